This design comes from an exercise in tuning for small area, a short achievable clock period and few clock cycles per item on the open sky130 flow, not from production work.
RTL that was checked went through simulation tests only; none was proved equivalent to the original.
The runs stand in the order in which they began. Some may have run side by side, so a run need not build on the results above it, and the first need not be the original design.
Some runs may be left out. An edit can pass the tests and still lose a function that they never use.
Function not checked in runs 1 to 3, 5 to 7, 13 to 16, 20, 21 and 27: the RTL went through the layout flow alone.
Power and IR drop assume default switching activity.

==> flow/config.mk <==
export PLATFORM = sky130hd
export DESIGN_NAME = feistel_sbox_cipher_integral_sum
export DESIGN_NICKNAME = feistel_sbox_cipher_integral_sum
export VERILOG_FILES = /design/flow/design.v
export SDC_FILE = /design/flow/constraint.sdc
export NUM_CORES = 4
export LEC_CHECK = 0
export CAP_MARGIN = 20
export CORE_MARGIN = 2
export CORE_UTILIZATION = 40
export SLEW_MARGIN = 20
==> flow/constraint.sdc <==
create_clock -name core_clock -period 5.0 [get_ports {clk}]
set_input_delay 1.0000 -clock core_clock [delete_from_list [all_inputs] [get_ports {clk}]]
set_output_delay 1.0000 -clock core_clock [all_outputs]
set_load 0.01 [all_outputs]
==> flow/design.v <==
`default_nettype none
package fsc_pkg;
  localparam int HALF_W          = 16;
  localparam int KEY_BANK_W      = 64;
  localparam int ROUND_COUNT_DEF = 9;
  localparam int CFG_INDEX_W = 2;
  localparam int CFG_DATA_W  = KEY_BANK_W;
  localparam logic [CFG_INDEX_W-1:0] CFG_KEYS_1_TO_4 = 2'd0;
  localparam logic [CFG_INDEX_W-1:0] CFG_KEYS_5_TO_8 = 2'd1;
  localparam logic [CFG_INDEX_W-1:0] CFG_KEY_9       = 2'd2;
  localparam int QUEUE_DEPTH = 4;
  localparam int QUEUE_PTR_W = $clog2(QUEUE_DEPTH);
  localparam int QUEUE_CNT_W = $clog2(QUEUE_DEPTH + 1);
  localparam logic [63:0] SBOX = 64'h2174_8fe3_da09_b65c;
  localparam logic [63:0] PERM_DEST = 64'h5ae0_b61c_f287_39d4;
  typedef struct packed {
    logic [HALF_W-1:0] left;
    logic [HALF_W-1:0] right;
    logic              first;
    logic              last;
  } fsc_item_t;
  typedef struct packed {
    logic full;
    logic empty;
  } fsc_queue_status_t;
  function automatic logic [HALF_W-1:0] round_fn(input logic [HALF_W-1:0] x);
    logic [HALF_W-1:0] w;
    logic [HALF_W-1:0] z;
    for (int i = 0; i < 4; i++) begin
      w[4*i +: 4] = SBOX[4*x[4*i +: 4] +: 4];
    end
    z = '0;
    for (int i = 0; i < HALF_W; i++) begin
      z[PERM_DEST[4*i +: 4]] = w[HALF_W-1-i];
    end
    round_fn = z;
  endfunction
  function automatic logic [HALF_W-1:0] subkey_of(
    input int unsigned             rnd,
    input logic [KEY_BANK_W-1:0]   keys_1_to_4,
    input logic [KEY_BANK_W-1:0]   keys_5_to_8,
    input logic [HALF_W-1:0]       key_9
  );
    logic [HALF_W-1:0] k;
    if (rnd >= 1 && rnd <= 4) begin
      k = keys_1_to_4[HALF_W*(rnd-1) +: HALF_W];
    end else if (rnd >= 5 && rnd <= 8) begin
      k = keys_5_to_8[HALF_W*(rnd-5) +: HALF_W];
    end else begin
      k = key_9;
    end
    subkey_of = k;
  endfunction
endpackage
`default_nettype wire
`default_nettype none
module fsc_round_pipe #(
  parameter int ROUND_COUNT = fsc_pkg::ROUND_COUNT_DEF
) (
  input  wire logic                            clk,
  input  wire logic                            rst_n,
  input  wire logic                            in_valid,
  output logic                                 in_stall,
  input  wire fsc_pkg::fsc_item_t              in_item,
  input  wire logic [fsc_pkg::KEY_BANK_W-1:0]  keys_1_to_4,
  input  wire logic [fsc_pkg::KEY_BANK_W-1:0]  keys_5_to_8,
  input  wire logic [fsc_pkg::HALF_W-1:0]      key_9,
  input  wire fsc_pkg::fsc_queue_status_t      q_status,
  output logic                                 q_push,
  output fsc_pkg::fsc_item_t                   q_item
);
  logic [fsc_pkg::HALF_W-1:0] l_r    [ROUND_COUNT];
  logic [fsc_pkg::HALF_W-1:0] r_r    [ROUND_COUNT];
  logic                       fst_r  [ROUND_COUNT];
  logic                       lst_r  [ROUND_COUNT];
  logic                       vld_r  [ROUND_COUNT];
  logic [fsc_pkg::HALF_W-1:0] l_in   [ROUND_COUNT];
  logic [fsc_pkg::HALF_W-1:0] r_in   [ROUND_COUNT];
  logic                       fst_in [ROUND_COUNT];
  logic                       lst_in [ROUND_COUNT];
  logic [fsc_pkg::HALF_W-1:0] l_nxt  [ROUND_COUNT];
  logic [fsc_pkg::HALF_W-1:0] r_nxt  [ROUND_COUNT];
  logic                       adv;
  assign adv          = !(vld_r[ROUND_COUNT-1] && q_status.full);
  assign in_stall     = !adv;
  assign q_push       = vld_r[ROUND_COUNT-1] && !q_status.full;
  assign q_item.left  = l_r[ROUND_COUNT-1];
  assign q_item.right = r_r[ROUND_COUNT-1];
  assign q_item.first = fst_r[ROUND_COUNT-1];
  assign q_item.last  = lst_r[ROUND_COUNT-1];
  for (genvar g = 0; g < ROUND_COUNT; g++) begin : g_round
    logic [fsc_pkg::HALF_W-1:0] key;
    logic [fsc_pkg::HALF_W-1:0] f;
    if (g == 0) begin : g_head
      assign l_in[g]   = in_item.left;
      assign r_in[g]   = in_item.right;
      assign fst_in[g] = in_item.first;
      assign lst_in[g] = in_item.last;
    end else begin : g_body
      assign l_in[g]   = l_r[g-1];
      assign r_in[g]   = r_r[g-1];
      assign fst_in[g] = fst_r[g-1];
      assign lst_in[g] = lst_r[g-1];
    end
    assign key      = fsc_pkg::subkey_of(g + 1, keys_1_to_4, keys_5_to_8, key_9);
    assign f        = fsc_pkg::round_fn(r_in[g] ^ key);
    assign l_nxt[g] = r_in[g];
    assign r_nxt[g] = l_in[g] ^ f;
  end
  always_ff @(posedge clk) begin
    if (!rst_n) begin
      for (int k = 0; k < ROUND_COUNT; k++) begin
        vld_r[k] <= 1'b0;
      end
    end else if (adv) begin
      vld_r[0] <= in_valid;
      for (int k = 1; k < ROUND_COUNT; k++) begin
        vld_r[k] <= vld_r[k-1];
      end
    end
  end
  always_ff @(posedge clk) begin
    if (adv) begin
      for (int k = 0; k < ROUND_COUNT; k++) begin
        l_r[k]   <= l_nxt[k];
        r_r[k]   <= r_nxt[k];
        fst_r[k] <= fst_in[k];
        lst_r[k] <= lst_in[k];
      end
    end
  end
endmodule
`default_nettype wire
`default_nettype none
module fsc_queue (
  input  wire logic                       clk,
  input  wire logic                       rst_n,
  input  wire logic                       push,
  input  wire fsc_pkg::fsc_item_t         push_item,
  input  wire logic                       pop,
  output fsc_pkg::fsc_item_t              pop_item,
  output fsc_pkg::fsc_queue_status_t      status
);
  logic [2*fsc_pkg::HALF_W+1:0]        mem_r [fsc_pkg::QUEUE_DEPTH];
  logic [fsc_pkg::QUEUE_PTR_W-1:0]     wr_ptr_r;
  logic [fsc_pkg::QUEUE_PTR_W-1:0]     rd_ptr_r;
  logic [fsc_pkg::QUEUE_CNT_W-1:0]     cnt_r;
  logic [fsc_pkg::QUEUE_CNT_W-1:0]     cnt_nxt;
  assign status.full  = (cnt_r == fsc_pkg::QUEUE_CNT_W'(fsc_pkg::QUEUE_DEPTH));
  assign status.empty = (cnt_r == '0);
  assign pop_item     = mem_r[rd_ptr_r];
  always_comb begin
    cnt_nxt = cnt_r;
    if (push && !pop) begin
      cnt_nxt = cnt_r + 1'b1;
    end else if (pop && !push) begin
      cnt_nxt = cnt_r - 1'b1;
    end
  end
  always_ff @(posedge clk) begin
    if (!rst_n) begin
      wr_ptr_r <= '0;
      rd_ptr_r <= '0;
      cnt_r    <= '0;
    end else begin
      if (push) begin
        wr_ptr_r <= wr_ptr_r + 1'b1;
      end
      if (pop) begin
        rd_ptr_r <= rd_ptr_r + 1'b1;
      end
      cnt_r <= cnt_nxt;
    end
  end
  always_ff @(posedge clk) begin
    if (push) begin
      mem_r[wr_ptr_r] <= push_item;
    end
  end
endmodule
`default_nettype wire
`default_nettype none
module fsc_accum (
  input  wire logic                        clk,
  input  wire logic                        rst_n,
  input  wire fsc_pkg::fsc_queue_status_t  q_status,
  input  wire fsc_pkg::fsc_item_t          q_item,
  output logic                             q_pop,
  output logic                             out_valid,
  input  wire logic                        out_stall,
  output logic [fsc_pkg::HALF_W-1:0]       out_cipher_left,
  output logic [fsc_pkg::HALF_W-1:0]       out_cipher_right,
  output logic [fsc_pkg::HALF_W-1:0]       out_xor_sum_left_out,
  output logic [fsc_pkg::HALF_W-1:0]       out_xor_sum_right_out,
  output logic [fsc_pkg::HALF_W-1:0]       out_sticky_left_out,
  output logic [fsc_pkg::HALF_W-1:0]       out_sticky_right_out
);
  logic                        out_valid_r;
  logic [fsc_pkg::HALF_W-1:0]  xsum_l_r, xsum_r_r, stk_l_r, stk_r_r;
  logic [fsc_pkg::HALF_W-1:0]  xsum_l_nxt, xsum_r_nxt, stk_l_nxt, stk_r_nxt;
  logic [fsc_pkg::HALF_W-1:0]  cl_r, cr_r;
  assign q_pop = !q_status.empty && (!out_valid_r || !out_stall);
  always_comb begin
    xsum_l_nxt = (q_item.first ? '0 : xsum_l_r) ^ q_item.left;
    xsum_r_nxt = (q_item.first ? '0 : xsum_r_r) ^ q_item.right;
    stk_l_nxt  = q_item.last ? (stk_l_r | xsum_l_nxt) : stk_l_r;
    stk_r_nxt  = q_item.last ? (stk_r_r | xsum_r_nxt) : stk_r_r;
  end
  always_ff @(posedge clk) begin
    if (!rst_n) begin
      out_valid_r <= 1'b0;
      xsum_l_r    <= '0;
      xsum_r_r    <= '0;
      stk_l_r     <= '0;
      stk_r_r     <= '0;
    end else begin
      if (q_pop) begin
        out_valid_r <= 1'b1;
        xsum_l_r    <= xsum_l_nxt;
        xsum_r_r    <= xsum_r_nxt;
        stk_l_r     <= stk_l_nxt;
        stk_r_r     <= stk_r_nxt;
      end else if (!out_stall) begin
        out_valid_r <= 1'b0;
      end
    end
  end
  always_ff @(posedge clk) begin
    if (q_pop) begin
      cl_r <= q_item.left;
      cr_r <= q_item.right;
    end
  end
  assign out_valid             = out_valid_r;
  assign out_cipher_left       = cl_r;
  assign out_cipher_right      = cr_r;
  assign out_xor_sum_left_out  = xsum_l_r;
  assign out_xor_sum_right_out = xsum_r_r;
  assign out_sticky_left_out   = stk_l_r;
  assign out_sticky_right_out  = stk_r_r;
endmodule
`default_nettype wire
`default_nettype none
module feistel_sbox_cipher_integral_sum #(
  parameter int ROUND_COUNT = fsc_pkg::ROUND_COUNT_DEF
) (
  input  wire logic                              clk,
  input  wire logic                              rst_n,
  input  wire logic                              cfg_wr_en,
  input  wire logic [fsc_pkg::CFG_INDEX_W-1:0]   cfg_index,
  input  wire logic [fsc_pkg::CFG_DATA_W-1:0]    cfg_wdata,
  input  wire logic                              in_valid,
  output logic                                   in_stall,
  input  wire logic [fsc_pkg::HALF_W-1:0]        in_plain_left,
  input  wire logic [fsc_pkg::HALF_W-1:0]        in_plain_right,
  input  wire logic                              in_first_of_set,
  input  wire logic                              in_last_of_set,
  output logic                                   out_valid,
  input  wire logic                              out_stall,
  output logic [fsc_pkg::HALF_W-1:0]             out_cipher_left,
  output logic [fsc_pkg::HALF_W-1:0]             out_cipher_right,
  output logic [fsc_pkg::HALF_W-1:0]             out_xor_sum_left_out,
  output logic [fsc_pkg::HALF_W-1:0]             out_xor_sum_right_out,
  output logic [fsc_pkg::HALF_W-1:0]             out_sticky_left_out,
  output logic [fsc_pkg::HALF_W-1:0]             out_sticky_right_out
);
  logic [fsc_pkg::KEY_BANK_W-1:0]  keys_1_to_4_r;
  logic [fsc_pkg::KEY_BANK_W-1:0]  keys_5_to_8_r;
  logic [fsc_pkg::HALF_W-1:0]      key_9_r;
  fsc_pkg::fsc_item_t              in_item;
  fsc_pkg::fsc_item_t              push_item;
  fsc_pkg::fsc_item_t              pop_item;
  fsc_pkg::fsc_queue_status_t      q_status;
  logic                            q_push;
  logic                            q_pop;
  always_ff @(posedge clk) begin
    if (!rst_n) begin
      keys_1_to_4_r <= '0;
      keys_5_to_8_r <= '0;
      key_9_r       <= '0;
    end else if (cfg_wr_en) begin
      unique case (cfg_index)
        fsc_pkg::CFG_KEYS_1_TO_4: keys_1_to_4_r <= cfg_wdata;
        fsc_pkg::CFG_KEYS_5_TO_8: keys_5_to_8_r <= cfg_wdata;
        fsc_pkg::CFG_KEY_9:       key_9_r       <= cfg_wdata[fsc_pkg::HALF_W-1:0];
        default: ;
      endcase
    end
  end
  always_comb begin
    in_item.left  = in_plain_left;
    in_item.right = in_plain_right;
    in_item.first = in_first_of_set;
    in_item.last  = in_last_of_set;
  end
  fsc_round_pipe #(
    .ROUND_COUNT (ROUND_COUNT)
  ) u_round_pipe (
    .clk         (clk),
    .rst_n       (rst_n),
    .in_valid    (in_valid),
    .in_stall    (in_stall),
    .in_item     (in_item),
    .keys_1_to_4 (keys_1_to_4_r),
    .keys_5_to_8 (keys_5_to_8_r),
    .key_9       (key_9_r),
    .q_status    (q_status),
    .q_push      (q_push),
    .q_item      (push_item)
  );
  fsc_queue u_queue (
    .clk       (clk),
    .rst_n     (rst_n),
    .push      (q_push),
    .push_item (push_item),
    .pop       (q_pop),
    .pop_item  (pop_item),
    .status    (q_status)
  );
  fsc_accum u_accum (
    .clk                   (clk),
    .rst_n                 (rst_n),
    .q_status              (q_status),
    .q_item                (pop_item),
    .q_pop                 (q_pop),
    .out_valid             (out_valid),
    .out_stall             (out_stall),
    .out_cipher_left       (out_cipher_left),
    .out_cipher_right      (out_cipher_right),
    .out_xor_sum_left_out  (out_xor_sum_left_out),
    .out_xor_sum_right_out (out_xor_sum_right_out),
    .out_sticky_left_out   (out_sticky_left_out),
    .out_sticky_right_out  (out_sticky_right_out)
  );
endmodule
`default_nettype wire
==> flow/run.sh <==
#!/bin/bash
# synth_recipe.tcl (not shown) runs the flow's synth.tcl, then flattens the netlist and writes it again
# the make line also repeats each setting of config.mk as NAME=value (left out here)
make -C /OpenROAD-flow-scripts/flow DESIGN_CONFIG=/design/flow/config.mk WORK_HOME=/design/flow/orfs CLKGATE_MAP_FILE= SYNTH_SCRIPT=/design/flow/synth_recipe.tcl finish
==> flow_metrics.env, run 1 <==
export IMPL_vdd_drop_max_mv=0.2714
export IMPL_reg2reg_slack_ns=1.99
export IMPL_final_hold_viol_count=0
export IMPL_p_leak_nw=13.97
export IMPL_drive_gt1_share_pct=10.15
export IMPL_antenna_found_initial=1
export IMPL_cts_buffers=78
export IMPL_clk_pin_slew_ns=0.06
export IMPL_final_common_cell="edfxtp_1"
export IMPL_path_class="reg2out"
export IMPL_worstHoldPathType="reg2reg"
export IMPL_io_pins=203
export IMPL_drt_wl_total_mm=73.23
export IMPL_post_cts_buffers=0
export IMPL_worstSkewPairLatency_ns=0.64
export IMPL_layout_nets=3004
export IMPL_ys_ff_latch=701
export IMPL_synth_seq_area_share_pct=58.24
export IMPL_critPathMaxFanout=28
export IMPL_cts_resized=0
export IMPL_grt_pass1_wl_mm=111.5
export IMPL_final_max_slew_violation_count=0
export IMPL_die_area_sq_mm=0.08289
export IMPL_via_per_inst=4.961
export IMPL_worst_slew_pin_slew_ns=0.9677
export IMPL_clock_tree_buffer_depth=3
export IMPL_num_rows=104
export IMPL_synth_edf_count=474
export IMPL_area_growth_pct=18.23
export IMPL_slew_headroom_pct=35.49
export IMPL_rsz0062_at_grt="no"
export IMPL_max_freq_mhz=287.5
export IMPL_ys_async_sr_fraction_pct=0
export IMPL_cp_arrival_ns=2.48
export IMPL_synth_cells=2496
export IMPL_cts_root_buf="clkbuf_16"
export IMPL_grt_pass1_vias=19260
export IMPL_status="no timing/DRC/antenna violations"
export IMPL_path_buf_inv=2
export IMPL_cts_tree="done"
export IMPL_grt_max_degree=113
export IMPL_die_w_um=287.9
export IMPL_initial_utilization_pct=40.22
export IMPL_layout_common_cells="474 x edfxtp_1, 341 x nand2_1, 245 x xnor2_1"
export IMPL_clock_sinks=701
export IMPL_cp_start_kind="register"
export IMPL_antennaDiodeCount=0
export IMPL_setup_violations=0
export IMPL_routabilityCongestion=0.8700
export IMPL_numPortBuffers=202
export IMPL_synth_area_sq_mm=0.03224
export IMPL_hold_buffers=0
export IMPL_slowest_stage="clkdlybuf4s50_1"
export IMPL_ys_warnings_count=15
export IMPL_period_minus_slack_ns=3.479
export IMPL_power_density_mw_per_mm2=645.8
export IMPL_path_cells="nor2_1 > nand3_4 > clkinv_1 > clkdlybuf4s50_1"
export IMPL_synth_net_count=2787
export IMPL_max_cap_viol_count=0
export IMPL_period_share_pct=69.57
export IMPL_wl_per_cell_um=19.07
export IMPL_crit_required_ns=4.00
export IMPL_cp_slowest_stage_delay_ns=0.59
export IMPL_critPathCaptureType="output port"
export IMPL_drt_pass1_iterations=5
export IMPL_synth_ff_type="edfxtp_1"
export IMPL_cp_top_family="buffers and inverters"
export IMPL_drtIter0Drc=1014
export IMPL_drc=0
export IMPL_die_height_um=287.9
export IMPL_vias=19040
export IMPL_synth_cell_types=40
export IMPL_dpl_hpwl_mm=52.04
export IMPL_gr_usage_all_layers_pct=17.66
export IMPL_grt_overflow_total=0
export IMPL_finClkSkew_ns=0.04677
export IMPL_core_sq_mm=0.08016
export IMPL_h_tree_depth=3
export IMPL_setup_tns_final_ns=0
export IMPL_power_mw=24.62
export IMPL_synth_area_per_cell_sq_um=12.92
export IMPL_ant_nets=0
-- flip-flops by register name (all words and copies together), names as in the netlist, 64 cells and up, named ones only --
register / cells
u_round_pipe.l_r: 144
u_round_pipe.r_r: 144
u_queue.mem_r: 136
keys_1_to_4_r: 64
keys_5_to_8_r: 64
-- where the power goes --
group | leakage, nW | switching [mW] | internal [mW]
clock | 1.32 | 2.42 | 3.50
combinational | 6.03 | 4.47 | 4.31
sequential | 6.62 | 1.21 | 8.70
-- worst register-to-register path: stages, from the launching register on --
cell	delay, ns
dfxtp_1	0.45
nor2_1	0.13
nand3_4	0.31
buf_4	0.75
buf_4	0.90
-- per-stage QoR --
stage	instance area (sq um)	hold WS (ns)	setup WS, ns	utilization, %	cells
after floorplan	32250	0.4003	0.1912	-	2496
final	38120	0.4045	1.521	47.56	3839
after global placement	35410	0.4046	1.503	44.17	3693
after detailed placement	35410	0.4061	1.502	44.17	3693
after global routing	38120	0.4017	1.330	47.56	3839
after CTS	38120	0.4063	1.453	47.55	3839
-- cell type report --
| type | count | area, sq um |
|---|---|---|
| fillers | 7072 | 42040 |
| clock buffers | 105 | 2230 |
| flip-flops and latches | 701 | 18780 |
| inverters | 131 | 496.7 |
| clock inverters | 41 | 479.2 |
| multi-input cells | 1577 | 12610 |
| well taps | 1060 | 1326 |
| repair buffers | 224 | 2200 |
-- logic make-up (layout without fill, tap and decap cells) --
logic type,count (synthesis),in the layout,share of synthesized area (%)
adders and majority gates,186,186,7.241
muxes,186,186,9.896
buffers and inverters,218,501,2.763
DFF,701,701,58.24
xor gates and xnor gates,361,361,9.806
AOI/OAI and AO/OA,314,314,4.897
and+or+nand+nor,530,530,7.156
-- cells in the mapped netlist (68+ instances only) --
cell type / number / area, sq um
inv_1: 129 / 484.2
edfxtp_1: 474 / 14230
o21ai_0: 68 / 340.3
clkbuf_1: 68 / 255.2
xnor2_1: 245 / 2146
xor2_1: 116 / 1016
mux2i_1: 78 / 780.8
a21oi_1: 214 / 1071
nand2_1: 341 / 1280
dfxtp_1: 227 / 4544
mux4_2: 106 / 2387
ha_1: 185 / 2315
-- worst paths after layout --
path	endpoint	cells after the start	startpoint
setup reg to reg	u_round_pipe.r_r[5][9]	4	u_queue.cnt_r[0]
hold reg to reg	u_round_pipe.lst_r[5]	0	u_round_pipe.lst_r[4]
setup / recovery	in_stall	4	u_queue.cnt_r[0]
hold / removal	u_round_pipe.lst_r[5]	0	u_round_pipe.lst_r[4]
-- per-layer routing --
layer	routed length, um	share of wire (%)	vias up	GRT usage (%)
met5	13	0.018	-	0
met4	2521	3.4	2	6.425
met3	3343	4.6	115	2.758
met2	36520	50	455	30.79
met1	30830	42	9332	22.16
li1	-	-	9140	-
==> run 2: changes to the inputs <==
==> flow/design.v (replaced) <==
`default_nettype none
package fsc_pkg;
  localparam int HALF_W          = 16;
  localparam int KEY_BANK_W      = 64;
  localparam int ROUND_COUNT_DEF = 9;
  localparam int CFG_INDEX_W = 2;
  localparam int CFG_DATA_W  = KEY_BANK_W;
  localparam logic [63:0] SBOX = 64'h2174_8fe3_da09_b65c;
  localparam logic [63:0] PERM_DEST = 64'h5ae0_b61c_f287_39d4;
  function automatic logic [HALF_W-1:0] round_fn(input logic [HALF_W-1:0] x);
    logic [HALF_W-1:0] w;
    logic [HALF_W-1:0] z;
    for (int i = 0; i < 4; i++) begin
      w[4*i +: 4] = SBOX[4*x[4*i +: 4] +: 4];
    end
    z = '0;
    for (int i = 0; i < HALF_W; i++) begin
      z[PERM_DEST[4*i +: 4]] = w[HALF_W-1-i];
    end
    round_fn = z;
  endfunction
endpackage
`default_nettype wire
`default_nettype none
module fsc_round_pipe (
  input  wire logic [fsc_pkg::HALF_W-1:0] l_in,
  input  wire logic [fsc_pkg::HALF_W-1:0] r_in,
  input  wire logic [fsc_pkg::HALF_W-1:0] key,
  output logic      [fsc_pkg::HALF_W-1:0] l_out,
  output logic      [fsc_pkg::HALF_W-1:0] r_out
);
  assign l_out = r_in;
  assign r_out = l_in ^ fsc_pkg::round_fn(r_in ^ key);
endmodule
`default_nettype wire
`default_nettype none
`default_nettype wire
`default_nettype none
module fsc_accum (
  input  wire logic                        clk,
  input  wire logic                        rst_n,
  input  wire logic                        ld,
  input  wire logic                        first,
  input  wire logic                        last,
  input  wire logic [fsc_pkg::HALF_W-1:0]  c_left,
  input  wire logic [fsc_pkg::HALF_W-1:0]  c_right,
  output logic [fsc_pkg::HALF_W-1:0]       out_cipher_left,
  output logic [fsc_pkg::HALF_W-1:0]       out_cipher_right,
  output logic [fsc_pkg::HALF_W-1:0]       out_xor_sum_left_out,
  output logic [fsc_pkg::HALF_W-1:0]       out_xor_sum_right_out,
  output logic [fsc_pkg::HALF_W-1:0]       out_sticky_left_out,
  output logic [fsc_pkg::HALF_W-1:0]       out_sticky_right_out
);
  logic [fsc_pkg::HALF_W-1:0] xs_l, xs_r, sk_l, sk_r, cl, cr;
  logic [fsc_pkg::HALF_W-1:0] xs_l_nxt, xs_r_nxt;
  assign xs_l_nxt = (first ? '0 : xs_l) ^ c_left;
  assign xs_r_nxt = (first ? '0 : xs_r) ^ c_right;
  always_ff @(posedge clk) begin
    if (!rst_n) begin
      xs_l <= '0;
      xs_r <= '0;
      sk_l <= '0;
      sk_r <= '0;
    end else if (ld) begin
      xs_l <= xs_l_nxt;
      xs_r <= xs_r_nxt;
      if (last) begin
        sk_l <= sk_l | xs_l_nxt;
        sk_r <= sk_r | xs_r_nxt;
      end
    end
  end
  always_ff @(posedge clk) begin
    if (ld) begin
      cl <= c_left;
      cr <= c_right;
    end
  end
  assign out_cipher_left       = cl;
  assign out_cipher_right      = cr;
  assign out_xor_sum_left_out  = xs_l;
  assign out_xor_sum_right_out = xs_r;
  assign out_sticky_left_out   = sk_l;
  assign out_sticky_right_out  = sk_r;
endmodule
`default_nettype wire
`default_nettype none
module feistel_sbox_cipher_integral_sum #(
  parameter int ROUND_COUNT = fsc_pkg::ROUND_COUNT_DEF,
  parameter logic [9:0] CUTS = 10'b00_0100_1000
) (
  input  wire logic                              clk,
  input  wire logic                              rst_n,
  input  wire logic                              cfg_wr_en,
  input  wire logic [fsc_pkg::CFG_INDEX_W-1:0]   cfg_index,
  input  wire logic [fsc_pkg::CFG_DATA_W-1:0]    cfg_wdata,
  input  wire logic                              in_valid,
  output logic                                   in_stall,
  input  wire logic [fsc_pkg::HALF_W-1:0]        in_plain_left,
  input  wire logic [fsc_pkg::HALF_W-1:0]        in_plain_right,
  input  wire logic                              in_first_of_set,
  input  wire logic                              in_last_of_set,
  output logic                                   out_valid,
  input  wire logic                              out_stall,
  output logic [fsc_pkg::HALF_W-1:0]             out_cipher_left,
  output logic [fsc_pkg::HALF_W-1:0]             out_cipher_right,
  output logic [fsc_pkg::HALF_W-1:0]             out_xor_sum_left_out,
  output logic [fsc_pkg::HALF_W-1:0]             out_xor_sum_right_out,
  output logic [fsc_pkg::HALF_W-1:0]             out_sticky_left_out,
  output logic [fsc_pkg::HALF_W-1:0]             out_sticky_right_out
);
  localparam int W = fsc_pkg::HALF_W;
  logic [63:0] k14, k58;
  logic [W-1:0] k9;
  logic [W-1:0] subkey [1:9];
  logic [63:0] kd;
  assign kd = cfg_wdata & {64{rst_n}};
  always_ff @(posedge clk) begin
    if (!rst_n || (cfg_wr_en && cfg_index == 2'd0)) k14 <= kd;
    if (!rst_n || (cfg_wr_en && cfg_index == 2'd1)) k58 <= kd;
    if (!rst_n || (cfg_wr_en && cfg_index == 2'd2)) k9  <= kd[W-1:0];
  end
  for (genvar k = 1; k <= 4; k++) begin : g_k14
    assign subkey[k]   = k14[W*(k-1) +: W];
    assign subkey[k+4] = k58[W*(k-1) +: W];
  end
  assign subkey[9] = k9;
  logic adv;
  logic out_valid_r;
  assign adv      = !(out_valid_r && out_stall);
  assign in_stall = !adv;
  logic [W-1:0] a_l [0:9];
  logic [W-1:0] a_r [0:9];
  logic         a_f [0:9];
  logic         a_t [0:9];
  logic         a_v [0:9];
  logic [W-1:0] b_l [0:9];
  logic [W-1:0] b_r [0:9];
  logic         b_f [0:9];
  logic         b_t [0:9];
  logic         b_v [0:9];
  assign a_l[0] = in_plain_left;
  assign a_r[0] = in_plain_right;
  assign a_f[0] = in_first_of_set;
  assign a_t[0] = in_last_of_set;
  assign a_v[0] = in_valid;
  for (genvar k = 0; k <= 9; k++) begin : g_stage
    if (CUTS[k]) begin : g_reg
      logic [W-1:0] l_q, r_q;
      logic         f_q, t_q, v_q;
      always_ff @(posedge clk) begin
        if (adv) begin
          l_q <= a_l[k];
          r_q <= a_r[k];
          f_q <= a_f[k];
          t_q <= a_t[k];
        end
      end
      always_ff @(posedge clk) begin
        if (!rst_n) v_q <= 1'b0;
        else if (adv) v_q <= a_v[k];
      end
      assign b_l[k] = l_q;
      assign b_r[k] = r_q;
      assign b_f[k] = f_q;
      assign b_t[k] = t_q;
      assign b_v[k] = v_q;
    end else begin : g_wire
      assign b_l[k] = a_l[k];
      assign b_r[k] = a_r[k];
      assign b_f[k] = a_f[k];
      assign b_t[k] = a_t[k];
      assign b_v[k] = a_v[k];
    end
    if (k < 9) begin : g_round
      fsc_round_pipe u_round (
        .l_in  (b_l[k]),
        .r_in  (b_r[k]),
        .key   (subkey[k+1]),
        .l_out (a_l[k+1]),
        .r_out (a_r[k+1])
      );
      assign a_f[k+1] = b_f[k];
      assign a_t[k+1] = b_t[k];
      assign a_v[k+1] = b_v[k];
    end
  end
  logic ld;
  assign ld = adv && b_v[9] && rst_n;
  always_ff @(posedge clk) begin
    if (!rst_n) out_valid_r <= 1'b0;
    else if (adv) out_valid_r <= b_v[9];
  end
  assign out_valid = out_valid_r;
  fsc_accum u_accum (
    .clk                   (clk),
    .rst_n                 (rst_n),
    .ld                    (ld),
    .first                 (b_f[9]),
    .last                  (b_t[9]),
    .c_left                (b_l[9]),
    .c_right               (b_r[9]),
    .out_cipher_left       (out_cipher_left),
    .out_cipher_right      (out_cipher_right),
    .out_xor_sum_left_out  (out_xor_sum_left_out),
    .out_xor_sum_right_out (out_xor_sum_right_out),
    .out_sticky_left_out   (out_sticky_left_out),
    .out_sticky_right_out  (out_sticky_right_out)
  );
endmodule
`default_nettype wire
==> flow_metrics.env, run 2 <==
export IMPL_synth_cell_types=78
export IMPL_status="no timing/DRC/antenna violations"
export IMPL_grt_max_degree=68
export IMPL_drt_wl_total_mm=54.38
export IMPL_cts_buffers=39
export IMPL_synth_seq_area_share_pct=40.94
export IMPL_yosys_top_cells_area="edfxtp_1 35%, ha_1 8.5%, xnor2_1 8.2%"
export IMPL_grt_pass1_wl_mm=81.35
export IMPL_synth_comb_area_leader="XOR/XNOR gates"
export IMPL_core_sq_mm=0.05245
export IMPL_cp_top_family="multiplexers"
export IMPL_synth_area_sq_mm=0.02117
export IMPL_stdcell_area_sq_mm=0.02728
export IMPL_drtIter0Drc=744
export IMPL_hold_depth=0
export IMPL_synth_top_area_cell="edfxtp_1"
export IMPL_r2r_end="u_accum.xs_r[4]"
export IMPL_num_rows=84
export IMPL_drt_pass1_iterations=5
export IMPL_cp_common_cell="ha_1"
export IMPL_path_class="in2reg"
export IMPL_layout_common_cells="244 x edfxtp_1, 229 x buf_4, 196 x clkdlybuf4s50_1"
export IMPL_max_freq_mhz=209.4
export IMPL_setup_violations=0
export IMPL_final_common_cell="edfxtp_1"
export IMPL_met2_length_mm=25.48
export IMPL_final_hold_viol_count=0
export IMPL_seq_area_sq_mm=0.008668
export IMPL_worstHoldPathType="reg2reg"
export IMPL_drive_gt1_share_pct=21.17
export IMPL_synth_commonest_cells="244 x edfxtp_1, 198 x xnor2_1, 170 x mux2i_1"
export IMPL_ys_ff_latch=311
export IMPL_synth_cells=1764
export IMPL_reg2reg_slack_ns=0.25
export IMPL_grt_overflow_total=0
export IMPL_slew_headroom_pct=31.12
export IMPL_cts_root_buf="clkbuf_16"
export IMPL_place_area_sq_mm=0.02571
export IMPL_cp_slowest_stage_delay_ns=0.53
export IMPL_wl_per_cell_um=18.64
export IMPL_drc=0
export IMPL_layout_nets=2451
export IMPL_synth_edf_count=244
export IMPL_area_growth_pct=28.85
export IMPL_dpl_hpwl_mm=43.29
export IMPL_path_buf_inv=3
export IMPL_top_layer="met5"
export IMPL_clock_tree_buffer_depth=3
export IMPL_via_per_inst=4.930
export IMPL_worstSkewPairLatency_ns=0.55
export IMPL_top_regs="k14 (64), k58 (64)"
export IMPL_period_share_pct=95.49
export IMPL_finClkSkew_ns=0.02363
export IMPL_period_minus_slack_ns=4.775
export IMPL_synth_mux_area_share_pct=13.82
export IMPL_yosys_area_share_xor_xnor_pct=19.76
export IMPL_clk_pin_slew_ns=0.06
export IMPL_numPortBuffers=202
export IMPL_rr_worst_depth=18
export IMPL_final_max_slew_violation_count=0
export IMPL_gr_usage_all_layers_pct=19.80
export IMPL_die_w_um=234.1
export IMPL_vias=14390
export IMPL_max_cap_viol_count=0
export IMPL_ys_warnings_count=25
export IMPL_rsz0062_at_grt="no"
export IMPL_cp_arrival_ns=5.07
export IMPL_multiInputGateArea_sq_mm=0.01219
export IMPL_io_pins=203
export IMPL_synth_area_per_cell_sq_um=12.00
export IMPL_path_cells="clkdlybuf4s50_1 > xnor2_1 > inv_1 > ha_1 > mux2i_1 > mux2i_1 > xor3_1 > ha_1 > mux4_2 > xor2_4 > xor2_2 > inv_1 > ha_1 > mux4_2 > xor2_1"
export IMPL_cp_start_kind="primary input"
export IMPL_synth_net_count=2012
export IMPL_fillCellCount=4524
export IMPL_synth_ff_type="edfxtp_1"
export IMPL_die_height_um=234.1
export IMPL_cts_tree="done"
export IMPL_crit_path_start="in_plain_right[4]"
export IMPL_crit_required_ns=5.30
export IMPL_synth_compound_area_share_pct=6.813
export IMPL_crit_cells=15
export IMPL_hold_buffers=0
export IMPL_antennaDiodeCount=0
export IMPL_drt_met1_wl_mm=24.24
export IMPL_die_area_sq_mm=0.05479
export IMPL_antenna_found_initial=3
export IMPL_critPathMaxFanout=4
export IMPL_critPathCaptureType="register"
export IMPL_synth_adder_area_share_pct=8.450
export IMPL_initial_utilization_pct=40.37
export IMPL_endpoint="g_stage[3].g_reg.r_q[13]"
export IMPL_grt_pass1_vias=14250
export IMPL_synth_top_cell_area_share_pct=34.60
export IMPL_worst_slew_pin_slew_ns=1.033
export IMPL_clock_sinks=311
export IMPL_ys_async_sr_fraction_pct=0
export IMPL_slowest_stage="mux4_2"
export IMPL_routabilityCongestion=0.8746
export IMPL_ant_nets=0
export IMPL_synthMostInstantiatedCell="edfxtp_1"
export IMPL_wl_met3_mm=2.260
export IMPL_r2r_start="g_stage[6].g_reg.r_q[12]"
export IMPL_h_tree_depth=2
export IMPL_synth_simple_area_share_pct=6.961
run 2: stage by stage:
stage | std cells | utilization [%] | setup WS (ns) | hold slack [ns] | TNS, ns
floorplan | 1764 | - | -1.221 | 0.4003 | -156.23
global placement | 2847 | 49.02 | -0.6637 | 0.4087 | -6.400
detailed placement | 2847 | 49.02 | -0.7046 | 0.4148 | -7.585
CTS | 2915 | 51.45 | 0.0003202 | 0.4263 | 0
global route | 2918 | 52.02 | 0.0006715 | 0.4335 | 0
finish | 2918 | 52.02 | 0.2254 | 0.4235 | 0
run 2: cell type report:
class | instances | area share, %
Clock buffer | 49 | 3.948
Clock inverter | 19 | 0.6925
Inverter | 148 | 2.036
Multi-Input combinational cell | 1273 | 44.68
Sequential cell | 311 | 31.77
Tap cell | 688 | 3.155
Timing Repair Buffer | 430 | 13.72
run 2: cells by family after synthesis:
kind of cell | count (synthesis)
and+or+nand+nor | 300
xor gates and xnor gates | 391
buffers and inverters | 180
AOI/OAI and AO/OA | 198
muxes | 241
adders and majority gates | 143
DFF | 311
run 2: worst reg2reg max path: stages (launching register included):
cell and delay [ns]:
edfxtp_1 0.49, xnor2_2 0.30, inv_2 0.09, ha_1 0.22, mux4_2 0.50, xnor2_2 0.18
xnor2_2 0.30, inv_1 0.14, ha_1 0.33, mux2i_1 0.15, o22ai_1 0.11, buf_4 0.17
xor2_1 0.29, inv_1 0.13, ha_1 0.22, nor3b_1 0.24, a211oi_1 0.12, or3_1 0.44
a22o_1 0.22
run 2: what timing repair did:
action	4_1_cts	5_1_grt
endpoints found under the setup margin	5	32
setup buffers	0	3
gates resized for setup	1	43
pin swaps	0	19
run 2: how the worst min path moves through the flow:
stage                                    start                    to
after floorplan           g_stage[3].g_reg.f_q  g_stage[6].g_reg.f_q
after global routing      g_stage[3].g_reg.f_q  g_stage[6].g_reg.f_q
after detailed placement  g_stage[3].g_reg.t_q  g_stage[6].g_reg.t_q
after global placement    g_stage[3].g_reg.f_q  g_stage[6].g_reg.f_q
after CTS                 g_stage[3].g_reg.f_q  g_stage[6].g_reg.f_q
final                     g_stage[3].g_reg.f_q  g_stage[6].g_reg.f_q
run 2: metal layers:
metal  up-vias  global-route usage (%)
li1       7063                       -
met1      6881                   25.81
met2       341                   32.99
met3        99                   2.347
met4         2                   9.039
met5         -                       0
Power of run 2 is left out: the tool's default activity adds up to more than one toggle a clock period on the data nets, which glitch-free logic cannot reach.
==> run 3: changes to the inputs <==
--- a/flow/design.v
+++ b/flow/design.v
@@ -42,8 +42,9 @@
   input  wire logic                        ld,
   input  wire logic                        first,
   input  wire logic                        last,
-  input  wire logic [fsc_pkg::HALF_W-1:0]  c_left,
-  input  wire logic [fsc_pkg::HALF_W-1:0]  c_right,
+  input  wire logic [fsc_pkg::HALF_W-1:0]  l8,
+  input  wire logic [fsc_pkg::HALF_W-1:0]  r8,
+  input  wire logic [fsc_pkg::HALF_W-1:0]  key,
   output logic [fsc_pkg::HALF_W-1:0]       out_cipher_left,
   output logic [fsc_pkg::HALF_W-1:0]       out_cipher_right,
   output logic [fsc_pkg::HALF_W-1:0]       out_xor_sum_left_out,
@@ -52,9 +53,11 @@
   output logic [fsc_pkg::HALF_W-1:0]       out_sticky_right_out
 );
   logic [fsc_pkg::HALF_W-1:0] xs_l, xs_r, sk_l, sk_r, cl, cr;
-  logic [fsc_pkg::HALF_W-1:0] xs_l_nxt, xs_r_nxt;
-  assign xs_l_nxt = (first ? '0 : xs_l) ^ c_left;
-  assign xs_r_nxt = (first ? '0 : xs_r) ^ c_right;
+  logic [fsc_pkg::HALF_W-1:0] f, base_r, xs_l_nxt, xs_r_nxt;
+  assign f        = fsc_pkg::round_fn(r8 ^ key);
+  assign base_r   = (first ? '0 : xs_r) ^ l8;
+  assign xs_l_nxt = (first ? '0 : xs_l) ^ r8;
+  assign xs_r_nxt = base_r ^ f;
   always_ff @(posedge clk) begin
     if (!rst_n) begin
       xs_l <= '0;
@@ -64,16 +67,14 @@
     end else if (ld) begin
       xs_l <= xs_l_nxt;
       xs_r <= xs_r_nxt;
-      if (last) begin
-        sk_l <= sk_l | xs_l_nxt;
-        sk_r <= sk_r | xs_r_nxt;
-      end
+      sk_l <= sk_l | ({fsc_pkg::HALF_W{last}} & xs_l_nxt);
+      sk_r <= sk_r | ({fsc_pkg::HALF_W{last}} & xs_r_nxt);
     end
   end
   always_ff @(posedge clk) begin
     if (ld) begin
-      cl <= c_left;
-      cr <= c_right;
+      cl <= r8;
+      cr <= l8 ^ f;
     end
   end
   assign out_cipher_left       = cl;
@@ -87,7 +88,7 @@
 `default_nettype none
 module feistel_sbox_cipher_integral_sum #(
   parameter int ROUND_COUNT = fsc_pkg::ROUND_COUNT_DEF,
-  parameter logic [9:0] CUTS = 10'b00_0100_1000
+  parameter logic [8:0] CUTS = 9'b1_1010_1010
 ) (
   input  wire logic                              clk,
   input  wire logic                              rst_n,
@@ -127,24 +128,39 @@
   assign subkey[9] = k9;
   logic adv;
   logic out_valid_r;
-  assign adv      = !(out_valid_r && out_stall);
-  assign in_stall = !adv;
-  logic [W-1:0] a_l [0:9];
-  logic [W-1:0] a_r [0:9];
-  logic         a_f [0:9];
-  logic         a_t [0:9];
-  logic         a_v [0:9];
-  logic [W-1:0] b_l [0:9];
-  logic [W-1:0] b_r [0:9];
-  logic         b_f [0:9];
-  logic         b_t [0:9];
-  logic         b_v [0:9];
-  assign a_l[0] = in_plain_left;
-  assign a_r[0] = in_plain_right;
-  assign a_f[0] = in_first_of_set;
-  assign a_t[0] = in_last_of_set;
-  assign a_v[0] = in_valid;
-  for (genvar k = 0; k <= 9; k++) begin : g_stage
+  assign adv = !(out_valid_r && out_stall);
+  logic         skid_v;
+  logic [W-1:0] skid_l, skid_r;
+  logic         skid_f, skid_t;
+  assign in_stall = skid_v;
+  always_ff @(posedge clk) begin
+    if (!rst_n) skid_v <= 1'b0;
+    else        skid_v <= !adv && (skid_v || in_valid);
+  end
+  always_ff @(posedge clk) begin
+    if (!skid_v) begin
+      skid_l <= in_plain_left;
+      skid_r <= in_plain_right;
+      skid_f <= in_first_of_set;
+      skid_t <= in_last_of_set;
+    end
+  end
+  logic [W-1:0] a_l [0:8];
+  logic [W-1:0] a_r [0:8];
+  logic         a_f [0:8];
+  logic         a_t [0:8];
+  logic         a_v [0:8];
+  logic [W-1:0] b_l [0:8];
+  logic [W-1:0] b_r [0:8];
+  logic         b_f [0:8];
+  logic         b_t [0:8];
+  logic         b_v [0:8];
+  assign a_l[0] = skid_v ? skid_l : in_plain_left;
+  assign a_r[0] = skid_v ? skid_r : in_plain_right;
+  assign a_f[0] = skid_v ? skid_f : in_first_of_set;
+  assign a_t[0] = skid_v ? skid_t : in_last_of_set;
+  assign a_v[0] = skid_v || in_valid;
+  for (genvar k = 0; k <= 8; k++) begin : g_stage
     if (CUTS[k]) begin : g_reg
       logic [W-1:0] l_q, r_q;
       logic         f_q, t_q, v_q;
@@ -172,7 +188,7 @@
       assign b_t[k] = a_t[k];
       assign b_v[k] = a_v[k];
     end
-    if (k < 9) begin : g_round
+    if (k < 8) begin : g_round
       fsc_round_pipe u_round (
         .l_in  (b_l[k]),
         .r_in  (b_r[k]),
@@ -185,21 +201,20 @@
       assign a_v[k+1] = b_v[k];
     end
   end
-  logic ld;
-  assign ld = adv && b_v[9] && rst_n;
   always_ff @(posedge clk) begin
     if (!rst_n) out_valid_r <= 1'b0;
-    else if (adv) out_valid_r <= b_v[9];
+    else if (adv) out_valid_r <= b_v[8];
   end
   assign out_valid = out_valid_r;
   fsc_accum u_accum (
     .clk                   (clk),
     .rst_n                 (rst_n),
-    .ld                    (ld),
-    .first                 (b_f[9]),
-    .last                  (b_t[9]),
-    .c_left                (b_l[9]),
-    .c_right               (b_r[9]),
+    .ld                    (adv && b_v[8]),
+    .first                 (b_f[8]),
+    .last                  (b_t[8]),
+    .l8                    (b_l[8]),
+    .r8                    (b_r[8]),
+    .key                   (subkey[9]),
     .out_cipher_left       (out_cipher_left),
     .out_cipher_right      (out_cipher_right),
     .out_xor_sum_left_out  (out_xor_sum_left_out),
--- a/flow/config.mk
+++ b/flow/config.mk
@@ -5,6 +5,7 @@
 export SDC_FILE = /design/flow/constraint.sdc
 export NUM_CORES = 4
 export LEC_CHECK = 0
+export ABC_AREA = 1
 export CAP_MARGIN = 20
 export CORE_MARGIN = 2
 export CORE_UTILIZATION = 40
==> flow_metrics.env, run 3 <==
export IMPL_max_freq_mhz=322.7
export IMPL_r2r_end="g_stage[7].g_reg.r_q[15]"
export IMPL_worstHoldPathType="reg2reg"
export IMPL_finClkSkew_ns=0.01761
export IMPL_rsz0062_at_grt="no"
export IMPL_cts_resized=0
export IMPL_die_area_sq_mm=0.06849
export IMPL_synth_top_cell_area_share_pct=39.11
export IMPL_cp_common_cell="nand2_1"
export IMPL_routabilityCongestion=0.9289
export IMPL_ys_warnings_count=25
export IMPL_path_cells="xnor2_1 > inv_1 > ha_1 > nand2_1 > nand3_1 > nand2_1 > nand2_1 > nand2_1 > nand2_1 > nand2_1 > inv_1 > ha_1 > inv_1 > nand2_1 > nand2_1 > nand2_1 > nand2_1 > nand2_1 > nand2_1"
export IMPL_worstHoldStart="g_stage[3].g_reg.t_q"
export IMPL_period_minus_slack_ns=3.099
export IMPL_synth_cell_types=45
export IMPL_synth_net_count=3447
export IMPL_synth_cells=3195
export IMPL_cp_start_kind="register"
export IMPL_die_height_um=261.7
export IMPL_clock_sinks=451
export IMPL_stdcell_area_sq_mm=0.03147
export IMPL_synth_seq_area_share_pct=47.02
export IMPL_place_area_sq_mm=0.02966
export IMPL_r2r_start="g_stage[5].g_reg.r_q[8]"
export IMPL_initial_utilization_pct=40.41
export IMPL_dpl_hpwl_mm=52.60
export IMPL_drt_wl_total_mm=68.65
export IMPL_hold_end="g_stage[5].g_reg.t_q"
export IMPL_vdd_drop_max_mv=0.3202
export IMPL_die_w_um=261.7
export IMPL_wl_per_cell_um=15.84
export IMPL_clk_pin_slew_ns=0.06
export IMPL_synth_top_area_cell="edfxtp_1"
export IMPL_synth_ff_type="edfxtp_1"
export IMPL_clock_tree_buffer_depth=3
export IMPL_hold_buffers=0
export IMPL_cts_tree="done"
export IMPL_numPortBuffers=202
export IMPL_worst_slew_pin_slew_ns=1.033
export IMPL_power_density_mw_per_mm2=646.4
export IMPL_cp_slowest_stage_delay_ns=0.51
export IMPL_grt_pass1_wl_mm=105.6
export IMPL_cp_arrival_ns=3.45
export IMPL_vias=20740
export IMPL_grt_overflow_total=0
export IMPL_synth_area_sq_mm=0.02657
export IMPL_synth_area_per_cell_sq_um=8.315
export IMPL_via_per_inst=4.785
export IMPL_worstSkewPairLatency_ns=0.61
export IMPL_setup_violations=0
export IMPL_area_growth_pct=18.46
export IMPL_cts_root_buf="clkbuf_16"
export IMPL_slew_headroom_pct=31.11
export IMPL_yosys_top_cells_area="edfxtp_1 39%, nand2_1 16%, dfxtp_1 7.9%"
export IMPL_antenna_found_initial=4
export IMPL_grt_pass1_vias=18940
export IMPL_setup_tns_final_ns=0
export IMPL_grt_max_degree=168
export IMPL_final_common_cell="nand2_1"
export IMPL_cts_buffers=51
export IMPL_io_pins=203
export IMPL_drive_gt1_share_pct=7.122
export IMPL_layout_nets=3677
export IMPL_max_cap_viol_count=0
export IMPL_layout_common_cells="1,144 x nand2_1, 421 x inv_1, 346 x edfxtp_1"
export IMPL_critPathCaptureType="register"
export IMPL_period_share_pct=61.98
export IMPL_ys_async_sr_fraction_pct=0
export IMPL_rr_worst_depth=19
export IMPL_gr_usage_all_layers_pct=20.12
export IMPL_final_max_slew_violation_count=0
export IMPL_slowest_stage="xnor2_1"
export IMPL_critPathMaxFanout=5
export IMPL_ant_nets=0
export IMPL_status="no timing/DRC/antenna violations"
export IMPL_crit_required_ns=5.36
export IMPL_drtIter0Drc=1294
export IMPL_synthMostInstantiatedCell="nand2_1"
export IMPL_num_rows=94
export IMPL_drc=0
export IMPL_top_regs="g_stage.g_reg.l_q (80), g_stage.g_reg.r_q (80)"
export IMPL_h_tree_depth=2
export IMPL_synth_commonest_cells="1,145 x nand2_1, 421 x inv_1, 346 x edfxtp_1"
export IMPL_hold_depth=0
export IMPL_path_class="reg2reg"
export IMPL_final_hold_viol_count=0
export IMPL_post_cts_buffers=0
export IMPL_reg2reg_slack_ns=1.90
export IMPL_drt_pass1_iterations=6
export IMPL_core_sq_mm=0.06575
export IMPL_p_leak_nw=14.82
export IMPL_synth_edf_count=346
export IMPL_ys_ff_latch=451
[run 3: through the flow]
step / std cells / setup WS (ns) / power, mW / hold slack [ns] / utilization, %
final: 4334 / 1.901 / 20.34 / 0.4162 / 47.86
after global routing: 4332 / 1.601 / 22.30 / 0.4267 / 47.86
after CTS: 4332 / 1.869 / 20.45 / 0.4200 / 47.86
after detailed placement: 4236 / 1.524 / 16.41 / 0.4056 / 45.11
after global placement: 4236 / 1.504 / 16.26 / 0.4008 / 45.11
after floorplan: 3195 / 0.5371 / 13.86 / 0.4003 / -
[run 3: worst max-delay path by stage]
stage | start | endpoint | depth (start not counted)
after floorplan | cfg_index[1] | k14[0] | 3
after global placement | in_plain_right[9] | g_stage[1].g_reg.r_q[15] | 10
after detailed placement | in_plain_right[9] | g_stage[1].g_reg.r_q[15] | 9
after CTS | g_stage[5].g_reg.r_q[8] | g_stage[7].g_reg.r_q[15] | 19
after global routing | g_stage[5].g_reg.r_q[8] | g_stage[7].g_reg.r_q[15] | 19
final | g_stage[5].g_reg.r_q[8] | g_stage[7].g_reg.r_q[15] | 19
[run 3: metal layers]
| layer | vias up | global-route usage (%) | routed length [um] | part of all wire, % |
|---|---|---|---|---|
| met5 | - | 0 | 0 | 0 |
| met4 | 0 | 6.108 | 1874 | 2.7 |
| met3 | 82 | 2.363 | 3415 | 5.0 |
| met2 | 457 | 33.74 | 31610 | 46 |
| met1 | 9403 | 27.29 | 31750 | 46 |
| li1 | 10800 | - | - | - |
[run 3: worst max-delay path, delay by kind of cell, from the launching register on]
family / cells / cell delay [ns]
flops: 1 / 0.43
simple gates: 13 / 0.92
buf+inv: 3 / 0.33
xor+xnor: 1 / 0.51
fa+ha+maj: 2 / 0.65
[run 3: power breakdown]
group	switching, mW	leakage, nW	internal (mW)	total [mW]
Sequential	0.796	4.40	5.37	6.16
Clock	1.59	0.897	2.42	4.00
Combinational	6.57	9.53	3.61	10.2
[run 3: cell families (layout without fill, tap and decap cells)]
group,Yosys count,count (layout),synth area share (%)
other,0,2,0
flip-flops,451,451,47.02
multiplexers,1,1,0.04239
XOR/XNOR,166,166,6.410
AND/OR/NAND/NOR,1698,1698,27.33
adder cells (fa/ha/maj),147,147,6.923
buffers and inverters,480,753,6.872
AO/OA/AOI/OAI,252,252,5.398
[run 3: area by class of cell]
class	count	area, sq um
antenna	2	5.005
fill	6229	34280
timing repair buffer	216	2150
inverter	441	1658
clock inverter	26	310.3
sequential	451	12490
tap	864	1081
multi-input combinational	2264	12280
clock buffer	70	1496
==> run 4: changes to the inputs <==
--- a/flow/design.v
+++ b/flow/design.v
@@ -88,7 +88,7 @@
 `default_nettype none
 module feistel_sbox_cipher_integral_sum #(
   parameter int ROUND_COUNT = fsc_pkg::ROUND_COUNT_DEF,
-  parameter logic [8:0] CUTS = 9'b1_1010_1010
+  parameter logic [8:0] CUTS = 9'b1_0101_0101
 ) (
   input  wire logic                              clk,
   input  wire logic                              rst_n,
==> flow_metrics.env, run 4 <==
export IMPL_status="no timing/DRC/antenna violations"
export IMPL_vias=21850
export IMPL_drtIter0Drc=1543
export IMPL_cts_resized=0
export IMPL_initial_utilization_pct=40.56
export IMPL_grt_pass1_wl_mm=105.4
export IMPL_wl_per_cell_um=15.37
export IMPL_path_class="reg2out"
export IMPL_h_tree_depth=2
export IMPL_die_height_um=265.4
export IMPL_worstHoldPathType="reg2reg"
export IMPL_path_buf_inv=2
export IMPL_slew_headroom_pct=32.18
export IMPL_max_freq_mhz=329.4
export IMPL_slowest_stage="clkdlybuf4s50_1"
export IMPL_synth_area_sq_mm=0.02733
export IMPL_p_leak_nw=15.29
export IMPL_period_share_pct=60.72
export IMPL_path_cells="buf_4 > clkdlybuf4s50_1"
export IMPL_crit_path_start="skid_v"
export IMPL_synth_seq_area_share_pct=45.70
export IMPL_final_max_slew_violation_count=0
export IMPL_worstSkewPairLatency_ns=0.59
export IMPL_cp_slowest_stage_delay_ns=0.66
export IMPL_final_common_cell="nand2_1"
export IMPL_cp_start_kind="register"
export IMPL_core_sq_mm=0.06740
export IMPL_numPortBuffers=202
export IMPL_grt_pass1_vias=19200
export IMPL_io_pins=203
export IMPL_drive_gt1_share_pct=7.575
export IMPL_cts_root_buf="clkbuf_16"
export IMPL_antenna_found_initial=3
export IMPL_period_minus_slack_ns=3.036
export IMPL_synth_area_per_cell_sq_um=8.152
export IMPL_synth_edf_count=346
export IMPL_power_density_mw_per_mm2=643.2
export IMPL_ant_nets=0
export IMPL_fin_cells=4491
export IMPL_synth_top_cell_area_share_pct=38.01
export IMPL_layout_common_cells="1,220 x nand2_1, 445 x inv_1, 437 x nand3_1"
export IMPL_synth_net_count=3594
export IMPL_layout_nets=3818
export IMPL_max_cap_viol_count=0
export IMPL_drt_pass1_iterations=6
export IMPL_rsz0062_at_grt="no"
export IMPL_finClkSkew_ns=0.01610
export IMPL_cp_arrival_ns=2.04
export IMPL_reg2reg_slack_ns=1.98
export IMPL_cp_top_family="buffers and inverters"
export IMPL_rr_worst_depth=15
export IMPL_hold_buffers=0
export IMPL_routabilityCongestion=0.9120
export IMPL_clk_pin_slew_ns=0.06
export IMPL_cts_tree="done"
export IMPL_ys_warnings_count=25
export IMPL_area_growth_pct=17.16
export IMPL_grt_overflow_total=0
export IMPL_critPathMaxFanout=36
export IMPL_drc=0
export IMPL_dpl_hpwl_mm=53.40
export IMPL_critPathCaptureType="output port"
export IMPL_crit_required_ns=4.00
export IMPL_synth_cells=3353
export IMPL_cts_buffers=49
export IMPL_num_rows=95
export IMPL_crit_cells=2
export IMPL_synth_commonest_cells="1,222 x nand2_1, 445 x inv_1, 437 x nand3_1"
export IMPL_dp_cells=4399
export IMPL_drt_wl_total_mm=69.02
export IMPL_yosys_top_cells_area="edfxtp_1 38%, nand2_1 17%, nand3_1 8.0%"
export IMPL_r2r_end="g_stage[6].g_reg.r_q[15]"
export IMPL_gr_usage_all_layers_pct=19.34
export IMPL_synth_cell_types=42
export IMPL_synthMostInstantiatedCell="nand2_1"
export IMPL_clock_tree_buffer_depth=3
export IMPL_worst_slew_pin_slew_ns=1.017
export IMPL_synth_top_area_cell="edfxtp_1"
export IMPL_grt_max_degree=129
export IMPL_clock_sinks=451
export IMPL_post_cts_buffers=0
export IMPL_ys_ff_latch=451
export IMPL_die_area_sq_mm=0.07044
export IMPL_setup_violations=0
export IMPL_top_regs="g_stage.g_reg.l_q (80), g_stage.g_reg.r_q (80)"
export IMPL_setup_tns_final_ns=0
export IMPL_via_per_inst=4.865
export IMPL_final_hold_viol_count=0
export IMPL_vdd_drop_max_mv=0.2822
export IMPL_die_w_um=265.4
export IMPL_r2r_start="g_stage[4].g_reg.r_q[8]"
export IMPL_ys_async_sr_fraction_pct=0
export IMPL_endpoint="in_stall"
export IMPL_synth_ff_type="edfxtp_1"
[run 4: changes by cell type after synthesis, sizes merged, moves of 14 or more]
cell / before / now
nand3: 345 / 460
inv: 440 / 472
o21ai: 112 / 71
mux2: 1 / 34
nand2: 1216 / 1289
xor2: 91 / 77
xnor2: 69 / 52
[run 4: cell families (layout without fill, tap and decap cells)]
logic type      count (synthesis)  in the layout  share of synthesized area, %
simple gates                 1895           1895                         30.01
mux                            34             34                         1.401
flops                         451            451                         45.70
other cells                     0              1                             0
compound gates                186            186                         3.827
fa+ha+maj                     136            136                         6.225
xor+xnor                      139            139                         5.736
buf+inv                       512            776                         7.100
[run 4: where the power goes]
part	switching, mW	total, mW	internal (mW)
clock	1.54	3.67	2.13
sequential	0.803	6.05	5.24
combinational	7.01	10.9	3.87
[run 4: area by class of cell]
type | instances | area, sq um
Clock buffer | 65 | 1370
Timing Repair Buffer | 212 | 2120
Antenna cell | 1 | 2.502
Fill cell | 6513 | 35370
Clock inverter | 26 | 236.5
Sequential cell | 451 | 12490
Inverter | 473 | 1778
Multi-Input combinational cell | 2390 | 12930
Tap cell | 873 | 1092
[run 4: per-stage QoR]
step           cell area, sq um  utilization [%]  power (mW)  hold slack [ns]  setup WS [ns]
5_1_grt                   32020            47.51       22.55           0.4270          1.730
6_report                  32020            47.52       20.60           0.4191          1.964
3_3_place_gp              30410            45.13       16.87           0.4012          1.600
2_1_floorplan             27340                -       14.37           0.4003         0.5371
4_1_cts                   32020            47.51       20.70           0.4195          1.854
3_5_place_dp              30410            45.13       16.99           0.4056          1.594
[run 4: worst min-delay path by stage]
| stage | startpoint | end | cells after the start |
|---|---|---|---|
| 2_1_floorplan | g_stage[0].g_reg.f_q | g_stage[2].g_reg.f_q | 0 |
| 3_3_place_gp | g_stage[4].g_reg.t_q | g_stage[6].g_reg.t_q | 0 |
| 3_5_place_dp | g_stage[6].g_reg.t_q | g_stage[8].g_reg.t_q | 0 |
| 4_1_cts | g_stage[4].g_reg.f_q | g_stage[6].g_reg.f_q | 0 |
| 5_1_grt | g_stage[4].g_reg.t_q | g_stage[6].g_reg.t_q | 0 |
| 6_report | g_stage[6].g_reg.t_q | g_stage[8].g_reg.t_q | 0 |
[run 4: routing by layer]
metal	wire length [um]	track usage (%)	vias up
met4	2441	6.887	0
met5	0	0	-
met1	31970	26.41	9881
met3	3494	2.240	114
met2	31120	31.78	549
li1	-	-	11310
Testbench counts for the RTL of run 4, summed over its fixed seeds: cycles 9,648, items 9,600.
==> run 5: changes to the inputs <==
--- a/flow/design.v
+++ b/flow/design.v
@@ -24,13 +24,14 @@
 `default_nettype none
 module fsc_round_pipe (
   input  wire logic [fsc_pkg::HALF_W-1:0] l_in,
-  input  wire logic [fsc_pkg::HALF_W-1:0] r_in,
+  input  wire logic [fsc_pkg::HALF_W-1:0] t_in,
   input  wire logic [fsc_pkg::HALF_W-1:0] key,
+  input  wire logic [fsc_pkg::HALF_W-1:0] key_nxt,
   output logic      [fsc_pkg::HALF_W-1:0] l_out,
-  output logic      [fsc_pkg::HALF_W-1:0] r_out
+  output logic      [fsc_pkg::HALF_W-1:0] t_out
 );
-  assign l_out = r_in;
-  assign r_out = l_in ^ fsc_pkg::round_fn(r_in ^ key);
+  assign l_out = t_in ^ key;
+  assign t_out = (l_in ^ key_nxt) ^ fsc_pkg::round_fn(t_in);
 endmodule
 `default_nettype wire
 `default_nettype none
@@ -43,7 +44,7 @@
   input  wire logic                        first,
   input  wire logic                        last,
   input  wire logic [fsc_pkg::HALF_W-1:0]  l8,
-  input  wire logic [fsc_pkg::HALF_W-1:0]  r8,
+  input  wire logic [fsc_pkg::HALF_W-1:0]  t9,
   input  wire logic [fsc_pkg::HALF_W-1:0]  key,
   output logic [fsc_pkg::HALF_W-1:0]       out_cipher_left,
   output logic [fsc_pkg::HALF_W-1:0]       out_cipher_right,
@@ -53,8 +54,9 @@
   output logic [fsc_pkg::HALF_W-1:0]       out_sticky_right_out
 );
   logic [fsc_pkg::HALF_W-1:0] xs_l, xs_r, sk_l, sk_r, cl, cr;
-  logic [fsc_pkg::HALF_W-1:0] f, base_r, xs_l_nxt, xs_r_nxt;
-  assign f        = fsc_pkg::round_fn(r8 ^ key);
+  logic [fsc_pkg::HALF_W-1:0] r8, f, base_r, xs_l_nxt, xs_r_nxt;
+  assign r8       = t9 ^ key;
+  assign f        = fsc_pkg::round_fn(t9);
   assign base_r   = (first ? '0 : xs_r) ^ l8;
   assign xs_l_nxt = (first ? '0 : xs_l) ^ r8;
   assign xs_r_nxt = base_r ^ f;
@@ -125,17 +127,23 @@
     assign subkey[k]   = k14[W*(k-1) +: W];
     assign subkey[k+4] = k58[W*(k-1) +: W];
   end
-  assign subkey[9] = k9;
+  assign subkey[9]  = k9;
   logic adv;
   logic out_valid_r;
   assign adv = !(out_valid_r && out_stall);
   logic         skid_v;
   logic [W-1:0] skid_l, skid_r;
   logic         skid_f, skid_t;
-  assign in_stall = skid_v;
-  always_ff @(posedge clk) begin
-    if (!rst_n) skid_v <= 1'b0;
-    else        skid_v <= !adv && (skid_v || in_valid);
+  logic         stall_q;
+  assign in_stall = stall_q;
+  always_ff @(posedge clk) begin
+    if (!rst_n) begin
+      skid_v  <= 1'b0;
+      stall_q <= 1'b0;
+    end else begin
+      skid_v  <= !adv && (skid_v || in_valid);
+      stall_q <= !adv && (stall_q || in_valid);
+    end
   end
   always_ff @(posedge clk) begin
     if (!skid_v) begin
@@ -156,7 +164,7 @@
   logic         b_t [0:8];
   logic         b_v [0:8];
   assign a_l[0] = skid_v ? skid_l : in_plain_left;
-  assign a_r[0] = skid_v ? skid_r : in_plain_right;
+  assign a_r[0] = (skid_v ? skid_r : in_plain_right) ^ subkey[1];
   assign a_f[0] = skid_v ? skid_f : in_first_of_set;
   assign a_t[0] = skid_v ? skid_t : in_last_of_set;
   assign a_v[0] = skid_v || in_valid;
@@ -190,11 +198,12 @@
     end
     if (k < 8) begin : g_round
       fsc_round_pipe u_round (
-        .l_in  (b_l[k]),
-        .r_in  (b_r[k]),
-        .key   (subkey[k+1]),
-        .l_out (a_l[k+1]),
-        .r_out (a_r[k+1])
+        .l_in    (b_l[k]),
+        .t_in    (b_r[k]),
+        .key     (subkey[k+1]),
+        .key_nxt (subkey[k+2 > 9 ? 9 : k+2]),
+        .l_out   (a_l[k+1]),
+        .t_out   (a_r[k+1])
       );
       assign a_f[k+1] = b_f[k];
       assign a_t[k+1] = b_t[k];
@@ -213,7 +222,7 @@
     .first                 (b_f[8]),
     .last                  (b_t[8]),
     .l8                    (b_l[8]),
-    .r8                    (b_r[8]),
+    .t9                    (b_r[8]),
     .key                   (subkey[9]),
     .out_cipher_left       (out_cipher_left),
     .out_cipher_right      (out_cipher_right),
==> flow_metrics.env, run 5 <==
export IMPL_status="no timing/DRC/antenna violations"
export IMPL_yosys_top_cells_area="edfxtp_1 39%, nand2_1 13%, dfxtp_1 7.9%"
export IMPL_synth_area_sq_mm=0.02693
export IMPL_vias=19810
export IMPL_grt_pass1_wl_mm=102.4
export IMPL_drc=0
export IMPL_num_rows=95
export IMPL_synthMostInstantiatedCell="nand2_1"
export IMPL_synth_ff_type="edfxtp_1"
export IMPL_antenna_found_initial=0
export IMPL_synth_cell_types=40
export IMPL_cp_start_kind="primary input"
export IMPL_dpl_hpwl_mm=50.79
export IMPL_grt_max_degree=108
export IMPL_synth_edf_count=346
export IMPL_slowest_stage="buf_4"
export IMPL_layout_common_cells="895 x nand2_1, 385 x inv_1, 346 x edfxtp_1"
export IMPL_crit_path_start="out_stall"
export IMPL_hold_buffers=0
export IMPL_final_hold_viol_count=0
export IMPL_die_w_um=263.5
export IMPL_period_share_pct=56.79
export IMPL_synth_top_cell_area_share_pct=38.58
export IMPL_cts_tree="done"
export IMPL_post_cts_buffers=0
export IMPL_worstSkewPairLatency_ns=0.60
export IMPL_setup_violations=0
export IMPL_ant_nets=0
export IMPL_synth_comb_area_leader="simple AND/OR/NAND/NOR gates"
export IMPL_via_per_inst=4.746
export IMPL_synth_adder_area_share_pct=6.736
export IMPL_worst_slew_pin_slew_ns=1.123
export IMPL_fin_cells=4174
export IMPL_gr_usage_all_layers_pct=19.03
export IMPL_routabilityCongestion=0.9233
export IMPL_drive_gt1_share_pct=5.939
export IMPL_clock_sinks=452
export IMPL_synth_net_count=3306
export IMPL_period_minus_slack_ns=2.840
export IMPL_reg2reg_slack_ns=2.23
export IMPL_drtIter0Drc=1334
export IMPL_synth_seq_area_share_pct=46.46
export IMPL_worstHoldStart="g_stage[2].g_reg.f_q"
export IMPL_ys_async_sr_fraction_pct=0
export IMPL_final_common_cell="nand2_1"
export IMPL_die_height_um=263.5
export IMPL_ys_ff_latch=452
export IMPL_numPortBuffers=202
export IMPL_drt_pass1_iterations=8
export IMPL_critPathCaptureType="register"
export IMPL_yosys_area_share_xor_xnor_pct=12.33
export IMPL_critPathMaxFanout=80
export IMPL_core_sq_mm=0.06692
export IMPL_synth_top_area_cell="edfxtp_1"
export IMPL_rsz0062_at_grt="no"
export IMPL_worstHoldPathType="reg2reg"
export IMPL_crit_required_ns=5.51
export IMPL_endpoint="u_accum.sk_r[3]"
export IMPL_synth_simple_area_share_pct=22.24
export IMPL_clock_tree_buffer_depth=3
export IMPL_synth_cells=3056
export IMPL_r2r_end="g_stage[6].g_reg.r_q[15]"
export IMPL_grt_overflow_total=0
export IMPL_path_class="in2reg"
export IMPL_ys_warnings_count=25
export IMPL_io_pins=203
export IMPL_dp_cells=4081
export IMPL_cts_buffers=49
export IMPL_final_max_slew_violation_count=0
export IMPL_setup_tns_final_ns=0
export IMPL_area_growth_pct=17.02
export IMPL_synth_compound_area_share_pct=4.000
export IMPL_max_freq_mhz=352.2
export IMPL_die_area_sq_mm=0.06942
export IMPL_max_cap_viol_count=0
export IMPL_r2r_start="g_stage[4].g_reg.r_q[8]"
export IMPL_cts_root_buf="clkbuf_16"
export IMPL_cts_resized=0
export IMPL_drt_wl_total_mm=66.23
export IMPL_h_tree_depth=2
export IMPL_synth_commonest_cells="897 x nand2_1, 385 x inv_1, 346 x edfxtp_1"
export IMPL_rr_worst_depth=15
export IMPL_synth_mux_area_share_pct=1.422
export IMPL_clk_pin_slew_ns=0.06
export IMPL_cp_slowest_stage_delay_ns=0.69
export IMPL_wl_per_cell_um=15.87
export IMPL_synth_area_per_cell_sq_um=8.813
export IMPL_layout_nets=3509
export IMPL_timing_hold_ws_ns=0.4168
export IMPL_initial_utilization_pct=40.24
export IMPL_path_cells="clkdlybuf4s50_1 > nand2_8 > inv_2 > nor2_4 > buf_4 > nand4_1 > a21oi_1"
export IMPL_top_regs="g_stage.g_reg.l_q (80), g_stage.g_reg.r_q (80)"
export IMPL_finClkSkew_ns=0.02037
export IMPL_slew_headroom_pct=25.11
export IMPL_fillCellCount=6387
export IMPL_grt_pass1_vias=18260
export IMPL_cp_arrival_ns=3.35
run 5: cell types whose count changed after synthesis, moves of 14 or more:
cell,before,now
nand3b_1,32,47
nand4_1,20,34
nand3_2,23,3
nand3_1,437,285
buf_2,1,16
xnor2_1,39,151
nor2_1,79,107
nand2_2,63,19
o21ai_1,26,6
nand2_1,1222,897
inv_1,445,385
o21ai_0,43,71
xor2_1,62,194
run 5: worst min path at each step:
stage                     cells after the start              endpoint  slack (ns)
after detailed placement                      0  g_stage[4].g_reg.f_q        0.40
final                                         0  g_stage[4].g_reg.f_q        0.42
after CTS                                     0  g_stage[4].g_reg.f_q        0.42
after global routing                          0  g_stage[4].g_reg.f_q        0.43
after global placement                        0  g_stage[6].g_reg.t_q        0.40
after floorplan                               0  g_stage[2].g_reg.f_q        0.40
run 5: cell type report:
class	count	area, sq um	area share, %
Inverter	409	1540	4.887
Clock buffer	73	1493	4.736
Clock inverter	19	153.9	0.4883
Timing Repair Buffer	211	2100	6.662
Sequential cell	452	12510	39.71
Tap cell	873	1092	3.466
Multi-Input combinational cell	2136	12620	40.05
Antenna cell	1	2.502	0.007940
run 5: critical path, delay by kind of cell:
family,cells,cell delay (ns)
buf+inv,3,1.35
compound gates,1,0.15
simple gates,3,0.74
run 5: cell families after synthesis:
family                     Yosys count
and+or+nand+nor                   1403
buffers and inverters              468
DFF                                452
xor gates and xnor gates           362
AOI/OAI and AO/OA                  192
adders and majority gates          145
muxes                               34
run 5: layer usage:
layer,wire length (um),up-vias,global-route usage [%]
met1,30590,8913,25.87
met4,3690,0,9.977
met5,0,-,0
li1,-,10270,-
met2,28650,504,29.60
met3,3304,121,2.535
run 5: stage by stage:
step                util (%)  area, sq um  setup slack (ns)
global placement       44.63        29870             1.566
global route           47.09        31510             1.919
detailed placement     44.63        29870             1.539
finish                 47.09        31520             2.160
CTS                    47.09        31510             2.167
floorplan                  -        26940            0.5371
Power of run 5 is not shown: the default activity estimate is doubtful for this run.
==> run 6: changes to the inputs <==
--- a/flow/design.v
+++ b/flow/design.v
@@ -131,28 +131,7 @@
   logic adv;
   logic out_valid_r;
   assign adv = !(out_valid_r && out_stall);
-  logic         skid_v;
-  logic [W-1:0] skid_l, skid_r;
-  logic         skid_f, skid_t;
-  logic         stall_q;
-  assign in_stall = stall_q;
-  always_ff @(posedge clk) begin
-    if (!rst_n) begin
-      skid_v  <= 1'b0;
-      stall_q <= 1'b0;
-    end else begin
-      skid_v  <= !adv && (skid_v || in_valid);
-      stall_q <= !adv && (stall_q || in_valid);
-    end
-  end
-  always_ff @(posedge clk) begin
-    if (!skid_v) begin
-      skid_l <= in_plain_left;
-      skid_r <= in_plain_right;
-      skid_f <= in_first_of_set;
-      skid_t <= in_last_of_set;
-    end
-  end
+  assign in_stall = !adv;
   logic [W-1:0] a_l [0:8];
   logic [W-1:0] a_r [0:8];
   logic         a_f [0:8];
@@ -163,11 +142,11 @@
   logic         b_f [0:8];
   logic         b_t [0:8];
   logic         b_v [0:8];
-  assign a_l[0] = skid_v ? skid_l : in_plain_left;
-  assign a_r[0] = (skid_v ? skid_r : in_plain_right) ^ subkey[1];
-  assign a_f[0] = skid_v ? skid_f : in_first_of_set;
-  assign a_t[0] = skid_v ? skid_t : in_last_of_set;
-  assign a_v[0] = skid_v || in_valid;
+  assign a_l[0] = in_plain_left;
+  assign a_r[0] = in_plain_right ^ subkey[1];
+  assign a_f[0] = in_first_of_set;
+  assign a_t[0] = in_last_of_set;
+  assign a_v[0] = in_valid;
   for (genvar k = 0; k <= 8; k++) begin : g_stage
     if (CUTS[k]) begin : g_reg
       logic [W-1:0] l_q, r_q;
==> flow/flow/run.sh (new file) <==
#!/bin/bash
# Own layout flow: the standard layout (standard.sh), unchanged except that the
# port buffers buffer_ports inserts are sky130_fd_sc_hd__buf_2 cells. Each tool's
# output goes to a log file in this folder; ORFS's per-step logs stay under orfs/logs.
set -euo pipefail
bash standard.sh synth > make_synth.log 2>&1
bash standard.sh "BUFFER_PORTS_ARGS=-buffer_cell sky130_fd_sc_hd__buf_2" finish > make_layout.log 2>&1
==> flow/standard.sh (new file) <==
#!/bin/bash
# synth_recipe.tcl (not shown) runs the flow's synth.tcl, then flattens the netlist and writes it again
# the make line also repeats each setting of config.mk as NAME=value (left out here)
make -C /OpenROAD-flow-scripts/flow DESIGN_CONFIG=/design/flow/config.mk WORK_HOME=/design/flow/orfs CLKGATE_MAP_FILE= SYNTH_SCRIPT=/design/flow/synth_recipe.tcl "${@:-finish}"
removed: flow/run.sh
==> flow_metrics.env, run 6 <==
export IMPL_status="no timing/DRC/antenna violations"
export IMPL_timing_hold_ws_ns=0.4173
export IMPL_max_freq_mhz=337.1
export IMPL_clock_sinks=416
export IMPL_synth_edf_count=346
export IMPL_vias=19620
export IMPL_dp_cells=4055
export IMPL_ant_nets=0
export IMPL_worst_slew_pin_slew_ns=1.045
export IMPL_final_max_slew_violation_count=0
export IMPL_ys_ff_latch=416
export IMPL_hold_end="g_stage[2].g_reg.f_q"
export IMPL_rsz0062_at_grt="no"
export IMPL_yosys_top_cells_area="edfxtp_1 40%, nand2_1 14%, ha_1 6.9%"
export IMPL_gr_usage_all_layers_pct=19.92
export IMPL_layout_nets=3499
export IMPL_cp_arrival_ns=1.97
export IMPL_finClkSkew_ns=0.02917
export IMPL_yosys_area_share_xor_xnor_pct=12.18
export IMPL_io_pins=203
export IMPL_ys_warnings_count=25
export IMPL_slowest_stage="nand2_8"
export IMPL_num_rows=93
export IMPL_wl_per_cell_um=16.23
export IMPL_cp_common_cell="buf_2"
export IMPL_synth_area_per_cell_sq_um=8.578
export IMPL_synth_adder_area_share_pct=6.943
export IMPL_path_class="in2out"
export IMPL_cts_resized=0
export IMPL_crit_required_ns=4.00
export IMPL_antenna_found_initial=0
export IMPL_antennaDiodeCount=0
export IMPL_die_height_um=259.6
export IMPL_post_cts_buffers=0
export IMPL_synth_compound_area_share_pct=3.903
export IMPL_grt_max_degree=83
export IMPL_grt_pass1_wl_mm=102.4
export IMPL_grt_pass1_vias=18080
export IMPL_final_hold_viol_count=0
export IMPL_initial_utilization_pct=40.53
export IMPL_synth_net_count=3296
export IMPL_r2r_start="g_stage[4].g_reg.r_q[0]"
export IMPL_setup_tns_final_ns=0
export IMPL_die_w_um=259.6
export IMPL_hold_buffers=0
export IMPL_synth_ff_type="edfxtp_1"
export IMPL_period_share_pct=59.33
export IMPL_via_per_inst=4.738
export IMPL_synth_top_cell_area_share_pct=39.76
export IMPL_setup_violations=0
export IMPL_synth_top_area_cell="edfxtp_1"
export IMPL_drt_wl_total_mm=67.22
export IMPL_final_common_cell="nand2_1"
export IMPL_synth_area_sq_mm=0.02613
export IMPL_synth_commonest_cells="946 x nand2_1, 397 x inv_1, 346 x edfxtp_1"
export IMPL_top_regs="g_stage.g_reg.l_q (80), g_stage.g_reg.r_q (80)"
export IMPL_worstSkewPairLatency_ns=0.59
export IMPL_cts_tree="done"
export IMPL_grt_overflow_total=0
export IMPL_synthMostInstantiatedCell="nand2_1"
export IMPL_numPortBuffers=202
export IMPL_clk_pin_slew_ns=0.06
export IMPL_synth_comb_area_leader="simple AND/OR/NAND/NOR gates"
export IMPL_drtIter0Drc=1673
export IMPL_layout_common_cells="945 x nand2_1, 397 x inv_1, 346 x edfxtp_1"
export IMPL_synth_simple_area_share_pct=24.30
export IMPL_max_cap_viol_count=0
export IMPL_h_tree_depth=2
export IMPL_worstHoldStart="g_stage[0].g_reg.f_q"
export IMPL_drt_pass1_iterations=5
export IMPL_die_area_sq_mm=0.06738
export IMPL_fillCellCount=6347
export IMPL_ys_async_sr_fraction_pct=0
export IMPL_worstHoldPathType="reg2reg"
export IMPL_synth_seq_area_share_pct=45.13
export IMPL_routabilityCongestion=0.8977
export IMPL_dpl_hpwl_mm=51.78
export IMPL_drc=0
export IMPL_critPathMaxFanout=82
export IMPL_rr_worst_depth=12
export IMPL_area_growth_pct=12.79
export IMPL_reg2reg_slack_ns=2.21
export IMPL_r2r_end="g_stage[6].g_reg.r_q[11]"
export IMPL_cts_buffers=47
export IMPL_cp_start_kind="primary input"
export IMPL_synth_mux_area_share_pct=0
export IMPL_cts_root_buf="clkbuf_16"
export IMPL_period_minus_slack_ns=2.966
export IMPL_slew_headroom_pct=30.34
export IMPL_synth_cell_types=41
export IMPL_drive_gt1_share_pct=11.74
export IMPL_hold_depth=0
export IMPL_cp_slowest_stage_delay_ns=0.42
export IMPL_synth_cells=3046
export IMPL_path_cells="buf_2 > nand2_8 > inv_2 > buf_2"
export IMPL_core_sq_mm=0.06446
export IMPL_fin_cells=4142
export IMPL_critPathCaptureType="output port"
export IMPL_clock_tree_buffer_depth=3
## run 6: cell count changes after synthesis, sizes merged, moves of 5 or more
cell / change
buf: +8
nand3: +29
nand3b: -22
nand2: +82
o21ai: -14
mux2: -34
inv: +14
nor2: -22
dfxtp: -36
nand4: -7
clkbuf: -9
or2: +5
## run 6: worst max path at each step
| stage | from | cells past startpoint | endpoint |
|---|---|---|---|
| after floorplan | cfg_index[1] | 3 | k14[0] |
| after global placement | out_stall | 8 | u_accum.xs_l[1] |
| after detailed placement | out_stall | 8 | u_accum.sk_r[12] |
| after CTS | out_stall | 4 | in_stall |
| after global routing | out_stall | 4 | in_stall |
| final | out_stall | 4 | in_stall |
## run 6: cell families after synthesis
| logic type | Yosys count |
|---|---|
| and+or+nand+nor | 1468 |
| buffers and inverters | 482 |
| DFF | 416 |
| xor gates and xnor gates | 357 |
| AOI/OAI and AO/OA | 178 |
| adders and majority gates | 145 |
## run 6: area by class of cell
cell class              instances  area [sq um]  area share (%)
multi-input cells            2148         12400           42.07
flip-flops and latches        416         11790           40.01
inverters                     424          1609           5.459
clock buffers                  65          1316           4.466
repair buffers                212          1089           3.693
well taps                     855          1070           3.630
clock inverters                22         198.9          0.6750
## run 6: per-layer routing
metal | global-route usage, % | vias to the layer above | part of all wire (%)
li1 | - | 10170 | -
met1 | 27.51 | 8891 | 47
met2 | 31.93 | 473 | 45
met3 | 2.622 | 87 | 5.0
met4 | 7.360 | 0 | 3.6
met5 | 0 | - | 0
## run 6: worst max-delay path: cells and delay by family
kind,cells,cell delay [ns]
AND/OR/NAND/NOR,1,0.42
buffers and inverters,3,0.52
## run 6: through the flow
stage                     setup slack, ns  cell area [sq um]  util (%)
after floorplan                    0.5371              26140         -
after global placement              1.839              27960     43.37
after detailed placement            1.823              27960     43.37
after CTS                           1.963              29470     45.72
after global routing                1.902              29470     45.72
final                               2.034              29470     45.72
Power of run 6 is not shown: the default activity estimate is doubtful for this run.
==> run 7: changes to the inputs <==
--- a/flow/design.v
+++ b/flow/design.v
@@ -131,7 +131,28 @@
   logic adv;
   logic out_valid_r;
   assign adv = !(out_valid_r && out_stall);
-  assign in_stall = !adv;
+  logic         skid_v;
+  logic [W-1:0] skid_l, skid_r;
+  logic         skid_f, skid_t;
+  logic         stall_q;
+  assign in_stall = stall_q;
+  always_ff @(posedge clk) begin
+    if (!rst_n) begin
+      skid_v  <= 1'b0;
+      stall_q <= 1'b0;
+    end else begin
+      skid_v  <= !adv && (skid_v || in_valid);
+      stall_q <= !adv && (stall_q || in_valid);
+    end
+  end
+  always_ff @(posedge clk) begin
+    if (!skid_v) begin
+      skid_l <= in_plain_left;
+      skid_r <= in_plain_right;
+      skid_f <= in_first_of_set;
+      skid_t <= in_last_of_set;
+    end
+  end
   logic [W-1:0] a_l [0:8];
   logic [W-1:0] a_r [0:8];
   logic         a_f [0:8];
@@ -142,11 +163,11 @@
   logic         b_f [0:8];
   logic         b_t [0:8];
   logic         b_v [0:8];
-  assign a_l[0] = in_plain_left;
-  assign a_r[0] = in_plain_right ^ subkey[1];
-  assign a_f[0] = in_first_of_set;
-  assign a_t[0] = in_last_of_set;
-  assign a_v[0] = in_valid;
+  assign a_l[0] = skid_v ? skid_l : in_plain_left;
+  assign a_r[0] = (skid_v ? skid_r : in_plain_right) ^ subkey[1];
+  assign a_f[0] = skid_v ? skid_f : in_first_of_set;
+  assign a_t[0] = skid_v ? skid_t : in_last_of_set;
+  assign a_v[0] = skid_v || in_valid;
   for (genvar k = 0; k <= 8; k++) begin : g_stage
     if (CUTS[k]) begin : g_reg
       logic [W-1:0] l_q, r_q;
==> flow/run.sh (new file) <==
#!/bin/bash
# synth_recipe.tcl (not shown) runs the flow's synth.tcl, then flattens the netlist and writes it again
# the make line also repeats each setting of config.mk as NAME=value (left out here)
make -C /OpenROAD-flow-scripts/flow DESIGN_CONFIG=/design/flow/config.mk WORK_HOME=/design/flow/orfs CLKGATE_MAP_FILE= SYNTH_SCRIPT=/design/flow/synth_recipe.tcl finish
--- a/flow/config.mk
+++ b/flow/config.mk
@@ -9,4 +9,5 @@
 export CAP_MARGIN = 20
 export CORE_MARGIN = 2
 export CORE_UTILIZATION = 40
+export SETUP_SLACK_MARGIN = 2.4
 export SLEW_MARGIN = 20
removed: flow/flow/run.sh
removed: flow/standard.sh
==> flow_metrics.env, run 7 <==
export IMPL_status="no timing/DRC/antenna violations"
export IMPL_layout_nets=3566
export IMPL_worstSkewPairLatency_ns=0.59
export IMPL_fillCellCount=6363
export IMPL_r2r_start="g_stage[2].g_reg.r_q[1]"
export IMPL_synth_top_cell_area_share_pct=38.58
export IMPL_area_growth_pct=19.24
export IMPL_ys_ff_latch=452
export IMPL_setup_tns_final_ns=0
export IMPL_grt_pass1_vias=18230
export IMPL_layout_common_cells="864 x nand2_1, 361 x inv_1, 346 x edfxtp_1"
export IMPL_grt_max_degree=174
export IMPL_top_regs="g_stage.g_reg.l_q (80), g_stage.g_reg.r_q (80)"
export IMPL_hold_end="g_stage[2].g_reg.f_q"
export IMPL_slew_headroom_pct=25.84
export IMPL_path_buf_inv=1
export IMPL_vias=20140
export IMPL_synth_seq_area_share_pct=46.46
export IMPL_cp_slowest_stage_delay_ns=0.57
export IMPL_die_height_um=263.5
export IMPL_dpl_hpwl_mm=50.10
export IMPL_timing_hold_ws_ns=0.4192
export IMPL_worstHoldStart="g_stage[0].g_reg.f_q"
export IMPL_gr_usage_all_layers_pct=19.15
export IMPL_hold_buffers=0
export IMPL_synth_area_per_cell_sq_um=8.813
export IMPL_cp_start_kind="register"
export IMPL_synth_area_sq_mm=0.02693
export IMPL_clk_pin_slew_ns=0.06
export IMPL_max_freq_mhz=391.1
export IMPL_setup_violations=0
export IMPL_wl_per_cell_um=16.05
export IMPL_clock_tree_buffer_depth=3
export IMPL_path_class="reg2out"
export IMPL_cp_arrival_ns=1.56
export IMPL_clock_sinks=452
export IMPL_rr_worst_depth=14
export IMPL_synth_net_count=3306
export IMPL_final_common_cell="nand2_1"
export IMPL_num_rows=95
export IMPL_synth_commonest_cells="897 x nand2_1, 385 x inv_1, 346 x edfxtp_1"
export IMPL_h_tree_depth=2
export IMPL_ys_async_sr_fraction_pct=0
export IMPL_antenna_found_initial=2
export IMPL_yosys_top_cells_area="edfxtp_1 39%, nand2_1 13%, dfxtp_1 7.9%"
export IMPL_r2r_end="g_stage[4].g_reg.r_q[1]"
export IMPL_critPathCaptureType="output port"
export IMPL_synth_ff_type="edfxtp_1"
export IMPL_place_area_sq_mm=0.02987
export IMPL_antennaDiodeCount=0
export IMPL_crit_required_ns=4.00
export IMPL_max_cap_viol_count=0
export IMPL_path_cells="clkdlybuf4s50_1"
export IMPL_cp_top_family="buffers and inverters"
export IMPL_critPathMaxFanout=3
export IMPL_synth_top_area_cell="edfxtp_1"
export IMPL_period_share_pct=51.14
export IMPL_core_sq_mm=0.06692
export IMPL_initial_utilization_pct=40.24
export IMPL_multiInputGateArea_sq_mm=0.01286
export IMPL_slowest_stage="clkdlybuf4s50_1"
export IMPL_numPortBuffers=202
export IMPL_io_pins=203
export IMPL_hold_depth=0
export IMPL_cts_buffers=50
export IMPL_finClkSkew_ns=0.01311
export IMPL_stdcell_area_sq_mm=0.03211
export IMPL_drtIter0Drc=1324
export IMPL_grt_pass1_wl_mm=103.1
export IMPL_routabilityCongestion=0.9165
export IMPL_drt_pass1_iterations=8
export IMPL_ant_nets=0
export IMPL_seq_area_sq_mm=0.01252
export IMPL_drive_gt1_share_pct=9.503
export IMPL_die_area_sq_mm=0.06942
export IMPL_worst_slew_pin_slew_ns=1.112
export IMPL_synth_cell_types=40
export IMPL_drc=0
export IMPL_final_max_slew_violation_count=0
export IMPL_die_w_um=263.5
export IMPL_synthMostInstantiatedCell="nand2_1"
export IMPL_via_per_inst=4.761
export IMPL_period_minus_slack_ns=2.557
export IMPL_ys_warnings_count=25
export IMPL_synth_edf_count=346
export IMPL_final_hold_viol_count=0
export IMPL_worstHoldPathType="reg2reg"
export IMPL_cts_tree="done"
export IMPL_grt_overflow_total=0
export IMPL_synth_cells=3056
export IMPL_drt_wl_total_mm=67.88
export IMPL_cts_root_buf="clkbuf_16"
export IMPL_rsz0062_at_grt="no"
export IMPL_reg2reg_slack_ns=2.53
==> run 7: cell count changes in the layout (fill, tap and decap cells not counted), sizes merged, moves of 29 or more <==
cell | previous run | this run
buf | 212 | 66
clkdlybuf4s50 | 0 | 198
dfxtp | 70 | 106
mux2 | 0 | 34
nand2 | 1000 | 918
nand3 | 317 | 288
==> run 7: worst max path at each step <==
| stage | from | end | slack, ns | cells after the start |
|---|---|---|---|---|
| floorplan | out_stall | u_accum.xs_r[11] | 2.39 | 7 |
| global placement | cfg_wr_en | k14[29] | 2.00 | 4 |
| detailed placement | out_stall | u_accum.sk_l[11] | 1.99 | 7 |
| CTS | g_stage[2].g_reg.r_q[1] | g_stage[4].g_reg.r_q[5] | 2.36 | 13 |
| global route | g_stage[4].g_reg.r_q[12] | g_stage[6].g_reg.r_q[13] | 2.39 | 13 |
| finish | u_accum.xs_r[2] | out_xor_sum_right_out[2] | 2.44 | 1 |
==> run 7: timing repair <==
action,4_1_cts,5_1_grt
setup buffers,16,42
endpoints found under the setup margin,38,60
pin swaps,1,15
gates resized for setup,17,72
==> run 7: cell type report <==
| cell class | count | share of cell area (%) |
|---|---|---|
| Inverter | 409 | 4.827 |
| Clock buffer | 65 | 4.391 |
| Timing Repair Buffer | 267 | 7.882 |
| Multi-Input combinational cell | 2136 | 40.05 |
| Sequential cell | 452 | 38.98 |
| Clock inverter | 28 | 0.4714 |
| Tap cell | 873 | 3.401 |
==> run 7: metrics by stage <==
stage / utilization, % / cells / setup WS, ns
2_1_floorplan: - / 3056 / 2.392
5_1_grt: 47.99 / 4230 / 2.387
3_3_place_gp: 44.63 / 4079 / 1.998
6_report: 47.99 / 4230 / 2.443
3_5_place_dp: 44.63 / 4079 / 1.985
4_1_cts: 47.20 / 4188 / 2.358
==> run 7: cell families after synthesis <==
logic type	synth area share, %
fa+ha+maj	6.736
buf+inv	6.811
flops	46.46
simple gates	22.24
compound gates	4.000
xor+xnor	12.33
mux	1.422
==> run 7: metal layers <==
metal	part of all wire, %	up-vias	routed length (um)	track usage (%)
met1	45	9044	30810	26.01
li1	-	10400	-	-
met3	5.8	118	3907	2.423
met5	0	-	0	0
met2	44	574	30020	30.54
met4	4.6	0	3133	8.726
Power of run 7 is not shown: the default activity estimate is doubtful for this run.
==> run 8: changes to the inputs <==
--- a/flow/design.v
+++ b/flow/design.v
@@ -131,28 +131,6 @@
   logic adv;
   logic out_valid_r;
   assign adv = !(out_valid_r && out_stall);
-  logic         skid_v;
-  logic [W-1:0] skid_l, skid_r;
-  logic         skid_f, skid_t;
-  logic         stall_q;
-  assign in_stall = stall_q;
-  always_ff @(posedge clk) begin
-    if (!rst_n) begin
-      skid_v  <= 1'b0;
-      stall_q <= 1'b0;
-    end else begin
-      skid_v  <= !adv && (skid_v || in_valid);
-      stall_q <= !adv && (stall_q || in_valid);
-    end
-  end
-  always_ff @(posedge clk) begin
-    if (!skid_v) begin
-      skid_l <= in_plain_left;
-      skid_r <= in_plain_right;
-      skid_f <= in_first_of_set;
-      skid_t <= in_last_of_set;
-    end
-  end
   logic [W-1:0] a_l [0:8];
   logic [W-1:0] a_r [0:8];
   logic         a_f [0:8];
@@ -163,11 +141,11 @@
   logic         b_f [0:8];
   logic         b_t [0:8];
   logic         b_v [0:8];
-  assign a_l[0] = skid_v ? skid_l : in_plain_left;
-  assign a_r[0] = (skid_v ? skid_r : in_plain_right) ^ subkey[1];
-  assign a_f[0] = skid_v ? skid_f : in_first_of_set;
-  assign a_t[0] = skid_v ? skid_t : in_last_of_set;
-  assign a_v[0] = skid_v || in_valid;
+  assign a_l[0] = in_plain_left;
+  assign a_r[0] = in_plain_right ^ subkey[1];
+  assign a_f[0] = in_first_of_set;
+  assign a_t[0] = in_last_of_set;
+  assign a_v[0] = in_valid;
   for (genvar k = 0; k <= 8; k++) begin : g_stage
     if (CUTS[k]) begin : g_reg
       logic [W-1:0] l_q, r_q;
@@ -215,6 +193,12 @@
     else if (adv) out_valid_r <= b_v[8];
   end
   assign out_valid = out_valid_r;
+  logic ov_stall;
+  assign in_stall = ov_stall && out_stall;
+  always_ff @(posedge clk) begin
+    if (!rst_n) ov_stall <= 1'b0;
+    else if (!in_stall) ov_stall <= b_v[8];
+  end
   fsc_accum u_accum (
     .clk                   (clk),
     .rst_n                 (rst_n),
==> flow/flow/run.sh (new file) <==
#!/bin/bash
# Own layout flow: the standard layout (standard.sh), unchanged except that the
# port buffers buffer_ports inserts are sky130_fd_sc_hd__buf_2 cells. Each tool's
# output goes to a log file in this folder; ORFS's per-step logs stay under orfs/logs.
set -euo pipefail
bash standard.sh synth > make_synth.log 2>&1
bash standard.sh "BUFFER_PORTS_ARGS=-buffer_cell sky130_fd_sc_hd__buf_2" finish > make_layout.log 2>&1
==> flow/standard.sh (new file) <==
#!/bin/bash
# synth_recipe.tcl (not shown) runs the flow's synth.tcl, then flattens the netlist and writes it again
# the make line also repeats each setting of config.mk as NAME=value (left out here)
make -C /OpenROAD-flow-scripts/flow DESIGN_CONFIG=/design/flow/config.mk WORK_HOME=/design/flow/orfs CLKGATE_MAP_FILE= SYNTH_SCRIPT=/design/flow/synth_recipe.tcl "${@:-finish}"
--- a/flow/config.mk
+++ b/flow/config.mk
@@ -9,5 +9,4 @@
 export CAP_MARGIN = 20
 export CORE_MARGIN = 2
 export CORE_UTILIZATION = 40
-export SETUP_SLACK_MARGIN = 2.4
 export SLEW_MARGIN = 20
removed: flow/run.sh
==> flow_metrics.env, run 8 <==
export IMPL_period_minus_slack_ns=2.792
export IMPL_max_cap_viol_count=0
export IMPL_dp_slack_ns=1.661
export IMPL_drtIter0Drc=1529
export IMPL_cts_root_buf="clkbuf_16"
export IMPL_via_per_inst=4.763
export IMPL_worstHoldPathType="reg2reg"
export IMPL_drive_gt1_share_pct=12.47
export IMPL_synth_area_per_cell_sq_um=8.696
export IMPL_grt_pass1_wl_mm=102.4
export IMPL_worst_slew_pin_slew_ns=1.022
export IMPL_grt_max_degree=91
export IMPL_ant_nets=0
export IMPL_cts_buffers=50
export IMPL_crit_required_ns=5.35
export IMPL_setup_tns_final_ns=0
export IMPL_critPathMaxFanout=6
export IMPL_yosys_top_cells_area="edfxtp_1 40%, nand2_1 13%, ha_1 6.9%"
export IMPL_slew_headroom_pct=31.88
export IMPL_critPathCaptureType="register"
export IMPL_grt_pass1_vias=18100
export IMPL_clock_sinks=417
export IMPL_cp_start_kind="register"
export IMPL_synth_area_sq_mm=0.02611
export IMPL_die_w_um=259.5
export IMPL_synth_top_area_cell="edfxtp_1"
export IMPL_h_tree_depth=2
export IMPL_timing_hold_ws_ns=0.4131
export IMPL_place_area_sq_mm=0.02799
export IMPL_layout_common_cells="875 x nand2_1, 381 x inv_1, 346 x edfxtp_1"
export IMPL_setup_ws_ns=2.208
export IMPL_gr_usage_all_layers_pct=19.76
export IMPL_hold_buffers=0
export IMPL_vias=19550
export IMPL_wl_per_cell_um=16.15
export IMPL_finClkSkew_ns=0.02992
export IMPL_area_growth_pct=14.39
export IMPL_rsz0062_at_grt="no"
export IMPL_ys_ff_latch=417
export IMPL_period_share_pct=55.85
export IMPL_drt_pass1_iterations=6
export IMPL_cts_resized=0
export IMPL_num_rows=93
export IMPL_synth_cells=3003
export IMPL_drt_wl_total_mm=66.30
export IMPL_final_common_cell="nand2_1"
export IMPL_synth_top_cell_area_share_pct=39.79
export IMPL_status="no timing/DRC/antenna violations"
export IMPL_layout_nets=3458
export IMPL_worstSkewPairLatency_ns=0.60
export IMPL_max_freq_mhz=358.1
export IMPL_synth_ff_type="edfxtp_1"
export IMPL_final_max_slew_violation_count=0
export IMPL_synth_net_count=3253
export IMPL_numPortBuffers=202
export IMPL_antenna_found_initial=1
export IMPL_routabilityCongestion=0.9224
export IMPL_initial_utilization_pct=40.51
export IMPL_top_regs="g_stage.g_reg.l_q (80), g_stage.g_reg.r_q (80)"
export IMPL_dpl_hpwl_mm=50.78
export IMPL_core_sq_mm=0.06446
export IMPL_grt_overflow_total=0
export IMPL_die_area_sq_mm=0.06735
export IMPL_final_hold_viol_count=0
export IMPL_stdcell_area_sq_mm=0.02987
export IMPL_ys_async_sr_fraction_pct=0
export IMPL_synth_commonest_cells="876 x nand2_1, 382 x inv_1, 346 x edfxtp_1"
export IMPL_synth_cell_types=42
export IMPL_drc=0
export IMPL_synthMostInstantiatedCell="nand2_1"
export IMPL_post_cts_buffers=0
export IMPL_synth_edf_count=346
export IMPL_path_class="reg2reg"
export IMPL_die_height_um=259.5
export IMPL_setup_violations=0
export IMPL_cts_tree="done"
export IMPL_ys_warnings_count=25
export IMPL_clock_tree_buffer_depth=3
export IMPL_cp_arrival_ns=3.14
export IMPL_io_pins=203
export IMPL_clk_pin_slew_ns=0.06
export IMPL_synth_seq_area_share_pct=45.23
[run 8: cell count changes in the layout (fill, tap and decap cells not counted), moves of 11 or more]
cell and delta:
xor2_1 +11, nand3b_1 -14, clkdlybuf4s50_1 -198, nand2_1 +11, inv_1 +20, mux2_2 -34, inv_2 -24, nand3_1 +16
dfxtp_1 -30, buf_4 -55, buf_2 +201
[run 8: worst paths after layout]
kind | from | to | slack, ns | cells past startpoint
max | g_stage[0].g_reg.r_q[13] | g_stage[2].g_reg.r_q[3] | 2.21 | 15
min | g_stage[4].g_reg.t_q | g_stage[6].g_reg.t_q | 0.41 | 0
max reg2reg | g_stage[0].g_reg.r_q[13] | g_stage[2].g_reg.r_q[3] | 2.21 | 15
min reg2reg | g_stage[4].g_reg.t_q | g_stage[6].g_reg.t_q | 0.41 | 0
[run 8: cell type report]
class                           instances  area, sq um
Antenna cell                            1        2.502
Clock buffer                           70         1536
Clock inverter                         23        315.3
Fill cell                            6251        34590
Inverter                              405         1533
Multi-Input combinational cell       2123        12490
Sequential cell                       417        11810
Tap cell                              855         1070
Timing Repair Buffer                  211         1114
[run 8: metrics by stage]
stage	util [%]	cells
4_1_cts	46.29	4103
2_1_floorplan	-	3003
5_1_grt	46.33	4104
6_report	46.34	4105
3_5_place_dp	43.42	4010
3_3_place_gp	43.42	4010
[run 8: critical path, stage by stage (launching register included)]
cell      delay [ns]
edfxtp_1        0.47
inv_1           0.12
ha_1            0.28
inv_1           0.05
nand2_1         0.08
nand3_1         0.07
nand2_1         0.13
xor2_2          0.34
inv_1           0.15
ha_1            0.31
inv_1           0.07
nor2_1          0.05
o21ai_0         0.24
nand2_1         0.08
nand2_1         0.06
nand2_1         0.04
[run 8: layer usage]
metal / global-route usage [%] / routed length [um] / up-vias
met1: 26.74 / 30660 / 8897
met3: 2.646 / 3256 / 93
met4: 6.705 / 2141 / 0
met5: 0 / 0 / -
met2: 32.56 / 30240 / 463
li1: - / - / 10100
[run 8: kinds of logic after synthesis]
kind of cell	synth area share, %
flops	45.23
buf+inv	7.067
fa+ha+maj	6.947
simple gates	23.19
compound gates	4.696
xor+xnor	12.87
Testbench counts for the RTL of run 8, summed over its fixed seeds: cycles 9,648, items 9,600.
Power of run 8 is not shown: the default activity estimate is doubtful for this run.
==> run 9: changes to the inputs <==
--- a/flow/config.mk
+++ b/flow/config.mk
@@ -9,4 +9,5 @@
 export CAP_MARGIN = 20
 export CORE_MARGIN = 2
 export CORE_UTILIZATION = 40
+export SETUP_SLACK_MARGIN = 2.7
 export SLEW_MARGIN = 20
==> flow_metrics.env, run 9 <==
export IMPL_setup_violations=0
export IMPL_clock_tree_buffer_depth=3
export IMPL_area_growth_pct=26.52
export IMPL_synth_area_sq_mm=0.02611
export IMPL_wl_per_cell_um=16.93
export IMPL_slowest_stage="edfxtp_1"
export IMPL_drive_gt1_share_pct=27.62
export IMPL_numPortBuffers=202
export IMPL_cp_common_cell="nand2_1"
export IMPL_worstSkewPairLatency_ns=0.60
export IMPL_synth_edf_count=346
export IMPL_rsz0062_at_grt="yes"
export IMPL_synth_cells=3003
export IMPL_synth_comb_area_leader="simple AND/OR/NAND/NOR gates"
export IMPL_drt_pass1_iterations=6
export IMPL_path_class="reg2reg"
export IMPL_grt_overflow_total=0
export IMPL_worstHoldPathType="reg2reg"
export IMPL_initial_utilization_pct=40.51
export IMPL_layout_nets=3629
export IMPL_h_tree_depth=2
export IMPL_grt_pass1_vias=18580
export IMPL_die_height_um=259.5
export IMPL_die_w_um=259.5
export IMPL_synth_cell_types=42
export IMPL_multiInputGateArea_sq_mm=0.01442
export IMPL_antenna_found_initial=2
export IMPL_slew_headroom_pct=31.45
export IMPL_grt_pass1_wl_mm=105.3
export IMPL_period_share_pct=47.37
export IMPL_antennaDiodeCount=0
export IMPL_period_minus_slack_ns=2.368
export IMPL_final_common_cell="nand2_1"
export IMPL_yosys_area_share_xor_xnor_pct=12.87
export IMPL_synth_ff_type="edfxtp_1"
export IMPL_routabilityCongestion=0.9416
export IMPL_vias=20730
export IMPL_status="no timing/DRC/antenna violations"
export IMPL_max_freq_mhz=422.2
export IMPL_finClkSkew_ns=0.01657
export IMPL_max_cap_viol_count=0
export IMPL_drc=0
export IMPL_ys_warnings_count=25
export IMPL_clock_sinks=417
export IMPL_io_pins=203
export IMPL_cp_start_kind="register"
export IMPL_synthMostInstantiatedCell="nand2_1"
export IMPL_synth_area_per_cell_sq_um=8.696
export IMPL_path_cells="buf_6 > ha_4 > inv_2 > nand2_1 > o211ai_1 > nand3b_1 > nand2_4 > inv_4 > ha_4 > o211ai_1 > nand2_1 > nand2_1 > nand2_1"
export IMPL_ys_ff_latch=417
export IMPL_cts_buffers=48
export IMPL_clk_pin_slew_ns=0.06
export IMPL_grt_max_degree=87
export IMPL_setup_tns_final_ns=0
export IMPL_cp_arrival_ns=2.72
export IMPL_cp_slowest_stage_delay_ns=0.52
export IMPL_path_buf_inv=3
export IMPL_synth_top_cell_area_share_pct=39.79
export IMPL_cp_top_family="simple AND/OR/NAND/NOR gates"
export IMPL_dpl_hpwl_mm=50.81
export IMPL_critPathCaptureType="register"
export IMPL_core_sq_mm=0.06446
export IMPL_yosys_top_cells_area="edfxtp_1 40%, nand2_1 13%, ha_1 6.9%"
export IMPL_drtIter0Drc=1596
export IMPL_crit_required_ns=5.35
export IMPL_synth_top_area_cell="edfxtp_1"
export IMPL_synth_compound_area_share_pct=4.696
export IMPL_drt_wl_total_mm=72.35
export IMPL_synth_simple_area_share_pct=23.19
export IMPL_critPathMaxFanout=5
export IMPL_final_max_slew_violation_count=0
export IMPL_num_rows=93
export IMPL_seq_area_sq_mm=0.01181
export IMPL_via_per_inst=4.850
export IMPL_synth_net_count=3253
export IMPL_cts_tree="done"
export IMPL_die_area_sq_mm=0.06735
export IMPL_fillCellCount=5955
export IMPL_worst_slew_pin_slew_ns=1.028
export IMPL_layout_common_cells="751 x nand2_1, 346 x edfxtp_1, 302 x inv_1"
export IMPL_synth_commonest_cells="876 x nand2_1, 382 x inv_1, 346 x edfxtp_1"
export IMPL_cts_root_buf="clkbuf_16"
export IMPL_ant_nets=0
export IMPL_ys_async_sr_fraction_pct=0
export IMPL_synth_seq_area_share_pct=45.23
export IMPL_gr_usage_all_layers_pct=20.47
export IMPL_final_hold_viol_count=0
export IMPL_top_regs="g_stage.g_reg.l_q (80), g_stage.g_reg.r_q (80)"
export IMPL_synth_adder_area_share_pct=6.947
export IMPL_synth_mux_area_share_pct=0
-- run 9: path summary, 6_finish.rpt --
check	startpoint	to	slack (ns)	depth (start not counted)
setup / recovery	g_stage[2].g_reg.r_q[13]	g_stage[4].g_reg.r_q[8]	2.63	13
hold / removal	g_stage[4].g_reg.t_q	g_stage[6].g_reg.t_q	0.41	0
setup reg to reg	g_stage[2].g_reg.r_q[13]	g_stage[4].g_reg.r_q[8]	2.63	13
hold reg to reg	g_stage[4].g_reg.t_q	g_stage[6].g_reg.t_q	0.41	0
-- run 9: logic make-up after synthesis --
family / count (synthesis)
buffers and inverters: 463
AO/OA/AOI/OAI: 211
flip-flops: 417
AND/OR/NAND/NOR: 1402
adder cells (fa/ha/maj): 145
XOR/XNOR: 365
-- run 9: cell type report --
cell class,instances,area share (%)
multi-input cells,2125,43.63
repair buffers,382,7.729
inverters,405,4.821
well taps,855,3.238
clock buffers,58,3.908
flip-flops and latches,417,35.75
clock inverters,31,0.9202
-- run 9: per-layer routing --
metal  vias up  wire length [um]  GRT usage, %
li1      10480                 -             -
met1      9495             31060         26.59
met2       612             34130         34.21
met3       141              3607         2.324
met4         0              3551         9.467
met5         -                 0             0
-- run 9: stage by stage --
step / cell area (sq um) / hold WS (ns) / cells / setup WS (ns) / utilization (%)
6_report: 33040 / 0.4128 / 4273 / 2.632 / 51.25
5_1_grt: 33040 / 0.4160 / 4273 / 2.516 / 51.25
3_3_place_gp: 28150 / 0.4019 / 4009 / 1.818 / 43.66
3_5_place_dp: 28150 / 0.4052 / 4009 / 1.796 / 43.66
4_1_cts: 31140 / 0.4157 / 4201 / 2.591 / 48.31
2_1_floorplan: 26390 / 0.4003 / 3003 / 2.426 / -
-- run 9: worst reg2reg max path, cell delays in order, from the launching register on --
cell and delay, ns:
edfxtp_1 0.52, buf_6 0.18, ha_4 0.14, inv_2 0.05
nand2_1 0.05, o211ai_1 0.14, nand3b_1 0.18, nand2_4 0.16
inv_4 0.07, ha_4 0.24, o211ai_1 0.20, nand2_1 0.07
nand2_1 0.07, nand2_1 0.05
-- run 9: timing repair --
item	CTS	global route
cloned	1	1
hold buffers	0	0
setup endpoints to repair	152	101
setup buffers	102	71
resized for setup	180	333
pin swaps	67	187
Power of run 9 is not shown: the default activity estimate is doubtful for this run.
==> run 10: changes to the inputs <==
--- a/flow/config.mk
+++ b/flow/config.mk
@@ -9,5 +9,8 @@
 export CAP_MARGIN = 20
 export CORE_MARGIN = 2
 export CORE_UTILIZATION = 40
+export CTS_BUF_LIST = sky130_fd_sc_hd__clkbuf_8
+export CTS_CLUSTER_DIAMETER = 60
+export CTS_CLUSTER_SIZE = 12
 export SETUP_SLACK_MARGIN = 2.7
 export SLEW_MARGIN = 20
==> flow_metrics.env, run 10 <==
export IMPL_status="no timing/DRC/antenna violations"
export IMPL_grt_max_degree=87
export IMPL_layout_common_cells="750 x nand2_1, 346 x edfxtp_1, 321 x inv_1"
export IMPL_drt_wl_total_mm=72.81
export IMPL_initial_utilization_pct=40.51
export IMPL_synth_commonest_cells="876 x nand2_1, 382 x inv_1, 346 x edfxtp_1"
export IMPL_period_minus_slack_ns=2.447
export IMPL_gr_usage_all_layers_pct=20.27
export IMPL_path_class="reg2reg"
export IMPL_max_freq_mhz=408.7
export IMPL_grt_pass1_vias=18480
export IMPL_crit_path_start="g_stage[6].g_reg.r_q[13]"
export IMPL_synth_area_sq_mm=0.02611
export IMPL_num_rows=93
export IMPL_synth_area_per_cell_sq_um=8.696
export IMPL_multiInputGateArea_sq_mm=0.01431
export IMPL_fillCellCount=6039
export IMPL_crit_required_ns=5.40
export IMPL_clock_sinks=417
export IMPL_synth_top_cell_area_share_pct=39.79
export IMPL_rsz0062_at_grt="yes"
export IMPL_antenna_found_initial=2
export IMPL_worst_slew_pin_slew_ns=0.9776
export IMPL_synth_cells=3003
export IMPL_core_sq_mm=0.06446
export IMPL_critPathMaxFanout=4
export IMPL_ys_ff_latch=417
export IMPL_final_common_cell="nand2_1"
export IMPL_area_growth_pct=23.61
export IMPL_r2r_start="g_stage[6].g_reg.r_q[13]"
export IMPL_wl_per_cell_um=17.05
export IMPL_via_per_inst=4.842
export IMPL_cts_root_buf="clkbuf_8"
export IMPL_dpl_hpwl_mm=50.81
export IMPL_max_cap_viol_count=0
export IMPL_die_height_um=259.5
export IMPL_yosys_top_cells_area="edfxtp_1 40%, nand2_1 13%, ha_1 6.9%"
export IMPL_io_pins=203
export IMPL_setup_violations=0
export IMPL_ys_warnings_count=25
export IMPL_die_area_sq_mm=0.06735
export IMPL_cp_start_kind="register"
export IMPL_period_share_pct=48.94
export IMPL_worstHoldPathType="reg2reg"
export IMPL_layout_nets=3634
export IMPL_slew_headroom_pct=34.67
export IMPL_timing_hold_ws_ns=0.4154
export IMPL_synthMostInstantiatedCell="nand2_1"
export IMPL_synth_ff_type="edfxtp_1"
export IMPL_finClkSkew_ns=0.05228
export IMPL_synth_seq_area_share_pct=45.23
export IMPL_synth_net_count=3253
export IMPL_grt_overflow_total=0
export IMPL_drtIter0Drc=1561
export IMPL_final_max_slew_violation_count=0
export IMPL_clk_pin_slew_ns=0.09
export IMPL_cts_buffers=46
export IMPL_drt_pass1_iterations=5
export IMPL_place_area_sq_mm=0.02815
export IMPL_cts_tree="done"
export IMPL_synth_cell_types=42
export IMPL_synth_top_area_cell="edfxtp_1"
export IMPL_stdcell_area_sq_mm=0.03228
export IMPL_h_tree_depth=2
export IMPL_synth_edf_count=346
export IMPL_numPortBuffers=202
export IMPL_ys_async_sr_fraction_pct=0
export IMPL_worstSkewPairLatency_ns=0.66
export IMPL_drive_gt1_share_pct=27.07
export IMPL_vias=20680
export IMPL_seq_area_sq_mm=0.01182
export IMPL_top_regs="g_stage.g_reg.l_q (80), g_stage.g_reg.r_q (80)"
export IMPL_setup_tns_final_ns=0
export IMPL_ant_nets=0
export IMPL_critPathCaptureType="register"
export IMPL_clock_tree_buffer_depth=3
export IMPL_worstHoldStart="g_stage[0].g_reg.t_q"
export IMPL_final_hold_viol_count=0
export IMPL_die_w_um=259.5
export IMPL_grt_pass1_wl_mm=104.4
export IMPL_drc=0
export IMPL_cp_arrival_ns=2.84
export IMPL_routabilityCongestion=0.9416
==> run 10: cell counts after synthesis <==
No cell type changed its count.
==> run 10: logic make-up after synthesis <==
| kind of cell | share of synthesized area (%) |
|---|---|
| buffers and inverters | 7.067 |
| AOI/OAI and AO/OA | 4.696 |
| DFF | 45.23 |
| and+or+nand+nor | 23.19 |
| adders and majority gates | 6.947 |
| xor gates and xnor gates | 12.87 |
==> run 10: layout make-up <==
class | instances | share of cell area (%)
well taps | 855 | 3.314
inverters | 405 | 4.958
repair buffers | 388 | 7.962
flip-flops and latches | 417 | 36.60
diodes | 1 | 0.007752
clock buffers | 50 | 2.132
multi-input cells | 2126 | 44.34
clock inverters | 28 | 0.6861
==> run 10: through the flow <==
stage | worst slack [ns] | cells | utilization (%)
finish | 2.553 | 4270 | 50.07
global route | 2.452 | 4269 | 50.07
global placement | 1.818 | 4009 | 43.66
detailed placement | 1.796 | 4009 | 43.66
floorplan | 2.426 | 3003 | -
CTS | 2.564 | 4190 | 47.10
==> run 10: timing repair <==
| item | in CTS | in global routing |
|---|---|---|
| setup endpoints to repair | 107 | 66 |
| setup buffers | 102 | 77 |
| resized for setup | 158 | 326 |
| pin swaps | 59 | 190 |
| gates cloned | 1 | 2 |
| hold buffers | 0 | 0 |
==> run 10: per-layer routing <==
metal  routed length [um]  track usage (%)  part of all wire, %
met5                    0                0                    0
met3                 3402            2.226                  4.7
met4                 3044            8.573                  4.2
met2                34890            34.14                   48
met1                31470            26.46                   43
==> run 10: worst max-delay path, stage by stage (launching register included) <==
cell,delay (ns)
edfxtp_1,0.49
buf_6,0.16
buf_6,0.11
buf_4,0.12
nor2_1,0.08
nor2_1,0.05
nand2_1,0.08
nand3b_1,0.12
nand2_4,0.14
inv_4,0.06
ha_4,0.15
or2_4,0.23
o21ai_2,0.15
nand2_2,0.09
nand3b_1,0.09
nand2_1,0.05
==> run 10: worst paths after layout <==
path / to / slack (ns) / cells after the start
hold reg to reg: g_stage[2].g_reg.t_q / 0.42 / 0
setup / recovery: g_stage[8].g_reg.r_q[15] / 2.55 / 15
hold / removal: g_stage[2].g_reg.t_q / 0.42 / 0
setup reg to reg: g_stage[8].g_reg.r_q[15] / 2.55 / 15
Power of run 10 is not shown: the default activity estimate is doubtful for this run.
==> run 11: changes to the inputs <==
--- a/flow/config.mk
+++ b/flow/config.mk
@@ -9,8 +9,5 @@
 export CAP_MARGIN = 20
 export CORE_MARGIN = 2
 export CORE_UTILIZATION = 40
-export CTS_BUF_LIST = sky130_fd_sc_hd__clkbuf_8
-export CTS_CLUSTER_DIAMETER = 60
-export CTS_CLUSTER_SIZE = 12
-export SETUP_SLACK_MARGIN = 2.7
+export SETUP_SLACK_MARGIN = 2.5
 export SLEW_MARGIN = 20
==> flow_metrics.env, run 11 <==
export IMPL_drc=0
export IMPL_die_height_um=259.5
export IMPL_ys_warnings_count=25
export IMPL_rsz0062_at_grt="yes"
export IMPL_cts_buffers=48
export IMPL_cts_tree="done"
export IMPL_hold_buffers=0
export IMPL_synth_area_per_cell_sq_um=8.696
export IMPL_worstHoldPathType="reg2reg"
export IMPL_path_class="reg2reg"
export IMPL_drtIter0Drc=1495
export IMPL_h_tree_depth=2
export IMPL_drt_pass1_iterations=5
export IMPL_synth_commonest_cells="876 x nand2_1, 382 x inv_1, 346 x edfxtp_1"
export IMPL_grt_pass1_wl_mm=103.4
export IMPL_dpl_hpwl_mm=51.05
export IMPL_max_freq_mhz=415.6
export IMPL_worstSkewPairLatency_ns=0.59
export IMPL_drt_wl_total_mm=68.38
export IMPL_ys_async_sr_fraction_pct=0
export IMPL_multiInputGateArea_sq_mm=0.01301
export IMPL_period_share_pct=48.13
export IMPL_gr_usage_all_layers_pct=20.02
export IMPL_synth_area_sq_mm=0.02611
export IMPL_dp_slack_ns=1.803
export IMPL_crit_required_ns=5.34
export IMPL_synth_top_cell_area_share_pct=39.79
export IMPL_yosys_top_cells_area="edfxtp_1 40%, nand2_1 13%, ha_1 6.9%"
export IMPL_die_area_sq_mm=0.06735
export IMPL_numPortBuffers=202
export IMPL_critPathCaptureType="register"
export IMPL_worst_slew_pin_slew_ns=1.028
export IMPL_seq_area_sq_mm=0.01181
export IMPL_wl_per_cell_um=16.26
export IMPL_cp_arrival_ns=2.75
export IMPL_final_hold_viol_count=0
export IMPL_ant_nets=0
export IMPL_drive_gt1_share_pct=18.60
export IMPL_layout_nets=3562
export IMPL_clock_sinks=417
export IMPL_cp_start_kind="register"
export IMPL_synth_top_area_cell="edfxtp_1"
export IMPL_fillCellCount=6193
export IMPL_die_w_um=259.5
export IMPL_synth_cells=3003
export IMPL_antennaDiodeCount=0
export IMPL_final_max_slew_violation_count=0
export IMPL_setup_violations=0
export IMPL_grt_max_degree=82
export IMPL_routabilityCongestion=0.9384
export IMPL_cts_root_buf="clkbuf_16"
export IMPL_core_sq_mm=0.06446
export IMPL_synth_cell_types=42
export IMPL_vias=20080
export IMPL_setup_ws_ns=2.594
export IMPL_num_rows=93
export IMPL_io_pins=203
export IMPL_antenna_found_initial=3
export IMPL_final_common_cell="nand2_1"
export IMPL_top_regs="g_stage.g_reg.l_q (80), g_stage.g_reg.r_q (80)"
export IMPL_critPathMaxFanout=6
export IMPL_finClkSkew_ns=0.01366
export IMPL_status="no timing/DRC/antenna violations"
export IMPL_ys_ff_latch=417
export IMPL_synth_ff_type="edfxtp_1"
export IMPL_area_growth_pct=18.39
export IMPL_layout_common_cells="834 x nand2_1, 346 x edfxtp_1, 339 x inv_1"
export IMPL_clk_pin_slew_ns=0.06
export IMPL_period_minus_slack_ns=2.406
export IMPL_synth_edf_count=346
export IMPL_synthMostInstantiatedCell="nand2_1"
export IMPL_synth_net_count=3253
export IMPL_grt_overflow_total=0
export IMPL_slew_headroom_pct=31.49
export IMPL_clock_tree_buffer_depth=3
export IMPL_grt_pass1_vias=18240
export IMPL_max_cap_viol_count=0
export IMPL_setup_tns_final_ns=0
export IMPL_via_per_inst=4.775
export IMPL_synth_seq_area_share_pct=45.23
export IMPL_initial_utilization_pct=40.51
## run 11: per-stage QoR
stage	instances	hold WS, ns	utilization (%)	instance area, sq um
after floorplan	3003	0.4003	-	26270
after global placement	4009	0.4017	43.52	28060
after detailed placement	4009	0.4045	43.52	28060
final	4205	0.4174	47.96	30920
after CTS	4132	0.4190	46.53	29990
after global routing	4205	0.4242	47.96	30920
## run 11: worst max-delay path, stage by stage (launching register included)
cell      delay [ns]
edfxtp_1        0.45
inv_2           0.11
ha_1            0.22
inv_1           0.07
nand2_1         0.07
nand3_1         0.09
nand2_1         0.05
nand2_1         0.07
nand2_2         0.14
ha_1            0.32
inv_1           0.09
nor2_1          0.07
o21ai_2         0.22
nand2_1         0.09
nand2_1         0.06
nand2_1         0.04
## run 11: per-layer routing
layer  wire, um  part of all wire [%]  up-vias  track usage, %
li1           -                     -    10320               -
met1      30460                    45     9107           26.52
met2      31800                    46      537           33.30
met3       3430                   5.0      110           2.402
met4       2689                   3.9        0           8.062
met5          0                     0        -               0
## run 11: logic make-up (layout without fill, tap and decap cells)
group,after synthesis,count (layout),synth area share (%)
adders and majority gates,145,145,6.947
and+or+nand+nor,1402,1402,23.19
buffers and inverters,463,809,7.067
AOI/OAI and AO/OA,211,212,4.696
DFF,417,417,45.23
xor gates and xnor gates,365,365,12.87
## run 11: worst paths after layout
kind | end | from | depth (start not counted) | slack (ns)
min | g_stage[6].g_reg.t_q | g_stage[4].g_reg.t_q | 0 | 0.42
max reg2reg | g_stage[2].g_reg.r_q[11] | g_stage[0].g_reg.r_q[13] | 15 | 2.59
min reg2reg | g_stage[6].g_reg.t_q | g_stage[4].g_reg.t_q | 0 | 0.42
max | g_stage[2].g_reg.r_q[11] | g_stage[0].g_reg.r_q[13] | 15 | 2.59
## run 11: final cells by class
class	instances	area share [%]
Multi-Input combinational cell	2124	42.08
Timing Repair Buffer	316	6.143
Clock buffer	62	4.290
Clock inverter	26	0.7892
Sequential cell	417	38.20
Inverter	405	5.030
Tap cell	855	3.460
## run 11: what timing repair did
item,in CTS,in global routing
endpoints found under the setup margin,87,54
cloned,1,0
resized for setup,31,123
setup buffers,34,73
pin swaps,6,52
Power of run 11 is not shown: the default activity estimate is doubtful for this run.
==> run 12: changes to the inputs <==
--- a/flow/config.mk
+++ b/flow/config.mk
@@ -6,8 +6,11 @@
 export NUM_CORES = 4
 export LEC_CHECK = 0
 export ABC_AREA = 1
-export CAP_MARGIN = 20
+export CAP_MARGIN = 0
 export CORE_MARGIN = 2
-export CORE_UTILIZATION = 40
+export CORE_UTILIZATION = 55
+export CTS_BUF_LIST = sky130_fd_sc_hd__clkbuf_8
+export CTS_CLUSTER_DIAMETER = 60
+export CTS_CLUSTER_SIZE = 12
 export SETUP_SLACK_MARGIN = 2.5
-export SLEW_MARGIN = 20
+export SLEW_MARGIN = 0
==> flow_metrics.env, run 12 <==
export IMPL_antennaDiodeCount=0
export IMPL_period_minus_slack_ns=2.631
export IMPL_synth_commonest_cells="876 x nand2_1, 382 x inv_1, 346 x edfxtp_1"
export IMPL_final_hold_viol_count=0
export IMPL_numPortBuffers=202
export IMPL_fillCellCount=3848
export IMPL_max_cap_viol_count=0
export IMPL_die_w_um=221.9
export IMPL_cts_tree="done"
export IMPL_grt_pass1_wl_mm=103.8
export IMPL_ys_warnings_count=25
export IMPL_synth_edf_count=346
export IMPL_max_freq_mhz=380.1
export IMPL_worst_slew_pin_slew_ns=1.084
export IMPL_rsz0062_at_grt="yes"
export IMPL_met2_usage_pct=46.78
export IMPL_grt_overflow_total=0
export IMPL_drt_pass1_iterations=7
export IMPL_critPathCaptureType="output port"
export IMPL_top_regs="g_stage.g_reg.l_q (80), g_stage.g_reg.r_q (80)"
export IMPL_hold_depth=0
export IMPL_layout_nets=3567
export IMPL_synth_seq_area_share_pct=45.23
export IMPL_worstSkewPairLatency_ns=0.65
export IMPL_routabilityCongestion=0.9489
export IMPL_cts_buffers=46
export IMPL_vias=20880
export IMPL_grt_pass1_vias=19400
export IMPL_worstHoldStart="g_stage[0].g_reg.t_q"
export IMPL_io_pins=203
export IMPL_grt_max_degree=105
export IMPL_hold_end="g_stage[2].g_reg.t_q"
export IMPL_final_common_cell="nand2_1"
export IMPL_dpl_hpwl_mm=50.56
export IMPL_synthMostInstantiatedCell="nand2_1"
export IMPL_ant_nets=0
export IMPL_drc=0
export IMPL_clock_tree_buffer_depth=3
export IMPL_setup_tns_final_ns=0
export IMPL_synth_net_count=3253
export IMPL_drt_wl_total_mm=69.84
export IMPL_gr_usage_all_layers_pct=27.29
export IMPL_ys_ff_latch=417
export IMPL_num_rows=79
export IMPL_crit_required_ns=4.00
export IMPL_synth_ff_type="edfxtp_1"
export IMPL_initial_utilization_pct=55.85
export IMPL_final_max_slew_violation_count=0
export IMPL_rr_worst_depth=17
export IMPL_synth_top_cell_area_share_pct=39.79
export IMPL_synth_area_sq_mm=0.02611
export IMPL_drive_gt1_share_pct=19.65
export IMPL_cp_start_kind="primary input"
export IMPL_via_per_inst=5.285
export IMPL_yosys_top_cells_area="edfxtp_1 40%, nand2_1 13%, ha_1 6.9%"
export IMPL_h_tree_depth=2
export IMPL_reg2reg_slack_ns=2.51
export IMPL_path_class="in2out"
export IMPL_worstHoldPathType="reg2reg"
export IMPL_wl_per_cell_um=17.68
export IMPL_hold_buffers=0
export IMPL_grt_most_used_layer="met2"
export IMPL_die_area_sq_mm=0.04924
export IMPL_setup_violations=0
export IMPL_finClkSkew_ns=0.04831
export IMPL_clock_sinks=417
export IMPL_clk_pin_slew_ns=0.08
export IMPL_status="no timing/DRC/antenna violations"
export IMPL_antenna_found_initial=1
export IMPL_area_growth_pct=16.05
export IMPL_core_sq_mm=0.04675
export IMPL_synth_area_per_cell_sq_um=8.696
export IMPL_critPathMaxFanout=3
export IMPL_slew_headroom_pct=27.75
export IMPL_use_met1_pct=33.17
export IMPL_cp_arrival_ns=1.63
export IMPL_layout_common_cells="823 x nand2_1, 346 x edfxtp_1, 344 x inv_1"
export IMPL_drtIter0Drc=1391
export IMPL_synth_cells=3003
export IMPL_r2r_end="g_stage[8].g_reg.r_q[13]"
export IMPL_period_share_pct=52.62
export IMPL_crit_path_start="out_stall"
export IMPL_die_height_um=221.9
export IMPL_synth_cell_types=42
export IMPL_cts_root_buf="clkbuf_8"
export IMPL_r2r_start="g_stage[6].g_reg.r_q[13]"
export IMPL_ys_async_sr_fraction_pct=0
export IMPL_use_met3_pct=3.340
export IMPL_synth_top_area_cell="edfxtp_1"
[run 12: through the flow]
stage	std cells	setup WS [ns]	hold WS, ns	utilization (%)	area [sq um]
floorplan	3003	2.426	0.4003	-	26270
global placement	3760	1.637	0.4026	59.33	27740
detailed placement	3760	1.539	0.4045	59.33	27740
CTS	3878	2.416	0.4254	62.31	29130
global route	3950	2.336	0.4335	64.82	30310
finish	3950	2.369	0.4229	64.82	30310
[run 12: cell type report]
cell class              count  area (sq um)  area share, %
multi-input cells        2125         13290          43.85
repair buffers            322          1978          6.527
inverters                 405          1560          5.148
well taps                 607         759.5          2.506
clock buffers              48         660.6          2.180
clock inverters            26         244.0         0.8051
flip-flops and latches    417         11810          38.98
[run 12: what timing repair did]
item / CTS / global route
setup buffers: 44 / 70
gates cloned: 0 / 2
pin swaps: 8 / 57
endpoints found under the setup margin: 112 / 237
gates resized for setup: 47 / 168
[run 12: routing by layer]
layer | vias up | part of all wire [%] | routed length (um)
met5 | - | 0.016 | 11
met4 | 2 | 6.5 | 4550
met3 | 163 | 5.5 | 3816
met1 | 9712 | 40 | 27970
li1 | 10290 | - | -
met2 | 706 | 48 | 33490
[run 12: critical path, cell delays in order]
cell,delay (ns)
buf_2,0.30
nand2_1,0.13
inv_1,0.07
buf_2,0.12
[run 12: how the worst max path moves through the flow]
stage | to | slack, ns
final | in_stall | 2.37
after global routing | in_stall | 2.34
after CTS | u_accum.xs_r[1] | 2.42
after detailed placement | u_accum.sk_l[14] | 1.54
after global placement | u_accum.xs_r[9] | 1.64
after floorplan | k14[0] | 2.43
[run 12: logic make-up (layout without fill, tap and decap cells)]
| logic type | after synthesis | in the layout | share of synthesized area, % |
|---|---|---|---|
| AO/OA/AOI/OAI | 211 | 211 | 4.696 |
| XOR/XNOR | 365 | 365 | 12.87 |
| adder cells (fa/ha/maj) | 145 | 145 | 6.947 |
| buffers and inverters | 463 | 801 | 7.067 |
| flip-flops | 417 | 417 | 45.23 |
| AND/OR/NAND/NOR | 1402 | 1404 | 23.19 |
Power of run 12 is not shown: the default activity estimate is doubtful for this run.
==> run 13: changes to the inputs <==
--- a/flow/design.v
+++ b/flow/design.v
@@ -7,11 +7,19 @@
   localparam int CFG_DATA_W  = KEY_BANK_W;
   localparam logic [63:0] SBOX = 64'h2174_8fe3_da09_b65c;
   localparam logic [63:0] PERM_DEST = 64'h5ae0_b61c_f287_39d4;
+  function automatic logic [3:0] sbox4(input logic [3:0] x);
+    logic [3:0] s;
+    s[0] = x[3] ? (x[1] ? ~x[0] : ~(x[2]^x[0])) : (x[1] ? x[0] : (x[2]^x[0]));
+    s[1] = x[3] ? (x[1] ? ~(x[2]^x[0]) : (~x[2]|x[0])) : (x[1] ? ~(x[2]&x[0]) : 1'b0);
+    s[2] = x[3] ? (x[1] ? ~(x[2]|x[0]) : (x[2]|x[0])) : (x[1] ? ~(x[2]^x[0]) : ~x[2]);
+    s[3] = x[3] ? (x[1] ? ~x[2] : (~x[2]&x[0])) : (x[1] ? (x[2]|x[0]) : ~x[0]);
+    sbox4 = s;
+  endfunction
   function automatic logic [HALF_W-1:0] round_fn(input logic [HALF_W-1:0] x);
     logic [HALF_W-1:0] w;
     logic [HALF_W-1:0] z;
     for (int i = 0; i < 4; i++) begin
-      w[4*i +: 4] = SBOX[4*x[4*i +: 4] +: 4];
+      w[4*i +: 4] = sbox4(x[4*i +: 4]);
     end
     z = '0;
     for (int i = 0; i < HALF_W; i++) begin
--- a/flow/config.mk
+++ b/flow/config.mk
@@ -6,11 +6,11 @@
 export NUM_CORES = 4
 export LEC_CHECK = 0
 export ABC_AREA = 1
-export CAP_MARGIN = 0
+export CAP_MARGIN = 20
 export CORE_MARGIN = 2
-export CORE_UTILIZATION = 55
+export CORE_UTILIZATION = 40
 export CTS_BUF_LIST = sky130_fd_sc_hd__clkbuf_8
 export CTS_CLUSTER_DIAMETER = 60
 export CTS_CLUSTER_SIZE = 12
 export SETUP_SLACK_MARGIN = 2.5
-export SLEW_MARGIN = 0
+export SLEW_MARGIN = 20
==> flow_metrics.env, run 13 <==
export IMPL_hold_end="g_stage[2].g_reg.f_q"
export IMPL_cp_top_family="buffers and inverters"
export IMPL_ys_warnings_count=25
export IMPL_synth_top_cell_area_share_pct=39.94
export IMPL_status="no timing/DRC/antenna violations"
export IMPL_yosys_area_share_xor_xnor_pct=13.57
export IMPL_synth_top_area_cell="edfxtp_1"
export IMPL_core_sq_mm=0.06435
export IMPL_final_hold_viol_count=0
export IMPL_worst_slew_pin_slew_ns=1.045
export IMPL_rsz0062_at_grt="yes"
export IMPL_max_cap_viol_count=0
export IMPL_die_w_um=259.0
export IMPL_crit_required_ns=5.27
export IMPL_drive_gt1_share_pct=15.42
export IMPL_r2r_end="g_stage[2].g_reg.r_q[8]"
export IMPL_cts_root_buf="clkbuf_8"
export IMPL_io_pins=203
export IMPL_synth_area_per_cell_sq_um=8.623
export IMPL_cp_start_kind="primary input"
export IMPL_reg2reg_slack_ns=2.63
export IMPL_synth_compound_area_share_pct=3.944
export IMPL_layout_nets=3487
export IMPL_final_common_cell="nand2_1"
export IMPL_place_area_sq_mm=0.02793
export IMPL_area_growth_pct=12.94
export IMPL_worstSkewPairLatency_ns=0.67
export IMPL_die_height_um=259.0
export IMPL_slew_headroom_pct=30.35
export IMPL_ant_nets=0
export IMPL_grt_overflow_total=0
export IMPL_clk_pin_slew_ns=0.09
export IMPL_dpl_hpwl_mm=52.08
export IMPL_synth_net_count=3234
export IMPL_synth_adder_area_share_pct=5.386
export IMPL_ys_ff_latch=417
export IMPL_setup_violations=0
export IMPL_synth_area_sq_mm=0.02602
export IMPL_die_area_sq_mm=0.06710
export IMPL_hold_depth=0
export IMPL_grt_pass1_vias=17830
export IMPL_finClkSkew_ns=0.03167
export IMPL_rr_worst_depth=15
export IMPL_worstHoldPathType="reg2reg"
export IMPL_hold_buffers=0
export IMPL_num_rows=93
export IMPL_antenna_found_initial=2
export IMPL_synth_mux_area_share_pct=0
export IMPL_period_minus_slack_ns=2.423
export IMPL_setup_tns_final_ns=0
export IMPL_grt_max_degree=113
export IMPL_cts_tree="done"
export IMPL_h_tree_depth=2
export IMPL_synth_commonest_cells="971 x nand2_1, 346 x edfxtp_1, 330 x nand3_1"
export IMPL_vias=19790
export IMPL_synth_comb_area_leader="simple AND/OR/NAND/NOR gates"
export IMPL_synth_cell_types=43
export IMPL_synth_edf_count=346
export IMPL_numPortBuffers=202
export IMPL_drt_pass1_iterations=5
export IMPL_synthMostInstantiatedCell="nand2_1"
export IMPL_critPathCaptureType="register"
export IMPL_slowest_stage="buf_4"
export IMPL_via_per_inst=4.755
export IMPL_path_cells="buf_2 > nand2_8 > buf_4"
export IMPL_synth_simple_area_share_pct=25.19
export IMPL_critPathMaxFanout=112
export IMPL_path_class="in2reg"
export IMPL_final_max_slew_violation_count=0
export IMPL_ys_async_sr_fraction_pct=0
export IMPL_cts_buffers=49
export IMPL_clock_tree_buffer_depth=3
export IMPL_wl_per_cell_um=16.26
export IMPL_initial_utilization_pct=40.43
export IMPL_r2r_start="g_stage[0].g_reg.r_q[12]"
export IMPL_drc=0
export IMPL_layout_common_cells="964 x nand2_1, 346 x edfxtp_1, 327 x inv_1"
export IMPL_routabilityCongestion=0.9186
export IMPL_drtIter0Drc=1587
export IMPL_stdcell_area_sq_mm=0.02938
export IMPL_worstHoldStart="g_stage[0].g_reg.f_q"
export IMPL_clock_sinks=417
export IMPL_drt_wl_total_mm=67.68
export IMPL_fin_cells=4163
export IMPL_synth_ff_type="edfxtp_1"
export IMPL_grt_pass1_wl_mm=101.5
export IMPL_dp_cells=4030
export IMPL_path_buf_inv=2
export IMPL_cp_slowest_stage_delay_ns=0.82
export IMPL_top_regs="g_stage.g_reg.l_q (80), g_stage.g_reg.r_q (80)"
export IMPL_cp_arrival_ns=2.69
export IMPL_synth_seq_area_share_pct=45.40
export IMPL_period_share_pct=48.46
export IMPL_synth_cells=3017
export IMPL_gr_usage_all_layers_pct=19.79
export IMPL_max_freq_mhz=412.7
export IMPL_yosys_top_cells_area="edfxtp_1 40%, nand2_1 14%, xor2_1 7.2%"
[run 13: metal layers]
layer | vias to the layer above | GRT usage [%] | share of wire (%)
met5 | - | 0 | 0
met4 | 0 | 6.294 | 3.2
met3 | 98 | 2.119 | 5.0
met2 | 489 | 32.72 | 46
met1 | 8946 | 27.20 | 46
li1 | 10260 | - | -
[run 13: worst reg2reg max path: cells and delay by family, from the launching register on]
kind	cells	cell delay, ns
buf+inv	3	0.30
fa+ha+maj	1	0.32
simple gates	10	0.81
flops	1	0.49
compound gates	1	0.21
[run 13: area by class of cell]
| type | instances | area [sq um] |
|---|---|---|
| fillers | 6293 | 34960 |
| repair buffers | 255 | 1413 |
| diodes | 1 | 2.502 |
| clock buffers | 49 | 674.4 |
| inverters | 365 | 1414 |
| multi-input cells | 2182 | 12620 |
| clock inverters | 39 | 374.1 |
| flip-flops and latches | 417 | 11810 |
| well taps | 855 | 1070 |
[run 13: through the flow]
stage / hold slack, ns / utilization [%] / worst slack [ns]
final: 0.4111 / 45.66 / 2.577
after global routing: 0.4122 / 45.66 / 2.416
after CTS: 0.4130 / 45.05 / 2.515
after detailed placement: 0.4061 / 43.40 / 1.747
after global placement: 0.4022 / 43.40 / 1.773
after floorplan: 0.4003 / - / 2.411
[run 13: cell families (layout without fill, tap and decap cells)]
group / count (synthesis) / after routing
AOI/OAI and AO/OA: 182 / 182
xor gates and xnor gates: 385 / 385
adders and majority gates: 112 / 112
buffers and inverters: 418 / 708
DFF: 417 / 417
other: 0 / 1
and+or+nand+nor: 1503 / 1503
[run 13: worst max-delay path by stage]
stage,from,end,slack (ns),cells past startpoint
detailed placement,out_stall,u_accum.sk_l[10],1.75,7
finish,out_stall,g_stage[2].g_reg.r_q[10],2.58,3
floorplan,out_stall,u_accum.cl[0],2.41,5
global route,out_stall,u_accum.sk_r[5],2.42,8
global placement,out_stall,u_accum.cr[15],1.77,5
CTS,g_stage[6].g_reg.r_q[2],g_stage[8].g_reg.r_q[9],2.52,15
[run 13: repair_timing]
action	in CTS	in global routing
endpoints found under the setup margin	20	126
setup buffers	1	43
pin swaps	0	5
cloned	0	0
resized for setup	2	24
Power of run 13 is not shown: the default activity estimate is doubtful for this run.
==> run 14: changes to the inputs <==
--- a/flow/design.v
+++ b/flow/design.v
@@ -139,6 +139,28 @@
   logic adv;
   logic out_valid_r;
   assign adv = !(out_valid_r && out_stall);
+  logic         skid_v;
+  logic [W-1:0] skid_l, skid_r;
+  logic         skid_f, skid_t;
+  logic         stall_q;
+  assign in_stall = stall_q;
+  always_ff @(posedge clk) begin
+    if (!rst_n) begin
+      skid_v  <= 1'b0;
+      stall_q <= 1'b0;
+    end else begin
+      skid_v  <= !adv && (skid_v || in_valid);
+      stall_q <= !adv && (stall_q || in_valid);
+    end
+  end
+  always_ff @(posedge clk) begin
+    if (!skid_v) begin
+      skid_l <= in_plain_left;
+      skid_r <= in_plain_right;
+      skid_f <= in_first_of_set;
+      skid_t <= in_last_of_set;
+    end
+  end
   logic [W-1:0] a_l [0:8];
   logic [W-1:0] a_r [0:8];
   logic         a_f [0:8];
@@ -149,11 +171,11 @@
   logic         b_f [0:8];
   logic         b_t [0:8];
   logic         b_v [0:8];
-  assign a_l[0] = in_plain_left;
-  assign a_r[0] = in_plain_right ^ subkey[1];
-  assign a_f[0] = in_first_of_set;
-  assign a_t[0] = in_last_of_set;
-  assign a_v[0] = in_valid;
+  assign a_l[0] = skid_v ? skid_l : in_plain_left;
+  assign a_r[0] = (skid_v ? skid_r : in_plain_right) ^ subkey[1];
+  assign a_f[0] = skid_v ? skid_f : in_first_of_set;
+  assign a_t[0] = skid_v ? skid_t : in_last_of_set;
+  assign a_v[0] = skid_v || in_valid;
   for (genvar k = 0; k <= 8; k++) begin : g_stage
     if (CUTS[k]) begin : g_reg
       logic [W-1:0] l_q, r_q;
@@ -201,12 +223,6 @@
     else if (adv) out_valid_r <= b_v[8];
   end
   assign out_valid = out_valid_r;
-  logic ov_stall;
-  assign in_stall = ov_stall && out_stall;
-  always_ff @(posedge clk) begin
-    if (!rst_n) ov_stall <= 1'b0;
-    else if (!in_stall) ov_stall <= b_v[8];
-  end
   fsc_accum u_accum (
     .clk                   (clk),
     .rst_n                 (rst_n),
--- a/flow/config.mk
+++ b/flow/config.mk
@@ -12,5 +12,5 @@
 export CTS_BUF_LIST = sky130_fd_sc_hd__clkbuf_8
 export CTS_CLUSTER_DIAMETER = 60
 export CTS_CLUSTER_SIZE = 12
-export SETUP_SLACK_MARGIN = 2.5
+export SETUP_SLACK_MARGIN = 2.6
 export SLEW_MARGIN = 20
==> flow_metrics.env, run 14 <==
export IMPL_area_growth_pct=13.77
export IMPL_cp_top_family="simple AND/OR/NAND/NOR gates"
export IMPL_drt_pass1_iterations=6
export IMPL_grt_pass1_wl_mm=107.4
export IMPL_dpl_hpwl_mm=53.78
export IMPL_critPathMaxFanout=7
export IMPL_ys_ff_latch=452
export IMPL_worstSkewPairLatency_ns=0.66
export IMPL_wl_per_cell_um=16.35
export IMPL_die_w_um=264.4
export IMPL_cp_common_cell="nand2_1"
export IMPL_drc=0
export IMPL_stdcell_area_sq_mm=0.03086
export IMPL_io_pins=203
export IMPL_final_hold_viol_count=0
export IMPL_layout_nets=3642
export IMPL_grt_max_degree=92
export IMPL_status="no timing/DRC/antenna violations"
export IMPL_rr_worst_depth=13
export IMPL_layout_common_cells="987 x nand2_1, 346 x edfxtp_1, 318 x nand3_1"
export IMPL_critPathCaptureType="register"
export IMPL_drt_wl_total_mm=70.92
export IMPL_cts_root_buf="clkbuf_8"
export IMPL_antenna_found_initial=4
export IMPL_slowest_stage="edfxtp_1"
export IMPL_hold_depth=0
export IMPL_drive_gt1_share_pct=16.75
export IMPL_cp_start_kind="register"
export IMPL_hold_buffers=0
export IMPL_synth_top_area_cell="edfxtp_1"
export IMPL_path_cells="inv_2 > ha_2 > nand2_2 > nand3_2 > nand2_1 > nand2_2 > nand2_4 > ha_1 > or2_1 > nand2_1 > nand2_1 > nand3_1 > nand2_1"
export IMPL_synth_area_per_cell_sq_um=8.616
export IMPL_crit_cells=13
export IMPL_synth_commonest_cells="1,018 x nand2_1, 346 x edfxtp_1, 342 x nand3_1"
export IMPL_yosys_top_cells_area="edfxtp_1 38%, nand2_1 14%, dfxtp_1 7.8%"
export IMPL_final_util_pct=45.95
export IMPL_path_buf_inv=1
export IMPL_clock_sinks=452
export IMPL_h_tree_depth=2
export IMPL_ys_warnings_count=25
export IMPL_ys_async_sr_fraction_pct=0
export IMPL_synth_top_cell_area_share_pct=38.31
export IMPL_grt_pass1_vias=19080
export IMPL_synth_area_sq_mm=0.02712
export IMPL_synth_seq_area_share_pct=46.13
export IMPL_synth_net_count=3365
export IMPL_clock_tree_buffer_depth=3
export IMPL_period_minus_slack_ns=2.291
export IMPL_via_per_inst=4.806
export IMPL_worstHoldPathType="reg2reg"
export IMPL_path_class="reg2reg"
export IMPL_ant_nets=0
export IMPL_rsz0062_at_grt="yes"
export IMPL_synth_cells=3148
export IMPL_die_height_um=264.4
export IMPL_routabilityCongestion=0.9349
export IMPL_cp_slowest_stage_delay_ns=0.53
export IMPL_synth_cell_types=40
export IMPL_place_area_sq_mm=0.02908
export IMPL_max_cap_viol_count=0
export IMPL_synth_ff_type="edfxtp_1"
export IMPL_finClkSkew_ns=0.03844
export IMPL_vias=20850
export IMPL_final_max_slew_violation_count=0
export IMPL_gr_usage_all_layers_pct=19.90
export IMPL_cts_tree="done"
export IMPL_final_common_cell="nand2_1"
export IMPL_dp_cells=4178
export IMPL_crit_required_ns=5.41
export IMPL_max_freq_mhz=436.5
export IMPL_core_sq_mm=0.06716
export IMPL_cp_arrival_ns=2.70
export IMPL_synthMostInstantiatedCell="nand2_1"
export IMPL_die_area_sq_mm=0.06991
export IMPL_clk_pin_slew_ns=0.08
export IMPL_numPortBuffers=202
export IMPL_drtIter0Drc=1727
export IMPL_period_share_pct=45.82
export IMPL_initial_utilization_pct=40.39
export IMPL_cts_buffers=47
export IMPL_grt_overflow_total=0
export IMPL_worst_slew_pin_slew_ns=1.043
export IMPL_fillCellCount=6497
export IMPL_synth_edf_count=346
export IMPL_setup_tns_final_ns=0
export IMPL_top_regs="g_stage.g_reg.l_q (80), g_stage.g_reg.r_q (80)"
export IMPL_setup_violations=0
export IMPL_num_rows=95
export IMPL_slew_headroom_pct=30.44
export IMPL_fin_cells=4338
-- run 14: cell types whose count changed after synthesis, sizes merged, moves of 5 or more --
cell and change:
a21oi -20, dfxtp +35, inv -21, mux2 +34, nand2 +43, nand3b +5, nand4 -16, nor2 +52
o21a +11, o21ai +8, or2 -7
-- run 14: final timing paths --
path | startpoint | endpoint | slack [ns]
setup / recovery | g_stage[6].g_reg.r_q[6] | g_stage[8].g_reg.r_q[13] | 2.71
hold / removal | g_stage[6].g_reg.f_q | g_stage[8].g_reg.f_q | 0.42
setup reg to reg | g_stage[6].g_reg.r_q[6] | g_stage[8].g_reg.r_q[13] | 2.71
hold reg to reg | g_stage[6].g_reg.f_q | g_stage[8].g_reg.f_q | 0.42
-- run 14: timing repair --
action	CTS	global route
cloned	0	0
setup endpoints to repair	35	57
endpoints found under the hold margin	0	0
setup buffers	15	56
gates resized for setup	5	94
pin swaps	0	15
-- run 14: logic make-up (layout without fill, tap and decap cells) --
group / after synthesis / after routing / share of synthesized area [%]
multiplexers: 34 / 34 / 1.412
XOR/XNOR: 386 / 386 / 12.80
AO/OA/AOI/OAI: 184 / 184 / 3.820
AND/OR/NAND/NOR: 1584 / 1584 / 24.85
other: 0 / 2 / 0
flip-flops: 452 / 452 / 46.13
buffers and inverters: 396 / 711 / 5.831
adder cells (fa/ha/maj): 112 / 112 / 5.167
-- run 14: area by class of cell --
type | instances | area, sq um | area share (%)
inverter | 344 | 1331 | 4.314
clock buffer | 52 | 715.7 | 2.319
multi-input combinational | 2300 | 13380 | 43.36
timing repair buffer | 280 | 1607 | 5.206
antenna | 2 | 5.005 | 0.01622
clock inverter | 35 | 214.0 | 0.6933
tap | 873 | 1092 | 3.540
sequential | 452 | 12510 | 40.55
-- run 14: per-layer routing --
layer  vias to the layer above  track usage (%)  part of all wire [%]
met5                         -                0                     0
met1                      9484            26.57                    45
met2                       526            32.75                    45
met3                       119            2.109                   4.7
li1                      10720                -                     -
met4                         0            8.891                   4.7
-- run 14: through the flow --
step / hold slack (ns) / setup slack, ns
2_1_floorplan: 0.4003 / 2.372
3_3_place_gp: 0.4015 / 1.938
3_5_place_dp: 0.4052 / 1.871
4_1_cts: 0.4217 / 2.547
5_1_grt: 0.4333 / 2.534
6_report: 0.4210 / 2.709
Power of run 14 is not shown: the default activity estimate is doubtful for this run.
==> run 15: changes to the inputs <==
--- a/flow/config.mk
+++ b/flow/config.mk
@@ -14,3 +14,4 @@
 export CTS_CLUSTER_SIZE = 12
 export SETUP_SLACK_MARGIN = 2.6
 export SLEW_MARGIN = 20
+export TNS_END_PERCENT = 5
==> flow_metrics.env, run 15 <==
export IMPL_numPortBuffers=202
export IMPL_period_share_pct=49.55
export IMPL_ys_ff_latch=452
export IMPL_synth_net_count=3365
export IMPL_max_cap_viol_count=0
export IMPL_synth_area_sq_mm=0.02712
export IMPL_synth_top_cell_area_share_pct=38.31
export IMPL_ant_nets=0
export IMPL_clock_tree_buffer_depth=3
export IMPL_final_hold_viol_count=0
export IMPL_ys_async_sr_fraction_pct=0
export IMPL_gr_usage_all_layers_pct=19.94
export IMPL_cp_start_kind="register"
export IMPL_synth_edf_count=346
export IMPL_cts_root_buf="clkbuf_8"
export IMPL_core_sq_mm=0.06716
export IMPL_synth_top_area_cell="edfxtp_1"
export IMPL_ys_warnings_count=25
export IMPL_vias=20620
export IMPL_area_growth_pct=12.35
export IMPL_finClkSkew_ns=0.03268
export IMPL_initial_utilization_pct=40.39
export IMPL_path_cells="inv_1 > ha_1 > nand2_1 > nand3_1 > nand3_1 > nand2_2 > ha_1 > inv_1 > o21ai_0 > nand2_1 > nand3_1 > nand2_1"
export IMPL_drt_pass1_iterations=7
export IMPL_setup_violations=0
export IMPL_synth_commonest_cells="1,018 x nand2_1, 346 x edfxtp_1, 342 x nand3_1"
export IMPL_synth_seq_area_share_pct=46.13
export IMPL_die_w_um=264.4
export IMPL_grt_pass1_vias=18720
export IMPL_period_minus_slack_ns=2.478
export IMPL_rsz0062_at_grt="yes"
export IMPL_synthMostInstantiatedCell="nand2_1"
export IMPL_critPathCaptureType="register"
export IMPL_cts_tree="done"
export IMPL_worst_slew_pin_slew_ns=1.008
export IMPL_drc=0
export IMPL_layout_nets=3617
export IMPL_synth_cell_types=40
export IMPL_clk_pin_slew_ns=0.08
export IMPL_synth_ff_type="edfxtp_1"
export IMPL_die_height_um=264.4
export IMPL_layout_common_cells="1,008 x nand2_1, 346 x edfxtp_1, 333 x nand3_1"
export IMPL_synth_area_per_cell_sq_um=8.616
export IMPL_stdcell_area_sq_mm=0.03047
export IMPL_path_class="reg2reg"
export IMPL_grt_max_degree=76
export IMPL_routabilityCongestion=0.9390
export IMPL_via_per_inst=4.784
export IMPL_dpl_hpwl_mm=54.12
export IMPL_drtIter0Drc=1637
export IMPL_synth_cells=3148
export IMPL_worstSkewPairLatency_ns=0.66
export IMPL_cts_buffers=46
export IMPL_cp_top_family="simple AND/OR/NAND/NOR gates"
export IMPL_antenna_found_initial=3
export IMPL_hold_buffers=0
export IMPL_place_area_sq_mm=0.02907
export IMPL_grt_overflow_total=0
export IMPL_setup_tns_final_ns=0
export IMPL_final_max_slew_violation_count=0
export IMPL_critPathMaxFanout=7
export IMPL_drive_gt1_share_pct=14.58
export IMPL_top_regs="g_stage.g_reg.l_q (80), g_stage.g_reg.r_q (80)"
export IMPL_io_pins=203
export IMPL_crit_required_ns=5.40
export IMPL_grt_pass1_wl_mm=106.8
export IMPL_slew_headroom_pct=32.80
export IMPL_drt_wl_total_mm=70.84
export IMPL_antennaDiodeCount=0
export IMPL_status="no timing/DRC/antenna violations"
export IMPL_final_common_cell="nand2_1"
export IMPL_die_area_sq_mm=0.06991
export IMPL_clock_sinks=452
export IMPL_path_buf_inv=2
export IMPL_cp_slowest_stage_delay_ns=0.55
export IMPL_worstHoldPathType="reg2reg"
export IMPL_max_freq_mhz=403.6
export IMPL_cp_arrival_ns=2.88
export IMPL_slowest_stage="edfxtp_1"
export IMPL_wl_per_cell_um=16.44
export IMPL_num_rows=95
export IMPL_h_tree_depth=2
export IMPL_yosys_top_cells_area="edfxtp_1 38%, nand2_1 14%, dfxtp_1 7.8%"
## run 15: changes by cell type in the layout (fill, tap and decap cells not counted), moves of 3 or more
cell        change
buf_4          -24
nand2_1        +21
nand2_2        -18
nand3_1        +15
inv_1          +13
inv_2          -11
nand3_2        -11
o21ai_0        +10
o21ai_1         -9
nand3_4         -4
clkinvlp_4      -3
inv_8           -3
## run 15: layout make-up
type | instances | area [sq um]
Timing Repair Buffer | 256 | 1443
Clock inverter | 34 | 216.5
Multi-Input combinational cell | 2300 | 13180
Fill cell | 6548 | 36690
Tap cell | 873 | 1092
Sequential cell | 452 | 12510
Inverter | 344 | 1329
Clock buffer | 51 | 701.9
## run 15: what timing repair did
action,4_1_cts,5_1_grt
setup buffers,9,37
setup endpoints to repair,61,108
gates resized for setup,3,31
pin swaps,1,1
## run 15: final timing paths
| kind | slack [ns] | cells after the start | endpoint | startpoint |
|---|---|---|---|---|
| setup / recovery | 2.52 | 12 | g_stage[6].g_reg.r_q[3] | g_stage[4].g_reg.r_q[4] |
| hold / removal | 0.42 | 0 | g_stage[8].g_reg.f_q | g_stage[6].g_reg.f_q |
| setup reg to reg | 2.52 | 12 | g_stage[6].g_reg.r_q[3] | g_stage[4].g_reg.r_q[4] |
| hold reg to reg | 0.42 | 0 | g_stage[8].g_reg.f_q | g_stage[6].g_reg.f_q |
## run 15: cells by family (layout without fill, tap and decap cells)
| group | Yosys count | after routing | synth area share, % |
|---|---|---|---|
| XOR/XNOR | 386 | 386 | 12.80 |
| flip-flops | 452 | 452 | 46.13 |
| adder cells (fa/ha/maj) | 112 | 112 | 5.167 |
| multiplexers | 34 | 34 | 1.412 |
| AND/OR/NAND/NOR | 1584 | 1584 | 24.85 |
| AO/OA/AOI/OAI | 184 | 184 | 3.820 |
| buffers and inverters | 396 | 685 | 5.831 |
## run 15: routing by layer
metal  part of all wire [%]  vias to the layer above  GRT usage [%]
li1                       -                    10680              -
met1                     46                     9292          27.28
met2                     44                      515          31.83
met3                    4.3                      130          2.146
met4                    5.1                        0          9.291
met5                      0                        -              0
## run 15: per-stage QoR
| stage | hold WS, ns | instances | utilization, % | worst slack (ns) |
|---|---|---|---|---|
| 5_1_grt | 0.4295 | 4310 | 45.37 | 2.421 |
| 2_1_floorplan | 0.4003 | 3148 | - | 2.355 |
| 3_5_place_dp | 0.4045 | 4178 | 43.28 | 1.783 |
| 6_report | 0.4236 | 4310 | 45.37 | 2.522 |
| 3_3_place_gp | 0.4017 | 4178 | 43.28 | 1.816 |
| 4_1_cts | 0.4254 | 4272 | 44.77 | 2.522 |
Power of run 15 is not shown: the default activity estimate is doubtful for this run.
==> run 16: changes to the inputs <==
--- a/flow/design.v
+++ b/flow/design.v
@@ -48,7 +48,8 @@
 module fsc_accum (
   input  wire logic                        clk,
   input  wire logic                        rst_n,
-  input  wire logic                        ld,
+  input  wire logic                        ld_c,
+  input  wire logic                        ld_s,
   input  wire logic                        first,
   input  wire logic                        last,
   input  wire logic [fsc_pkg::HALF_W-1:0]  l8,
@@ -74,7 +75,7 @@
       xs_r <= '0;
       sk_l <= '0;
       sk_r <= '0;
-    end else if (ld) begin
+    end else if (ld_s) begin
       xs_l <= xs_l_nxt;
       xs_r <= xs_r_nxt;
       sk_l <= sk_l | ({fsc_pkg::HALF_W{last}} & xs_l_nxt);
@@ -82,7 +83,10 @@
     end
   end
   always_ff @(posedge clk) begin
-    if (ld) begin
+    if (!rst_n) begin
+      cl <= '0;
+      cr <= '0;
+    end else if (ld_c) begin
       cl <= r8;
       cr <= l8 ^ f;
     end
@@ -138,6 +142,7 @@
   assign subkey[9]  = k9;
   logic adv;
   logic out_valid_r;
+  logic b_v8;
   assign adv = !(out_valid_r && out_stall);
   logic         skid_v;
   logic [W-1:0] skid_l, skid_r;
@@ -180,8 +185,14 @@
     if (CUTS[k]) begin : g_reg
       logic [W-1:0] l_q, r_q;
       logic         f_q, t_q, v_q;
+      logic         ov_q, en;
+      assign en = !(ov_q && out_stall);
       always_ff @(posedge clk) begin
-        if (adv) begin
+        if (!rst_n) ov_q <= 1'b0;
+        else if (en) ov_q <= b_v8;
+      end
+      always_ff @(posedge clk) begin
+        if (en) begin
           l_q <= a_l[k];
           r_q <= a_r[k];
           f_q <= a_f[k];
@@ -190,7 +201,7 @@
       end
       always_ff @(posedge clk) begin
         if (!rst_n) v_q <= 1'b0;
-        else if (adv) v_q <= a_v[k];
+        else if (en) v_q <= a_v[k];
       end
       assign b_l[k] = l_q;
       assign b_r[k] = r_q;
@@ -218,15 +229,27 @@
       assign a_v[k+1] = b_v[k];
     end
   end
-  always_ff @(posedge clk) begin
-    if (!rst_n) out_valid_r <= 1'b0;
-    else if (adv) out_valid_r <= b_v[8];
+  assign b_v8 = b_v[8];
+  logic ov_c, ov_s, en_c, en_s;
+  assign en_c = !(ov_c && out_stall);
+  assign en_s = !(ov_s && out_stall);
+  always_ff @(posedge clk) begin
+    if (!rst_n) begin
+      out_valid_r <= 1'b0;
+      ov_c        <= 1'b0;
+      ov_s        <= 1'b0;
+    end else begin
+      if (adv)  out_valid_r <= b_v8;
+      if (en_c) ov_c        <= b_v8;
+      if (en_s) ov_s        <= b_v8;
+    end
   end
   assign out_valid = out_valid_r;
   fsc_accum u_accum (
     .clk                   (clk),
     .rst_n                 (rst_n),
-    .ld                    (adv && b_v[8]),
+    .ld_c                  (en_c && b_v8),
+    .ld_s                  (en_s && b_v8),
     .first                 (b_f[8]),
     .last                  (b_t[8]),
     .l8                    (b_l[8]),
--- a/flow/config.mk
+++ b/flow/config.mk
@@ -12,6 +12,5 @@
 export CTS_BUF_LIST = sky130_fd_sc_hd__clkbuf_8
 export CTS_CLUSTER_DIAMETER = 60
 export CTS_CLUSTER_SIZE = 12
-export SETUP_SLACK_MARGIN = 2.6
+export SETUP_SLACK_MARGIN = 2.75
 export SLEW_MARGIN = 20
-export TNS_END_PERCENT = 5
==> flow_metrics.env, run 16 <==
export IMPL_seq_area_sq_mm=0.01234
export IMPL_dp_slack_ns=2.013
export IMPL_synth_top_area_cell="edfxtp_1"
export IMPL_finClkSkew_ns=0.05942
export IMPL_synth_top_cell_area_share_pct=35.06
export IMPL_worst_slew_pin_slew_ns=1.089
export IMPL_drt_pass1_iterations=8
export IMPL_setup_violations=0
export IMPL_synth_area_per_cell_sq_um=8.560
export IMPL_drive_gt1_share_pct=25.01
export IMPL_cts_tree="done"
export IMPL_cts_buffers=50
export IMPL_hold_buffers=0
export IMPL_ant_nets=0
export IMPL_gr_usage_all_layers_pct=21.09
export IMPL_multiInputGateArea_sq_mm=0.01453
export IMPL_rr_worst_depth=17
export IMPL_synth_compound_area_share_pct=5.075
export IMPL_rsz0062_at_grt="yes"
export IMPL_dpl_hpwl_mm=55.84
export IMPL_clock_tree_buffer_depth=3
export IMPL_h_tree_depth=2
export IMPL_final_common_cell="nand2_1"
export IMPL_ys_ff_latch=459
export IMPL_final_util_pct=48.59
export IMPL_hold_depth=0
export IMPL_fillCellCount=6358
export IMPL_grt_pass1_wl_mm=112.4
export IMPL_clk_pin_slew_ns=0.08
export IMPL_ys_async_sr_fraction_pct=0
export IMPL_die_height_um=263.3
export IMPL_synth_edf_count=314
export IMPL_crit_required_ns=5.40
export IMPL_critPathCaptureType="register"
export IMPL_critPathMaxFanout=4
export IMPL_status="no timing/DRC/antenna violations"
export IMPL_area_growth_pct=20.89
export IMPL_vias=21490
export IMPL_use_met3_pct=2.123
export IMPL_synthMostInstantiatedCell="nand2_1"
export IMPL_wl_per_cell_um=17.45
export IMPL_period_share_pct=46.06
export IMPL_synth_cell_types=39
export IMPL_num_rows=95
export IMPL_antennaDiodeCount=0
export IMPL_layout_nets=3690
export IMPL_synth_net_count=3359
export IMPL_met2_usage_pct=35.96
export IMPL_numPortBuffers=202
export IMPL_routabilityCongestion=0.8886
export IMPL_setup_tns_final_ns=0
export IMPL_cts_root_buf="clkbuf_8"
export IMPL_synth_ff_type="edfxtp_1"
export IMPL_die_w_um=263.3
export IMPL_initial_utilization_pct=40.19
export IMPL_ys_warnings_count=25
export IMPL_yosys_top_cells_area="edfxtp_1 35%, nand2_1 13%, dfxtp_1 11%"
export IMPL_synth_mux_area_share_pct=1.423
export IMPL_cp_start_kind="register"
export IMPL_max_cap_viol_count=0
export IMPL_grt_overflow_total=0
export IMPL_slew_headroom_pct=27.40
export IMPL_cp_arrival_ns=2.70
export IMPL_final_hold_viol_count=0
export IMPL_io_pins=203
export IMPL_grt_most_used_layer="met2"
export IMPL_grt_max_degree=65
export IMPL_worstHoldPathType="reg2reg"
export IMPL_final_max_slew_violation_count=0
export IMPL_synth_comb_area_leader="simple AND/OR/NAND/NOR gates"
export IMPL_period_minus_slack_ns=2.303
export IMPL_grt_pass1_vias=19500
export IMPL_drtIter0Drc=1866
export IMPL_layout_common_cells="808 x nand2_1, 314 x edfxtp_1, 286 x inv_1"
export IMPL_drt_wl_total_mm=76.50
export IMPL_drc=0
export IMPL_use_met1_pct=27.43
export IMPL_yosys_area_share_xor_xnor_pct=13.36
export IMPL_synth_cells=3142
export IMPL_core_sq_mm=0.06692
export IMPL_synth_seq_area_share_pct=45.85
export IMPL_path_class="reg2reg"
export IMPL_synth_commonest_cells="939 x nand2_1, 314 x edfxtp_1, 309 x inv_1"
export IMPL_max_freq_mhz=434.3
export IMPL_worstSkewPairLatency_ns=0.68
export IMPL_synth_area_sq_mm=0.02690
export IMPL_antenna_found_initial=0
export IMPL_via_per_inst=4.902
export IMPL_top_regs="g_stage.g_reg.l_q (80), g_stage.g_reg.r_q (80)"
export IMPL_synth_adder_area_share_pct=5.210
export IMPL_die_area_sq_mm=0.06933
export IMPL_synth_simple_area_share_pct=23.01
export IMPL_clock_sinks=459
export IMPL_setup_ws_ns=2.697
-- run 16: cell count changes after synthesis, sizes merged, moves of 3 or more --
cell    before  now
inv        343  346
nor2       118  162
dfxtp      106  145
nand2     1077  974
a21o         4    0
o211ai      17   14
a21oi       57   88
xnor2      161  164
xor2       225  229
edfxtp     346  314
nand3b      28   24
clkbuf      17   29
nand3      347  308
o21ai       93  135
-- run 16: area by class of cell --
type                    count  area share [%]
inverters                 347           4.141
well taps                 873           3.359
clock inverters            35          0.8735
clock buffers              54           2.286
repair buffers            342           6.684
flip-flops and latches    459           37.97
multi-input cells        2273           44.69
-- run 16: routing by layer --
metal	routed length [um]	share of wire [%]
met3	3540	4.6
met1	32890	43
met4	3282	4.3
met5	0	0
met2	36790	48
-- run 16: worst paths after layout --
path	from	to	slack, ns
max	g_stage[6].g_reg.r_q[0]	g_stage[8].g_reg.r_q[9]	2.70
min reg2reg	g_stage[0].g_reg.f_q	g_stage[2].g_reg.f_q	0.43
min	g_stage[0].g_reg.f_q	g_stage[2].g_reg.f_q	0.43
max reg2reg	g_stage[6].g_reg.r_q[0]	g_stage[8].g_reg.r_q[9]	2.70
-- run 16: logic make-up (layout without fill, tap and decap cells) --
logic type,after synthesis,in the layout
compound gates,252,252
xor+xnor,394,394
fa+ha+maj,112,112
buf+inv,410,778
flops,459,459
mux,34,34
simple gates,1481,1481
-- run 16: metrics by stage --
step | cell area [sq um] | cells | hold WS [ns]
after global placement | 28790 | 4160 | 0.4089
after floorplan | 26960 | 3142 | 0.4003
after CTS | 30530 | 4305 | 0.4261
final | 32510 | 4383 | 0.4275
after global routing | 32510 | 4383 | 0.4309
after detailed placement | 28790 | 4160 | 0.4084
-- run 16: timing repair --
| item | CTS | global route |
|---|---|---|
| pin swaps | 20 | 147 |
| gates resized for setup | 83 | 347 |
| setup buffers | 56 | 78 |
| hold endpoints to repair | 0 | 0 |
| endpoints found under the setup margin | 73 | 77 |
-- run 16: critical path, cell delays in order, from the launching register on --
cell      delay, ns
edfxtp_1       0.49
inv_2          0.09
ha_4           0.27
nand2_2        0.05
o21ai_1        0.11
nand2_1        0.09
nand2_1        0.09
nand2_2        0.06
nand2_4        0.10
inv_4          0.05
ha_4           0.26
inv_2          0.03
nand2_2        0.06
nand2_1        0.05
nand2_1        0.08
nand2_1        0.06
nand2_1        0.06
nand2_1        0.04
Power of run 16 is not shown: the default activity estimate is doubtful for this run.
==> run 17: changes to the inputs <==
--- a/flow/design.v
+++ b/flow/design.v
@@ -83,10 +83,7 @@
     end
   end
   always_ff @(posedge clk) begin
-    if (!rst_n) begin
-      cl <= '0;
-      cr <= '0;
-    end else if (ld_c) begin
+    if (ld_c) begin
       cl <= r8;
       cr <= l8 ^ f;
     end
--- a/flow/config.mk
+++ b/flow/config.mk
@@ -12,5 +12,5 @@
 export CTS_BUF_LIST = sky130_fd_sc_hd__clkbuf_8
 export CTS_CLUSTER_DIAMETER = 60
 export CTS_CLUSTER_SIZE = 12
-export SETUP_SLACK_MARGIN = 2.75
+export SETUP_SLACK_MARGIN = 2.6
 export SLEW_MARGIN = 20
==> flow_metrics.env, run 17 <==
export IMPL_core_sq_mm=0.06716
export IMPL_ant_nets=0
export IMPL_cts_buffers=51
export IMPL_synth_top_area_cell="edfxtp_1"
export IMPL_synth_area_sq_mm=0.02717
export IMPL_status="no timing/DRC/antenna violations"
export IMPL_worstHoldPathType="reg2reg"
export IMPL_drt_wl_total_mm=70.86
export IMPL_num_rows=95
export IMPL_path_class="reg2reg"
export IMPL_top_regs="g_stage.g_reg.l_q (80), g_stage.g_reg.r_q (80)"
export IMPL_synth_seq_area_share_pct=46.56
export IMPL_synth_commonest_cells="964 x nand2_1, 346 x edfxtp_1, 306 x inv_1"
export IMPL_die_height_um=264.6
export IMPL_drtIter0Drc=1582
export IMPL_die_area_sq_mm=0.07003
export IMPL_h_tree_depth=2
export IMPL_endpoint="g_stage[8].g_reg.r_q[9]"
export IMPL_antenna_found_initial=1
export IMPL_period_minus_slack_ns=2.297
export IMPL_critPathMaxFanout=6
export IMPL_synth_cells=3083
export IMPL_synthMostInstantiatedCell="nand2_1"
export IMPL_fillCellCount=6493
export IMPL_r2r_start="g_stage[6].g_reg.r_q[4]"
export IMPL_setup_tns_final_ns=0
export IMPL_vias=20360
export IMPL_final_hold_viol_count=0
export IMPL_worst_slew_pin_slew_ns=1.072
export IMPL_met2_length_mm=32.77
export IMPL_drt_pass1_iterations=5
export IMPL_ys_async_sr_fraction_pct=0
export IMPL_setup_violations=0
export IMPL_drc=0
export IMPL_r2r_end="g_stage[8].g_reg.r_q[9]"
export IMPL_dpl_hpwl_mm=54.22
export IMPL_gr_usage_all_layers_pct=19.80
export IMPL_via_per_inst=4.759
export IMPL_grt_overflow_total=0
export IMPL_layout_common_cells="937 x nand2_1, 346 x edfxtp_1, 310 x inv_1"
export IMPL_worstSkewPairLatency_ns=0.67
export IMPL_max_freq_mhz=435.3
export IMPL_initial_utilization_pct=40.46
export IMPL_io_pins=203
export IMPL_rsz0062_at_grt="yes"
export IMPL_reg2reg_slack_ns=2.70
export IMPL_grt_max_degree=65
export IMPL_cts_tree="done"
export IMPL_synth_edf_count=346
export IMPL_die_w_um=264.6
export IMPL_wl_met3_mm=3.008
export IMPL_cp_start_kind="register"
export IMPL_ys_ff_latch=459
export IMPL_synth_top_cell_area_share_pct=38.24
export IMPL_top_layer="met4"
export IMPL_cts_root_buf="clkbuf_8"
export IMPL_clk_pin_slew_ns=0.08
export IMPL_drive_gt1_share_pct=17.09
export IMPL_synth_area_per_cell_sq_um=8.814
export IMPL_synth_net_count=3300
export IMPL_antennaDiodeCount=0
export IMPL_finClkSkew_ns=0.03754
export IMPL_wl_per_cell_um=16.56
export IMPL_routabilityCongestion=0.9232
export IMPL_drt_met1_wl_mm=32.86
export IMPL_crit_path_start="g_stage[6].g_reg.r_q[4]"
export IMPL_grt_pass1_wl_mm=106.0
export IMPL_clock_tree_buffer_depth=3
export IMPL_area_growth_pct=13.94
export IMPL_clock_sinks=459
export IMPL_max_cap_viol_count=0
export IMPL_final_common_cell="nand2_1"
export IMPL_yosys_top_cells_area="edfxtp_1 38%, nand2_1 13%, dfxtp_1 8.3%"
export IMPL_rr_worst_depth=14
export IMPL_slew_headroom_pct=28.56
export IMPL_layout_nets=3583
export IMPL_critPathCaptureType="register"
export IMPL_synth_cell_types=44
export IMPL_crit_required_ns=5.39
export IMPL_final_max_slew_violation_count=0
export IMPL_numPortBuffers=202
export IMPL_cp_arrival_ns=2.69
export IMPL_ys_warnings_count=25
export IMPL_grt_pass1_vias=18220
export IMPL_synth_ff_type="edfxtp_1"
export IMPL_period_share_pct=45.95
==> run 17: changes by cell type in the layout (fill, tap and decap cells not counted), moves of 30 or more <==
| cell | change |
|---|---|
| buf_4 | -39 |
| edfxtp_1 | +32 |
| ha_1 | +30 |
| nand2_1 | +129 |
| nand2_2 | -60 |
| nand3_1 | +63 |
| nand3_2 | -49 |
==> run 17: logic make-up (layout without fill, tap and decap cells) <==
logic type / count (synthesis) / in the layout / share of synthesized area (%)
AO/OA/AOI/OAI: 196 / 197 / 4.024
XOR/XNOR: 387 / 387 / 13.37
adder cells (fa/ha/maj): 112 / 112 / 5.157
buffers and inverters: 394 / 716 / 5.857
flip-flops: 459 / 459 / 46.56
multiplexers: 34 / 34 / 1.409
AND/OR/NAND/NOR: 1501 / 1501 / 23.62
==> run 17: through the flow <==
| stage | std cells | utilization [%] | hold slack, ns | setup WS, ns | cell area (sq um) |
|---|---|---|---|---|---|
| after floorplan | 3083 | - | 0.4003 | 2.426 | 27230 |
| after global placement | 4111 | 43.34 | 0.4030 | 1.837 | 29110 |
| after detailed placement | 4111 | 43.34 | 0.4065 | 1.827 | 29110 |
| after CTS | 4217 | 45.11 | 0.4193 | 2.602 | 30300 |
| after global routing | 4279 | 46.10 | 0.4277 | 2.543 | 30960 |
| final | 4279 | 46.10 | 0.4216 | 2.703 | 30960 |
==> run 17: per-layer routing <==
metal  vias to the layer above  global-route usage, %
met2                       480                  32.90
met4                         0                  6.066
met1                      9278                  27.13
met5                         -                      0
li1                      10520                      -
met3                        86                  2.239
==> run 17: critical path, cell delays in order (launching register included) <==
cell and delay, ns:
edfxtp_1 0.43, buf_6 0.15, ha_1 0.19, or2_0 0.22, nand2_1 0.10, nand2_1 0.07
nand2_2 0.08, nand2_4 0.08, ha_1 0.31, inv_1 0.06, nand2_1 0.07, nand3_1 0.08
o21ai_0 0.09, nand2_1 0.07, nand2_1 0.05
==> run 17: cell type report <==
| class | count | area, sq um | area share (%) |
|---|---|---|---|
| Inverter | 340 | 1305 | 4.215 |
| Sequential cell | 459 | 12650 | 40.87 |
| Timing Repair Buffer | 283 | 1638 | 5.290 |
| Multi-Input combinational cell | 2231 | 13180 | 42.58 |
| Tap cell | 873 | 1092 | 3.528 |
| Clock inverter | 39 | 345.3 | 1.115 |
| Clock buffer | 54 | 743.2 | 2.400 |
==> run 17: how the worst min path moves through the flow <==
stage | from | endpoint | cells after the start
floorplan | g_stage[0].g_reg.f_q | g_stage[2].g_reg.f_q | 0
global placement | g_stage[4].g_reg.f_q | g_stage[6].g_reg.f_q | 0
detailed placement | g_stage[4].g_reg.f_q | g_stage[6].g_reg.f_q | 0
CTS | g_stage[2].g_reg.t_q | g_stage[4].g_reg.t_q | 0
global route | g_stage[2].g_reg.t_q | g_stage[4].g_reg.t_q | 0
finish | g_stage[2].g_reg.t_q | g_stage[4].g_reg.t_q | 0
==> run 17: timing repair <==
item / in CTS / in global routing
pin swaps: 1 / 9
setup buffers: 12 / 62
hold buffers: 0 / 0
cloned: 1 / 0
setup endpoints to repair: 63 / 47
gates resized for setup: 3 / 66
Testbench counts for the RTL of run 17, summed over its fixed seeds: cycles 9,648, items 9,600.
Power of run 17 is not shown: the default activity estimate is doubtful for this run.
==> run 18: changes to the inputs <==
--- a/flow/config.mk
+++ b/flow/config.mk
@@ -5,7 +5,7 @@
 export SDC_FILE = /design/flow/constraint.sdc
 export NUM_CORES = 4
 export LEC_CHECK = 0
-export ABC_AREA = 1
+export ABC_AREA = 0
 export CAP_MARGIN = 20
 export CORE_MARGIN = 2
 export CORE_UTILIZATION = 40
==> flow_metrics.env, run 18 <==
export IMPL_clk_pin_slew_ns=0.09
export IMPL_drt_wl_total_mm=66.30
export IMPL_seq_area_sq_mm=0.01265
export IMPL_gr_usage_all_layers_pct=19.54
export IMPL_die_area_sq_mm=0.06499
export IMPL_synth_area_sq_mm=0.02519
export IMPL_final_common_cell="edfxtp_1"
export IMPL_antennaDiodeCount=0
export IMPL_top_regs="g_stage.g_reg.l_q (80), g_stage.g_reg.r_q (80)"
export IMPL_layout_nets=2750
export IMPL_max_freq_mhz=367.4
export IMPL_synth_ff_type="edfxtp_1"
export IMPL_drtIter0Drc=985
export IMPL_area_growth_pct=29.82
export IMPL_antenna_found_initial=0
export IMPL_drc=0
export IMPL_core_sq_mm=0.06194
export IMPL_final_max_slew_violation_count=0
export IMPL_hold_depth=0
export IMPL_yosys_top_cells_area="edfxtp_1 41%, xnor2_1 14%, dfxtp_1 9.0%"
export IMPL_fillCellCount=5228
export IMPL_final_hold_viol_count=0
export IMPL_r2r_end="g_stage[6].g_reg.r_q[5]"
export IMPL_reg2reg_slack_ns=2.28
export IMPL_crit_required_ns=5.41
export IMPL_num_rows=91
export IMPL_period_share_pct=54.43
export IMPL_dpl_hpwl_mm=45.82
export IMPL_period_minus_slack_ns=2.722
export IMPL_ant_nets=0
export IMPL_worstHoldPathType="reg2reg"
export IMPL_synth_edf_count=346
export IMPL_ys_warnings_count=25
export IMPL_critPathCaptureType="register"
export IMPL_synth_net_count=2327
export IMPL_wl_per_cell_um=19.45
export IMPL_via_per_inst=4.982
export IMPL_cts_tree="done"
export IMPL_slew_headroom_pct=30.16
export IMPL_worstHoldStart="g_stage[4].g_reg.t_q"
export IMPL_grt_max_degree=97
export IMPL_finClkSkew_ns=0.01870
export IMPL_numPortBuffers=202
export IMPL_drive_gt1_share_pct=37.99
export IMPL_status="no timing/DRC/antenna violations"
export IMPL_critPathMaxFanout=3
export IMPL_rr_worst_depth=9
export IMPL_path_class="reg2reg"
export IMPL_ys_async_sr_fraction_pct=0
export IMPL_synth_cell_types=62
export IMPL_ys_ff_latch=459
export IMPL_cts_root_buf="clkbuf_8"
export IMPL_cp_arrival_ns=3.13
export IMPL_die_w_um=254.9
export IMPL_synth_seq_area_share_pct=50.23
export IMPL_rsz0062_at_grt="yes"
export IMPL_synth_top_area_cell="edfxtp_1"
export IMPL_hold_buffers=0
export IMPL_r2r_start="g_stage[4].g_reg.r_q[0]"
export IMPL_routabilityCongestion=0.8702
export IMPL_die_height_um=254.9
export IMPL_grt_pass1_wl_mm=96.60
export IMPL_synth_cells=2110
export IMPL_clock_sinks=459
export IMPL_cts_buffers=49
export IMPL_multiInputGateArea_sq_mm=0.01430
export IMPL_worstSkewPairLatency_ns=0.65
export IMPL_grt_pass1_vias=16580
export IMPL_cp_start_kind="register"
export IMPL_synth_area_per_cell_sq_um=11.94
export IMPL_setup_violations=0
export IMPL_clock_tree_buffer_depth=3
export IMPL_initial_utilization_pct=40.66
export IMPL_max_cap_viol_count=0
export IMPL_layout_common_cells="346 x edfxtp_1, 340 x xnor2_1, 202 x buf_2"
export IMPL_worst_slew_pin_slew_ns=1.048
export IMPL_vias=16980
export IMPL_h_tree_depth=2
export IMPL_drt_pass1_iterations=5
export IMPL_synth_commonest_cells="391 x xnor2_1, 346 x edfxtp_1, 113 x dfxtp_1"
export IMPL_io_pins=203
export IMPL_synth_top_cell_area_share_pct=41.25
export IMPL_grt_overflow_total=0
export IMPL_hold_end="g_stage[6].g_reg.t_q"
export IMPL_synthMostInstantiatedCell="xnor2_1"
export IMPL_setup_tns_final_ns=0
-- run 18: cell count changes after synthesis, sizes merged, moves of 82 or more --
cell	previous run	this run
nand2	1019	97
nand3	312	20
inv	337	90
xnor2	166	407
xor2	220	106
mux2i	0	82
-- run 18: layout make-up --
cell class              count  area share [%]
multi-input cells        1473           43.74
flip-flops and latches    459           38.70
repair buffers            460           10.07
well taps                 837           3.203
clock buffers              52           2.189
inverters                  90           1.064
clock inverters            38           1.037
-- run 18: cell families after synthesis --
| family | Yosys count | synth area share, % |
|---|---|---|
| xor gates and xnor gates | 513 | 18.45 |
| AOI/OAI and AO/OA | 305 | 7.675 |
| buffers and inverters | 179 | 2.961 |
| and+or+nand+nor | 399 | 8.237 |
| adders and majority gates | 112 | 5.564 |
| DFF | 459 | 50.23 |
| muxes | 143 | 6.880 |
-- run 18: routing by layer --
| layer | up-vias | global-route usage [%] | wire length [um] |
|---|---|---|---|
| met5 | - | 0 | 0 |
| li1 | 8149 | - | - |
| met1 | 8177 | 25.57 | 28550 |
| met4 | 0 | 8.705 | 3064 |
| met2 | 529 | 32.48 | 31330 |
| met3 | 129 | 2.502 | 3358 |
-- run 18: through the flow --
stage	cell area, sq um	std cells	hold slack [ns]	setup WS, ns	util (%)
CTS	30840	3336	0.4268	2.282	49.78
global placement	27260	3069	0.4048	1.774	44.01
global route	32700	3409	0.4310	2.217	52.79
floorplan	25550	2110	0.4003	2.347	-
detailed placement	27270	3069	0.4063	1.901	44.03
finish	32700	3409	0.4250	2.278	52.79
-- run 18: how the worst max path moves through the flow --
stage,from,to,slack [ns],cells after the start
global placement,out_stall,u_accum.sk_r[12],1.77,7
global route,g_stage[4].g_reg.r_q[0],g_stage[6].g_reg.r_q[5],2.22,9
floorplan,cfg_index[1],k58[0],2.35,2
CTS,g_stage[4].g_reg.r_q[0],g_stage[6].g_reg.r_q[5],2.28,9
finish,g_stage[4].g_reg.r_q[0],g_stage[6].g_reg.r_q[5],2.28,9
detailed placement,g_stage[6].g_reg.r_q[8],g_stage[8].g_reg.r_q[7],1.90,10
-- run 18: worst max-delay path: stages, from the launching register on --
cell,delay (ns)
edfxtp_1,0.46
inv_2,0.09
ha_4,0.17
mux4_2,0.54
xnor2_4,0.23
inv_2,0.09
ha_4,0.21
mux2_4,0.27
a211oi_4,0.30
xnor2_1,0.11
-- run 18: timing repair --
action                                  4_1_cts  5_1_grt
setup buffers                               176       71
pin swaps                                   118      163
cloned                                        1        1
endpoints found under the setup margin       64       67
gates resized for setup                     241      277
hold endpoints to repair                      0        0
Power of run 18 is left out: the tool's default activity adds up to more than one toggle a clock period on the data nets, which glitch-free logic cannot reach.
==> run 19: changes to the inputs <==
--- a/flow/config.mk
+++ b/flow/config.mk
@@ -5,10 +5,10 @@
 export SDC_FILE = /design/flow/constraint.sdc
 export NUM_CORES = 4
 export LEC_CHECK = 0
-export ABC_AREA = 0
+export ABC_AREA = 1
 export CAP_MARGIN = 20
 export CORE_MARGIN = 2
-export CORE_UTILIZATION = 40
+export CORE_UTILIZATION = 50
 export CTS_BUF_LIST = sky130_fd_sc_hd__clkbuf_8
 export CTS_CLUSTER_DIAMETER = 60
 export CTS_CLUSTER_SIZE = 12
==> flow_metrics.env, run 19 <==
export IMPL_grt_overflow_total=0
export IMPL_layout_common_cells="933 x nand2_1, 346 x edfxtp_1, 314 x inv_1"
export IMPL_max_cap_viol_count=0
export IMPL_endpoint="g_stage[2].g_reg.r_q[3]"
export IMPL_fillCellCount=4877
export IMPL_max_freq_mhz=433.5
export IMPL_crit_path_start="g_stage[0].g_reg.r_q[2]"
export IMPL_synthMostInstantiatedCell="nand2_1"
export IMPL_period_minus_slack_ns=2.307
export IMPL_h_tree_depth=2
export IMPL_drt_wl_total_mm=71.80
export IMPL_clock_tree_buffer_depth=3
export IMPL_die_height_um=237.1
export IMPL_cp_start_kind="register"
export IMPL_hold_buffers=0
export IMPL_via_per_inst=5.097
export IMPL_critPathCaptureType="register"
export IMPL_worst_slew_pin_slew_ns=1.009
export IMPL_synth_cell_types=44
export IMPL_slew_headroom_pct=32.76
export IMPL_routabilityCongestion=0.9110
export IMPL_rr_worst_depth=12
export IMPL_cts_root_buf="clkbuf_8"
export IMPL_drc=0
export IMPL_ys_ff_latch=459
export IMPL_cts_buffers=48
export IMPL_drive_gt1_share_pct=16.74
export IMPL_final_max_slew_violation_count=0
export IMPL_wl_per_cell_um=17.58
export IMPL_die_w_um=237.1
export IMPL_synth_cells=3083
export IMPL_area_growth_pct=12.46
export IMPL_grt_pass1_vias=19460
export IMPL_crit_required_ns=5.43
export IMPL_grt_max_degree=65
export IMPL_status="no timing/DRC/antenna violations"
export IMPL_reg2reg_slack_ns=2.69
export IMPL_synth_top_area_cell="edfxtp_1"
export IMPL_gr_usage_all_layers_pct=25.24
export IMPL_ys_warnings_count=25
export IMPL_cts_tree="done"
export IMPL_period_share_pct=46.13
export IMPL_io_pins=203
export IMPL_num_rows=85
export IMPL_synth_edf_count=346
export IMPL_synth_seq_area_share_pct=46.56
export IMPL_synth_commonest_cells="964 x nand2_1, 346 x edfxtp_1, 306 x inv_1"
export IMPL_ant_nets=0
export IMPL_synth_top_cell_area_share_pct=38.24
export IMPL_worstHoldPathType="reg2reg"
export IMPL_top_regs="g_stage.g_reg.l_q (80), g_stage.g_reg.r_q (80)"
export IMPL_rsz0062_at_grt="yes"
export IMPL_ys_async_sr_fraction_pct=0
export IMPL_cp_arrival_ns=2.74
export IMPL_finClkSkew_ns=0.02705
export IMPL_layout_nets=3565
export IMPL_worstSkewPairLatency_ns=0.66
export IMPL_final_util_pct=56.78
export IMPL_dpl_hpwl_mm=55.62
export IMPL_initial_utilization_pct=50.49
export IMPL_critPathMaxFanout=5
export IMPL_drtIter0Drc=1318
export IMPL_grt_pass1_wl_mm=108.4
export IMPL_setup_violations=0
export IMPL_clock_sinks=459
export IMPL_vias=20820
export IMPL_numPortBuffers=202
export IMPL_final_hold_viol_count=0
export IMPL_yosys_top_cells_area="edfxtp_1 38%, nand2_1 13%, dfxtp_1 8.3%"
export IMPL_core_sq_mm=0.05381
export IMPL_clk_pin_slew_ns=0.09
export IMPL_seq_area_sq_mm=0.01265
export IMPL_synth_ff_type="edfxtp_1"
export IMPL_r2r_start="g_stage[0].g_reg.r_q[2]"
export IMPL_dp_cells=3935
export IMPL_synth_area_per_cell_sq_um=8.814
export IMPL_setup_tns_final_ns=0
export IMPL_drt_pass1_iterations=8
export IMPL_synth_area_sq_mm=0.02717
export IMPL_r2r_end="g_stage[2].g_reg.r_q[3]"
export IMPL_antenna_found_initial=1
export IMPL_path_class="reg2reg"
export IMPL_fin_cells=4085
export IMPL_multiInputGateArea_sq_mm=0.01322
export IMPL_final_common_cell="nand2_1"
export IMPL_synth_net_count=3300
export IMPL_die_area_sq_mm=0.05623
[run 19: cell count changes in the layout (fill, tap and decap cells not counted), sizes merged, moves of 54 or more]
cell and delta:
and2 -69, buf -192, inv +251, mux2i -82
nand2 +922, nand3 +292, nor2 +54, nor2b -76
xnor2 -242, xor2 +114
[run 19: per-stage QoR]
stage / hold slack (ns) / setup WS, ns / cell area, sq um
final: 0.4236 / 2.693 / 30560
after global routing: 0.4309 / 2.469 / 30560
after CTS: 0.4246 / 2.605 / 30040
after detailed placement: 0.4045 / 1.852 / 28920
after global placement: 0.4078 / 1.854 / 28870
after floorplan: 0.4003 / 2.426 / 27230
[run 19: per-layer routing]
metal | track usage (%) | vias to the layer above | routed length, um
li1 | - | 10470 | -
met1 | 32.28 | 9698 | 30830
met2 | 42.92 | 542 | 34420
met3 | 2.611 | 114 | 3099
met4 | 12.33 | 0 | 3447
met5 | 0 | - | 0
[run 19: area by class of cell]
class | count | area share [%]
Multi-Input combinational cell | 2231 | 43.25
Sequential cell | 459 | 41.41
Timing Repair Buffer | 268 | 5.045
Inverter | 340 | 4.271
Tap cell | 696 | 2.850
Clock buffer | 52 | 2.342
Clock inverter | 38 | 0.8230
Antenna cell | 1 | 0.008189
[run 19: how the worst min path moves through the flow]
| stage | start | to | cells past startpoint | slack (ns) |
|---|---|---|---|---|
| after global placement | g_stage[6].g_reg.f_q | g_stage[8].g_reg.f_q | 0 | 0.41 |
| after global routing | g_stage[2].g_reg.f_q | g_stage[4].g_reg.f_q | 0 | 0.43 |
| after detailed placement | g_stage[2].g_reg.f_q | g_stage[4].g_reg.f_q | 0 | 0.40 |
| after floorplan | g_stage[0].g_reg.f_q | g_stage[2].g_reg.f_q | 0 | 0.40 |
| final | g_stage[2].g_reg.f_q | g_stage[4].g_reg.f_q | 0 | 0.42 |
| after CTS | g_stage[2].g_reg.f_q | g_stage[4].g_reg.f_q | 0 | 0.42 |
[run 19: cell families (layout without fill, tap and decap cells)]
family / count (synthesis) / count (layout) / share of synthesized area, %
XOR/XNOR: 387 / 387 / 13.37
multiplexers: 34 / 34 / 1.409
AO/OA/AOI/OAI: 196 / 197 / 4.024
other: 0 / 1 / 0
adder cells (fa/ha/maj): 112 / 112 / 5.157
flip-flops: 459 / 459 / 46.56
AND/OR/NAND/NOR: 1501 / 1501 / 23.62
buffers and inverters: 394 / 698 / 5.857
[run 19: what timing repair did]
action                     in CTS  in global routing
pin swaps                       1                 12
setup endpoints to repair      62                 47
resized for setup               2                 73
setup buffers                  19                 39
gates cloned                    1                  0
[run 19: critical path, cell delays in order (launching register included)]
cell and delay, ns:
edfxtp_1 0.45, inv_1 0.10, ha_1 0.30, nand2_1 0.07, nand3_1 0.15, nand2_1 0.09
nand2_1 0.06, nand2_1 0.15, ha_1 0.35, o21ai_2 0.20, nand2_1 0.07, nand2_1 0.06
nand2_1 0.04
Power of run 19 is not shown: the default activity estimate is doubtful for this run.
==> run 20: changes to the inputs <==
--- a/flow/design.v
+++ b/flow/design.v
@@ -52,9 +52,10 @@
   input  wire logic                        ld_s,
   input  wire logic                        first,
   input  wire logic                        last,
-  input  wire logic [fsc_pkg::HALF_W-1:0]  l8,
-  input  wire logic [fsc_pkg::HALF_W-1:0]  t9,
-  input  wire logic [fsc_pkg::HALF_W-1:0]  key,
+  input  wire logic [fsc_pkg::HALF_W-1:0]  l7,
+  input  wire logic [fsc_pkg::HALF_W-1:0]  t8,
+  input  wire logic [fsc_pkg::HALF_W-1:0]  key8,
+  input  wire logic [fsc_pkg::HALF_W-1:0]  key9,
   output logic [fsc_pkg::HALF_W-1:0]       out_cipher_left,
   output logic [fsc_pkg::HALF_W-1:0]       out_cipher_right,
   output logic [fsc_pkg::HALF_W-1:0]       out_xor_sum_left_out,
@@ -62,13 +63,15 @@
   output logic [fsc_pkg::HALF_W-1:0]       out_sticky_left_out,
   output logic [fsc_pkg::HALF_W-1:0]       out_sticky_right_out
 );
-  logic [fsc_pkg::HALF_W-1:0] xs_l, xs_r, sk_l, sk_r, cl, cr;
-  logic [fsc_pkg::HALF_W-1:0] r8, f, base_r, xs_l_nxt, xs_r_nxt;
-  assign r8       = t9 ^ key;
-  assign f        = fsc_pkg::round_fn(t9);
-  assign base_r   = (first ? '0 : xs_r) ^ l8;
-  assign xs_l_nxt = (first ? '0 : xs_l) ^ r8;
-  assign xs_r_nxt = base_r ^ f;
+  localparam int W = fsc_pkg::HALF_W;
+  logic [W-1:0] xs_l, xs_r, sk_l, sk_r, cl, cr;
+  logic [W-1:0] f8, l8, t9, f9, base_l, base_r;
+  assign f8 = fsc_pkg::round_fn(t8);
+  assign l8 = t8 ^ key8;
+  assign t9 = (l7 ^ key9) ^ f8;
+  assign f9 = fsc_pkg::round_fn(t9);
+  assign base_l = (first ? '0 : xs_l) ^ l7;
+  assign base_r = (first ? '0 : xs_r) ^ l8;
   always_ff @(posedge clk) begin
     if (!rst_n) begin
       xs_l <= '0;
@@ -76,16 +79,23 @@
       sk_l <= '0;
       sk_r <= '0;
     end else if (ld_s) begin
-      xs_l <= xs_l_nxt;
-      xs_r <= xs_r_nxt;
-      sk_l <= sk_l | ({fsc_pkg::HALF_W{last}} & xs_l_nxt);
-      sk_r <= sk_r | ({fsc_pkg::HALF_W{last}} & xs_r_nxt);
-    end
-  end
-  always_ff @(posedge clk) begin
-    if (ld_c) begin
-      cl <= r8;
-      cr <= l8 ^ f;
+      xs_l <= base_l ^ f8;
+      xs_r <= base_r ^ f9;
+      for (int i = 0; i < W; i++) begin
+        if (last) begin
+          sk_l[i] <= f8[i] ? (sk_l[i] | !base_l[i]) : (sk_l[i] | base_l[i]);
+          sk_r[i] <= f9[i] ? (sk_r[i] | !base_r[i]) : (sk_r[i] | base_r[i]);
+        end
+      end
+    end
+  end
+  always_ff @(posedge clk) begin
+    if (!rst_n) begin
+      cl <= '0;
+      cr <= '0;
+    end else if (ld_c) begin
+      cl <= l7 ^ f8;
+      cr <= l8 ^ f9;
     end
   end
   assign out_cipher_left       = cl;
@@ -99,7 +109,7 @@
 `default_nettype none
 module feistel_sbox_cipher_integral_sum #(
   parameter int ROUND_COUNT = fsc_pkg::ROUND_COUNT_DEF,
-  parameter logic [8:0] CUTS = 9'b1_0101_0101
+  parameter logic [7:0] CUTS = 8'b1010_1010
 ) (
   input  wire logic                              clk,
   input  wire logic                              rst_n,
@@ -139,7 +149,7 @@
   assign subkey[9]  = k9;
   logic adv;
   logic out_valid_r;
-  logic b_v8;
+  logic acc_v;   
   assign adv = !(out_valid_r && out_stall);
   logic         skid_v;
   logic [W-1:0] skid_l, skid_r;
@@ -163,22 +173,22 @@
       skid_t <= in_last_of_set;
     end
   end
-  logic [W-1:0] a_l [0:8];
-  logic [W-1:0] a_r [0:8];
-  logic         a_f [0:8];
-  logic         a_t [0:8];
-  logic         a_v [0:8];
-  logic [W-1:0] b_l [0:8];
-  logic [W-1:0] b_r [0:8];
-  logic         b_f [0:8];
-  logic         b_t [0:8];
-  logic         b_v [0:8];
+  logic [W-1:0] a_l [0:7];
+  logic [W-1:0] a_r [0:7];
+  logic         a_f [0:7];
+  logic         a_t [0:7];
+  logic         a_v [0:7];
+  logic [W-1:0] b_l [0:7];
+  logic [W-1:0] b_r [0:7];
+  logic         b_f [0:7];
+  logic         b_t [0:7];
+  logic         b_v [0:7];
   assign a_l[0] = skid_v ? skid_l : in_plain_left;
   assign a_r[0] = (skid_v ? skid_r : in_plain_right) ^ subkey[1];
   assign a_f[0] = skid_v ? skid_f : in_first_of_set;
   assign a_t[0] = skid_v ? skid_t : in_last_of_set;
   assign a_v[0] = skid_v || in_valid;
-  for (genvar k = 0; k <= 8; k++) begin : g_stage
+  for (genvar k = 0; k <= 7; k++) begin : g_stage
     if (CUTS[k]) begin : g_reg
       logic [W-1:0] l_q, r_q;
       logic         f_q, t_q, v_q;
@@ -186,7 +196,7 @@
       assign en = !(ov_q && out_stall);
       always_ff @(posedge clk) begin
         if (!rst_n) ov_q <= 1'b0;
-        else if (en) ov_q <= b_v8;
+        else if (en) ov_q <= acc_v;
       end
       always_ff @(posedge clk) begin
         if (en) begin
@@ -212,7 +222,7 @@
       assign b_t[k] = a_t[k];
       assign b_v[k] = a_v[k];
     end
-    if (k < 8) begin : g_round
+    if (k < 7) begin : g_round
       fsc_round_pipe u_round (
         .l_in    (b_l[k]),
         .t_in    (b_r[k]),
@@ -226,7 +236,7 @@
       assign a_v[k+1] = b_v[k];
     end
   end
-  assign b_v8 = b_v[8];
+  assign acc_v = b_v[7];
   logic ov_c, ov_s, en_c, en_s;
   assign en_c = !(ov_c && out_stall);
   assign en_s = !(ov_s && out_stall);
@@ -236,22 +246,23 @@
       ov_c        <= 1'b0;
       ov_s        <= 1'b0;
     end else begin
-      if (adv)  out_valid_r <= b_v8;
-      if (en_c) ov_c        <= b_v8;
-      if (en_s) ov_s        <= b_v8;
+      if (adv)  out_valid_r <= acc_v;
+      if (en_c) ov_c        <= acc_v;
+      if (en_s) ov_s        <= acc_v;
     end
   end
   assign out_valid = out_valid_r;
   fsc_accum u_accum (
     .clk                   (clk),
     .rst_n                 (rst_n),
-    .ld_c                  (en_c && b_v8),
-    .ld_s                  (en_s && b_v8),
-    .first                 (b_f[8]),
-    .last                  (b_t[8]),
-    .l8                    (b_l[8]),
-    .t9                    (b_r[8]),
-    .key                   (subkey[9]),
+    .ld_c                  (en_c && acc_v),
+    .ld_s                  (en_s && acc_v),
+    .first                 (b_f[7]),
+    .last                  (b_t[7]),
+    .l7                    (b_l[7]),
+    .t8                    (b_r[7]),
+    .key8                  (subkey[8]),
+    .key9                  (subkey[9]),
     .out_cipher_left       (out_cipher_left),
     .out_cipher_right      (out_cipher_right),
     .out_xor_sum_left_out  (out_xor_sum_left_out),
--- a/flow/config.mk
+++ b/flow/config.mk
@@ -8,7 +8,7 @@
 export ABC_AREA = 1
 export CAP_MARGIN = 20
 export CORE_MARGIN = 2
-export CORE_UTILIZATION = 50
+export CORE_UTILIZATION = 40
 export CTS_BUF_LIST = sky130_fd_sc_hd__clkbuf_8
 export CTS_CLUSTER_DIAMETER = 60
 export CTS_CLUSTER_SIZE = 12
==> flow_metrics.env, run 20 <==
export IMPL_period_share_pct=48.76
export IMPL_final_hold_viol_count=0
export IMPL_cts_tree="done"
export IMPL_drt_pass1_iterations=7
export IMPL_reg2reg_slack_ns=2.56
export IMPL_numPortBuffers=202
export IMPL_cp_top_family="flip-flops"
export IMPL_cp_slowest_stage_delay_ns=0.53
export IMPL_num_rows=91
export IMPL_die_w_um=254.0
export IMPL_vias=19310
export IMPL_slowest_stage="edfxtp_1"
export IMPL_cp_common_cell="inv_2"
export IMPL_synth_seq_area_share_pct=45.08
export IMPL_core_sq_mm=0.06171
export IMPL_synth_ff_type="edfxtp_1"
export IMPL_rsz0062_at_grt="yes"
export IMPL_cts_buffers=45
export IMPL_synth_cell_types=45
export IMPL_cp_start_kind="register"
export IMPL_status="no timing/DRC/antenna violations"
export IMPL_worst_slew_pin_slew_ns=1.045
export IMPL_synthMostInstantiatedCell="nand2_1"
export IMPL_drive_gt1_share_pct=26.21
export IMPL_ys_warnings_count=25
export IMPL_finClkSkew_ns=0.04029
export IMPL_period_minus_slack_ns=2.438
export IMPL_worstSkewPairLatency_ns=0.65
export IMPL_die_height_um=254.0
export IMPL_synth_top_area_cell="edfxtp_1"
export IMPL_final_common_cell="nand2_1"
export IMPL_critPathCaptureType="register"
export IMPL_grt_overflow_total=0
export IMPL_clk_pin_slew_ns=0.08
export IMPL_dpl_hpwl_mm=48.94
export IMPL_yosys_top_cells_area="edfxtp_1 34%, nand2_1 12%, dfxtp_1 11%"
export IMPL_antenna_found_initial=0
export IMPL_cp_arrival_ns=2.82
export IMPL_synth_commonest_cells="783 x nand2_1, 320 x inv_1, 280 x edfxtp_1"
export IMPL_crit_cells=10
export IMPL_ant_nets=0
export IMPL_slew_headroom_pct=30.31
export IMPL_synth_area_per_cell_sq_um=8.748
export IMPL_synth_edf_count=280
export IMPL_rr_worst_depth=10
export IMPL_hold_buffers=0
export IMPL_final_max_slew_violation_count=0
export IMPL_max_freq_mhz=410.2
export IMPL_path_cells="inv_2 > ha_4 > nand2_4 > o211ai_4 > xor2_4 > inv_2 > buf_4 > o211ai_1 > nand2_1 > xor2_1"
export IMPL_antennaDiodeCount=0
export IMPL_grt_pass1_wl_mm=97.95
export IMPL_clock_tree_buffer_depth=3
export IMPL_synth_area_sq_mm=0.02500
export IMPL_gr_usage_all_layers_pct=19.96
export IMPL_grt_max_degree=67
export IMPL_drt_wl_total_mm=67.88
export IMPL_cts_root_buf="clkbuf_8"
export IMPL_path_buf_inv=3
export IMPL_max_cap_viol_count=0
export IMPL_via_per_inst=4.737
export IMPL_synth_net_count=3075
export IMPL_critPathMaxFanout=4
export IMPL_ys_ff_latch=423
export IMPL_grt_pass1_vias=17310
export IMPL_layout_nets=3425
export IMPL_io_pins=203
export IMPL_synth_top_cell_area_share_pct=33.63
export IMPL_setup_tns_final_ns=0
export IMPL_path_class="reg2reg"
export IMPL_setup_violations=0
export IMPL_initial_utilization_pct=40.52
export IMPL_routabilityCongestion=0.9012
export IMPL_synth_cells=2858
export IMPL_clock_sinks=423
export IMPL_area_growth_pct=22.70
export IMPL_ys_async_sr_fraction_pct=0
export IMPL_drc=0
export IMPL_wl_per_cell_um=16.65
export IMPL_layout_common_cells="676 x nand2_1, 299 x inv_1, 280 x edfxtp_1"
export IMPL_die_area_sq_mm=0.06452
export IMPL_hold_depth=0
export IMPL_drtIter0Drc=1142
export IMPL_worstHoldPathType="reg2reg"
export IMPL_crit_required_ns=5.38
export IMPL_h_tree_depth=2
[run 20: kinds of logic after synthesis]
kind of cell | after synthesis | synth area share [%]
AND/OR/NAND/NOR | 1142 | 18.72
flip-flops | 423 | 45.08
adder cells (fa/ha/maj) | 112 | 5.605
AO/OA/AOI/OAI | 318 | 7.306
multiplexers | 1 | 0.04504
XOR/XNOR | 430 | 16.41
buffers and inverters | 432 | 6.831
[run 20: stage by stage]
step | setup slack (ns) | instances | instance area [sq um] | util (%) | hold WS, ns
2_1_floorplan | 2.426 | 2858 | 25080 | - | 0.4003
3_3_place_gp | 1.941 | 3840 | 26880 | 43.55 | 0.4015
3_5_place_dp | 1.916 | 3840 | 26880 | 43.55 | 0.4052
4_1_cts | 2.515 | 3989 | 28640 | 46.42 | 0.4170
5_1_grt | 2.448 | 4076 | 30680 | 49.71 | 0.4353
6_report | 2.562 | 4076 | 30680 | 49.71 | 0.4238
[run 20: final timing paths]
check,end,from
setup / recovery,g_stage[5].g_reg.r_q[0],g_stage[3].g_reg.r_q[10]
hold / removal,g_stage[3].g_reg.t_q,g_stage[1].g_reg.t_q
setup reg to reg,g_stage[5].g_reg.r_q[0],g_stage[3].g_reg.r_q[10]
hold reg to reg,g_stage[3].g_reg.t_q,g_stage[1].g_reg.t_q
[run 20: final cells by class]
type	instances	area, sq um
fillers	5791	31030
multi-input cells	2004	13720
flip-flops and latches	423	11270
repair buffers	365	2361
inverters	368	1421
well taps	837	1047
clock buffers	51	701.9
clock inverters	27	140.1
repair inverters	1	7.507
[run 20: routing by layer]
| metal | part of all wire (%) | global-route usage [%] | vias up |
|---|---|---|---|
| met3 | 5.0 | 2.253 | 118 |
| met2 | 46 | 32.84 | 480 |
| met1 | 44 | 26.75 | 8881 |
| li1 | - | - | 9829 |
| met5 | 0 | 0 | - |
| met4 | 4.7 | 8.218 | 0 |
[run 20: timing repair]
item	in CTS	in global routing
resized for setup	87	327
setup buffers	71	84
cloned	0	3
hold endpoints to repair	0	0
setup endpoints to repair	94	158
pin swaps	32	145
Power of run 20 is not shown: the default activity estimate is doubtful for this run.
==> run 21: changes to the inputs <==
--- a/flow/config.mk
+++ b/flow/config.mk
@@ -12,5 +12,5 @@
 export CTS_BUF_LIST = sky130_fd_sc_hd__clkbuf_8
 export CTS_CLUSTER_DIAMETER = 60
 export CTS_CLUSTER_SIZE = 12
-export SETUP_SLACK_MARGIN = 2.6
+export SETUP_SLACK_MARGIN = 2.75
 export SLEW_MARGIN = 20
==> flow_metrics.env, run 21 <==
export IMPL_drive_gt1_share_pct=36.10
export IMPL_synthMostInstantiatedCell="nand2_1"
export IMPL_synth_simple_area_share_pct=18.72
export IMPL_drt_pass1_iterations=5
export IMPL_cts_buffers=44
export IMPL_clk_pin_slew_ns=0.09
export IMPL_synth_seq_area_share_pct=45.08
export IMPL_final_hold_viol_count=0
export IMPL_fillCellCount=5394
export IMPL_cp_arrival_ns=2.93
export IMPL_setup_tns_final_ns=0
export IMPL_path_cells="buf_4 > buf_6 > ha_4 > o211ai_1 > nand2_4 > xnor2_4 > inv_2 > ha_4 > nand2_2 > nand2_2 > nand2_2 > nand2_2 > nand2_2 > nand2_1"
export IMPL_initial_utilization_pct=40.52
export IMPL_synth_top_cell_area_share_pct=33.63
export IMPL_cp_start_kind="register"
export IMPL_status="no timing/DRC/antenna violations"
export IMPL_grt_pass1_vias=19390
export IMPL_routabilityCongestion=0.9324
export IMPL_layout_common_cells="569 x nand2_1, 286 x inv_1, 280 x edfxtp_1"
export IMPL_clock_sinks=423
export IMPL_cts_tree="done"
export IMPL_core_sq_mm=0.06171
export IMPL_stdcell_area_sq_mm=0.03315
export IMPL_final_common_cell="nand2_1"
export IMPL_yosys_area_share_xor_xnor_pct=16.41
export IMPL_drc=0
export IMPL_vias=20530
export IMPL_synth_cells=2858
export IMPL_synth_area_per_cell_sq_um=8.748
export IMPL_cts_root_buf="clkbuf_8"
export IMPL_synth_mux_area_share_pct=0.04504
export IMPL_rsz0062_at_grt="yes"
export IMPL_worstSkewPairLatency_ns=0.65
export IMPL_r2r_start="g_stage[5].g_reg.r_q[0]"
export IMPL_gr_usage_all_layers_pct=21.33
export IMPL_die_w_um=254.0
export IMPL_path_class="reg2reg"
export IMPL_worstHoldPathType="reg2reg"
export IMPL_h_tree_depth=2
export IMPL_final_max_slew_violation_count=0
export IMPL_cp_slowest_stage_delay_ns=0.49
export IMPL_ant_nets=0
export IMPL_ys_async_sr_fraction_pct=0
export IMPL_die_area_sq_mm=0.06452
export IMPL_grt_max_degree=65
export IMPL_synth_ff_type="edfxtp_1"
export IMPL_die_height_um=254.0
export IMPL_dpl_hpwl_mm=51.08
export IMPL_hold_end="g_stage[5].g_reg.f_q"
export IMPL_area_growth_pct=32.58
export IMPL_ys_warnings_count=25
export IMPL_synth_net_count=3075
export IMPL_synth_adder_area_share_pct=5.605
export IMPL_synth_top_area_cell="edfxtp_1"
export IMPL_hold_depth=0
export IMPL_grt_pass1_wl_mm=105.8
export IMPL_io_pins=203
export IMPL_drtIter0Drc=1228
export IMPL_num_rows=91
export IMPL_place_area_sq_mm=0.02711
export IMPL_synth_compound_area_share_pct=7.306
export IMPL_synth_cell_types=45
export IMPL_slew_headroom_pct=33.98
export IMPL_synth_commonest_cells="783 x nand2_1, 320 x inv_1, 280 x edfxtp_1"
export IMPL_synth_comb_area_leader="simple AND/OR/NAND/NOR gates"
export IMPL_grt_overflow_total=0
export IMPL_period_minus_slack_ns=2.533
export IMPL_drt_wl_total_mm=74.54
export IMPL_finClkSkew_ns=0.04821
export IMPL_rr_worst_depth=14
export IMPL_worstHoldStart="g_stage[3].g_reg.f_q"
export IMPL_critPathCaptureType="register"
export IMPL_ys_ff_latch=423
export IMPL_cp_common_cell="nand2_2"
export IMPL_slowest_stage="edfxtp_1"
export IMPL_synth_edf_count=280
export IMPL_period_share_pct=50.67
export IMPL_antenna_found_initial=0
export IMPL_r2r_end="g_stage[7].g_reg.r_q[5]"
export IMPL_worst_slew_pin_slew_ns=0.9904
export IMPL_synth_area_sq_mm=0.02500
export IMPL_crit_required_ns=5.40
export IMPL_setup_violations=0
export IMPL_max_cap_viol_count=0
export IMPL_numPortBuffers=202
export IMPL_max_freq_mhz=394.7
export IMPL_layout_nets=3503
export IMPL_clock_tree_buffer_depth=3
export IMPL_reg2reg_slack_ns=2.47
export IMPL_wl_per_cell_um=17.94
export IMPL_critPathMaxFanout=5
export IMPL_yosys_top_cells_area="edfxtp_1 34%, nand2_1 12%, dfxtp_1 11%"
export IMPL_timing_hold_ws_ns=0.4265
export IMPL_via_per_inst=4.942
-- run 21: cell types whose count changed in the layout (fill, tap and decap cells not counted), sizes merged --
cell	delta
buf	+79
clkbuf	-3
bufinv	+2
clkinvlp	-2
clkinv	+1
diode	+1
-- run 21: kinds of logic after synthesis --
kind of cell    count (synthesis)
simple gates                 1142
buf+inv                       432
xor+xnor                      430
flops                         423
compound gates                318
fa+ha+maj                     112
mux                             1
-- run 21: critical path: cells and delay by family (launching register included) --
| family | cells | cell delay [ns] |
|---|---|---|
| DFF | 1 | 0.49 |
| and+or+nand+nor | 7 | 0.51 |
| buffers and inverters | 3 | 0.42 |
| AOI/OAI and AO/OA | 1 | 0.25 |
| adders and majority gates | 2 | 0.41 |
| xor gates and xnor gates | 1 | 0.20 |
-- run 21: cell type report --
| class | count | area (sq um) | share of cell area [%] |
|---|---|---|---|
| multi-input cells | 2004 | 15390 | 46.44 |
| flip-flops and latches | 423 | 11270 | 34.01 |
| repair buffers | 444 | 3112 | 9.387 |
| inverters | 368 | 1456 | 4.393 |
| well taps | 837 | 1047 | 3.159 |
| clock buffers | 48 | 660.6 | 1.993 |
| clock inverters | 28 | 191.4 | 0.5775 |
| repair inverters | 1 | 11.26 | 0.03397 |
| diodes | 1 | 2.502 | 0.007549 |
-- run 21: worst max-delay path by stage --
stage / start / end / slack [ns]
2_1_floorplan: cfg_index[1] / k14[0] / 2.43
3_3_place_gp: out_stall / u_accum.cl[14] / 2.16
3_5_place_dp: out_stall / u_accum.cl[14] / 2.07
4_1_cts: g_stage[7].g_reg.r_q[4] / u_accum.sk_r[11] / 2.56
5_1_grt: g_stage[5].g_reg.r_q[0] / g_stage[7].g_reg.r_q[5] / 2.41
6_report: g_stage[5].g_reg.r_q[0] / g_stage[7].g_reg.r_q[5] / 2.47
-- run 21: per-stage QoR --
stage | util (%) | instances | worst slack [ns]
floorplan | - | 2858 | 2.426
global placement | 43.90 | 3841 | 2.161
detailed placement | 43.93 | 3842 | 2.074
CTS | 49.31 | 4055 | 2.560
global route | 53.71 | 4153 | 2.412
finish | 53.72 | 4154 | 2.467
-- run 21: per-layer routing --
layer	GRT usage, %	wire length [um]
met2	36.07	35040
met3	2.192	3446
met1	27.56	31880
met5	0	0
met4	9.681	4176
-- run 21: repair_timing --
item                       CTS  global route
setup endpoints to repair  128           130
pin swaps                  186           277
hold buffers                 0             0
gates resized for setup    319           470
cloned                       1             2
setup buffers              136            96
Power of run 21 is left out: the tool's default activity adds up to more than one toggle a clock period on the data nets, which glitch-free logic cannot reach.
==> run 22: changes to the inputs <==
==> flow/design.v: back to that of run 17 <==
==> flow/flow/run.sh (replaced) <==
#!/bin/bash
# Own layout flow: the standard layout (standard.sh), unchanged except that the
# port buffers buffer_ports inserts are sky130_fd_sc_hd__buf_2 cells and that the
# power recovery step after global routing (RECOVER_POWER) downsizes gates on
# paths with slack to spare. Each tool's output goes to a log file in this folder;
# ORFS's per-step logs stay under orfs/logs.
set -euo pipefail
bash standard.sh synth > make_synth.log 2>&1
bash standard.sh "BUFFER_PORTS_ARGS=-buffer_cell sky130_fd_sc_hd__buf_2" RECOVER_POWER=100 finish > make_layout.log 2>&1
--- a/flow/config.mk
+++ b/flow/config.mk
@@ -12,5 +12,5 @@
 export CTS_BUF_LIST = sky130_fd_sc_hd__clkbuf_8
 export CTS_CLUSTER_DIAMETER = 60
 export CTS_CLUSTER_SIZE = 12
-export SETUP_SLACK_MARGIN = 2.75
+export SETUP_SLACK_MARGIN = 2.6
 export SLEW_MARGIN = 20
==> flow_metrics.env, run 22 <==
export IMPL_die_w_um=264.6
export IMPL_h_tree_depth=2
export IMPL_worstSkewPairLatency_ns=0.67
export IMPL_drc=0
export IMPL_stdcell_area_sq_mm=0.03044
export IMPL_final_util_pct=45.33
export IMPL_final_common_cell="nand2_1"
export IMPL_die_height_um=264.6
export IMPL_grt_overflow_total=0
export IMPL_critPathCaptureType="register"
export IMPL_place_area_sq_mm=0.02911
export IMPL_synth_top_cell_area_share_pct=38.24
export IMPL_synth_edf_count=346
export IMPL_clk_pin_slew_ns=0.08
export IMPL_slowest_stage="clkbuf_1"
export IMPL_drt_wl_total_mm=71.15
export IMPL_timing_hold_ws_ns=0.4222
export IMPL_via_per_inst=4.781
export IMPL_ys_ff_latch=459
export IMPL_rsz0062_at_grt="yes"
export IMPL_cp_slowest_stage_delay_ns=1.90
export IMPL_cp_start_kind="primary input"
export IMPL_r2r_start="g_stage[0].g_reg.r_q[11]"
export IMPL_vias=20460
export IMPL_core_sq_mm=0.06716
export IMPL_layout_nets=3583
export IMPL_antennaDiodeCount=0
export IMPL_initial_utilization_pct=40.46
export IMPL_cts_root_buf="clkbuf_8"
export IMPL_crit_path_start="rst_n"
export IMPL_antenna_found_initial=1
export IMPL_drtIter0Drc=1506
export IMPL_io_pins=203
export IMPL_worstHoldPathType="reg2reg"
export IMPL_path_class="in2reg"
export IMPL_grt_max_degree=65
export IMPL_routabilityCongestion=0.9232
export IMPL_synth_top_area_cell="edfxtp_1"
export IMPL_ant_nets=0
export IMPL_grt_pass1_wl_mm=106.0
export IMPL_clock_tree_buffer_depth=3
export IMPL_cp_arrival_ns=3.90
export IMPL_synth_commonest_cells="964 x nand2_1, 346 x edfxtp_1, 306 x inv_1"
export IMPL_ys_async_sr_fraction_pct=0
export IMPL_drt_pass1_iterations=6
export IMPL_cts_buffers=51
export IMPL_synthMostInstantiatedCell="nand2_1"
export IMPL_max_freq_mhz=295.3
export IMPL_crit_required_ns=5.52
export IMPL_yosys_top_cells_area="edfxtp_1 38%, nand2_1 13%, dfxtp_1 8.3%"
export IMPL_area_growth_pct=12.04
export IMPL_layout_common_cells="985 x nand2_1, 346 x edfxtp_1, 322 x inv_1"
export IMPL_max_cap_viol_count=9
export IMPL_top_regs="g_stage.g_reg.l_q (80), g_stage.g_reg.r_q (80)"
export IMPL_final_hold_viol_count=0
export IMPL_hold_buffers=0
export IMPL_clock_sinks=459
export IMPL_synth_cells=3083
export IMPL_wl_per_cell_um=16.63
export IMPL_synth_cell_types=44
export IMPL_period_minus_slack_ns=3.387
export IMPL_slew_headroom_pct=-77.96
export IMPL_cp_top_family="buffers and inverters"
export IMPL_critPathMaxFanout=50
export IMPL_checkFailReasons="max-capacitance violations, max-slew violations"
export IMPL_die_area_sq_mm=0.07003
export IMPL_path_buf_inv=3
export IMPL_finClkSkew_ns=0.03640
export IMPL_cts_tree="done"
export IMPL_setup_tns_final_ns=0
export IMPL_synth_net_count=3300
export IMPL_synth_seq_area_share_pct=46.56
export IMPL_drive_gt1_share_pct=10.72
export IMPL_synth_area_sq_mm=0.02717
export IMPL_num_rows=95
export IMPL_status="failed layout checks"
export IMPL_synth_area_per_cell_sq_um=8.814
export IMPL_final_max_slew_violation_count=284
export IMPL_worstHoldStart="g_stage[2].g_reg.t_q"
export IMPL_setup_violations=0
export IMPL_path_cells="buf_4 > clkbuf_1 > nand2_1 > inv_1"
export IMPL_worst_slew_pin_slew_ns=2.669
export IMPL_grt_pass1_vias=18220
export IMPL_ys_warnings_count=25
export IMPL_dpl_hpwl_mm=54.22
export IMPL_period_share_pct=67.73
export IMPL_numPortBuffers=202
export IMPL_gr_usage_all_layers_pct=19.80
export IMPL_synth_ff_type="edfxtp_1"
[run 22: cell count changes in the layout (fill, tap and decap cells not counted), sizes merged, moves of 29 or more]
cell / change
buf: -272
nand2: +219
nand3: +152
clkbuf: +117
o21ai: -79
edfxtp: +66
mux2: +33
o211ai: -32
dfxtp: -30
inv: -29
xor2: -29
[run 22: area by class of cell]
class	count	area, sq um
Clock inverter	39	345.3
Sequential cell	459	12650
Timing Repair Buffer	283	1459
Multi-Input combinational cell	2231	12850
Inverter	340	1305
Clock buffer	54	743.2
Tap cell	873	1092
Fill cell	6618	36720
[run 22: stage by stage]
step / setup WS [ns] / instances
floorplan: 2.426 / 3083
global placement: 1.837 / 4111
detailed placement: 1.827 / 4111
CTS: 2.602 / 4217
global route: 1.295 / 4279
finish: 1.613 / 4279
[run 22: worst paths after layout]
check,end,cells after the start,slack (ns)
worst max-delay path,k58[24],4,1.61
worst min-delay path,g_stage[4].g_reg.t_q,0,0.42
worst max register to register,g_stage[2].g_reg.r_q[11],9,2.19
worst min register to register,g_stage[4].g_reg.t_q,0,0.42
[run 22: cell families after synthesis]
logic type / count (synthesis) / share of synthesized area (%)
and+or+nand+nor: 1501 / 23.62
DFF: 459 / 46.56
buffers and inverters: 394 / 5.857
xor gates and xnor gates: 387 / 13.37
AOI/OAI and AO/OA: 196 / 4.024
adders and majority gates: 112 / 5.157
muxes: 34 / 1.409
[run 22: repair_timing]
| action | 4_1_cts | 5_1_grt |
|---|---|---|
| resized for setup | 3 | 66 |
| pin swaps | 1 | 9 |
| setup buffers | 12 | 62 |
| cloned | 1 | 0 |
| endpoints found under the setup margin | 63 | 47 |
[run 22: worst register-to-register path: stages, from the launching register on]
cell and delay, ns:
edfxtp_1 0.72, inv_2 0.14, nand3_1 0.11, o21ai_0 0.35, xnor2_1 0.67, clkinv_1 0.26, nand3_1 0.16, nand2_1 0.06
nand2_1 0.05, nand2_1 0.05
[run 22: metal layers]
metal,track usage (%),wire length [um],vias to the layer above
met1,27.13,33160,9390
li1,-,-,10510
met2,32.90,32830,473
met5,0,0,-
met3,2.239,3011,84
met4,6.066,2150,0
Testbench counts for the RTL of run 22, summed over its fixed seeds: cycles 9,648, items 9,600.
Power of run 22 is not shown: the default activity estimate is doubtful for this run.
==> run 23: changes to the inputs <==
==> flow/flow/run.sh (replaced) <==
#!/bin/bash
# Own layout flow: the standard layout (standard.sh), unchanged except that the
# port buffers buffer_ports inserts are sky130_fd_sc_hd__buf_2 cells. Each tool's
# output goes to a log file in this folder; ORFS's per-step logs stay under orfs/logs.
set -euo pipefail
bash standard.sh synth > make_synth.log 2>&1
bash standard.sh "BUFFER_PORTS_ARGS=-buffer_cell sky130_fd_sc_hd__buf_2" finish > make_layout.log 2>&1
--- a/flow/config.mk
+++ b/flow/config.mk
@@ -12,5 +12,6 @@
 export CTS_BUF_LIST = sky130_fd_sc_hd__clkbuf_8
 export CTS_CLUSTER_DIAMETER = 60
 export CTS_CLUSTER_SIZE = 12
+export PLACE_DENSITY = 0.8
 export SETUP_SLACK_MARGIN = 2.6
 export SLEW_MARGIN = 20
==> flow_metrics.env, run 23 <==
export IMPL_dpl_hpwl_mm=53.40
export IMPL_crit_required_ns=5.38
export IMPL_synth_ff_type="edfxtp_1"
export IMPL_io_pins=203
export IMPL_cp_arrival_ns=2.66
export IMPL_synth_top_cell_area_share_pct=38.24
export IMPL_numPortBuffers=202
export IMPL_final_hold_viol_count=0
export IMPL_clk_pin_slew_ns=0.09
export IMPL_max_cap_viol_count=0
export IMPL_slew_headroom_pct=31.69
export IMPL_final_common_cell="nand2_1"
export IMPL_reg2reg_slack_ns=2.72
export IMPL_antenna_found_initial=4
export IMPL_initial_utilization_pct=40.46
export IMPL_clock_sinks=459
export IMPL_routabilityCongestion=0.9385
export IMPL_die_height_um=264.6
export IMPL_ant_nets=0
export IMPL_synth_top_area_cell="edfxtp_1"
export IMPL_drtIter0Drc=2133
export IMPL_num_rows=95
export IMPL_synth_commonest_cells="964 x nand2_1, 346 x edfxtp_1, 306 x inv_1"
export IMPL_drive_gt1_share_pct=16.26
export IMPL_ys_async_sr_fraction_pct=0
export IMPL_drt_pass1_iterations=6
export IMPL_ys_warnings_count=25
export IMPL_cts_tree="done"
export IMPL_grt_overflow_total=0
export IMPL_period_share_pct=45.64
export IMPL_synth_cell_types=44
export IMPL_grt_pass1_vias=18670
export IMPL_layout_common_cells="935 x nand2_1, 346 x edfxtp_1, 318 x inv_1"
export IMPL_critPathCaptureType="register"
export IMPL_core_sq_mm=0.06716
export IMPL_synth_net_count=3300
export IMPL_hold_buffers=0
export IMPL_final_max_slew_violation_count=0
export IMPL_max_freq_mhz=438.2
export IMPL_synth_area_sq_mm=0.02717
export IMPL_synth_area_per_cell_sq_um=8.814
export IMPL_vias=21130
export IMPL_status="no timing/DRC/antenna violations"
export IMPL_h_tree_depth=2
export IMPL_cts_root_buf="clkbuf_8"
export IMPL_critPathMaxFanout=6
export IMPL_wl_per_cell_um=16.34
export IMPL_drc=0
export IMPL_path_class="reg2reg"
export IMPL_worstSkewPairLatency_ns=0.65
export IMPL_ys_ff_latch=459
export IMPL_synth_seq_area_share_pct=46.56
export IMPL_synth_edf_count=346
export IMPL_die_area_sq_mm=0.07003
export IMPL_finClkSkew_ns=0.04535
export IMPL_gr_usage_all_layers_pct=19.08
export IMPL_clock_tree_buffer_depth=3
export IMPL_worst_slew_pin_slew_ns=1.025
export IMPL_layout_nets=3570
export IMPL_rsz0062_at_grt="yes"
export IMPL_area_growth_pct=12.88
export IMPL_grt_max_degree=67
export IMPL_synthMostInstantiatedCell="nand2_1"
export IMPL_die_w_um=264.6
export IMPL_synth_cells=3083
export IMPL_period_minus_slack_ns=2.282
export IMPL_top_regs="g_stage.g_reg.l_q (80), g_stage.g_reg.r_q (80)"
export IMPL_setup_violations=0
export IMPL_yosys_top_cells_area="edfxtp_1 38%, nand2_1 13%, dfxtp_1 8.3%"
export IMPL_drt_wl_total_mm=69.62
export IMPL_worstHoldPathType="reg2reg"
export IMPL_cp_start_kind="register"
export IMPL_via_per_inst=4.958
export IMPL_cts_buffers=46
export IMPL_setup_tns_final_ns=0
export IMPL_grt_pass1_wl_mm=103.8
-- run 23: cell counts after synthesis --
Identical to the previous run, type by type.
-- run 23: path summary, 6_finish.rpt --
| check | startpoint | endpoint | cells after the start |
|---|---|---|---|
| setup reg to reg | g_stage[0].g_reg.r_q[10] | g_stage[2].g_reg.r_q[5] | 14 |
| hold reg to reg | g_stage[2].g_reg.f_q | g_stage[4].g_reg.f_q | 0 |
| hold / removal | g_stage[2].g_reg.f_q | g_stage[4].g_reg.f_q | 0 |
| setup / recovery | g_stage[0].g_reg.r_q[10] | g_stage[2].g_reg.r_q[5] | 14 |
-- run 23: final cells by class --
type / instances / area [sq um]
fillers: 6235 / 36490
multi-input cells: 2230 / 13160
flip-flops and latches: 459 / 12650
repair buffers: 276 / 1589
inverters: 340 / 1310
well taps: 873 / 1092
clock buffers: 48 / 660.6
clock inverters: 35 / 207.7
diodes: 1 / 2.502
-- run 23: cells by family (layout without fill, tap and decap cells) --
| logic type | count (synthesis) | count (layout) | share of synthesized area [%] |
|---|---|---|---|
| AOI/OAI and AO/OA | 196 | 196 | 4.024 |
| xor gates and xnor gates | 387 | 387 | 13.37 |
| adders and majority gates | 112 | 112 | 5.157 |
| buffers and inverters | 394 | 699 | 5.857 |
| DFF | 459 | 459 | 46.56 |
| muxes | 34 | 34 | 1.409 |
| other | 0 | 1 | 0 |
| and+or+nand+nor | 1501 | 1501 | 23.62 |
-- run 23: metal layers --
metal	part of all wire [%]	global-route usage [%]
met5	0	0
met4	3.2	6.281
met3	8.0	2.555
met2	46	30.85
met1	43	26.47
-- run 23: what timing repair did --
| action | in CTS | in global routing |
|---|---|---|
| resized for setup | 0 | 61 |
| setup endpoints to repair | 4 | 86 |
| pin swaps | 0 | 9 |
| setup buffers | 5 | 64 |
| hold endpoints to repair | 0 | 0 |
-- run 23: per-stage QoR --
step	utilization, %	hold WS (ns)	setup slack, ns	instances	cell area (sq um)
finish	45.67	0.4292	2.718	4262	30670
global route	45.67	0.4366	2.534	4262	30670
CTS	44.64	0.4314	2.611	4196	29980
detailed placement	43.29	0.4080	2.212	4108	29070
global placement	43.29	0.4047	2.249	4108	29070
floorplan	-	0.4003	2.426	3083	27230
-- run 23: worst max-delay path: stages, from the launching register on --
cell,delay [ns]
edfxtp_1,0.50
inv_2,0.09
ha_4,0.28
nand2_2,0.08
o21ai_4,0.21
inv_2,0.05
nand3_1,0.07
nand2_2,0.08
ha_1,0.29
nand2_1,0.06
nand2_1,0.04
nand2_1,0.07
nand2_1,0.07
nand2_1,0.05
nand2_1,0.08
Power of run 23 is not shown: the default activity estimate is doubtful for this run.
==> run 24: changes to the inputs <==
==> flow/flow/run.sh (replaced) <==
#!/bin/bash
# Own layout flow: the standard layout (standard.sh), unchanged except that the
# port buffers buffer_ports inserts are sky130_fd_sc_hd__buf_1 cells. Each tool's
# output goes to a log file in this folder; ORFS's per-step logs stay under orfs/logs.
set -euo pipefail
bash standard.sh synth > make_synth.log 2>&1
bash standard.sh "BUFFER_PORTS_ARGS=-buffer_cell sky130_fd_sc_hd__buf_1" finish > make_layout.log 2>&1
--- a/flow/config.mk
+++ b/flow/config.mk
@@ -9,9 +9,9 @@
 export CAP_MARGIN = 20
 export CORE_MARGIN = 2
 export CORE_UTILIZATION = 40
-export CTS_BUF_LIST = sky130_fd_sc_hd__clkbuf_8
-export CTS_CLUSTER_DIAMETER = 60
-export CTS_CLUSTER_SIZE = 12
-export PLACE_DENSITY = 0.8
+export CTS_BUF_LIST = sky130_fd_sc_hd__clkbuf_4
+export CTS_CLUSTER_DIAMETER = 40
+export CTS_CLUSTER_SIZE = 8
+export PLACE_DENSITY = 0.85
 export SETUP_SLACK_MARGIN = 2.6
 export SLEW_MARGIN = 20
==> flow_metrics.env, run 24 <==
export IMPL_stdcell_area_sq_mm=0.03103
export IMPL_path_class="reg2out"
export IMPL_reg2reg_slack_ns=2.67
export IMPL_drive_gt1_share_pct=16.38
export IMPL_place_area_sq_mm=0.02884
export IMPL_wl_per_cell_um=16.86
export IMPL_drt_wl_total_mm=73.02
export IMPL_status="no timing/DRC/antenna violations"
export IMPL_yosys_top_cells_area="edfxtp_1 38%, nand2_1 13%, dfxtp_1 8.3%"
export IMPL_h_tree_depth=3
export IMPL_num_rows=95
export IMPL_synthMostInstantiatedCell="nand2_1"
export IMPL_antenna_found_initial=3
export IMPL_die_w_um=264.6
export IMPL_max_freq_mhz=414.5
export IMPL_synth_ff_type="edfxtp_1"
export IMPL_core_sq_mm=0.06716
export IMPL_layout_nets=3617
export IMPL_path_buf_inv=1
export IMPL_setup_tns_final_ns=0
export IMPL_grt_max_degree=65
export IMPL_period_share_pct=48.25
export IMPL_grt_pass1_wl_mm=107.3
export IMPL_grt_overflow_total=0
export IMPL_die_height_um=264.6
export IMPL_critPathCaptureType="output port"
export IMPL_final_hold_viol_count=0
export IMPL_drt_pass1_iterations=5
export IMPL_gr_usage_all_layers_pct=19.89
export IMPL_synth_area_per_cell_sq_um=8.814
export IMPL_cts_root_buf="clkbuf_4"
export IMPL_fin_cells=4330
export IMPL_cts_tree="done"
export IMPL_endpoint="out_cipher_right[14]"
export IMPL_clk_pin_slew_ns=0.09
export IMPL_synth_edf_count=346
export IMPL_area_growth_pct=14.21
export IMPL_synth_cells=3083
export IMPL_cts_buffers=77
export IMPL_drtIter0Drc=2074
export IMPL_cp_slowest_stage_delay_ns=0.43
export IMPL_period_minus_slack_ns=2.413
export IMPL_fillCellCount=6150
export IMPL_worst_slew_pin_slew_ns=1.004
export IMPL_ys_ff_latch=459
export IMPL_crit_required_ns=4.00
export IMPL_setup_ws_ns=2.587
export IMPL_cp_start_kind="register"
export IMPL_slowest_stage="edfxtp_1"
export IMPL_dp_cells=4111
export IMPL_crit_path_start="u_accum.cr[14]"
export IMPL_slew_headroom_pct=32.85
export IMPL_rsz0062_at_grt="yes"
export IMPL_max_cap_viol_count=0
export IMPL_dpl_hpwl_mm=54.64
export IMPL_grt_pass1_vias=19510
export IMPL_setup_violations=0
export IMPL_worstSkewPairLatency_ns=0.90
export IMPL_hold_buffers=0
export IMPL_cp_top_family="flip-flops"
export IMPL_synth_commonest_cells="964 x nand2_1, 346 x edfxtp_1, 306 x inv_1"
export IMPL_synth_top_area_cell="edfxtp_1"
export IMPL_final_max_slew_violation_count=0
export IMPL_synth_top_cell_area_share_pct=38.24
export IMPL_dp_slack_ns=1.437
export IMPL_initial_utilization_pct=40.46
export IMPL_ys_async_sr_fraction_pct=0
export IMPL_ys_warnings_count=25
export IMPL_worstHoldPathType="in2reg"
export IMPL_final_common_cell="nand2_1"
export IMPL_r2r_start="g_stage[0].g_reg.r_q[6]"
export IMPL_path_cells="clkbuf_2"
export IMPL_die_area_sq_mm=0.07003
export IMPL_crit_cells=1
export IMPL_synth_cell_types=44
export IMPL_clock_tree_buffer_depth=3
export IMPL_rr_worst_depth=12
export IMPL_synth_net_count=3300
export IMPL_top_regs="g_stage.g_reg.l_q (80), g_stage.g_reg.r_q (80)"
export IMPL_finClkSkew_ns=0.07887
export IMPL_synth_seq_area_share_pct=46.56
export IMPL_numPortBuffers=202
export IMPL_routabilityCongestion=0.9649
export IMPL_synth_area_sq_mm=0.02717
export IMPL_r2r_end="g_stage[2].g_reg.r_q[6]"
export IMPL_layout_common_cells="945 x nand2_1, 346 x edfxtp_1, 296 x nand3_1"
export IMPL_vias=21920
export IMPL_cp_arrival_ns=1.41
export IMPL_via_per_inst=5.062
export IMPL_critPathMaxFanout=1
export IMPL_clock_sinks=459
export IMPL_drc=0
export IMPL_io_pins=203
export IMPL_ant_nets=0
[run 24: cells by family after synthesis]
kind of cell / count (synthesis) / share of synthesized area, %
and+or+nand+nor: 1501 / 23.62
DFF: 459 / 46.56
buffers and inverters: 394 / 5.857
xor gates and xnor gates: 387 / 13.37
AOI/OAI and AO/OA: 196 / 4.024
adders and majority gates: 112 / 5.157
muxes: 34 / 1.409
[run 24: worst min path at each step]
stage                               from                   end  slack (ns)  cells past startpoint
floorplan           g_stage[0].g_reg.f_q  g_stage[2].g_reg.f_q        0.40                      0
global placement    g_stage[0].g_reg.f_q  g_stage[2].g_reg.f_q        0.40                      0
detailed placement  g_stage[4].g_reg.f_q  g_stage[6].g_reg.f_q        0.40                      0
CTS                      in_first_of_set                skid_f        0.31                      2
global route             in_first_of_set                skid_f        0.29                      2
finish                   in_first_of_set                skid_f        0.37                      2
[run 24: layout make-up]
class                      instances  area, sq um  area share (%)
inverter                         340         1305           4.205
tap                              873         1092           3.520
clock inverter                    22        279.0          0.8991
antenna                            7        17.52         0.05645
clock buffer                     107        803.3           2.588
timing repair buffer             292         1654           5.330
sequential                       459        12730           41.03
multi-input combinational       2230        13150           42.37
[run 24: metal layers]
| metal | wire (um) | vias to the layer above | global-route usage (%) |
|---|---|---|---|
| li1 | - | 10630 | - |
| met1 | 30550 | 10230 | 26.27 |
| met2 | 33980 | 918 | 32.80 |
| met3 | 5823 | 147 | 3.400 |
| met4 | 2666 | 0 | 7.264 |
| met5 | 0 | - | 0 |
[run 24: repair_timing]
action / 4_1_cts / 5_1_grt
setup buffers: 10 / 72
pin swaps: 0 / 11
setup endpoints to repair: 100 / 149
resized for setup: 89 / 126
[run 24: through the flow]
stage | hold slack [ns] | util [%]
2_1_floorplan | 0.4003 | -
3_3_place_gp | 0.4041 | 42.95
3_5_place_dp | 0.4045 | 42.95
4_1_cts | 0.3119 | 44.86
5_1_grt | 0.2942 | 46.20
6_report | 0.3656 | 46.21
Power of run 24 is not shown: the default activity estimate is doubtful for this run.
==> run 25: changes to the inputs <==
==> flow/flow/run.sh (replaced) <==
#!/bin/bash
# Own layout flow: the standard layout (standard.sh), unchanged except that the
# port buffers buffer_ports inserts are sky130_fd_sc_hd__buf_2 cells. Each tool's
# output goes to a log file in this folder; ORFS's per-step logs stay under orfs/logs.
set -euo pipefail
bash standard.sh synth > make_synth.log 2>&1
bash standard.sh "BUFFER_PORTS_ARGS=-buffer_cell sky130_fd_sc_hd__buf_2" finish > make_layout.log 2>&1
==> flow/config.mk (replaced) <==
export PLATFORM = sky130hd
export DESIGN_NAME = feistel_sbox_cipher_integral_sum
export DESIGN_NICKNAME = feistel_sbox_cipher_integral_sum
export VERILOG_FILES = /design/flow/design.v
export SDC_FILE = /design/flow/constraint.sdc
export NUM_CORES = 4
export LEC_CHECK = 0
export ABC_AREA = 1
export CAP_MARGIN = 5
export CORE_MARGIN = 2
export CORE_UTILIZATION = 40
export CTS_BUF_LIST = sky130_fd_sc_hd__clkbuf_8
export CTS_CLUSTER_DIAMETER = 60
export CTS_CLUSTER_SIZE = 12
export PLACE_DENSITY = 0.8
export SETUP_SLACK_MARGIN = 2.6
export SLEW_MARGIN = 5
==> flow_metrics.env, run 25 <==
export IMPL_h_tree_depth=2
export IMPL_period_share_pct=46.09
export IMPL_drive_gt1_share_pct=16.24
export IMPL_rsz0062_at_grt="yes"
export IMPL_drt_pass1_iterations=6
export IMPL_vias=21180
export IMPL_routabilityCongestion=0.9385
export IMPL_synth_adder_area_share_pct=5.157
export IMPL_crit_path_start="g_stage[0].g_reg.r_q[10]"
export IMPL_drc=0
export IMPL_synth_edf_count=346
export IMPL_rr_worst_depth=14
export IMPL_endpoint="g_stage[2].g_reg.r_q[5]"
export IMPL_clock_sinks=459
export IMPL_clk_pin_slew_ns=0.08
export IMPL_synth_comb_area_leader="simple AND/OR/NAND/NOR gates"
export IMPL_gr_usage_all_layers_pct=19.08
export IMPL_max_cap_viol_count=0
export IMPL_period_minus_slack_ns=2.305
export IMPL_critPathMaxFanout=6
export IMPL_path_class="reg2reg"
export IMPL_ys_async_sr_fraction_pct=0
export IMPL_setup_tns_final_ns=0
export IMPL_yosys_area_share_xor_xnor_pct=13.37
export IMPL_final_max_slew_violation_count=0
export IMPL_die_height_um=264.6
export IMPL_synth_top_area_cell="edfxtp_1"
export IMPL_reg2reg_slack_ns=2.70
export IMPL_hold_depth=0
export IMPL_initial_utilization_pct=40.46
export IMPL_worstSkewPairLatency_ns=0.64
export IMPL_grt_max_degree=67
export IMPL_hold_buffers=0
export IMPL_ys_ff_latch=459
export IMPL_cts_tree="done"
export IMPL_grt_most_used_layer="met2"
export IMPL_synth_cells=3083
export IMPL_synth_top_cell_area_share_pct=38.24
export IMPL_layout_common_cells="935 x nand2_1, 346 x edfxtp_1, 318 x inv_1"
export IMPL_cp_start_kind="register"
export IMPL_grt_pass1_vias=18670
export IMPL_core_sq_mm=0.06716
export IMPL_synth_mux_area_share_pct=1.409
export IMPL_top_regs="g_stage.g_reg.l_q (80), g_stage.g_reg.r_q (80)"
export IMPL_num_rows=95
export IMPL_drtIter0Drc=2201
export IMPL_synth_compound_area_share_pct=4.024
export IMPL_setup_violations=0
export IMPL_grt_pass1_wl_mm=103.8
export IMPL_worst_slew_pin_slew_ns=1.154
export IMPL_dpl_hpwl_mm=53.40
export IMPL_area_growth_pct=12.77
export IMPL_cp_arrival_ns=2.68
export IMPL_die_w_um=264.6
export IMPL_antenna_found_initial=4
export IMPL_r2r_end="g_stage[2].g_reg.r_q[5]"
export IMPL_synth_area_per_cell_sq_um=8.814
export IMPL_met2_usage_pct=30.85
export IMPL_synth_commonest_cells="964 x nand2_1, 346 x edfxtp_1, 306 x inv_1"
export IMPL_ant_nets=0
export IMPL_via_per_inst=4.971
export IMPL_synth_area_sq_mm=0.02717
export IMPL_use_met1_pct=26.47
export IMPL_synth_ff_type="edfxtp_1"
export IMPL_die_area_sq_mm=0.07003
export IMPL_crit_required_ns=5.38
export IMPL_status="no timing/DRC/antenna violations"
export IMPL_max_freq_mhz=433.9
export IMPL_wl_per_cell_um=16.33
export IMPL_r2r_start="g_stage[0].g_reg.r_q[10]"
export IMPL_synthMostInstantiatedCell="nand2_1"
export IMPL_synth_net_count=3300
export IMPL_layout_nets=3569
export IMPL_drt_wl_total_mm=69.59
export IMPL_cts_buffers=46
export IMPL_synth_cell_types=44
export IMPL_finClkSkew_ns=0.04164
export IMPL_critPathCaptureType="register"
export IMPL_grt_overflow_total=0
export IMPL_synth_seq_area_share_pct=46.56
export IMPL_synth_simple_area_share_pct=23.62
export IMPL_yosys_top_cells_area="edfxtp_1 38%, nand2_1 13%, dfxtp_1 8.3%"
export IMPL_final_hold_viol_count=0
export IMPL_ys_warnings_count=25
export IMPL_io_pins=203
export IMPL_clock_tree_buffer_depth=3
export IMPL_worstHoldPathType="reg2reg"
export IMPL_slew_headroom_pct=22.92
export IMPL_numPortBuffers=202
export IMPL_cts_root_buf="clkbuf_8"
export IMPL_use_met3_pct=2.555
export IMPL_final_common_cell="nand2_1"
-- run 25: cell types whose count changed in the layout (fill, tap and decap cells not counted), moves of 8 or more --
| cell | delta |
|---|---|
| inv_1 | +25 |
| nand2_2 | +8 |
| dfxtp_1 | +55 |
| clkbuf_2 | -35 |
| buf_1 | -118 |
| buf_6 | -14 |
| clkbuf_4 | -108 |
| clkbuf_8 | +48 |
| buf_2 | +169 |
| buf_4 | -17 |
| dfxtp_2 | -51 |
| nand2_1 | -10 |
-- run 25: area by class of cell --
type	count	area [sq um]
Clock inverter	35	207.7
Sequential cell	459	12650
Antenna cell	1	2.502
Multi-Input combinational cell	2230	13160
Fill cell	6237	36520
Tap cell	873	1092
Inverter	340	1308
Timing Repair Buffer	275	1562
Clock buffer	48	660.6
-- run 25: kinds of logic after synthesis --
family | count (synthesis)
simple gates | 1501
xor+xnor | 387
flops | 459
mux | 34
buf+inv | 394
compound gates | 196
fa+ha+maj | 112
-- run 25: worst max-delay path, stage by stage, from the launching register on --
cell	delay (ns)
edfxtp_1	0.50
inv_2	0.09
ha_4	0.28
nand2_2	0.08
o21ai_4	0.21
inv_2	0.05
nand3_1	0.07
nand2_2	0.09
ha_1	0.30
nand2_1	0.06
nand2_1	0.04
nand2_1	0.07
nand2_1	0.06
nand2_1	0.05
nand2_1	0.08
-- run 25: through the flow --
| stage | util, % | hold slack [ns] | instances | worst slack [ns] | area [sq um] |
|---|---|---|---|---|---|
| floorplan | - | 0.4003 | 3083 | 2.426 | 27230 |
| global placement | 43.29 | 0.4047 | 4108 | 2.249 | 29070 |
| detailed placement | 43.29 | 0.4080 | 4108 | 2.212 | 29070 |
| CTS | 44.64 | 0.4314 | 4196 | 2.611 | 29980 |
| global route | 45.63 | 0.4366 | 4261 | 2.534 | 30640 |
| finish | 45.63 | 0.4270 | 4261 | 2.695 | 30640 |
-- run 25: repair_timing --
action / in CTS / in global routing
endpoints found under the setup margin: 4 / 54
pin swaps: 0 / 9
gates resized for setup: 0 / 60
setup buffers: 5 / 64
-- run 25: worst min-delay path by stage --
stage | slack [ns] | endpoint | from
after global placement | 0.40 | g_stage[8].g_reg.t_q | g_stage[6].g_reg.t_q
after global routing | 0.44 | g_stage[6].g_reg.t_q | g_stage[4].g_reg.t_q
after detailed placement | 0.41 | g_stage[2].g_reg.f_q | g_stage[0].g_reg.f_q
final | 0.43 | g_stage[4].g_reg.f_q | g_stage[2].g_reg.f_q
after CTS | 0.43 | g_stage[8].g_reg.f_q | g_stage[6].g_reg.f_q
after floorplan | 0.40 | g_stage[2].g_reg.f_q | g_stage[0].g_reg.f_q
-- run 25: per-layer routing --
metal,vias to the layer above,share of wire (%)
li1,10490,-
met1,9752,43
met2,831,46
met3,112,7.7
met4,0,3.3
met5,-,0
Power of run 25 is not shown: the default activity estimate is doubtful for this run.
==> run 26: changes to the inputs <==
==> flow/flow/run.sh (replaced) <==
#!/bin/bash
# Own layout flow: the standard layout (standard.sh), unchanged except that the
# port buffers buffer_ports inserts are sky130_fd_sc_hd__buf_1 cells. Each tool's
# output goes to a log file in this folder; ORFS's per-step logs stay under orfs/logs.
set -euo pipefail
bash standard.sh synth > make_synth.log 2>&1
bash standard.sh "BUFFER_PORTS_ARGS=-buffer_cell sky130_fd_sc_hd__buf_1" finish > make_layout.log 2>&1
--- a/flow/config.mk
+++ b/flow/config.mk
@@ -6,7 +6,7 @@
 export NUM_CORES = 4
 export LEC_CHECK = 0
 export ABC_AREA = 1
-export CAP_MARGIN = 5
+export CAP_MARGIN = 20
 export CORE_MARGIN = 2
 export CORE_UTILIZATION = 40
 export CTS_BUF_LIST = sky130_fd_sc_hd__clkbuf_8
@@ -14,4 +14,4 @@
 export CTS_CLUSTER_SIZE = 12
 export PLACE_DENSITY = 0.8
 export SETUP_SLACK_MARGIN = 2.6
-export SLEW_MARGIN = 5
+export SLEW_MARGIN = 20
==> flow_metrics.env, run 26 <==
export IMPL_drtIter0Drc=2176
export IMPL_layout_nets=3574
export IMPL_synth_ff_type="edfxtp_1"
export IMPL_ant_nets=0
export IMPL_synth_seq_area_share_pct=46.56
export IMPL_period_share_pct=46.98
export IMPL_status="no timing/DRC/antenna violations"
export IMPL_worst_slew_pin_slew_ns=1.057
export IMPL_crit_required_ns=5.39
export IMPL_grt_overflow_total=0
export IMPL_finClkSkew_ns=0.05145
export IMPL_num_rows=95
export IMPL_cp_top_family="simple AND/OR/NAND/NOR gates"
export IMPL_numPortBuffers=202
export IMPL_drt_pass1_iterations=6
export IMPL_drive_gt1_share_pct=10.32
export IMPL_antenna_found_initial=0
export IMPL_top_regs="g_stage.g_reg.l_q (80), g_stage.g_reg.r_q (80)"
export IMPL_ys_ff_latch=459
export IMPL_setup_violations=0
export IMPL_yosys_top_cells_area="edfxtp_1 38%, nand2_1 13%, dfxtp_1 8.3%"
export IMPL_io_pins=203
export IMPL_antennaDiodeCount=0
export IMPL_path_cells="inv_1 > ha_1 > nand2_1 > nand3_1 > nand2_1 > nand2_1 > nand2_4 > inv_1 > ha_1 > inv_1 > nor2_1 > o21ai_2 > nand2_1 > nand2_1 > nand2_1"
export IMPL_clock_sinks=459
export IMPL_synth_net_count=3300
export IMPL_layout_common_cells="944 x nand2_1, 346 x edfxtp_1, 321 x inv_1"
export IMPL_clock_tree_buffer_depth=3
export IMPL_cp_start_kind="register"
export IMPL_synth_area_sq_mm=0.02717
export IMPL_critPathMaxFanout=5
export IMPL_h_tree_depth=2
export IMPL_routabilityCongestion=0.9394
export IMPL_synth_cells=3083
export IMPL_synth_commonest_cells="964 x nand2_1, 346 x edfxtp_1, 306 x inv_1"
export IMPL_r2r_start="g_stage[6].g_reg.r_q[4]"
export IMPL_final_max_slew_violation_count=0
export IMPL_die_area_sq_mm=0.07003
export IMPL_via_per_inst=4.945
export IMPL_worstSkewPairLatency_ns=0.67
export IMPL_clk_pin_slew_ns=0.09
export IMPL_dpl_hpwl_mm=54.02
export IMPL_setup_tns_final_ns=0
export IMPL_final_common_cell="nand2_1"
export IMPL_area_growth_pct=11.95
export IMPL_initial_utilization_pct=40.46
export IMPL_worstHoldPathType="reg2reg"
export IMPL_synth_top_cell_area_share_pct=38.24
export IMPL_grt_pass1_vias=19120
export IMPL_cp_common_cell="nand2_1"
export IMPL_synth_top_area_cell="edfxtp_1"
export IMPL_grt_pass1_wl_mm=105.9
export IMPL_ys_async_sr_fraction_pct=0
export IMPL_synthMostInstantiatedCell="nand2_1"
export IMPL_die_height_um=264.6
export IMPL_vias=21100
export IMPL_final_hold_viol_count=0
export IMPL_path_class="reg2reg"
export IMPL_cp_slowest_stage_delay_ns=0.41
export IMPL_grt_max_degree=65
export IMPL_critPathCaptureType="register"
export IMPL_max_cap_viol_count=0
export IMPL_hold_buffers=0
export IMPL_die_w_um=264.6
export IMPL_drc=0
export IMPL_ys_warnings_count=25
export IMPL_worstHoldStart="g_stage[2].g_reg.f_q"
export IMPL_path_buf_inv=3
export IMPL_gr_usage_all_layers_pct=19.53
export IMPL_max_freq_mhz=425.7
export IMPL_synth_cell_types=44
export IMPL_slowest_stage="edfxtp_1"
export IMPL_synth_edf_count=346
export IMPL_rsz0062_at_grt="yes"
export IMPL_cts_buffers=45
export IMPL_crit_path_start="g_stage[6].g_reg.r_q[4]"
export IMPL_cts_root_buf="clkbuf_8"
export IMPL_drt_wl_total_mm=70.41
export IMPL_cts_tree="done"
export IMPL_period_minus_slack_ns=2.349
export IMPL_core_sq_mm=0.06716
export IMPL_synth_area_per_cell_sq_um=8.814
export IMPL_wl_per_cell_um=16.51
export IMPL_slew_headroom_pct=29.53
export IMPL_cp_arrival_ns=2.74
==> run 26: logic make-up (layout without fill, tap and decap cells) <==
logic type      count (synthesis)  after routing  synth area share [%]
compound gates                196            196                 4.024
xor+xnor                      387            387                 13.37
fa+ha+maj                     112            112                 5.157
buf+inv                       394            704                 5.857
flops                         459            459                 46.56
mux                            34             34                 1.409
simple gates                 1501           1501                 23.62
==> run 26: final timing paths <==
kind	cells after the start	endpoint	slack (ns)
worst min register to register	0	g_stage[4].g_reg.f_q	0.43
worst max register to register	15	g_stage[8].g_reg.r_q[11]	2.65
worst min-delay path	0	g_stage[4].g_reg.f_q	0.43
worst max-delay path	15	g_stage[8].g_reg.r_q[11]	2.65
==> run 26: final cells by class <==
type	count	area, sq um
Clock buffer	49	674.4
Clock inverter	34	165.2
Fill cell	6361	36740
Inverter	340	1304
Multi-Input combinational cell	2230	13150
Sequential cell	459	12650
Tap cell	873	1092
Timing Repair Buffer	281	1376
==> run 26: metrics by stage <==
step                setup slack (ns)  std cells  hold slack [ns]  instance area, sq um  utilization (%)
floorplan                      2.426       3083           0.4003                 27230                -
global placement               2.045       4110           0.4064                 28840            42.94
detailed placement             1.950       4110           0.4089                 28840            42.94
CTS                            2.605       4202           0.4294                 29740            44.29
global route                   2.436       4266           0.4344                 30420            45.29
finish                         2.651       4266           0.4297                 30420            45.29
==> run 26: layer usage <==
metal / wire, um / track usage [%]
met5: 0 / 0
met4: 2482 / 6.772
met3: 4912 / 2.666
met2: 32070 / 31.91
met1: 30950 / 26.64
==> run 26: repair_timing <==
item                                   CTS  global route
pin swaps                                0            13
setup endpoints to repair                7            77
setup buffers                            9            63
gates cloned                             0             0
gates resized for setup                  1            56
endpoints found under the hold margin    0             0
Power of run 26 is not shown: the default activity estimate is doubtful for this run.
==> run 27: changes to the inputs <==
--- a/flow/design.v
+++ b/flow/design.v
@@ -83,7 +83,10 @@
     end
   end
   always_ff @(posedge clk) begin
-    if (ld_c) begin
+    if (!rst_n) begin
+      cl <= '0;
+      cr <= '0;
+    end else if (ld_c) begin
       cl <= r8;
       cr <= l8 ^ f;
     end
==> flow/flow/run.sh (replaced) <==
#!/bin/bash
# Own layout flow: the standard layout (standard.sh), unchanged except that the
# port buffers buffer_ports inserts are sky130_fd_sc_hd__buf_2 cells. Each tool's
# output goes to a log file in this folder; ORFS's per-step logs stay under orfs/logs.
set -euo pipefail
bash standard.sh synth > make_synth.log 2>&1
bash standard.sh "BUFFER_PORTS_ARGS=-buffer_cell sky130_fd_sc_hd__buf_2" finish > make_layout.log 2>&1
==> flow_metrics.env, run 27 <==
export IMPL_status="no timing/DRC/antenna violations"
export IMPL_synth_commonest_cells="939 x nand2_1, 314 x edfxtp_1, 309 x inv_1"
export IMPL_cp_common_cell="nand2_1"
export IMPL_synth_top_cell_area_share_pct=35.06
export IMPL_synth_net_count=3359
export IMPL_synth_simple_area_share_pct=23.01
export IMPL_synth_comb_area_leader="simple AND/OR/NAND/NOR gates"
export IMPL_die_height_um=263.3
export IMPL_path_class="reg2reg"
export IMPL_critPathCaptureType="register"
export IMPL_path_cells="inv_2 > ha_4 > nand2_2 > nand2_1 > nand2_2 > nand2_1 > nand2_2 > nand2_4 > ha_1 > inv_1 > o21ai_1 > nand2_1 > nand3_1 > nand2_1"
export IMPL_rsz0062_at_grt="yes"
export IMPL_cp_slowest_stage_delay_ns=0.52
export IMPL_path_buf_inv=2
export IMPL_final_max_slew_violation_count=0
export IMPL_synth_area_sq_mm=0.02690
export IMPL_synth_cells=3142
export IMPL_clock_sinks=459
export IMPL_synth_mux_area_share_pct=1.423
export IMPL_max_cap_viol_count=0
export IMPL_via_per_inst=5.032
export IMPL_yosys_area_share_xor_xnor_pct=13.36
export IMPL_clk_pin_slew_ns=0.09
export IMPL_grt_overflow_total=0
export IMPL_layout_common_cells="903 x nand2_1, 314 x inv_1, 314 x edfxtp_1"
export IMPL_synth_edf_count=314
export IMPL_drtIter0Drc=1957
export IMPL_core_sq_mm=0.06692
export IMPL_max_freq_mhz=428.0
export IMPL_routabilityCongestion=0.9012
export IMPL_layout_nets=3617
export IMPL_dpl_hpwl_mm=54.38
export IMPL_clock_tree_buffer_depth=3
export IMPL_slowest_stage="edfxtp_1"
export IMPL_synth_area_per_cell_sq_um=8.560
export IMPL_synth_adder_area_share_pct=5.210
export IMPL_cp_arrival_ns=2.70
export IMPL_final_util_pct=45.50
export IMPL_top_regs="g_stage.g_reg.l_q (80), g_stage.g_reg.r_q (80)"
export IMPL_cts_buffers=45
export IMPL_finClkSkew_ns=0.02282
export IMPL_synth_compound_area_share_pct=5.075
export IMPL_yosys_top_cells_area="edfxtp_1 35%, nand2_1 13%, dfxtp_1 11%"
export IMPL_worst_slew_pin_slew_ns=0.9627
export IMPL_hold_buffers=0
export IMPL_crit_required_ns=5.36
export IMPL_drt_wl_total_mm=71.64
export IMPL_h_tree_depth=2
export IMPL_die_area_sq_mm=0.06933
export IMPL_io_pins=203
export IMPL_synth_top_area_cell="edfxtp_1"
export IMPL_setup_violations=0
export IMPL_drive_gt1_share_pct=16.17
export IMPL_ys_warnings_count=25
export IMPL_initial_utilization_pct=40.19
export IMPL_cts_root_buf="clkbuf_8"
export IMPL_gr_usage_all_layers_pct=19.87
export IMPL_synth_ff_type="edfxtp_1"
export IMPL_synth_seq_area_share_pct=45.85
export IMPL_final_hold_viol_count=0
export IMPL_drt_pass1_iterations=6
export IMPL_place_area_sq_mm=0.02881
export IMPL_wl_per_cell_um=16.63
export IMPL_antenna_found_initial=0
export IMPL_worstSkewPairLatency_ns=0.64
export IMPL_synth_cell_types=39
export IMPL_final_common_cell="nand2_1"
export IMPL_drc=0
export IMPL_slew_headroom_pct=35.82
export IMPL_critPathMaxFanout=6
export IMPL_synthMostInstantiatedCell="nand2_1"
export IMPL_cp_top_family="simple AND/OR/NAND/NOR gates"
export IMPL_ys_async_sr_fraction_pct=0
export IMPL_grt_pass1_vias=19190
export IMPL_cts_tree="done"
export IMPL_setup_tns_final_ns=0
export IMPL_ant_nets=0
export IMPL_period_minus_slack_ns=2.336
export IMPL_area_growth_pct=13.20
export IMPL_worstHoldPathType="reg2reg"
export IMPL_die_w_um=263.3
export IMPL_cp_start_kind="register"
export IMPL_fillCellCount=6227
export IMPL_vias=21680
export IMPL_grt_max_degree=65
export IMPL_period_share_pct=46.72
export IMPL_num_rows=95
export IMPL_grt_pass1_wl_mm=107.0
export IMPL_stdcell_area_sq_mm=0.03045
export IMPL_ys_ff_latch=459
export IMPL_numPortBuffers=202
[run 27: cell count changes after synthesis, sizes merged, moves of 4 or more]
cell    change
clkbuf      +9
inv         +9
nand2      -45
xor2        +9
a21oi      +14
nand3       -4
nor2       +36
dfxtp      +32
edfxtp     -32
nand3b      -7
o21ai      +44
[run 27: kinds of logic after synthesis]
family,count (synthesis)
buffers and inverters,410
AND/OR/NAND/NOR,1481
AO/OA/AOI/OAI,252
XOR/XNOR,394
multiplexers,34
flip-flops,459
adder cells (fa/ha/maj),112
[run 27: worst paths after layout]
path                            from                        to  slack [ns]  depth (start not counted)
min reg2reg     g_stage[2].g_reg.f_q      g_stage[4].g_reg.f_q        0.42                          0
max          g_stage[6].g_reg.r_q[8]  g_stage[8].g_reg.r_q[15]        2.66                         14
max reg2reg  g_stage[6].g_reg.r_q[8]  g_stage[8].g_reg.r_q[15]        2.66                         14
min             g_stage[2].g_reg.f_q      g_stage[4].g_reg.f_q        0.42                          0
[run 27: per-stage QoR]
| step | worst slack, ns | cells | hold WS (ns) |
|---|---|---|---|
| floorplan | 2.426 | 3142 | 0.4003 |
| global placement | 1.790 | 4159 | 0.4026 |
| detailed placement | 1.888 | 4160 | 0.4057 |
| CTS | 2.603 | 4257 | 0.4260 |
| global route | 2.532 | 4305 | 0.4455 |
| finish | 2.664 | 4308 | 0.4241 |
[run 27: layout make-up]
cell class / instances / area, sq um / area share (%)
timing repair buffer: 273 / 1585 / 5.206
clock inverter: 33 / 140.1 / 0.4602
clock buffer: 46 / 633.1 / 2.079
antenna: 3 / 7.507 / 0.02466
inverter: 347 / 1335 / 4.385
multi-input combinational: 2273 / 13320 / 43.74
tap: 873 / 1092 / 3.587
timing repair inverter: 1 / 5.005 / 0.01644
sequential: 459 / 12330 / 40.51
[run 27: per-layer routing]
layer	vias up	part of all wire, %	track usage (%)
met5	-	0	0
met4	0	4.3	8.154
met3	131	7.8	2.432
met2	902	45	32.19
met1	10010	43	26.99
li1	10630	-	-
[run 27: timing repair]
| item | CTS | global route |
|---|---|---|
| cloned | 1 | 0 |
| endpoints found under the hold margin | 0 | 0 |
| setup buffers | 17 | 48 |
| gates resized for setup | 16 | 87 |
| endpoints found under the setup margin | 41 | 64 |
| pin swaps | 1 | 20 |
Power of run 27 is not shown: the default activity estimate is doubtful for this run.
==> run 28: changes to the inputs <==
--- a/flow/design.v
+++ b/flow/design.v
@@ -83,10 +83,7 @@
     end
   end
   always_ff @(posedge clk) begin
-    if (!rst_n) begin
-      cl <= '0;
-      cr <= '0;
-    end else if (ld_c) begin
+    if (ld_c) begin
       cl <= r8;
       cr <= l8 ^ f;
     end
--- a/flow/config.mk
+++ b/flow/config.mk
@@ -12,6 +12,6 @@
 export CTS_BUF_LIST = sky130_fd_sc_hd__clkbuf_8
 export CTS_CLUSTER_DIAMETER = 60
 export CTS_CLUSTER_SIZE = 12
-export PLACE_DENSITY = 0.8
+export PLACE_DENSITY = 0.9
 export SETUP_SLACK_MARGIN = 2.6
 export SLEW_MARGIN = 20
==> flow_metrics.env, run 28 <==
export IMPL_die_height_um=264.6
export IMPL_num_rows=95
export IMPL_seq_area_sq_mm=0.01265
export IMPL_yosys_area_share_xor_xnor_pct=13.37
export IMPL_synth_mux_area_share_pct=1.409
export IMPL_synth_comb_area_leader="simple AND/OR/NAND/NOR gates"
export IMPL_clk_pin_slew_ns=0.09
export IMPL_grt_max_degree=67
export IMPL_worstHoldPathType="reg2reg"
export IMPL_timing_hold_ws_ns=0.4261
export IMPL_vias=21730
export IMPL_layout_nets=3571
export IMPL_cp_arrival_ns=2.70
export IMPL_period_minus_slack_ns=2.332
export IMPL_synth_top_area_cell="edfxtp_1"
export IMPL_crit_required_ns=5.37
export IMPL_ys_async_sr_fraction_pct=0
export IMPL_worstSkewPairLatency_ns=0.64
export IMPL_cp_start_kind="register"
export IMPL_drc=0
export IMPL_die_w_um=264.6
export IMPL_synth_net_count=3300
export IMPL_finClkSkew_ns=0.04123
export IMPL_wl_per_cell_um=16.91
export IMPL_dp_cells=4109
export IMPL_setup_tns_final_ns=0
export IMPL_grt_pass1_vias=19740
export IMPL_synth_compound_area_share_pct=4.024
export IMPL_core_sq_mm=0.06716
export IMPL_slew_headroom_pct=29.50
export IMPL_cp_slowest_stage_delay_ns=0.44
export IMPL_cts_root_buf="clkbuf_8"
export IMPL_h_tree_depth=2
export IMPL_synth_top_cell_area_share_pct=38.24
export IMPL_period_share_pct=46.65
export IMPL_critPathCaptureType="register"
export IMPL_ys_ff_latch=459
export IMPL_die_area_sq_mm=0.07003
export IMPL_synth_ff_type="edfxtp_1"
export IMPL_worst_slew_pin_slew_ns=1.057
export IMPL_initial_utilization_pct=40.46
export IMPL_final_util_pct=45.63
export IMPL_hold_buffers=0
export IMPL_clock_sinks=459
export IMPL_max_cap_viol_count=0
export IMPL_final_max_slew_violation_count=0
export IMPL_via_per_inst=5.091
export IMPL_drt_pass1_iterations=7
export IMPL_status="no timing/DRC/antenna violations"
export IMPL_numPortBuffers=202
export IMPL_setup_violations=0
export IMPL_antenna_found_initial=5
export IMPL_multiInputGateArea_sq_mm=0.01318
export IMPL_synth_commonest_cells="964 x nand2_1, 346 x edfxtp_1, 306 x inv_1"
export IMPL_cts_tree="done"
export IMPL_cp_common_cell="nand2_1"
export IMPL_critPathMaxFanout=5
export IMPL_fillCellCount=6135
export IMPL_clock_tree_buffer_depth=3
export IMPL_layout_common_cells="944 x nand2_1, 346 x edfxtp_1, 320 x inv_1"
export IMPL_synth_cell_types=44
export IMPL_rsz0062_at_grt="yes"
export IMPL_synth_area_sq_mm=0.02717
export IMPL_area_growth_pct=12.78
export IMPL_cts_buffers=45
export IMPL_path_class="reg2reg"
export IMPL_drt_wl_total_mm=72.16
export IMPL_synth_edf_count=346
export IMPL_drive_gt1_share_pct=16.26
export IMPL_grt_pass1_wl_mm=107.7
export IMPL_final_common_cell="nand2_1"
export IMPL_io_pins=203
export IMPL_final_hold_viol_count=0
export IMPL_max_freq_mhz=428.8
export IMPL_gr_usage_all_layers_pct=19.73
export IMPL_ys_warnings_count=25
export IMPL_synth_cells=3083
export IMPL_synth_adder_area_share_pct=5.157
export IMPL_drtIter0Drc=2324
export IMPL_ant_nets=0
export IMPL_top_regs="g_stage.g_reg.l_q (80), g_stage.g_reg.r_q (80)"
export IMPL_synth_area_per_cell_sq_um=8.814
export IMPL_routabilityCongestion=0.9418
export IMPL_path_cells="inv_2 > buf_4 > ha_1 > inv_1 > nand2_1 > nand3_1 > nand2_1 > nand2_1 > nand2_1 > inv_1 > ha_1 > nand2_1 > nand2_1 > nand2_1 > nand2_1 > nand2_1 > nand2_1"
export IMPL_synth_simple_area_share_pct=23.62
export IMPL_slowest_stage="edfxtp_1"
export IMPL_fin_cells=4267
export IMPL_dpl_hpwl_mm=55.24
export IMPL_synthMostInstantiatedCell="nand2_1"
export IMPL_yosys_top_cells_area="edfxtp_1 38%, nand2_1 13%, dfxtp_1 8.3%"
export IMPL_grt_overflow_total=0
export IMPL_synth_seq_area_share_pct=46.56
-- run 28: cell types whose count changed after synthesis, sizes merged, moves of 14 or more --
cell	previous run	this run
nand2	974	1019
a21oi	88	74
dfxtp	145	113
nor2	162	126
edfxtp	314	346
o21ai	135	91
-- run 28: cells by family (layout without fill, tap and decap cells) --
logic type,Yosys count,count (layout)
AO/OA/AOI/OAI,196,196
XOR/XNOR,387,387
adder cells (fa/ha/maj),112,112
buffers and inverters,394,700
flip-flops,459,459
multiplexers,34,34
other,0,5
AND/OR/NAND/NOR,1501,1501
-- run 28: per-stage QoR --
step	setup slack, ns	area, sq um
after floorplan	2.426	27230
after global placement	1.908	29080
after detailed placement	1.826	29080
after CTS	2.605	29970
after global routing	2.521	30640
final	2.668	30650
-- run 28: what timing repair did --
item,in CTS,in global routing
setup endpoints to repair,19,71
setup buffers,14,55
pin swaps,0,10
gates cloned,0,0
gates resized for setup,1,65
endpoints found under the hold margin,0,0
-- run 28: cell type report --
type | instances | share of cell area [%]
diodes | 5 | 0.04083
clock inverters | 37 | 0.5348
inverters | 340 | 4.271
clock buffers | 45 | 2.021
flip-flops and latches | 459 | 41.29
well taps | 873 | 3.564
multi-input cells | 2230 | 43.02
repair buffers | 278 | 5.259
-- run 28: critical path: cells and delay by family (launching register included) --
kind                     cells  cell delay, ns
adder cells (fa/ha/maj)      2            0.42
buffers and inverters        4            0.42
flip-flops                   1            0.44
AND/OR/NAND/NOR             11            0.80
-- run 28: worst paths after layout --
check / startpoint / end / slack (ns) / depth (start not counted)
max: g_stage[6].g_reg.r_q[2] / g_stage[8].g_reg.r_q[5] / 2.67 / 17
max reg2reg: g_stage[6].g_reg.r_q[2] / g_stage[8].g_reg.r_q[5] / 2.67 / 17
min reg2reg: g_stage[0].g_reg.t_q / g_stage[2].g_reg.t_q / 0.43 / 0
min: g_stage[0].g_reg.t_q / g_stage[2].g_reg.t_q / 0.43 / 0
-- run 28: layer usage --
layer	GRT usage, %	vias up	part of all wire (%)
met2	32.33	990	46
met5	0	-	0
met1	26.33	10100	41
met3	2.582	158	8.4
met4	8.308	0	4.2
li1	-	10480	-
Testbench counts for the RTL of run 28, summed over its fixed seeds: cycles 9,648, items 9,600.
Power of run 28 is not shown: the default activity estimate is doubtful for this run.
==> run 29: changes to the inputs <==
--- a/flow/config.mk
+++ b/flow/config.mk
@@ -12,6 +12,6 @@
 export CTS_BUF_LIST = sky130_fd_sc_hd__clkbuf_8
 export CTS_CLUSTER_DIAMETER = 60
 export CTS_CLUSTER_SIZE = 12
-export PLACE_DENSITY = 0.9
-export SETUP_SLACK_MARGIN = 2.6
+export PLACE_DENSITY = 0.8
+export SETUP_SLACK_MARGIN = 2.55
 export SLEW_MARGIN = 20
==> flow_metrics.env, run 29 <==
export IMPL_drive_gt1_share_pct=15.40
export IMPL_layout_nets=3566
export IMPL_setup_tns_final_ns=0
export IMPL_synthMostInstantiatedCell="nand2_1"
export IMPL_max_freq_mhz=416.4
export IMPL_synth_top_cell_area_share_pct=38.24
export IMPL_critPathCaptureType="register"
export IMPL_slowest_stage="edfxtp_1"
export IMPL_synth_adder_area_share_pct=5.157
export IMPL_synth_commonest_cells="964 x nand2_1, 346 x edfxtp_1, 306 x inv_1"
export IMPL_grt_overflow_total=0
export IMPL_h_tree_depth=2
export IMPL_synth_cell_types=44
export IMPL_hold_buffers=0
export IMPL_dp_slack_ns=1.812
export IMPL_reg2reg_slack_ns=2.60
export IMPL_ant_nets=0
export IMPL_synth_compound_area_share_pct=4.024
export IMPL_cp_arrival_ns=2.78
export IMPL_synth_comb_area_leader="simple AND/OR/NAND/NOR gates"
export IMPL_grt_pass1_wl_mm=104.7
export IMPL_yosys_top_cells_area="edfxtp_1 38%, nand2_1 13%, dfxtp_1 8.3%"
export IMPL_synth_top_area_cell="edfxtp_1"
export IMPL_clock_sinks=459
export IMPL_num_rows=95
export IMPL_multiInputGateArea_sq_mm=0.01307
export IMPL_slew_headroom_pct=31.80
export IMPL_cts_tree="done"
export IMPL_status="no timing/DRC/antenna violations"
export IMPL_crit_required_ns=5.38
export IMPL_vias=21260
export IMPL_cts_root_buf="clkbuf_8"
export IMPL_yosys_area_share_xor_xnor_pct=13.37
export IMPL_grt_pass1_vias=18690
export IMPL_synth_area_per_cell_sq_um=8.814
export IMPL_core_sq_mm=0.06716
export IMPL_synth_ff_type="edfxtp_1"
export IMPL_r2r_end="g_stage[2].g_reg.r_q[11]"
export IMPL_rr_worst_depth=15
export IMPL_worst_slew_pin_slew_ns=1.023
export IMPL_drt_wl_total_mm=70.41
export IMPL_synth_mux_area_share_pct=1.409
export IMPL_ys_ff_latch=459
export IMPL_area_growth_pct=12.20
export IMPL_ys_async_sr_fraction_pct=0
export IMPL_clock_tree_buffer_depth=3
export IMPL_final_hold_viol_count=0
export IMPL_synth_cells=3083
export IMPL_grt_max_degree=65
export IMPL_path_cells="inv_1 > ha_1 > nand2_1 > nand3_1 > nand2_1 > nand2_1 > nand2_4 > inv_2 > ha_1 > inv_1 > nor2_1 > o21ai_1 > nand2_1 > nand2_1 > nand2_1"
export IMPL_worstHoldPathType="reg2reg"
export IMPL_drc=0
export IMPL_via_per_inst=4.992
export IMPL_die_height_um=264.6
export IMPL_hold_end="g_stage[2].g_reg.t_q"
export IMPL_finClkSkew_ns=0.02954
export IMPL_worstSkewPairLatency_ns=0.63
export IMPL_hold_depth=0
export IMPL_gr_usage_all_layers_pct=19.23
export IMPL_cp_start_kind="register"
export IMPL_worstHoldStart="g_stage[0].g_reg.t_q"
export IMPL_synth_simple_area_share_pct=23.62
export IMPL_ys_warnings_count=25
export IMPL_antenna_found_initial=3
export IMPL_setup_violations=0
export IMPL_drtIter0Drc=2192
export IMPL_period_share_pct=48.04
export IMPL_initial_utilization_pct=40.46
export IMPL_die_area_sq_mm=0.07003
export IMPL_fillCellCount=6297
export IMPL_drt_pass1_iterations=12
export IMPL_clk_pin_slew_ns=0.09
export IMPL_path_class="reg2reg"
export IMPL_setup_ws_ns=2.598
export IMPL_synth_seq_area_share_pct=46.56
export IMPL_numPortBuffers=202
export IMPL_io_pins=203
export IMPL_final_max_slew_violation_count=0
export IMPL_r2r_start="g_stage[0].g_reg.r_q[6]"
export IMPL_top_regs="g_stage.g_reg.l_q (80), g_stage.g_reg.r_q (80)"
export IMPL_stdcell_area_sq_mm=0.03049
export IMPL_dpl_hpwl_mm=54.22
export IMPL_cp_slowest_stage_delay_ns=0.48
export IMPL_rsz0062_at_grt="yes"
export IMPL_cts_buffers=45
export IMPL_place_area_sq_mm=0.02911
export IMPL_seq_area_sq_mm=0.01265
export IMPL_max_cap_viol_count=0
export IMPL_cp_common_cell="nand2_1"
export IMPL_die_w_um=264.6
export IMPL_synth_area_sq_mm=0.02717
export IMPL_synth_edf_count=346
export IMPL_timing_hold_ws_ns=0.4288
export IMPL_final_common_cell="nand2_1"
export IMPL_routabilityCongestion=0.9184
export IMPL_period_minus_slack_ns=2.402
export IMPL_critPathMaxFanout=6
export IMPL_synth_net_count=3300
export IMPL_wl_per_cell_um=16.54
export IMPL_layout_common_cells="950 x nand2_1, 346 x edfxtp_1, 324 x inv_1"
run 29: worst max-delay path by stage:
stage                     slack, ns                        to  cells after the start                      from
final                          2.60  g_stage[2].g_reg.r_q[11]                     15   g_stage[0].g_reg.r_q[6]
after global placement         1.84                    k14[4]                      5              cfg_index[1]
after CTS                      2.57  g_stage[8].g_reg.r_q[11]                     15   g_stage[6].g_reg.r_q[6]
after floorplan                2.43                    k14[0]                      3              cfg_index[1]
after global routing           2.45  g_stage[2].g_reg.r_q[11]                     13  g_stage[0].g_reg.r_q[14]
after detailed placement       1.81                    k14[4]                      5              cfg_index[1]
run 29: layout make-up:
type	count	area share, %
antenna	2	0.01642
clock buffer	46	2.077
clock inverter	35	0.5622
inverter	340	4.280
multi-input combinational	2231	42.87
sequential	459	41.50
tap	873	3.583
timing repair buffer	272	5.113
run 29: cells by family after synthesis:
family / Yosys count
flip-flops: 459
AND/OR/NAND/NOR: 1501
XOR/XNOR: 387
adder cells (fa/ha/maj): 112
AO/OA/AOI/OAI: 196
buffers and inverters: 394
multiplexers: 34
run 29: per-stage QoR:
| step | utilization, % | std cells |
|---|---|---|
| global route | 45.40 | 4258 |
| finish | 45.40 | 4258 |
| global placement | 43.34 | 4114 |
| detailed placement | 43.34 | 4114 |
| CTS | 44.57 | 4197 |
| floorplan | - | 3083 |
run 29: timing repair:
item	CTS	global route
resized for setup	1	35
pin swaps	1	9
setup endpoints to repair	47	32
cloned	1	0
setup buffers	1	58
run 29: layer usage:
metal	GRT usage [%]	vias to the layer above	wire, um
met4	6.235	0	2234
met3	2.582	111	5645
li1	-	10490	-
met5	0	-	0
met2	31.66	843	32660
met1	26.23	9818	29870
run 29: critical path, delay by kind of cell, from the launching register on:
| family | cells | cell delay, ns |
|---|---|---|
| AND/OR/NAND/NOR | 9 | 0.74 |
| adder cells (fa/ha/maj) | 2 | 0.53 |
| flip-flops | 1 | 0.48 |
| buffers and inverters | 3 | 0.23 |
| AO/OA/AOI/OAI | 1 | 0.21 |
Power of run 29 is not shown: the default activity estimate is doubtful for this run.

separate check: timing with driven ports:
How much do the figures lean on ideal ports? The routed layouts below were timed once more, with nothing changed but the port constraints.
Step 1: set_driving_cell puts a clkbuf_16 on clk and a buf_2 on each other input, an assumption about the parent block.
Step 2 times the ports against the registers' clock, not the clock port: input delays grow and output delays shrink by t, the midpoint of the rising clock arrivals with the driver on.
a / b / c = ideal ports / drivers / drivers and shift; a / b = the first two.
run | shift t [ns] | setup WS [ns] | slew at the worst register clock pin (ns) | worst data-port slew with drivers (ns) | cell pins on the clock port's net
run 1 | 0.683 | 1.521 / 1.453 / 1.484 | 0.06 / 0.06 | 0.13 | 1
run 2 | 0.601 | 0.225 / 0.246 / -0.345 | 0.06 / 0.06 | 0.05 | 1
run 3 | 0.661 | 1.901 / 1.901 / 1.594 | 0.07 / 0.07 | 0.07 | 1
run 4 | 0.646 | 1.964 / 1.903 / 1.553 | 0.06 / 0.06 | 0.08 | 1
run 5 | 0.649 | 2.160 / 2.200 / 1.552 | 0.06 / 0.06 | 0.05 | 1
run 6 | 0.637 | 2.034 / 2.015 / 1.865 | 0.06 / 0.06 | 0.10 | 1
run 7 | 0.644 | 2.443 / 2.384 / 1.963 | 0.06 / 0.06 | 0.05 | 1
run 8 | 0.645 | 2.208 / 2.208 / 1.741 | 0.07 / 0.07 | 0.05 | 1
run 9 | 0.649 | 2.632 / 2.632 / 2.152 | 0.07 / 0.07 | 0.10 | 1
run 10 | 0.693 | 2.553 / 2.553 / 2.062 | 0.09 / 0.09 | 0.09 | 1
run 11 | 0.653 | 2.594 / 2.589 / 2.055 | 0.07 / 0.07 | 0.04 | 1
run 12 | 0.683 | 2.369 / 2.337 / 2.003 | 0.09 / 0.09 | 0.05 | 1
run 13 | 0.706 | 2.577 / 2.578 / 1.901 | 0.09 / 0.09 | 0.10 | 1
run 14 | 0.701 | 2.709 / 2.673 / 2.061 | 0.09 / 0.09 | 0.11 | 1
run 15 | 0.701 | 2.522 / 2.522 / 2.119 | 0.09 / 0.09 | 0.11 | 1
run 16 | 0.710 | 2.697 / 2.697 / 2.201 | 0.09 / 0.09 | 0.06 | 1
run 17 | 0.709 | 2.703 / 2.703 / 2.073 | 0.09 / 0.09 | 0.06 | 1
run 18 | 0.693 | 2.278 / 2.278 / 2.054 | 0.09 / 0.09 | 0.04 | 1
run 19 | 0.710 | 2.693 / 2.693 / 2.126 | 0.09 / 0.09 | 0.04 | 1
run 20 | 0.688 | 2.562 / 2.562 / 2.134 | 0.09 / 0.09 | 0.04 | 1
run 21 | 0.687 | 2.467 / 2.467 / 2.230 | 0.09 / 0.09 | 0.04 | 1
run 22 | 0.705 | 1.613 / 1.647 / 0.943 | 0.09 / 0.09 | 0.06 | 1
run 23 | 0.681 | 2.718 / 2.718 / 2.239 | 0.09 / 0.09 | 0.08 | 1
run 24 | 0.918 | 2.587 / 2.529 / 1.803 | 0.11 / 0.11 | 0.10 | 1
run 25 | 0.679 | 2.695 / 2.695 / 2.246 | 0.09 / 0.09 | 0.08 | 1
run 26 | 0.700 | 2.651 / 2.651 / 2.063 | 0.09 / 0.09 | 0.08 | 1
run 27 | 0.678 | 2.664 / 2.664 / 2.154 | 0.09 / 0.09 | 0.05 | 1
run 28 | 0.674 | 2.668 / 2.668 / 2.194 | 0.09 / 0.09 | 0.09 | 1
run 29 | 0.677 | 2.598 / 2.598 / 2.065 | 0.10 / 0.10 | 0.11 | 1
With both steps, setup timing fails in run 2, where it was met with ideal ports. For run 24, which loses most, drivers alone change the setup slack by -0.058 ns; drivers and shift together by -0.784 ns.
